What follows belongs to an exercise in optimizing a design on an open flow for small area, a short achievable clock period and few clock cycles; a production flow would make more cautious choices.
The RTL was checked by simulation tests, not by an equivalence proof against the original design.
Runs are listed by start time; runs that overlapped did not see each other's results, and the first one shown may already differ from the original design.
The series may have gaps, and a smaller design here may also do less where the tests do not look.
Power and IR drop assume default switching activity.

===== flow/run.sh =====
#!/bin/bash
# synth_recipe.tcl (not shown) runs the flow's synth.tcl, then flattens the netlist and writes it again
# the make line also repeats each setting of config.mk as NAME=value (left out here)
make -C /OpenROAD-flow-scripts/flow DESIGN_CONFIG=/design/flow/config.mk WORK_HOME=/design/flow/orfs CLKGATE_MAP_FILE= SYNTH_SCRIPT=/design/flow/synth_recipe.tcl finish

===== flow/config.mk =====
export PLATFORM = sky130hd
export DESIGN_NAME = stack_arith_unit
export DESIGN_NICKNAME = stack_arith_unit
export VERILOG_FILES = /design/flow/design.v
export SDC_FILE = /design/flow/constraint.sdc
export NUM_CORES = 4
export LEC_CHECK = 0
export CAP_MARGIN = 20
export CORE_MARGIN = 2
export CORE_UTILIZATION = 40
export SLEW_MARGIN = 20

===== flow/constraint.sdc =====
create_clock -name core_clock -period 8.0 [get_ports {clk}]
set_input_delay 1.6000 -clock core_clock [delete_from_list [all_inputs] [get_ports {clk}]]
set_output_delay 1.6000 -clock core_clock [all_outputs]
set_load 0.01 [all_outputs]

===== flow/design.v =====
`default_nettype none
package sau_pkg;
    localparam int WORD_W   = 32;
    localparam int MODE_W   = 3;
    localparam int STATUS_W = 3;
    localparam int DEPTH_W  = 7;
    localparam logic [MODE_W-1:0] MODE_NOP  = 3'd0;
    localparam logic [MODE_W-1:0] MODE_PUSH = 3'd1;
    localparam logic [MODE_W-1:0] MODE_SWAP = 3'd2;
    localparam logic [MODE_W-1:0] MODE_ADD  = 3'd3;
    localparam logic [MODE_W-1:0] MODE_SUB  = 3'd4;
    localparam logic [MODE_W-1:0] MODE_DIV  = 3'd5;
    localparam logic [STATUS_W-1:0] STAT_OK      = 3'd0;
    localparam logic [STATUS_W-1:0] STAT_SHORT   = 3'd1;
    localparam logic [STATUS_W-1:0] STAT_DIVZERO = 3'd2;
    localparam logic [STATUS_W-1:0] STAT_FULL    = 3'd3;
    localparam logic [STATUS_W-1:0] STAT_HALTED  = 3'd4;
    typedef enum logic [2:0] {
        ST_IDLE,
        ST_EXEC,
        ST_SWAP2,
        ST_DIVW,
        ST_RESP
    } sau_state_t;
endpackage
`default_nettype wire
`default_nettype none
module sau_ram #(
    parameter int WIDTH = 32,
    parameter int DEPTH = 64
) (
    input  wire logic                     clk,
    input  wire logic                     we,
    input  wire logic [$clog2(DEPTH)-1:0] waddr,
    input  wire logic [WIDTH-1:0]         wdata,
    input  wire logic                     re,
    input  wire logic [$clog2(DEPTH)-1:0] raddr,
    output logic      [WIDTH-1:0]         rdata
);
    logic [WIDTH-1:0] mem_reg [DEPTH];
    logic [WIDTH-1:0] rdata_reg;
    always_ff @(posedge clk)
    begin
        if (we)
        begin
            mem_reg[waddr] <= wdata;
        end
        if (re)
        begin
            rdata_reg <= mem_reg[raddr];
        end
    end
    assign rdata = rdata_reg;
endmodule
`default_nettype wire
`default_nettype none
import sau_pkg::*;
module sau_div (
    input  wire logic                       clk,
    input  wire logic                       rst_n,
    input  wire logic                       start,
    input  wire logic [sau_pkg::WORD_W-1:0] num,
    input  wire logic [sau_pkg::WORD_W-1:0] den,
    output logic                            done,
    output logic      [sau_pkg::WORD_W-1:0] quot
);
    localparam int CNT_W = $clog2(WORD_W);
    logic              busy_reg, busy_next;
    logic              done_reg, done_next;
    logic              neg_reg, neg_next;
    logic [CNT_W-1:0]  cnt_reg, cnt_next;
    logic [WORD_W-1:0] rem_reg, rem_next;
    logic [WORD_W-1:0] quo_reg, quo_next;
    logic [WORD_W-1:0] den_reg, den_next;
    logic [WORD_W:0]   shifted;
    logic [WORD_W:0]   trial;
    logic              take;
    logic [WORD_W-1:0] num_mag;
    logic [WORD_W-1:0] den_mag;
    assign num_mag = num[WORD_W-1] ? (WORD_W'(0) - num) : num;
    assign den_mag = den[WORD_W-1] ? (WORD_W'(0) - den) : den;
    assign shifted = {rem_reg, quo_reg[WORD_W-1]};
    assign trial   = shifted - {1'b0, den_reg};
    assign take    = ~trial[WORD_W];
    always_comb
    begin
        busy_next = busy_reg;
        done_next = 1'b0;
        neg_next  = neg_reg;
        cnt_next  = cnt_reg;
        rem_next  = rem_reg;
        quo_next  = quo_reg;
        den_next  = den_reg;
        if (start)
        begin
            busy_next = 1'b1;
            neg_next  = num[WORD_W-1] ^ den[WORD_W-1];
            cnt_next  = '0;
            rem_next  = '0;
            quo_next  = num_mag;
            den_next  = den_mag;
        end
        else if (busy_reg)
        begin
            rem_next = take ? trial[WORD_W-1:0] : shifted[WORD_W-1:0];
            quo_next = {quo_reg[WORD_W-2:0], take};
            cnt_next = cnt_reg + CNT_W'(1);
            if (cnt_reg == CNT_W'(WORD_W - 1))
            begin
                busy_next = 1'b0;
                done_next = 1'b1;
            end
        end
    end
    always_ff @(posedge clk or negedge rst_n)
    begin
        if (!rst_n)
        begin
            busy_reg <= 1'b0;
            done_reg <= 1'b0;
            cnt_reg  <= '0;
        end
        else
        begin
            busy_reg <= busy_next;
            done_reg <= done_next;
            cnt_reg  <= cnt_next;
        end
    end
    always_ff @(posedge clk)
    begin
        neg_reg <= neg_next;
        rem_reg <= rem_next;
        quo_reg <= quo_next;
        den_reg <= den_next;
    end
    assign done = done_reg;
    assign quot = neg_reg ? (WORD_W'(0) - quo_reg) : quo_reg;
endmodule
`default_nettype wire
`default_nettype none
import sau_pkg::*;
module stack_arith_unit #(
    parameter int STACK_DEPTH = 64
) (
    input  wire logic        clk,
    input  wire logic        rst_n,
    input  wire logic        s_tvalid,
    output logic             s_tready,
    input  wire logic [31:0] s_tdata,    
    input  wire logic [2:0]  s_tuser,    
    output logic             m_tvalid,
    input  wire logic        m_tready,
    output logic      [47:0] m_tdata     
);
    localparam int AW = $clog2(STACK_DEPTH);
    localparam int CW = $clog2(STACK_DEPTH + 1);
    sau_pkg::sau_state_t  state_reg, state_next;
    logic [CW-1:0]        count_reg, count_next;
    logic                 halted_reg, halted_next;
    logic [WORD_W-1:0]    top_reg, top_next;
    logic [MODE_W-1:0]    mode_reg, mode_next;
    logic [STATUS_W-1:0]  status_reg, status_next;
    logic                 m_valid_reg, m_valid_next;
    logic [STATUS_W-1:0]  m_status_reg, m_status_next;
    logic [WORD_W-1:0]    m_top_reg, m_top_next;
    logic [DEPTH_W-1:0]   m_depth_reg, m_depth_next;
    logic                 s_accept;
    logic                 slot_free;
    logic                 op_binary;
    logic                 stack_full;
    logic                 stack_short;
    logic [CW-1:0]        cnt_m1;
    logic [CW-1:0]        cnt_m2;
    logic [CW+DEPTH_W-1:0] depth_ext;
    logic                 mem_we;
    logic [AW-1:0]        mem_waddr;
    logic [WORD_W-1:0]    mem_wdata;
    logic                 mem_re;
    logic [WORD_W-1:0]    mem_rdata;
    logic                 div_start;
    logic                 div_done;
    logic [WORD_W-1:0]    div_quot;
    logic [WORD_W-1:0]    alu_sum;
    logic [WORD_W-1:0]    alu_diff;
    assign s_tready    = (state_reg == ST_IDLE);
    assign s_accept    = s_tvalid && s_tready;
    assign slot_free   = !m_valid_reg || m_tready;
    assign op_binary   = (s_tuser == MODE_SWAP) || (s_tuser == MODE_ADD) ||
                         (s_tuser == MODE_SUB) || (s_tuser == MODE_DIV);
    assign stack_full  = (count_reg >= CW'(STACK_DEPTH));
    assign stack_short = (count_reg < CW'(2));
    assign cnt_m1      = count_reg - CW'(1);
    assign cnt_m2      = count_reg - CW'(2);
    assign depth_ext   = {{DEPTH_W{1'b0}}, count_reg};
    assign alu_sum     = mem_rdata + top_reg;
    assign alu_diff    = mem_rdata - top_reg;
    sau_ram #(
        .WIDTH(WORD_W),
        .DEPTH(STACK_DEPTH)
    ) u_stack_ram (
        .clk   (clk),
        .we    (mem_we),
        .waddr (mem_waddr),
        .wdata (mem_wdata),
        .re    (mem_re),
        .raddr (cnt_m2[AW-1:0]),
        .rdata (mem_rdata)
    );
    sau_div u_div (
        .clk   (clk),
        .rst_n (rst_n),
        .start (div_start),
        .num   (mem_rdata),
        .den   (top_reg),
        .done  (div_done),
        .quot  (div_quot)
    );
    always_comb
    begin
        state_next = state_reg;
        case (state_reg)
            ST_IDLE:
            begin
                if (s_accept)
                begin
                    if (!halted_reg && op_binary && !stack_short &&
                        !((s_tuser == MODE_DIV) && (top_reg == '0)))
                    begin
                        state_next = ST_EXEC;
                    end
                    else
                    begin
                        state_next = ST_RESP;
                    end
                end
            end
            ST_EXEC:
            begin
                case (mode_reg)
                    MODE_SWAP: state_next = ST_SWAP2;
                    MODE_DIV:  state_next = ST_DIVW;
                    default:   state_next = ST_RESP;
                endcase
            end
            ST_SWAP2:
            begin
                state_next = ST_RESP;
            end
            ST_DIVW:
            begin
                if (div_done)
                begin
                    state_next = ST_RESP;
                end
            end
            ST_RESP:
            begin
                if (slot_free)
                begin
                    state_next = ST_IDLE;
                end
            end
            default:
            begin
                state_next = ST_IDLE;
            end
        endcase
    end
    always_comb
    begin
        count_next    = count_reg;
        halted_next   = halted_reg;
        top_next      = top_reg;
        mode_next     = mode_reg;
        status_next   = status_reg;
        m_valid_next  = m_valid_reg && !m_tready;
        m_status_next = m_status_reg;
        m_top_next    = m_top_reg;
        m_depth_next  = m_depth_reg;
        mem_we        = 1'b0;
        mem_waddr     = cnt_m2[AW-1:0];
        mem_wdata     = top_reg;
        mem_re        = 1'b0;
        div_start     = 1'b0;
        case (state_reg)
            ST_IDLE:
            begin
                if (s_accept)
                begin
                    mode_next   = s_tuser;
                    status_next = STAT_OK;
                    if (halted_reg)
                    begin
                        status_next = STAT_HALTED;
                    end
                    else if (s_tuser == MODE_PUSH)
                    begin
                        if (stack_full)
                        begin
                            status_next = STAT_FULL;
                            halted_next = 1'b1;
                        end
                        else
                        begin
                            mem_we     = 1'b1;
                            mem_waddr  = count_reg[AW-1:0];
                            mem_wdata  = s_tdata;
                            top_next   = s_tdata;
                            count_next = count_reg + CW'(1);
                        end
                    end
                    else if (op_binary)
                    begin
                        if (stack_short)
                        begin
                            status_next = STAT_SHORT;
                            halted_next = 1'b1;
                        end
                        else if ((s_tuser == MODE_DIV) && (top_reg == '0))
                        begin
                            status_next = STAT_DIVZERO;
                            halted_next = 1'b1;
                        end
                        else
                        begin
                            mem_re = 1'b1;
                        end
                    end
                end
            end
            ST_EXEC:
            begin
                case (mode_reg)
                    MODE_SWAP:
                    begin
                        mem_we    = 1'b1;
                        mem_wdata = top_reg;
                        top_next  = mem_rdata;
                    end
                    MODE_ADD:
                    begin
                        mem_we     = 1'b1;
                        mem_wdata  = alu_sum;
                        top_next   = alu_sum;
                        count_next = cnt_m1;
                    end
                    MODE_SUB:
                    begin
                        mem_we     = 1'b1;
                        mem_wdata  = alu_diff;
                        top_next   = alu_diff;
                        count_next = cnt_m1;
                    end
                    MODE_DIV:
                    begin
                        div_start = 1'b1;
                    end
                    default:
                    begin
                        mem_we = 1'b0;
                    end
                endcase
            end
            ST_SWAP2:
            begin
                mem_we    = 1'b1;
                mem_waddr = cnt_m1[AW-1:0];
                mem_wdata = top_reg;
            end
            ST_DIVW:
            begin
                if (div_done)
                begin
                    mem_we     = 1'b1;
                    mem_wdata  = div_quot;
                    top_next   = div_quot;
                    count_next = cnt_m1;
                end
            end
            ST_RESP:
            begin
                if (slot_free)
                begin
                    m_valid_next  = 1'b1;
                    m_status_next = status_reg;
                    m_top_next    = (count_reg == '0) ? '0 : top_reg;
                    m_depth_next  = depth_ext[DEPTH_W-1:0];
                end
            end
            default:
            begin
                mem_we = 1'b0;
            end
        endcase
    end
    always_ff @(posedge clk or negedge rst_n)
    begin
        if (!rst_n)
        begin
            state_reg   <= ST_IDLE;
            count_reg   <= '0;
            halted_reg  <= 1'b0;
            m_valid_reg <= 1'b0;
        end
        else
        begin
            state_reg   <= state_next;
            count_reg   <= count_next;
            halted_reg  <= halted_next;
            m_valid_reg <= m_valid_next;
        end
    end
    always_ff @(posedge clk)
    begin
        top_reg      <= top_next;
        mode_reg     <= mode_next;
        status_reg   <= status_next;
        m_status_reg <= m_status_next;
        m_top_reg    <= m_top_next;
        m_depth_reg  <= m_depth_next;
    end
    assign m_tvalid = m_valid_reg;
    assign m_tdata  = {6'b0, m_depth_reg, m_top_reg, m_status_reg};
endmodule
`default_nettype wire

==> impl_table.tex, run 1 <==
\begin{tabular}{lr}
\hline
Metric & Value \\
\hline
\multicolumn{2}{l}{\textbf{Outcome}} \\
\quad Outcome & finished clean \\
\multicolumn{2}{l}{\textbf{Clock tree}} \\
\quad Number of buffers inserted during clock tree synthesis & 228 \\
\quad Insertion delay to the later sink of the worst-skew pair & 0.89 ns \\
\quad Postcts setup bufs & 0 \\
\quad TritonCTS clock tree & built \\
\quad Hold buffer count at cts & 0 \\
\quad Level count of the clock H-tree & 4 \\
\quad Root Driver & sky130\_fd\_sc\_hd\_\_clkbuf\_16 \\
\quad Clock sink count & 2276 \\
\quad Clk buf depth & 3 \\
\quad Clock slew at reported path FFs & 0.07 ns \\
\quad Cts repair resizes & 0 \\
\multicolumn{2}{l}{\textbf{Critical path}} \\
\quad Kind of capture point of the worst setup path & flip-flop \\
\quad Cell class contributing the biggest share of worst-path delay & simple AND/OR/NAND/NOR gates \\
\quad Top cell by count, worst path & sky130\_fd\_sc\_hd\_\_nand2\_1 \\
\quad Buffering stage count on the worst path with inverters included & 2 \\
\quad Master of the slowest instance on the critical path & sky130\_fd\_sc\_hd\_\_nor2\_4 \\
\quad Arr. time, crit path & 6.47 ns \\
\quad Series of cell instances along the critical path & clkdlybuf4s50\_1 -> nand2b\_1 -> nor4\_1 -> nand2\_1 -> nor2\_1 -> a31oi\_1 -> o21ai\_0 -> xor2\_1 -> nand2\_1 -> nor2\_4 -> buf\_4 \\
\quad Slowest cell delay on critical path & 0.84 ns \\
\quad Maximum net fanout on the critical path & 20 \\
\quad Setup crit start kind & input port \\
\quad Worst setup path category & in2reg \\
\quad Required time of the critical path & 8.54 ns \\
\multicolumn{2}{l}{\textbf{STA}} \\
\quad Final Max Slew Viols & 0 \\
\quad Number of failing setup endpoints in the final timing report & 0 \\
\quad Maximum achievable frequency & 169 MHz \\
\quad Post-layout min period & 5.93 ns \\
\quad Layout Skew & 0.0874 ns \\
\quad Least-Margin Pin Slew & 1.25 ns \\
\quad Setup repair after global routing missed its margin & no \\
\quad Accumulated negative setup slack & 0 ns \\
\quad Final clock period utilization by the worst path & 0.742 \\
\quad Max-slew headroom & 0.165 \\
\quad Hold Vio Cnt, Final & 0 \\
\multicolumn{2}{l}{\textbf{Global routing}} \\
\quad GR Util All Layers & 0.206 \\
\quad Vias in the first global route & 49200 \\
\quad Global-route wire length before repair & 363 mm \\
\quad Total grt overflow & 0 \\
\quad Pin count of the biggest net entering global routing & 148 \\
\quad Number of antenna violations at the first check in global routing & 19 \\
\multicolumn{2}{l}{\textbf{Synthesis}} \\
\quad Sequential-to-total area share from yosys stat & 0.712 \\
\quad Async SR Flop Fraction & 0.00835 \\
\quad Register bit total from synthesis & 2276 \\
\quad Number of synthesized flops with an enable pin & 2225 \\
\quad Distinct cell type count after synthesis & 92 \\
\quad Synthesized cell area & 0.0954 mm² \\
\quad Count of yosys warnings during synthesis & 3 \\
\quad Mean cell area of the mapped netlist & 18.8 µm² \\
\quad Top FF cell, synth & sky130\_fd\_sc\_hd\_\_edfxtp\_1 \\
\quad Synth Instances & 5078 \\
\quad Synth top area cells & sky130\_fd\_sc\_hd\_\_edfxtp\_1, sky130\_fd\_sc\_hd\_\_mux4\_2, sky130\_fd\_sc\_hd\_\_ha\_1 \\
\quad Share of the synthesized area in the top cell type & 0.700 \\
\quad Biggest area consumer among synthesized cells & sky130\_fd\_sc\_hd\_\_edfxtp\_1 \\
\multicolumn{2}{l}{\textbf{Placed design}} \\
\quad IO Port Bufs & 82 \\
\quad Routability congestion estimate & 0.932 \\
\quad \# placed instances & 8194 \\
\quad Detailed-placement wirelength estimate & 161 mm \\
\quad Instance area at placement & 0.101 mm² \\
\multicolumn{2}{l}{\textbf{Detailed routing}} \\
\quad Count of routing violations after the opening detailed-route iteration & 5894 \\
\quad Routed WL per cell & 29.1 µm \\
\quad Routed Antenna Nets & 0 \\
\quad Number of vias after detailed routing & 50700 \\
\quad Drt drc & 0 \\
\quad Drt first pass iters & 6 \\
\quad Routed Wire Length & 252 mm \\
\quad Vias per Instance & 5.87 \\
\multicolumn{2}{l}{\textbf{Layout}} \\
\quad Commonest non-fill, non-tap cell in the layout & sky130\_fd\_sc\_hd\_\_edfxtp\_1 \\
\quad Fraction of layout cells with a size suffix above 1 & 0.237 \\
\quad Design area & 0.109 mm² \\
\quad Non-Filler Instances & 8638 \\
\quad Layout overhead on the synthesized area & 14.6\% \\
\quad Fill cell count & 19800 \\
\quad Core occupancy in the finished layout & 0.460 \\
\quad Flip-flop count of the largest register after layout & 2048 \\
\quad Final net count & 5423 \\
\quad Most frequent cells in the layout & sky130\_fd\_sc\_hd\_\_edfxtp\_1, sky130\_fd\_sc\_hd\_\_mux4\_2, sky130\_fd\_sc\_hd\_\_a21oi\_1 \\
\multicolumn{2}{l}{\textbf{Run}} \\
\quad Max-cap violations & 0 \\
\multicolumn{2}{l}{\textbf{Floorplan}} \\
\quad Die Span Y & 492 µm \\
\quad Initial Utilization & 0.402 \\
\quad Full die area & 0.242 mm² \\
\quad Number of top-level pins & 89 \\
\quad Std-Cell Core Area & 0.237 mm² \\
\quad FP Rows & 179 \\
\quad Die X & 492 µm \\
\multicolumn{2}{l}{\textbf{Pwr}} \\
\quad Lkg Pwr & 0.0347 µW \\
\quad Power density of the placed cells & 466 mW/mm² \\
\quad Peak supply drop & 0.571 mV \\
\quad Power Total & 51000 µW \\
\multicolumn{2}{l}{\textbf{Worst hold path}} \\
\quad Hold WC Path Type & reg2reg \\
\hline
\end{tabular}
[area by class of cell]
type                            count  area, µm²  share of cell area
Timing Repair Buffer              247       2670              0.0244
Tap cell                         3167       3960              0.0363
Inverter                          115        432             0.00395
Multi-Input combinational cell   2409      26900               0.246
Antenna cell                        5       12.5            0.000114
Clock buffer                      280       5920              0.0542
Sequential cell                  2276      67900               0.622
Clock inverter                    139       1480              0.0135
[cells in the mapped netlist (16+ instances only)]
library cell               number
sky130_fd_sc_hd__a211oi_1      32
sky130_fd_sc_hd__mux4_2       664
sky130_fd_sc_hd__nor2b_1       22
sky130_fd_sc_hd__xor2_1        66
sky130_fd_sc_hd__ha_1         104
sky130_fd_sc_hd__or3_1         24
sky130_fd_sc_hd__a21o_1        24
sky130_fd_sc_hd__nor2_1       249
sky130_fd_sc_hd__inv_1        114
sky130_fd_sc_hd__xnor2_1       71
sky130_fd_sc_hd__o41ai_1       17
sky130_fd_sc_hd__nor4_1        16
sky130_fd_sc_hd__edfxtp_1    2225
sky130_fd_sc_hd__and3_1        17
sky130_fd_sc_hd__nand2b_1      27
sky130_fd_sc_hd__a22oi_1       24
sky130_fd_sc_hd__o21ai_0      205
sky130_fd_sc_hd__nand2_1      193
sky130_fd_sc_hd__o221ai_1      19
sky130_fd_sc_hd__o211ai_1      19
sky130_fd_sc_hd__o31ai_1       38
sky130_fd_sc_hd__buf_1         50
sky130_fd_sc_hd__o21bai_1      17
sky130_fd_sc_hd__a21oi_1      248
sky130_fd_sc_hd__mux2i_1       43
sky130_fd_sc_hd__dfxtp_1       32
sky130_fd_sc_hd__dfrtp_1       19
sky130_fd_sc_hd__a31oi_1       23
sky130_fd_sc_hd__clkbuf_1     214
sky130_fd_sc_hd__nor3_1        31
sky130_fd_sc_hd__nand3_1       29
sky130_fd_sc_hd__o22ai_1       22
[per-layer routing]
layer	global-route usage	vias up	part of all wire
met5	0	-	0
met3	0.0381	337	0.082
met1	0.302	26800	0.43
li1	-	21300	-
met4	0.0466	0	0.022
met2	0.320	2205	0.47
[report_power, final]
| part | switching, µW | internal [µW] | leakage, µW |
|---|---|---|---|
| Clock | 4560 | 6010 | 0.00360 |
| Combinational | 14000 | 7350 | 0.0104 |
| Sequential | 993 | 18100 | 0.0207 |
[kinds of logic (layout without fill, tap and decap cells)]
kind of cell / Yosys count / after routing / synth area share
AO/OA/AOI/OAI: 776 / 776 / 0.0503
AND/OR/NAND/NOR: 676 / 676 / 0.0331
adder cells (fa/ha/maj): 107 / 107 / 0.0143
flip-flops: 2276 / 2276 / 0.712
multiplexers: 707 / 707 / 0.161
buffers and inverters: 398 / 781 / 0.0163
XOR/XNOR: 137 / 137 / 0.0126
other: 1 / 11 / 0.0000393
[metrics by stage]
stage / hold slack (ns) / setup slack, ns
6_report: 0.431 / 2.07
5_1_grt: 0.448 / 1.74
2_1_floorplan: 0.400 / 1.36
3_5_place_dp: 0.417 / 1.28
4_1_cts: 0.436 / 2.21
3_3_place_gp: 0.411 / 1.35
[final timing paths]
path,startpoint,endpoint,slack (ns),cells after the start
setup / recovery,s_tuser[1],u_stack_ram.mem_reg[2][12],2.07,11
hold / removal,status_reg[1],m_status_reg[1],0.43,0
setup reg to reg,top_reg[4],u_stack_ram.mem_reg[19][25],2.29,14
hold reg to reg,status_reg[1],m_status_reg[1],0.43,0
max in group asynchronous,rst_n,count_reg[0],6.65,2
min in group asynchronous,rst_n,state_reg[2],1.08,2
Testbench counts, summed over its fixed seeds: cycles 124,228.
==> run 2: changes to the inputs <==
==> flow/design.v (replaced) <==
`default_nettype none
package sau_pkg;
    localparam int WORD_W   = 32;
    localparam int MODE_W   = 3;
    localparam int STATUS_W = 3;
    localparam int DEPTH_W  = 7;
    localparam logic [MODE_W-1:0] MODE_NOP  = 3'd0;
    localparam logic [MODE_W-1:0] MODE_PUSH = 3'd1;
    localparam logic [MODE_W-1:0] MODE_SWAP = 3'd2;
    localparam logic [MODE_W-1:0] MODE_ADD  = 3'd3;
    localparam logic [MODE_W-1:0] MODE_SUB  = 3'd4;
    localparam logic [MODE_W-1:0] MODE_DIV  = 3'd5;
    localparam logic [STATUS_W-1:0] STAT_OK      = 3'd0;
    localparam logic [STATUS_W-1:0] STAT_SHORT   = 3'd1;
    localparam logic [STATUS_W-1:0] STAT_DIVZERO = 3'd2;
    localparam logic [STATUS_W-1:0] STAT_FULL    = 3'd3;
    localparam logic [STATUS_W-1:0] STAT_HALTED  = 3'd4;
    typedef enum logic [2:0] {
        ST_IDLE,
        ST_EXEC,
        ST_SWAP2,
        ST_DIVW,
        ST_RESP
    } sau_state_t;
endpackage
`default_nettype wire
`default_nettype none
module sau_ram #(
    parameter int WIDTH = 32,
    parameter int DEPTH = 62
) (
    input  wire logic             clk,
    input  wire logic             we,
    input  wire logic [6:0]       cnt,
    input  wire logic [WIDTH-1:0] wdata,
    output logic      [WIDTH-1:0] rdata
);
    logic [DEPTH*WIDTH-1:0] mem_q;
    always_ff @(posedge clk)
    begin
        for (int j = 0; j < DEPTH; j++)
        begin
            if (we && (cnt == 7'(j + 2)))
            begin
                mem_q[j*WIDTH +: WIDTH] <= wdata;
            end
        end
    end
    always_comb
    begin
        rdata = '0;
        for (int j = 0; j < DEPTH; j++)
        begin
            rdata = rdata | ({WIDTH{cnt == 7'(j + 3)}} & mem_q[j*WIDTH +: WIDTH]);
        end
    end
endmodule
`default_nettype wire
`default_nettype none
import sau_pkg::*;
module sau_div (
    input  wire logic                       clk,
    input  wire logic                       rst_n,
    input  wire logic                       start,
    input  wire logic [sau_pkg::WORD_W-1:0] num,
    input  wire logic [sau_pkg::WORD_W-1:0] den,
    input  wire logic                       qbit,
    output logic                            busy,
    output logic                            shift,
    output logic                            step,
    output logic                            done,
    output logic      [4:0]                 shamt,
    output logic      [sau_pkg::WORD_W-1:0] quot
);
    function automatic logic [5:0] abs_msb(input logic [31:0] x);
        logic [31:0] y;
        logic [31:0] hi;
        logic [31:0] h;
        logic [31:0] zl;
        logic [31:0] ha;
        logic [4:0]  pos;
        y = x ^ {32{x[31]}};
        hi[31] = 1'b0;
        for (int i = 30; i >= 0; i--) hi[i] = hi[i+1] | y[i+1];
        h = y & ~hi;
        zl[0] = 1'b1;
        for (int i = 1; i < 32; i++) zl[i] = zl[i-1] & ~x[i-1];
        ha[0] = (h[0] & ~(x[31] & zl[0])) | (x[31] & ~|y);
        for (int i = 1; i < 32; i++)
            ha[i] = (h[i] & ~(x[31] & zl[i])) | (h[i-1] & x[31] & zl[i-1]);
        pos = '0;
        for (int i = 0; i < 32; i++) if (ha[i]) pos = pos | 5'(i);
        abs_msb = {~|x, pos};
    endfunction
    logic [1:0]  ph_reg;
    logic [4:0]  pn_reg, pd_reg;
    logic        nz_reg;
    logic        neg_reg;
    logic [4:0]  it_reg;
    logic [30:0] q_reg;
    logic [5:0]  sdiff;
    logic        qzero;
    logic [30:0] zl;
    logic [5:0]  msb_n, msb_d;
    assign msb_n = abs_msb(num);
    assign msb_d = abs_msb(den);
    assign sdiff = {1'b0, pn_reg} - {1'b0, pd_reg};
    assign qzero = nz_reg | sdiff[5];
    assign shamt = sdiff[4:0];
    assign shift = (ph_reg == 2'd1);
    assign step  = (ph_reg == 2'd2);
    assign busy  = shift | step;
    assign done  = (shift & qzero) | (step & (it_reg == 5'd0));
    always_ff @(posedge clk or negedge rst_n)
    begin
        if (!rst_n)
        begin
            ph_reg <= 2'd0;
        end
        else if (start)
        begin
            ph_reg <= 2'd1;
        end
        else if (done)
        begin
            ph_reg <= 2'd0;
        end
        else if (shift)
        begin
            ph_reg <= 2'd2;
        end
    end
    always_ff @(posedge clk)
    begin
        if (start)
        begin
            nz_reg  <= msb_n[5];
            pn_reg  <= msb_n[4:0];
            pd_reg  <= msb_d[4:0];
            neg_reg <= num[31] ^ den[31];
        end
        if (shift)
        begin
            it_reg <= sdiff[4:0];
            q_reg  <= '0;
        end
        else if (step)
        begin
            it_reg <= it_reg - 5'd1;
            q_reg  <= {q_reg[29:0], qbit};
        end
    end
    always_comb
    begin
        zl[0] = 1'b1;
        for (int i = 1; i < 31; i++) zl[i] = zl[i-1] & ~q_reg[i-1];
    end
    always_comb
    begin
        quot[0] = qbit;
        for (int i = 1; i < 32; i++)
        begin
            if (!neg_reg)
                quot[i] = q_reg[i-1];
            else if (qbit)
                quot[i] = ~q_reg[i-1];
            else
                quot[i] = q_reg[i-1] ^ ~zl[i-1];
        end
        if (shift)
            quot = '0;
    end
endmodule
`default_nettype wire
`default_nettype none
import sau_pkg::*;
module stack_arith_unit #(
    parameter int STACK_DEPTH = 64
) (
    input  wire logic        clk,
    input  wire logic        rst_n,
    input  wire logic        s_tvalid,
    output logic             s_tready,
    input  wire logic [31:0] s_tdata,    
    input  wire logic [2:0]  s_tuser,    
    output logic             m_tvalid,
    input  wire logic        m_tready,
    output logic      [47:0] m_tdata     
);
    logic                in_valid_reg;
    logic [MODE_W-1:0]   in_op_reg;
    logic [WORD_W-1:0]   in_data_reg;
    logic [WORD_W-1:0]   top_reg, top_next;
    logic [WORD_W-1:0]   sec_reg, sec_next;
    logic                sec_hi_reg, sec_hi_next;
    logic [DEPTH_W-1:0]  cnt_reg, cnt_next;
    logic                halted_reg;
    logic [STATUS_W-1:0] status_reg;
    logic                st_valid_reg;
    logic                skid_valid_reg;
    logic [41:0]         skid_reg;
    logic                op_push, op_swap, op_arith, op_div, op_bin;
    logic                full, short_stk, top_zero;
    logic                x_push, x_swap, x_arith, x_div;
    logic [STATUS_W-1:0] st_code;
    logic                adv, commit, skid_load;
    logic                sub_m;
    logic [33:0]         add_full;
    logic [32:0]         res;
    logic [WORD_W-1:0]   abs_top, abs_sec;
    logic [WORD_W-1:0]   mem_rdata;
    logic                div_busy, div_shift, div_step, div_done;
    logic [4:0]          div_shamt;
    logic [WORD_W-1:0]   div_quot;
    assign op_push   = (in_op_reg == MODE_PUSH);
    assign op_swap   = (in_op_reg == MODE_SWAP);
    assign op_arith  = (in_op_reg == MODE_ADD) || (in_op_reg == MODE_SUB);
    assign op_div    = (in_op_reg == MODE_DIV);
    assign op_bin    = op_swap || op_arith || op_div;
    assign full      = cnt_reg[6];
    assign short_stk = ~|cnt_reg[6:1];
    assign top_zero  = ~|top_reg;
    assign x_push    = !halted_reg && op_push && !full;
    assign x_swap    = !halted_reg && op_swap && !short_stk;
    assign x_arith   = !halted_reg && op_arith && !short_stk;
    assign x_div     = !halted_reg && op_div && !short_stk && !top_zero;
    always_comb
    begin
        if (halted_reg)
            st_code = STAT_HALTED;
        else if (op_push && full)
            st_code = STAT_FULL;
        else if (op_bin && short_stk)
            st_code = STAT_SHORT;
        else if (op_div && top_zero)
            st_code = STAT_DIVZERO;
        else
            st_code = STAT_OK;
    end
    assign adv       = in_valid_reg && !skid_valid_reg && !div_busy;
    assign commit    = (adv && !x_div) || div_done;
    assign skid_load = adv && st_valid_reg && !m_tready;
    assign s_tready  = !in_valid_reg || (!skid_valid_reg && !div_busy);
    assign sub_m    = div_busy ? !sec_hi_reg : in_op_reg[2];
    assign add_full = {sec_hi_reg, sec_reg, 1'b1} +
                      {sub_m, top_reg ^ {WORD_W{sub_m}}, sub_m};
    assign res      = add_full[33:1];
    assign abs_top  = top_reg[31] ? (WORD_W'(0) - top_reg) : top_reg;
    assign abs_sec  = sec_reg[31] ? (WORD_W'(0) - sec_reg) : sec_reg;
    sau_ram #(
        .WIDTH(WORD_W),
        .DEPTH(STACK_DEPTH - 2)
    ) u_stack_ram (
        .clk   (clk),
        .we    (adv && x_push),
        .cnt   (cnt_reg),
        .wdata (sec_reg),
        .rdata (mem_rdata)
    );
    sau_div u_div (
        .clk   (clk),
        .rst_n (rst_n),
        .start (adv && x_div),
        .num   (sec_reg),
        .den   (top_reg),
        .qbit  (!res[32]),
        .busy  (div_busy),
        .shift (div_shift),
        .step  (div_step),
        .done  (div_done),
        .shamt (div_shamt),
        .quot  (div_quot)
    );
    always_comb
    begin
        top_next    = top_reg;
        sec_next    = sec_reg;
        sec_hi_next = sec_hi_reg;
        cnt_next    = cnt_reg;
        if (adv)
        begin
            if (x_push)
            begin
                top_next = in_data_reg;
                sec_next = top_reg;
                cnt_next = cnt_reg + 7'd1;
            end
            else if (x_swap)
            begin
                top_next = sec_reg;
                sec_next = top_reg;
            end
            else if (x_arith)
            begin
                top_next = res[31:0];
                sec_next = mem_rdata;
                cnt_next = cnt_reg - 7'd1;
            end
            else if (x_div)
            begin
                top_next    = abs_top;
                sec_next    = abs_sec;
                sec_hi_next = 1'b0;
            end
        end
        else if (div_done)
        begin
            top_next = div_quot;
            sec_next = mem_rdata;
            cnt_next = cnt_reg - 7'd1;
        end
        else if (div_shift)
        begin
            top_next = top_reg << div_shamt;
        end
        else if (div_step)
        begin
            top_next    = top_reg >> 1;
            sec_next    = res[31:0];
            sec_hi_next = res[32];
        end
    end
    always_ff @(posedge clk or negedge rst_n)
    begin
        if (!rst_n)
        begin
            in_valid_reg   <= 1'b0;
            top_reg        <= '0;
            cnt_reg        <= '0;
            halted_reg     <= 1'b0;
            st_valid_reg   <= 1'b0;
            skid_valid_reg <= 1'b0;
        end
        else
        begin
            if (s_tready)
            begin
                in_valid_reg <= s_tvalid;
            end
            top_reg <= top_next;
            cnt_reg <= cnt_next;
            if (adv && (st_code != STAT_OK))
            begin
                halted_reg <= 1'b1;
            end
            if (commit)
            begin
                st_valid_reg <= 1'b1;
            end
            else if (adv || (m_tready && !skid_valid_reg))
            begin
                st_valid_reg <= 1'b0;
            end
            if (skid_valid_reg)
            begin
                skid_valid_reg <= !m_tready;
            end
            else
            begin
                skid_valid_reg <= skid_load;
            end
        end
    end
    always_ff @(posedge clk)
    begin
        if (s_tready)
        begin
            in_op_reg   <= s_tuser;
            in_data_reg <= s_tdata;
        end
        sec_reg    <= sec_next;
        sec_hi_reg <= sec_hi_next;
        if (commit)
        begin
            status_reg <= div_done ? STAT_OK : st_code;
        end
        if (skid_load)
        begin
            skid_reg <= {cnt_reg, top_reg, status_reg};
        end
    end
    assign m_tvalid = skid_valid_reg || st_valid_reg;
    assign m_tdata  = {6'b0, skid_valid_reg ? skid_reg : {cnt_reg, top_reg, status_reg}};
endmodule
`default_nettype wire
==> impl_table.tex, run 2 <==
\begin{tabular}{lr}
\hline
Metric & Value \\
\hline
\multicolumn{2}{l}{\textbf{Pwr}} \\
\quad Peak supply drop & 0.341 mV \\
\quad Power density of the placed cells & 417 mW/mm² \\
\quad Lkg Pwr & 0.0340 µW \\
\multicolumn{2}{l}{\textbf{Clock tree}} \\
\quad Insertion delay to the later sink of the worst-skew pair & 0.94 ns \\
\quad Cts repair resizes & 0 \\
\quad Clk buf depth & 3 \\
\quad Postcts setup bufs & 0 \\
\quad Root Driver & sky130\_fd\_sc\_hd\_\_clkbuf\_16 \\
\quad Clock sink count & 2190 \\
\quad Number of buffers inserted during clock tree synthesis & 216 \\
\quad Hold buffer count at cts & 0 \\
\quad Clock slew at reported path FFs & 0.06 ns \\
\quad TritonCTS clock tree & built \\
\quad Level count of the clock H-tree & 4 \\
\multicolumn{2}{l}{\textbf{Floorplan}} \\
\quad FP Rows & 175 \\
\quad Std-Cell Core Area & 0.227 mm² \\
\quad Die Span Y & 481 µm \\
\quad Full die area & 0.232 mm² \\
\quad Number of top-level pins & 89 \\
\quad Initial Utilization & 0.401 \\
\quad Die X & 481 µm \\
\multicolumn{2}{l}{\textbf{Global routing}} \\
\quad Number of antenna violations at the first check in global routing & 20 \\
\quad GR Util All Layers & 0.329 \\
\quad Global-route wire length before repair & 522 mm \\
\quad Pin count of the biggest net entering global routing & 76 \\
\quad Vias in the first global route & 61000 \\
\quad Total grt overflow & 0 \\
\multicolumn{2}{l}{\textbf{Layout}} \\
\quad Most frequent cells in the layout & sky130\_fd\_sc\_hd\_\_edfxtp\_1, sky130\_fd\_sc\_hd\_\_a22oi\_1, sky130\_fd\_sc\_hd\_\_nand2\_1 \\
\quad Final net count & 6634 \\
\quad Commonest non-fill, non-tap cell in the layout & sky130\_fd\_sc\_hd\_\_edfxtp\_1 \\
\quad Flip-flop count of the largest register after layout & 1984 \\
\quad Non-Filler Instances & 9717 \\
\quad Fraction of layout cells with a size suffix above 1 & 0.134 \\
\quad Layout overhead on the synthesized area & 14.8\% \\
\quad Core occupancy in the finished layout & 0.461 \\
\quad Fill cell count & 19700 \\
\multicolumn{2}{l}{\textbf{Worst hold path}} \\
\quad Min-delay src & status\_reg[0] \\
\quad Hold WC Path Type & reg2reg \\
\multicolumn{2}{l}{\textbf{STA}} \\
\quad Accumulated negative setup slack & 0 ns \\
\quad Post-layout min period & 6.95 ns \\
\quad Least-Margin Pin Slew & 1.31 ns \\
\quad Final clock period utilization by the worst path & 0.868 \\
\quad Layout Skew & 0.139 ns \\
\quad Setup repair after global routing missed its margin & no \\
\quad Number of failing setup endpoints in the final timing report & 0 \\
\quad Final Max Slew Viols & 0 \\
\quad Max-slew headroom & 0.129 \\
\quad Hold Vio Cnt, Final & 0 \\
\quad Final critical-path setup slack & 1.05 ns \\
\quad Maximum achievable frequency & 144 MHz \\
\multicolumn{2}{l}{\textbf{Synthesis}} \\
\quad Top-count cell post-synth & sky130\_fd\_sc\_hd\_\_edfxtp\_1 \\
\quad Sequential-to-total area share from yosys stat & 0.716 \\
\quad Synth Instances & 6346 \\
\quad Async SR Flop Fraction & 0.0205 \\
\quad Mean cell area of the mapped netlist & 14.4 µm² \\
\quad Top post-synthesis cells by count & sky130\_fd\_sc\_hd\_\_edfxtp\_1, sky130\_fd\_sc\_hd\_\_a22oi\_1, sky130\_fd\_sc\_hd\_\_nand2\_1 \\
\quad Register bit total from synthesis & 2190 \\
\quad Top FF cell, synth & sky130\_fd\_sc\_hd\_\_edfxtp\_1 \\
\quad Synth top area cells & sky130\_fd\_sc\_hd\_\_edfxtp\_1, sky130\_fd\_sc\_hd\_\_a22oi\_1, sky130\_fd\_sc\_hd\_\_nand2\_1 \\
\quad Count of yosys warnings during synthesis & 3 \\
\quad Number of synthesized flops with an enable pin & 2114 \\
\quad Biggest area consumer among synthesized cells & sky130\_fd\_sc\_hd\_\_edfxtp\_1 \\
\quad Share of the synthesized area in the top cell type & 0.697 \\
\quad Distinct cell type count after synthesis & 102 \\
\quad Synthesized cell area & 0.0911 mm² \\
\multicolumn{2}{l}{\textbf{Outcome}} \\
\quad Outcome & finished clean \\
\multicolumn{2}{l}{\textbf{Detailed routing}} \\
\quad Drt first pass iters & 9 \\
\quad Routed Wire Length & 391 mm \\
\quad Routed WL per cell & 40.3 µm \\
\quad Number of vias after detailed routing & 66900 \\
\quad Drt drc & 0 \\
\quad Count of routing violations after the opening detailed-route iteration & 12200 \\
\quad Vias per Instance & 6.88 \\
\quad Routed Antenna Nets & 0 \\
\multicolumn{2}{l}{\textbf{Critical path}} \\
\quad Master of the slowest instance on the critical path & sky130\_fd\_sc\_hd\_\_a2111oi\_0 \\
\quad Worst setup path startpoint & u\_div.q\_reg[1] \\
\quad Kind of capture point of the worst setup path & flip-flop \\
\quad Arr. time, crit path & 7.62 ns \\
\quad Reg-to-reg endpoint & top\_reg[30] \\
\quad Slowest cell delay on critical path & 0.42 ns \\
\quad Worst setup path category & reg2reg \\
\quad Required time of the critical path & 8.68 ns \\
\quad Internal reg-to-reg setup slack & 1.05 ns \\
\quad Setup crit start kind & flip-flop \\
\quad Top cell by count, worst path & sky130\_fd\_sc\_hd\_\_ha\_1 \\
\quad Maximum net fanout on the critical path & 4 \\
\quad Origin of the critical flop-to-flop path & u\_div.q\_reg[1] \\
\quad Depth of the most critical reg-to-reg path & 34 \\
\quad Setup crit end & top\_reg[30] \\
\multicolumn{2}{l}{\textbf{Placed design}} \\
\quad Detailed-placement wirelength estimate & 222 mm \\
\quad Routability congestion estimate & 0.917 \\
\quad IO Port Bufs & 82 \\
\quad \# placed instances & 9300 \\
\quad Post-Place Setup Slack & 1.18 ns \\
\multicolumn{2}{l}{\textbf{Run}} \\
\quad Max-cap violations & 0 \\
\hline
\end{tabular}
==> run 2: worst max-delay path: cells and delay by family (launching register included) <==
| family | cells | cell delay [ns] |
|---|---|---|
| buffers and inverters | 1 | 0.10 |
| and+or+nand+nor | 1 | 0.08 |
| DFF | 1 | 0.38 |
| AOI/OAI and AO/OA | 3 | 0.64 |
| adders and majority gates | 29 | 5.54 |
==> run 2: cell families (layout without fill, tap and decap cells) <==
group	Yosys count	count (layout)	synth area share
flip-flops	2190	2190	0.716
AO/OA/AOI/OAI	1631	1631	0.130
AND/OR/NAND/NOR	1614	1614	0.0852
buffers and inverters	542	881	0.0237
XOR/XNOR	145	145	0.0139
multiplexers	137	137	0.0188
adder cells (fa/ha/maj)	86	86	0.0119
other	1	24	0.0000412
==> run 2: report_power, final <==
group	total, µW	switching (µW)	internal [µW]	leakage, µW
clock	10500	4660	5820	0.00348
combinational	17600	12400	5210	0.0107
sequential	15500	537	15000	0.0198
==> run 2: through the flow <==
| step | instance area (µm²) | hold WS, ns | total power [µW] |
|---|---|---|---|
| CTS | 104000 | 0.459 | 43000 |
| floorplan | 91100 | 0.420 | 25800 |
| global placement | 97200 | 0.438 | 32400 |
| global route | 105000 | 0.482 | 44900 |
| finish | 105000 | 0.462 | 43600 |
| detailed placement | 97200 | 0.444 | 32600 |
==> run 2: final cells by class <==
| class | instances | area (µm²) | share of cell area |
|---|---|---|---|
| well taps | 3009 | 3760 | 0.0360 |
| diodes | 18 | 45.0 | 0.000431 |
| clock inverters | 153 | 1750 | 0.0167 |
| multi-input cells | 3619 | 24600 | 0.236 |
| inverters | 84 | 315 | 0.00301 |
| repair buffers | 399 | 3320 | 0.0317 |
| flip-flops and latches | 2190 | 65200 | 0.624 |
| clock buffers | 245 | 5510 | 0.0527 |
==> run 2: how the worst min path moves through the flow <==
stage	endpoint	slack [ns]	depth (start not counted)
2_1_floorplan	skid_reg[23]	0.42	0
3_3_place_gp	skid_reg[1]	0.44	0
5_1_grt	skid_reg[0]	0.48	0
4_1_cts	skid_reg[1]	0.46	0
6_report	skid_reg[0]	0.46	0
3_5_place_dp	skid_reg[1]	0.44	0
==> run 2: metal layers <==
metal | global-route usage | part of all wire | up-vias
met5 | 0.00725 | 0.0015 | -
met4 | 0.191 | 0.070 | 18
met3 | 0.104 | 0.15 | 1393
met2 | 0.489 | 0.43 | 6096
met1 | 0.425 | 0.35 | 33700
li1 | - | - | 25700
Testbench counts for the RTL of run 2, summed over its fixed seeds: cycles 35,812.
==> run 3: changes to the inputs <==
--- a/flow/design.v
+++ b/flow/design.v
@@ -70,8 +70,17 @@
     output logic                            step,
     output logic                            done,
     output logic      [4:0]                 shamt,
-    output logic      [sau_pkg::WORD_W-1:0] quot
+    output logic      [sau_pkg::WORD_W-1:0] quot,
+    output logic      [sau_pkg::WORD_W-1:0] num_abs,
+    output logic      [sau_pkg::WORD_W-1:0] den_abs
 );
+    function automatic logic [31:0] or_below(input logic [31:0] x);
+        logic [31:0] t;
+        t = x;
+        for (int d = 1; d < 32; d = d * 2)
+            t = t | (t << d);
+        or_below = t << 1;
+    endfunction
     function automatic logic [5:0] abs_msb(input logic [31:0] x);
         logic [31:0] y;
         logic [31:0] hi;
@@ -80,11 +89,12 @@
         logic [31:0] ha;
         logic [4:0]  pos;
         y = x ^ {32{x[31]}};
-        hi[31] = 1'b0;
-        for (int i = 30; i >= 0; i--) hi[i] = hi[i+1] | y[i+1];
+        hi = y;
+        for (int d = 1; d < 32; d = d * 2)
+            hi = hi | (hi >> d);
+        hi = hi >> 1;
         h = y & ~hi;
-        zl[0] = 1'b1;
-        for (int i = 1; i < 32; i++) zl[i] = zl[i-1] & ~x[i-1];
+        zl = ~or_below(x);
         ha[0] = (h[0] & ~(x[31] & zl[0])) | (x[31] & ~|y);
         for (int i = 1; i < 32; i++)
             ha[i] = (h[i] & ~(x[31] & zl[i])) | (h[i-1] & x[31] & zl[i-1]);
@@ -92,6 +102,9 @@
         for (int i = 0; i < 32; i++) if (ha[i]) pos = pos | 5'(i);
         abs_msb = {~|x, pos};
     endfunction
+    function automatic logic [31:0] abs_val(input logic [31:0] x);
+        abs_val = x ^ ({32{x[31]}} & or_below(x));
+    endfunction
     logic [1:0]  ph_reg;
     logic [4:0]  pn_reg, pd_reg;
     logic        nz_reg;
@@ -100,8 +113,10 @@
     logic [30:0] q_reg;
     logic [5:0]  sdiff;
     logic        qzero;
-    logic [30:0] zl;
+    logic [31:0] nzl;
     logic [5:0]  msb_n, msb_d;
+    assign num_abs = abs_val(num);
+    assign den_abs = abs_val(den);
     assign msb_n = abs_msb(num);
     assign msb_d = abs_msb(den);
     assign sdiff = {1'b0, pn_reg} - {1'b0, pd_reg};
@@ -150,11 +165,7 @@
             q_reg  <= {q_reg[29:0], qbit};
         end
     end
-    always_comb
-    begin
-        zl[0] = 1'b1;
-        for (int i = 1; i < 31; i++) zl[i] = zl[i-1] & ~q_reg[i-1];
-    end
+    assign nzl = or_below({1'b0, q_reg});
     always_comb
     begin
         quot[0] = qbit;
@@ -165,7 +176,7 @@
             else if (qbit)
                 quot[i] = ~q_reg[i-1];
             else
-                quot[i] = q_reg[i-1] ^ ~zl[i-1];
+                quot[i] = q_reg[i-1] ^ nzl[i-1];
         end
         if (shift)
             quot = '0;
@@ -245,14 +256,12 @@
     assign add_full = {sec_hi_reg, sec_reg, 1'b1} +
                       {sub_m, top_reg ^ {WORD_W{sub_m}}, sub_m};
     assign res      = add_full[33:1];
-    assign abs_top  = top_reg[31] ? (WORD_W'(0) - top_reg) : top_reg;
-    assign abs_sec  = sec_reg[31] ? (WORD_W'(0) - sec_reg) : sec_reg;
     sau_ram #(
         .WIDTH(WORD_W),
         .DEPTH(STACK_DEPTH - 2)
     ) u_stack_ram (
         .clk   (clk),
-        .we    (adv && x_push),
+        .we    (op_push),
         .cnt   (cnt_reg),
         .wdata (sec_reg),
         .rdata (mem_rdata)
@@ -269,7 +278,9 @@
         .step  (div_step),
         .done  (div_done),
         .shamt (div_shamt),
-        .quot  (div_quot)
+        .quot  (div_quot),
+        .num_abs (abs_sec),
+        .den_abs (abs_top)
     );
     always_comb
     begin
--- a/flow/config.mk
+++ b/flow/config.mk
@@ -5,7 +5,10 @@
 export SDC_FILE = /design/flow/constraint.sdc
 export NUM_CORES = 4
 export LEC_CHECK = 0
+export ABC_CLOCK_PERIOD_IN_PS = 2500
 export CAP_MARGIN = 20
 export CORE_MARGIN = 2
 export CORE_UTILIZATION = 40
+export SETUP_SLACK_MARGIN = 5
 export SLEW_MARGIN = 20
+export TNS_END_PERCENT = 100
==> impl_table.tex, run 3 <==
\begin{tabular}{lr}
\hline
Metric & Value \\
\hline
\multicolumn{2}{l}{\textbf{Critical path}} \\
\quad Required time of the critical path & 8.73 ns \\
\quad Kind of capture point of the worst setup path & flip-flop \\
\quad Setup crit start kind & flip-flop \\
\quad Maximum net fanout on the critical path & 4 \\
\quad Worst setup path category & reg2reg \\
\quad Slowest cell delay on critical path & 0.44 ns \\
\quad Master of the slowest instance on the critical path & sky130\_fd\_sc\_hd\_\_a211oi\_4 \\
\quad Series of cell instances along the critical path & inv\_2 -> ha\_4 -> buf\_6 -> nand2b\_4 -> buf\_12 -> nand2\_8 -> xnor2\_4 -> ha\_4 -> buf\_6 -> and3b\_1 -> a31oi\_2 -> a21o\_2 -> a211oi\_4 -> o211ai\_1 -> a21oi\_2 -> mux2i\_1 -> and4b\_1 -> a211oi\_2 \\
\quad Arr. time, crit path & 4.79 ns \\
\multicolumn{2}{l}{\textbf{Synthesis}} \\
\quad Biggest area consumer among synthesized cells & sky130\_fd\_sc\_hd\_\_edfxtp\_1 \\
\quad Synth top area cells & sky130\_fd\_sc\_hd\_\_edfxtp\_1, sky130\_fd\_sc\_hd\_\_a22oi\_1, sky130\_fd\_sc\_hd\_\_nand2\_1 \\
\quad Mean cell area of the mapped netlist & 14.8 µm² \\
\quad Register bit total from synthesis & 2190 \\
\quad Async SR Flop Fraction & 0.0205 \\
\quad Distinct cell type count after synthesis & 108 \\
\quad Top-count cell post-synth & sky130\_fd\_sc\_hd\_\_edfxtp\_1 \\
\quad Sequential-to-total area share from yosys stat & 0.722 \\
\quad Top FF cell, synth & sky130\_fd\_sc\_hd\_\_edfxtp\_1 \\
\quad Count of yosys warnings during synthesis & 3 \\
\quad Top post-synthesis cells by count & sky130\_fd\_sc\_hd\_\_edfxtp\_1, sky130\_fd\_sc\_hd\_\_a22oi\_1, sky130\_fd\_sc\_hd\_\_nand2\_1 \\
\quad Number of synthesized flops with an enable pin & 2114 \\
\quad Synth Instances & 6090 \\
\quad Synthesized cell area & 0.0904 mm² \\
\quad Share of the synthesized area in the top cell type & 0.702 \\
\multicolumn{2}{l}{\textbf{Detailed routing}} \\
\quad Routed Wire Length & 431 mm \\
\quad Drt first pass iters & 7 \\
\quad Routed Antenna Nets & 0 \\
\quad Vias per Instance & 6.95 \\
\quad Drt drc & 0 \\
\quad Number of vias after detailed routing & 70600 \\
\quad Count of routing violations after the opening detailed-route iteration & 15400 \\
\quad Routed WL per cell & 42.4 µm \\
\multicolumn{2}{l}{\textbf{STA}} \\
\quad Layout Skew & 0.0940 ns \\
\quad Final clock period utilization by the worst path & 0.508 \\
\quad Number of failing setup endpoints in the final timing report & 0 \\
\quad Hold Vio Cnt, Final & 0 \\
\quad Least-Margin Pin Slew & 1.18 ns \\
\quad Accumulated negative setup slack & 0 ns \\
\quad Post-layout min period & 4.06 ns \\
\quad Maximum achievable frequency & 246 MHz \\
\quad Max-slew headroom & 0.214 \\
\quad Setup repair after global routing missed its margin & yes \\
\quad Final Max Slew Viols & 0 \\
\multicolumn{2}{l}{\textbf{Global routing}} \\
\quad Vias in the first global route & 62800 \\
\quad Number of antenna violations at the first check in global routing & 38 \\
\quad Pin count of the biggest net entering global routing & 101 \\
\quad GR Util All Layers & 0.356 \\
\quad Global-route wire length before repair & 557 mm \\
\quad Total grt overflow & 0 \\
\multicolumn{2}{l}{\textbf{Pwr}} \\
\quad Power density of the placed cells & 457 mW/mm² \\
\quad Switching share of power & 0.415 \\
\quad Lkg Pwr & 0.0400 µW \\
\quad Design internal power & 31300 µW \\
\quad Peak supply drop & 0.408 mV \\
\quad Switching Power & 22200 µW \\
\quad Power Total & 53500 µW \\
\quad Portion of total power attributed to combinational logic & 0.522 \\
\quad Seq pwr share & 0.293 \\
\quad Clock network fraction of total power & 0.185 \\
\multicolumn{2}{l}{\textbf{Layout}} \\
\quad Layout overhead on the synthesized area & 29.6\% \\
\quad Area taken by flip-flops and latches & 0.0653 mm² \\
\quad Fill cell count & 18100 \\
\quad Design area & 0.117 mm² \\
\quad Most frequent cells in the layout & sky130\_fd\_sc\_hd\_\_edfxtp\_1, sky130\_fd\_sc\_hd\_\_a22oi\_1, sky130\_fd\_sc\_hd\_\_buf\_4 \\
\quad Flip-flop count of the largest register after layout & 1984 \\
\quad Area used by multi-input combinational logic & 0.0283 mm² \\
\quad Non-Filler Instances & 10200 \\
\quad Final net count & 7064 \\
\quad Commonest non-fill, non-tap cell in the layout & sky130\_fd\_sc\_hd\_\_edfxtp\_1 \\
\quad Fraction of layout cells with a size suffix above 1 & 0.304 \\
\multicolumn{2}{l}{\textbf{Floorplan}} \\
\quad Std-Cell Core Area & 0.225 mm² \\
\quad Die Span Y & 479 µm \\
\quad FP Rows & 174 \\
\quad Full die area & 0.230 mm² \\
\quad Initial Utilization & 0.402 \\
\quad Die X & 479 µm \\
\quad Number of top-level pins & 89 \\
\multicolumn{2}{l}{\textbf{Placed design}} \\
\quad IO Port Bufs & 82 \\
\quad Instance area at placement & 0.0969 mm² \\
\quad Detailed-placement wirelength estimate & 223 mm \\
\quad \# placed instances & 9003 \\
\quad Routability congestion estimate & 0.967 \\
\multicolumn{2}{l}{\textbf{Clock tree}} \\
\quad Clk buf depth & 3 \\
\quad TritonCTS clock tree & built \\
\quad Insertion delay to the later sink of the worst-skew pair & 0.94 ns \\
\quad Number of buffers inserted during clock tree synthesis & 211 \\
\quad Clock sink count & 2190 \\
\quad Hold buffer count at cts & 0 \\
\quad Level count of the clock H-tree & 4 \\
\quad Root Driver & sky130\_fd\_sc\_hd\_\_clkbuf\_16 \\
\quad Clock slew at reported path FFs & 0.06 ns \\
\multicolumn{2}{l}{\textbf{Worst hold path}} \\
\quad Hold WC Path Type & reg2reg \\
\multicolumn{2}{l}{\textbf{Run}} \\
\quad Max-cap violations & 0 \\
\multicolumn{2}{l}{\textbf{Outcome}} \\
\quad Outcome & finished clean \\
\hline
\end{tabular}
## run 3: cell types whose count changed after synthesis, sizes merged, moves of 22 or more
cell / delta
a22oi: -114
nand3: -108
nand2: -99
clkbuf: -81
buf: +62
a222oi: +59
ha: -30
nand4: -27
nor4: -25
nor3: -22
## run 3: through the flow
| stage | setup slack, ns | hold slack, ns | util |
|---|---|---|---|
| after floorplan | 4.14 | 0.422 | - |
| after global placement | 1.52 | 0.442 | 0.431 |
| after detailed placement | 2.85 | 0.442 | 0.431 |
| after CTS | 4.02 | 0.457 | 0.505 |
| after global routing | 3.88 | 0.469 | 0.521 |
| final | 3.94 | 0.454 | 0.521 |
## run 3: layout make-up
| cell class | count | area share |
|---|---|---|
| diodes | 23 | 0.000491 |
| clock buffers | 266 | 0.0470 |
| clock inverters | 115 | 0.0101 |
| inverters | 61 | 0.00222 |
| multi-input cells | 3413 | 0.242 |
| flip-flops and latches | 2190 | 0.557 |
| well taps | 2992 | 0.0320 |
| repair buffers | 1093 | 0.109 |
## run 3: layer usage
metal	track usage	up-vias	share of wire
met1	0.450	35000	0.33
met2	0.513	7288	0.41
met5	0	-	0.00072
met4	0.219	38	0.085
li1	-	26500	-
met3	0.141	1803	0.17
## run 3: critical path, delay by kind of cell, from the launching register on
kind | cells | cell delay (ns)
AOI/OAI and AO/OA | 6 | 1.40
and+or+nand+nor | 4 | 0.70
adders and majority gates | 2 | 0.50
buffers and inverters | 4 | 0.44
DFF | 1 | 0.39
muxes | 1 | 0.32
xor gates and xnor gates | 1 | 0.15
## run 3: power groups by stage
stage | Clock, µW | Combinational (µW) | Sequential [µW]
2_1_floorplan | 0 | 10600 | 16400
3_3_place_gp | 0 | 17900 | 16000
3_5_place_dp | 0 | 18100 | 15900
4_1_cts | 9850 | 24400 | 15600
5_1_grt | 10300 | 28500 | 15700
6_report | 9910 | 27900 | 15700
## run 3: path summary, 6_finish.rpt
path,start,end,slack [ns],cells past startpoint
min in group asynchronous,rst_n,skid_valid_reg,0.91,2
worst min-delay path,status_reg[0],skid_reg[0],0.45,0
worst min register to register,status_reg[0],skid_reg[0],0.45,0
worst max-delay path,u_div.ph_reg[0],top_reg[31],3.94,18
max in group asynchronous,rst_n,top_reg[2],6.37,2
worst max register to register,u_div.ph_reg[0],top_reg[31],3.94,18
## run 3: logic make-up (layout without fill, tap and decap cells)
family	count (synthesis)	after routing	share of synthesized area
flops	2190	2190	0.722
compound gates	1608	1608	0.131
simple gates	1416	1424	0.0790
buf+inv	500	1535	0.0231
xor+xnor	160	160	0.0155
mux	160	160	0.0221
fa+ha+maj	55	55	0.00770
other cells	1	29	0.0000415
## run 3: repair_timing
| action | CTS | global route |
|---|---|---|
| setup endpoints to repair | 1852 | 762 |
| gates cloned | 48 | 14 |
| setup buffers | 489 | 195 |
| resized for setup | 1166 | 387 |
| pin swaps | 283 | 221 |
Testbench counts for the RTL of run 3, summed over its fixed seeds: cycles 35,812.
==> run 4: changes to the inputs <==
--- a/flow/design.v
+++ b/flow/design.v
@@ -64,10 +64,13 @@
     input  wire logic                       start,
     input  wire logic [sau_pkg::WORD_W-1:0] num,
     input  wire logic [sau_pkg::WORD_W-1:0] den,
-    input  wire logic                       qbit,
+    input  wire logic                       qbit1,
+    input  wire logic                       qbit2,
     output logic                            busy,
+    output logic                            busy_next,
     output logic                            shift,
     output logic                            step,
+    output logic                            step_next,
     output logic                            done,
     output logic      [4:0]                 shamt,
     output logic      [sau_pkg::WORD_W-1:0] quot,
@@ -105,12 +108,13 @@
     function automatic logic [31:0] abs_val(input logic [31:0] x);
         abs_val = x ^ ({32{x[31]}} & or_below(x));
     endfunction
-    logic [1:0]  ph_reg;
+    logic        shift_reg, step_reg, busy_reg;
+    logic        shift_nx;
     logic [4:0]  pn_reg, pd_reg;
     logic        nz_reg;
     logic        neg_reg;
-    logic [4:0]  it_reg;
-    logic [30:0] q_reg;
+    logic [3:0]  it_reg;
+    logic [29:0] q_reg;
     logic [5:0]  sdiff;
     logic        qzero;
     logic [31:0] nzl;
@@ -121,28 +125,27 @@
     assign msb_d = abs_msb(den);
     assign sdiff = {1'b0, pn_reg} - {1'b0, pd_reg};
     assign qzero = nz_reg | sdiff[5];
-    assign shamt = sdiff[4:0];
-    assign shift = (ph_reg == 2'd1);
-    assign step  = (ph_reg == 2'd2);
-    assign busy  = shift | step;
-    assign done  = (shift & qzero) | (step & (it_reg == 5'd0));
+    assign shamt = {sdiff[4:1], 1'b0};
+    assign shift = shift_reg;
+    assign step  = step_reg;
+    assign busy  = busy_reg;
+    assign done  = (shift_reg & qzero) | (step_reg & (it_reg == 4'd0));
+    assign shift_nx  = start;
+    assign step_next = (shift_reg | step_reg) & !done;
+    assign busy_next = shift_nx | step_next;
     always_ff @(posedge clk or negedge rst_n)
     begin
         if (!rst_n)
         begin
-            ph_reg <= 2'd0;
+            shift_reg <= 1'b0;
+            step_reg  <= 1'b0;
+            busy_reg  <= 1'b0;
         end
-        else if (start)
-        begin
-            ph_reg <= 2'd1;
-        end
-        else if (done)
-        begin
-            ph_reg <= 2'd0;
-        end
-        else if (shift)
+        else
         begin
-            ph_reg <= 2'd2;
+            shift_reg <= shift_nx;
+            step_reg  <= step_next;
+            busy_reg  <= busy_next;
         end
     end
     always_ff @(posedge clk)
@@ -156,27 +159,28 @@
         end
         if (shift)
         begin
-            it_reg <= sdiff[4:0];
+            it_reg <= sdiff[4:1];
             q_reg  <= '0;
         end
         else if (step)
         begin
-            it_reg <= it_reg - 5'd1;
-            q_reg  <= {q_reg[29:0], qbit};
+            it_reg <= it_reg - 4'd1;
+            q_reg  <= {q_reg[27:0], qbit1, qbit2};
         end
     end
-    assign nzl = or_below({1'b0, q_reg});
+    assign nzl = or_below({2'b0, q_reg});
     always_comb
     begin
-        quot[0] = qbit;
-        for (int i = 1; i < 32; i++)
+        quot[0] = qbit2;
+        quot[1] = qbit1 ^ (neg_reg & qbit2);
+        for (int i = 2; i < 32; i++)
         begin
             if (!neg_reg)
-                quot[i] = q_reg[i-1];
-            else if (qbit)
-                quot[i] = ~q_reg[i-1];
+                quot[i] = q_reg[i-2];
+            else if (qbit1 || qbit2)
+                quot[i] = ~q_reg[i-2];
             else
-                quot[i] = q_reg[i-1] ^ nzl[i-1];
+                quot[i] = q_reg[i-2] ^ nzl[i-2];
         end
         if (shift)
             quot = '0;
@@ -198,29 +202,38 @@
     input  wire logic        m_tready,
     output logic      [47:0] m_tdata     
 );
-    logic                in_valid_reg;
-    logic [MODE_W-1:0]   in_op_reg;
+    localparam int RES_W = DEPTH_W + WORD_W + STATUS_W;
+    logic                in_valid_reg, in_valid_next;
+    logic [MODE_W-1:0]   in_op_reg, in_op_next;
     logic [WORD_W-1:0]   in_data_reg;
+    logic                ready_reg, ready_next;
     logic [WORD_W-1:0]   top_reg, top_next;
     logic [WORD_W-1:0]   sec_reg, sec_next;
     logic                sec_hi_reg, sec_hi_next;
+    logic [33:0]         tri_reg, tri_next;
     logic [DEPTH_W-1:0]  cnt_reg, cnt_next;
     logic                halted_reg;
-    logic [STATUS_W-1:0] status_reg;
-    logic                st_valid_reg;
-    logic                skid_valid_reg;
-    logic [41:0]         skid_reg;
+    logic                sub_reg, sub_next;
+    logic                out_valid_reg, out_valid_next;
+    logic [RES_W-1:0]    out_reg;
+    logic                skid_valid_reg, skid_valid_next;
+    logic [RES_W-1:0]    skid_reg;
     logic                op_push, op_swap, op_arith, op_div, op_bin;
     logic                full, short_stk, top_zero;
     logic                x_push, x_swap, x_arith, x_div;
     logic [STATUS_W-1:0] st_code;
-    logic                adv, commit, skid_load;
-    logic                sub_m;
+    logic                adv, commit, out_free;
+    logic [RES_W-1:0]    result;
     logic [33:0]         add_full;
     logic [32:0]         res;
     logic [WORD_W-1:0]   abs_top, abs_sec;
     logic [WORD_W-1:0]   mem_rdata;
-    logic                div_busy, div_shift, div_step, div_done;
+    logic [33:0]         tri_abs;
+    logic [34:0]         step1, step3;
+    logic                q1, q2, pick3;
+    logic [32:0]         rem2;
+    logic                div_busy, div_busy_next, div_shift, div_step;
+    logic                div_step_next, div_done;
     logic [4:0]          div_shamt;
     logic [WORD_W-1:0]   div_quot;
     assign op_push   = (in_op_reg == MODE_PUSH);
@@ -248,14 +261,22 @@
         else
             st_code = STAT_OK;
     end
-    assign adv       = in_valid_reg && !skid_valid_reg && !div_busy;
-    assign commit    = (adv && !x_div) || div_done;
-    assign skid_load = adv && st_valid_reg && !m_tready;
-    assign s_tready  = !in_valid_reg || (!skid_valid_reg && !div_busy);
-    assign sub_m    = div_busy ? !sec_hi_reg : in_op_reg[2];
+    assign adv      = in_valid_reg && !skid_valid_reg && !div_busy;
+    assign commit   = (adv && !x_div) || div_done;
+    assign out_free = !out_valid_reg || m_tready;
+    assign s_tready = ready_reg;
     assign add_full = {sec_hi_reg, sec_reg, 1'b1} +
-                      {sub_m, top_reg ^ {WORD_W{sub_m}}, sub_m};
+                      {sub_reg, top_reg ^ {WORD_W{sub_reg}}, sub_reg};
     assign res      = add_full[33:1];
+    assign tri_abs = {2'b0, abs_top} + {1'b0, abs_top, 1'b0};
+    assign step1   = {{3{sec_hi_reg}}, sec_reg} +
+                     ({2'b0, top_reg, 1'b0} ^ {35{sub_reg}}) + 35'(sub_reg);
+    assign step3   = {{3{sec_hi_reg}}, sec_reg} +
+                     ({1'b0, tri_reg} ^ {35{sub_reg}}) + 35'(sub_reg);
+    assign q1      = !step1[34];
+    assign pick3   = q1 ^ sec_hi_reg;
+    assign rem2    = pick3 ? step3[32:0] : res;
+    assign q2      = !rem2[32];
     sau_ram #(
         .WIDTH(WORD_W),
         .DEPTH(STACK_DEPTH - 2)
@@ -267,26 +288,30 @@
         .rdata (mem_rdata)
     );
     sau_div u_div (
-        .clk   (clk),
-        .rst_n (rst_n),
-        .start (adv && x_div),
-        .num   (sec_reg),
-        .den   (top_reg),
-        .qbit  (!res[32]),
-        .busy  (div_busy),
-        .shift (div_shift),
-        .step  (div_step),
-        .done  (div_done),
-        .shamt (div_shamt),
-        .quot  (div_quot),
-        .num_abs (abs_sec),
-        .den_abs (abs_top)
+        .clk       (clk),
+        .rst_n     (rst_n),
+        .start     (adv && x_div),
+        .num       (sec_reg),
+        .den       (top_reg),
+        .qbit1     (q1),
+        .qbit2     (q2),
+        .busy      (div_busy),
+        .busy_next (div_busy_next),
+        .shift     (div_shift),
+        .step      (div_step),
+        .step_next (div_step_next),
+        .done      (div_done),
+        .shamt     (div_shamt),
+        .quot      (div_quot),
+        .num_abs   (abs_sec),
+        .den_abs   (abs_top)
     );
     always_comb
     begin
         top_next    = top_reg;
         sec_next    = sec_reg;
         sec_hi_next = sec_hi_reg;
+        tri_next    = tri_reg;
         cnt_next    = cnt_reg;
         if (adv)
         begin
@@ -310,6 +335,7 @@
             else if (x_div)
             begin
                 top_next    = abs_top;
+                tri_next    = tri_abs;
                 sec_next    = abs_sec;
                 sec_hi_next = 1'b0;
             end
@@ -323,74 +349,90 @@
         else if (div_shift)
         begin
             top_next = top_reg << div_shamt;
+            tri_next = tri_reg << div_shamt;
         end
         else if (div_step)
         begin
-            top_next    = top_reg >> 1;
-            sec_next    = res[31:0];
-            sec_hi_next = res[32];
+            top_next    = top_reg >> 2;
+            tri_next    = tri_reg >> 2;
+            sec_next    = rem2[31:0];
+            sec_hi_next = rem2[32];
         end
     end
+    assign result = {cnt_next, top_next, div_done ? STAT_OK : st_code};
+    always_comb
+    begin
+        in_valid_next = ready_reg ? s_tvalid : in_valid_reg;
+        in_op_next    = ready_reg ? s_tuser : in_op_reg;
+        if (commit)
+        begin
+            out_valid_next  = 1'b1;
+            skid_valid_next = !out_free;
+        end
+        else if (m_tready)
+        begin
+            out_valid_next  = skid_valid_reg;
+            skid_valid_next = 1'b0;
+        end
+        else
+        begin
+            out_valid_next  = out_valid_reg;
+            skid_valid_next = skid_valid_reg;
+        end
+        ready_next = !in_valid_next || (!skid_valid_next && !div_busy_next);
+        sub_next   = div_step_next ? !sec_hi_next : in_op_next[2];
+    end
     always_ff @(posedge clk or negedge rst_n)
     begin
         if (!rst_n)
         begin
             in_valid_reg   <= 1'b0;
+            ready_reg      <= 1'b1;
             top_reg        <= '0;
             cnt_reg        <= '0;
             halted_reg     <= 1'b0;
-            st_valid_reg   <= 1'b0;
+            out_valid_reg  <= 1'b0;
             skid_valid_reg <= 1'b0;
         end
         else
         begin
-            if (s_tready)
-            begin
-                in_valid_reg <= s_tvalid;
-            end
-            top_reg <= top_next;
-            cnt_reg <= cnt_next;
+            in_valid_reg   <= in_valid_next;
+            ready_reg      <= ready_next;
+            top_reg        <= top_next;
+            cnt_reg        <= cnt_next;
             if (adv && (st_code != STAT_OK))
             begin
                 halted_reg <= 1'b1;
             end
-            if (commit)
-            begin
-                st_valid_reg <= 1'b1;
-            end
-            else if (adv || (m_tready && !skid_valid_reg))
-            begin
-                st_valid_reg <= 1'b0;
-            end
-            if (skid_valid_reg)
-            begin
-                skid_valid_reg <= !m_tready;
-            end
-            else
-            begin
-                skid_valid_reg <= skid_load;
-            end
+            out_valid_reg  <= out_valid_next;
+            skid_valid_reg <= skid_valid_next;
         end
     end
     always_ff @(posedge clk)
     begin
-        if (s_tready)
+        if (ready_reg)
         begin
-            in_op_reg   <= s_tuser;
             in_data_reg <= s_tdata;
         end
+        in_op_reg  <= in_op_next;
+        sub_reg    <= sub_next;
         sec_reg    <= sec_next;
         sec_hi_reg <= sec_hi_next;
-        if (commit)
+        tri_reg    <= tri_next;
+        if (commit && out_free)
+        begin
+            out_reg <= result;
+        end
+        else if (m_tready)
         begin
-            status_reg <= div_done ? STAT_OK : st_code;
+            out_reg <= skid_reg;
         end
-        if (skid_load)
+        if (commit)
         begin
-            skid_reg <= {cnt_reg, top_reg, status_reg};
+            skid_reg <= result;
         end
     end
-    assign m_tvalid = skid_valid_reg || st_valid_reg;
-    assign m_tdata  = {6'b0, skid_valid_reg ? skid_reg : {cnt_reg, top_reg, status_reg}};
+    assign m_tvalid = out_valid_reg;
+    assign m_tdata  = {6'b0, out_reg};
 endmodule
 `default_nettype wire
--- a/flow/config.mk
+++ b/flow/config.mk
@@ -5,10 +5,11 @@
 export SDC_FILE = /design/flow/constraint.sdc
 export NUM_CORES = 4
 export LEC_CHECK = 0
-export ABC_CLOCK_PERIOD_IN_PS = 2500
 export CAP_MARGIN = 20
 export CORE_MARGIN = 2
 export CORE_UTILIZATION = 40
+export CTS_CLUSTER_DIAMETER = 100
+export CTS_CLUSTER_SIZE = 25
 export SETUP_SLACK_MARGIN = 5
 export SLEW_MARGIN = 20
 export TNS_END_PERCENT = 100
==> impl_table.tex, run 4 <==
\begin{tabular}{lr}
\hline
Metric & Value \\
\hline
\multicolumn{2}{l}{\textbf{Global routing}} \\
\quad Met2 capacity usage during global routing & 0.504 \\
\quad Vias in the first global route & 69300 \\
\quad Pin count of the biggest net entering global routing & 95 \\
\quad Busiest grt layer & met2 \\
\quad Number of antenna violations at the first check in global routing & 25 \\
\quad Total grt overflow & 0 \\
\quad Global routing met3 resource utilization & 0.128 \\
\quad GR Util All Layers & 0.358 \\
\quad Global-route wire length before repair & 608 mm \\
\quad Met1 Track Usage GR & 0.475 \\
\multicolumn{2}{l}{\textbf{STA}} \\
\quad Number of failing setup endpoints in the final timing report & 0 \\
\quad Final Max Slew Viols & 0 \\
\quad Max-slew headroom & 0.118 \\
\quad Accumulated negative setup slack & 0 ns \\
\quad Maximum achievable frequency & 210 MHz \\
\quad Layout Skew & 0.0600 ns \\
\quad Final clock period utilization by the worst path & 0.595 \\
\quad Hold Vio Cnt, Final & 0 \\
\quad Setup repair after global routing missed its margin & yes \\
\quad Post-layout min period & 4.76 ns \\
\quad Worst hold margin & 0.534 ns \\
\quad Least-Margin Pin Slew & 1.32 ns \\
\multicolumn{2}{l}{\textbf{Synthesis}} \\
\quad Top post-synthesis cells by count & sky130\_fd\_sc\_hd\_\_edfxtp\_1, sky130\_fd\_sc\_hd\_\_a22oi\_1, sky130\_fd\_sc\_hd\_\_clkbuf\_1 \\
\quad Synth top area cells & sky130\_fd\_sc\_hd\_\_edfxtp\_1, sky130\_fd\_sc\_hd\_\_a22oi\_1, sky130\_fd\_sc\_hd\_\_a221oi\_1 \\
\quad Synthesized cell area & 0.0979 mm² \\
\quad Top FF cell, synth & sky130\_fd\_sc\_hd\_\_edfxtp\_1 \\
\quad Register bit total from synthesis & 2264 \\
\quad Mean cell area of the mapped netlist & 14.2 µm² \\
\quad Synth Instances & 6916 \\
\quad Top-count cell post-synth & sky130\_fd\_sc\_hd\_\_edfxtp\_1 \\
\quad Biggest area consumer among synthesized cells & sky130\_fd\_sc\_hd\_\_edfxtp\_1 \\
\quad Share of the synthesized area in the top cell type & 0.670 \\
\quad Count of yosys warnings during synthesis & 3 \\
\quad Number of synthesized flops with an enable pin & 2184 \\
\quad Sequential-to-total area share from yosys stat & 0.689 \\
\quad Async SR Flop Fraction & 0.0208 \\
\quad Distinct cell type count after synthesis & 96 \\
\multicolumn{2}{l}{\textbf{Critical path}} \\
\quad Required time of the critical path & 8.56 ns \\
\quad Top cell by count, worst path & sky130\_fd\_sc\_hd\_\_nor2\_4 \\
\quad Master of the slowest instance on the critical path & sky130\_fd\_sc\_hd\_\_or4\_4 \\
\quad Series of cell instances along the critical path & or4\_4 -> nor2\_4 -> nand3b\_1 -> or3\_4 -> nor2\_4 -> nor2\_2 -> xor2\_2 -> ha\_1 -> o21a\_1 -> o21ai\_2 -> nor3b\_4 -> o41a\_1 -> nand2b\_4 -> or4b\_4 -> a41o\_4 -> o21ai\_4 -> a21oi\_2 -> xor2\_1 -> a21oi\_1 \\
\quad Kind of capture point of the worst setup path & flip-flop \\
\quad Slowest cell delay on critical path & 0.60 ns \\
\quad Arr. time, crit path & 5.33 ns \\
\quad Depth of the most critical reg-to-reg path & 19 \\
\quad Setup crit start kind & flip-flop \\
\quad Maximum net fanout on the critical path & 4 \\
\quad Worst setup path category & reg2reg \\
\multicolumn{2}{l}{\textbf{Layout}} \\
\quad Layout overhead on the synthesized area & 20.7\% \\
\quad Commonest non-fill, non-tap cell in the layout & sky130\_fd\_sc\_hd\_\_edfxtp\_1 \\
\quad Most frequent cells in the layout & sky130\_fd\_sc\_hd\_\_edfxtp\_1, sky130\_fd\_sc\_hd\_\_buf\_4, sky130\_fd\_sc\_hd\_\_a22oi\_1 \\
\quad Fraction of layout cells with a size suffix above 1 & 0.235 \\
\quad Non-Filler Instances & 10700 \\
\quad Final net count & 7656 \\
\quad Flip-flop count of the largest register after layout & 1984 \\
\multicolumn{2}{l}{\textbf{Pwr}} \\
\quad Power density of the placed cells & 419 mW/mm² \\
\quad Seq pwr share & 0.335 \\
\quad Switching Power & 21800 µW \\
\quad Lkg Pwr & 0.0395 µW \\
\quad Design internal power & 27800 µW \\
\quad Switching share of power & 0.439 \\
\quad Portion of total power attributed to combinational logic & 0.530 \\
\quad Peak supply drop & 0.372 mV \\
\quad Clock network fraction of total power & 0.135 \\
\multicolumn{2}{l}{\textbf{Clock tree}} \\
\quad Root Driver & sky130\_fd\_sc\_hd\_\_clkbuf\_16 \\
\quad Clk buf depth & 3 \\
\quad Clock sink count & 2264 \\
\quad Level count of the clock H-tree & 3 \\
\quad Insertion delay to the later sink of the worst-skew pair & 0.86 ns \\
\quad TritonCTS clock tree & built \\
\quad Number of buffers inserted during clock tree synthesis & 111 \\
\quad Clock slew at reported path FFs & 0.10 ns \\
\quad Hold buffer count at cts & 0 \\
\multicolumn{2}{l}{\textbf{Placed design}} \\
\quad Detailed-placement wirelength estimate & 267 mm \\
\quad IO Port Bufs & 82 \\
\quad \# placed instances & 10000 \\
\quad Routability congestion estimate & 0.984 \\
\multicolumn{2}{l}{\textbf{Floorplan}} \\
\quad Die Span Y & 499 µm \\
\quad Full die area & 0.249 mm² \\
\quad Number of top-level pins & 89 \\
\quad FP Rows & 181 \\
\quad Die X & 499 µm \\
\quad Std-Cell Core Area & 0.243 mm² \\
\quad Initial Utilization & 0.402 \\
\multicolumn{2}{l}{\textbf{Detailed routing}} \\
\quad Drt drc & 0 \\
\quad Routed WL per cell & 43.0 µm \\
\quad Routed Antenna Nets & 0 \\
\quad Vias per Instance & 7.15 \\
\quad Count of routing violations after the opening detailed-route iteration & 15800 \\
\quad Number of vias after detailed routing & 76600 \\
\quad Routed Wire Length & 461 mm \\
\quad Drt first pass iters & 9 \\
\multicolumn{2}{l}{\textbf{Run}} \\
\quad Max-cap violations & 0 \\
\multicolumn{2}{l}{\textbf{Worst hold path}} \\
\quad Number of instances on the worst hold path & 2 \\
\quad Hold WC Path Type & reg2reg \\
\multicolumn{2}{l}{\textbf{Outcome}} \\
\quad Outcome & finished clean \\
\hline
\end{tabular}
==> run 4: cell count changes in the layout (fill, tap and decap cells not counted), sizes merged, moves of 88 or more <==
cell,delta
a22oi,-416
a21oi,+131
xor2,+90
buf,-154
nand2,-88
clkbuf,-163
a221oi,+286
ha,+95
a22o,+271
==> run 4: stage by stage <==
| stage | total power (µW) | area, µm² | utilization | setup slack [ns] |
|---|---|---|---|---|
| finish | 49600 | 118000 | 0.486 | 3.24 |
| global route | 50500 | 118000 | 0.486 | 3.07 |
| global placement | 35500 | 105000 | 0.433 | 2.26 |
| floorplan | 27800 | 99600 | - | 3.19 |
| CTS | 46800 | 116000 | 0.478 | 3.30 |
| detailed placement | 35700 | 105000 | 0.433 | 2.29 |
==> run 4: kinds of logic after synthesis <==
logic type	count (synthesis)	synth area share
buffers and inverters	557	0.0218
AOI/OAI and AO/OA	1999	0.151
other	1	0.0000383
muxes	199	0.0207
DFF	2264	0.689
adders and majority gates	152	0.0197
xor gates and xnor gates	260	0.0233
and+or+nand+nor	1484	0.0750
==> run 4: worst max-delay path: cells and delay by family (launching register included) <==
kind                     cells  cell delay (ns)
AND/OR/NAND/NOR              9             2.23
AO/OA/AOI/OAI                7             1.15
flip-flops                   1             0.46
adder cells (fa/ha/maj)      1             0.31
XOR/XNOR                     2             0.30
==> run 4: final cells by class <==
| cell class | count | area (µm²) |
|---|---|---|
| Tap cell | 3202 | 4010 |
| Fill cell | 20600 | 125000 |
| Clock inverter | 29 | 502 |
| Clock buffer | 117 | 2800 |
| Antenna cell | 23 | 57.6 |
| Timing Repair Buffer | 902 | 9300 |
| Sequential cell | 2264 | 67500 |
| Multi-Input combinational cell | 4111 | 33700 |
| Inverter | 75 | 298 |
==> run 4: final timing paths <==
| path | startpoint | to | slack (ns) |
|---|---|---|---|
| worst max-delay path | top_reg[1] | tri_reg[30] | 3.24 |
| worst min-delay path | skid_reg[36] | out_reg[36] | 0.53 |
| worst max register to register | top_reg[1] | tri_reg[30] | 3.24 |
| worst min register to register | skid_reg[36] | out_reg[36] | 0.53 |
| max in group asynchronous | rst_n | cnt_reg[4] | 6.31 |
| min in group asynchronous | rst_n | top_reg[26] | 0.93 |
==> run 4: routing by layer <==
layer | part of all wire | wire length [µm]
met5 | 0.00027 | 124
met4 | 0.077 | 35300
met3 | 0.16 | 76000
met2 | 0.41 | 188000
met1 | 0.35 | 162000
==> run 4: power groups by stage <==
stage	combinational, µW	clock (µW)	sequential [µW]
floorplan	10700	0	17100
global placement	18600	0	17000
detailed placement	18700	0	17000
CTS	23600	6620	16500
global route	26900	6970	16600
finish	26300	6670	16600
==> run 4: what timing repair did <==
action | 4_1_cts | 5_1_grt
endpoints found under the setup margin | 1823 | 620
setup buffers | 382 | 94
gates cloned | 34 | 2
gates resized for setup | 1000 | 215
pin swaps | 221 | 122
Testbench counts for the RTL of run 4, summed over its fixed seeds: cycles 31,124.
==> run 5: changes to the inputs <==
--- a/flow/design.v
+++ b/flow/design.v
@@ -66,6 +66,7 @@
     input  wire logic [sau_pkg::WORD_W-1:0] den,
     input  wire logic                       qbit1,
     input  wire logic                       qbit2,
+    input  wire logic                       qany,
     output logic                            busy,
     output logic                            busy_next,
     output logic                            shift,
@@ -84,26 +85,19 @@
             t = t | (t << d);
         or_below = t << 1;
     endfunction
-    function automatic logic [5:0] abs_msb(input logic [31:0] x);
+    function automatic logic [6:0] abs_msb(input logic [31:0] x);
         logic [31:0] y;
-        logic [31:0] hi;
+        logic [31:0] sm;
         logic [31:0] h;
-        logic [31:0] zl;
-        logic [31:0] ha;
         logic [4:0]  pos;
-        y = x ^ {32{x[31]}};
-        hi = y;
+        y  = x ^ {32{x[31]}};
+        sm = y;
         for (int d = 1; d < 32; d = d * 2)
-            hi = hi | (hi >> d);
-        hi = hi >> 1;
-        h = y & ~hi;
-        zl = ~or_below(x);
-        ha[0] = (h[0] & ~(x[31] & zl[0])) | (x[31] & ~|y);
-        for (int i = 1; i < 32; i++)
-            ha[i] = (h[i] & ~(x[31] & zl[i])) | (h[i-1] & x[31] & zl[i-1]);
+            sm = sm | (sm >> d);
+        h = sm & ~(sm >> 1);
         pos = '0;
-        for (int i = 0; i < 32; i++) if (ha[i]) pos = pos | 5'(i);
-        abs_msb = {~|x, pos};
+        for (int i = 0; i < 32; i++) if (h[i]) pos = pos | 5'(i);
+        abs_msb = {~|x, x[31] & sm[0] & (sm == y), pos};
     endfunction
     function automatic logic [31:0] abs_val(input logic [31:0] x);
         abs_val = x ^ ({32{x[31]}} & or_below(x));
@@ -118,7 +112,7 @@
     logic [5:0]  sdiff;
     logic        qzero;
     logic [31:0] nzl;
-    logic [5:0]  msb_n, msb_d;
+    logic [6:0]  msb_n, msb_d;
     assign num_abs = abs_val(num);
     assign den_abs = abs_val(den);
     assign msb_n = abs_msb(num);
@@ -152,9 +146,9 @@
     begin
         if (start)
         begin
-            nz_reg  <= msb_n[5];
-            pn_reg  <= msb_n[4:0];
-            pd_reg  <= msb_d[4:0];
+            nz_reg  <= msb_n[6];
+            pn_reg  <= msb_n[4:0] + 5'(msb_n[5]);
+            pd_reg  <= msb_d[4:0] + 5'(msb_d[5]);
             neg_reg <= num[31] ^ den[31];
         end
         if (shift)
@@ -177,7 +171,7 @@
         begin
             if (!neg_reg)
                 quot[i] = q_reg[i-2];
-            else if (qbit1 || qbit2)
+            else if (qany)
                 quot[i] = ~q_reg[i-2];
             else
                 quot[i] = q_reg[i-2] ^ nzl[i-2];
@@ -210,7 +204,10 @@
     logic [WORD_W-1:0]   top_reg, top_next;
     logic [WORD_W-1:0]   sec_reg, sec_next;
     logic                sec_hi_reg, sec_hi_next;
-    logic [33:0]         tri_reg, tri_next;
+    logic [34:0]         tri_reg, tri_next;
+    logic                tneg_reg;
+    logic                sub1_reg, sub1_next;
+    logic                sub3_reg, sub3_next;
     logic [DEPTH_W-1:0]  cnt_reg, cnt_next;
     logic                halted_reg;
     logic                sub_reg, sub_next;
@@ -224,13 +221,15 @@
     logic [STATUS_W-1:0] st_code;
     logic                adv, commit, out_free;
     logic [RES_W-1:0]    result;
+    logic [WORD_W-1:0]   res_top;
+    logic [DEPTH_W-1:0]  res_cnt;
     logic [33:0]         add_full;
     logic [32:0]         res;
     logic [WORD_W-1:0]   abs_top, abs_sec;
     logic [WORD_W-1:0]   mem_rdata;
-    logic [33:0]         tri_abs;
+    logic [34:0]         tri_top;
     logic [34:0]         step1, step3;
-    logic                q1, q2, pick3;
+    logic                q1, q2, pick3, q2_if0, q2_if1;
     logic [32:0]         rem2;
     logic                div_busy, div_busy_next, div_shift, div_step;
     logic                div_step_next, div_done;
@@ -268,15 +267,17 @@
     assign add_full = {sec_hi_reg, sec_reg, 1'b1} +
                       {sub_reg, top_reg ^ {WORD_W{sub_reg}}, sub_reg};
     assign res      = add_full[33:1];
-    assign tri_abs = {2'b0, abs_top} + {1'b0, abs_top, 1'b0};
+    assign tri_top = {{3{top_reg[31]}}, top_reg} + {{2{top_reg[31]}}, top_reg, 1'b0};
     assign step1   = {{3{sec_hi_reg}}, sec_reg} +
-                     ({2'b0, top_reg, 1'b0} ^ {35{sub_reg}}) + 35'(sub_reg);
+                     ({2'b0, top_reg, 1'b0} ^ {35{sub1_reg}}) + 35'(sub1_reg);
     assign step3   = {{3{sec_hi_reg}}, sec_reg} +
-                     ({1'b0, tri_reg} ^ {35{sub_reg}}) + 35'(sub_reg);
+                     (tri_reg ^ {35{sub3_reg}}) + 35'(sub3_reg);
     assign q1      = !step1[34];
     assign pick3   = q1 ^ sec_hi_reg;
     assign rem2    = pick3 ? step3[32:0] : res;
-    assign q2      = !rem2[32];
+    assign q2_if0  = sec_hi_reg ? !step3[32] : !res[32];
+    assign q2_if1  = sec_hi_reg ? !res[32] : !step3[32];
+    assign q2      = q1 ? q2_if1 : q2_if0;
     sau_ram #(
         .WIDTH(WORD_W),
         .DEPTH(STACK_DEPTH - 2)
@@ -295,6 +296,7 @@
         .den       (top_reg),
         .qbit1     (q1),
         .qbit2     (q2),
+        .qany      (q1 || q2_if0),
         .busy      (div_busy),
         .busy_next (div_busy_next),
         .shift     (div_shift),
@@ -335,7 +337,7 @@
             else if (x_div)
             begin
                 top_next    = abs_top;
-                tri_next    = tri_abs;
+                tri_next    = tri_top;
                 sec_next    = abs_sec;
                 sec_hi_next = 1'b0;
             end
@@ -354,12 +356,36 @@
         else if (div_step)
         begin
             top_next    = top_reg >> 2;
-            tri_next    = tri_reg >> 2;
+            tri_next    = {{2{tri_reg[34]}}, tri_reg[34:2]};
             sec_next    = rem2[31:0];
             sec_hi_next = rem2[32];
         end
     end
-    assign result = {cnt_next, top_next, div_done ? STAT_OK : st_code};
+    always_comb
+    begin
+        res_top = top_reg;
+        res_cnt = cnt_reg;
+        if (div_done)
+        begin
+            res_top = div_quot;
+            res_cnt = cnt_reg - 7'd1;
+        end
+        else if (x_push)
+        begin
+            res_top = in_data_reg;
+            res_cnt = cnt_reg + 7'd1;
+        end
+        else if (x_swap)
+        begin
+            res_top = sec_reg;
+        end
+        else if (x_arith)
+        begin
+            res_top = res[31:0];
+            res_cnt = cnt_reg - 7'd1;
+        end
+    end
+    assign result = {res_cnt, res_top, div_done ? STAT_OK : st_code};
     always_comb
     begin
         in_valid_next = ready_reg ? s_tvalid : in_valid_reg;
@@ -381,6 +407,8 @@
         end
         ready_next = !in_valid_next || (!skid_valid_next && !div_busy_next);
         sub_next   = div_step_next ? !sec_hi_next : in_op_next[2];
+        sub1_next  = !sec_hi_next;
+        sub3_next  = !sec_hi_next ^ (adv && x_div ? top_reg[31] : tneg_reg);
     end
     always_ff @(posedge clk or negedge rst_n)
     begin
@@ -416,6 +444,12 @@
         end
         in_op_reg  <= in_op_next;
         sub_reg    <= sub_next;
+        sub1_reg   <= sub1_next;
+        sub3_reg   <= sub3_next;
+        if (adv && x_div)
+        begin
+            tneg_reg <= top_reg[31];
+        end
         sec_reg    <= sec_next;
         sec_hi_reg <= sec_hi_next;
         tri_reg    <= tri_next;
--- a/flow/config.mk
+++ b/flow/config.mk
@@ -10,6 +10,7 @@
 export CORE_UTILIZATION = 40
 export CTS_CLUSTER_DIAMETER = 100
 export CTS_CLUSTER_SIZE = 25
-export SETUP_SLACK_MARGIN = 5
+export PLACE_DENSITY = 0.5
+export SETUP_SLACK_MARGIN = 4
 export SLEW_MARGIN = 20
 export TNS_END_PERCENT = 100
==> impl_table.tex, run 5 <==
\begin{tabular}{lr}
\hline
Metric & Value \\
\hline
\multicolumn{2}{l}{\textbf{Placed design}} \\
\quad Detailed-placement wirelength estimate & 297 mm \\
\quad Post-Place Setup Slack & 1.95 ns \\
\quad IO Port Bufs & 82 \\
\quad Routability congestion estimate & 1.01 \\
\multicolumn{2}{l}{\textbf{Synthesis}} \\
\quad Top-count cell post-synth & sky130\_fd\_sc\_hd\_\_edfxtp\_1 \\
\quad Top post-synthesis cells by count & sky130\_fd\_sc\_hd\_\_edfxtp\_1, sky130\_fd\_sc\_hd\_\_a22oi\_1, sky130\_fd\_sc\_hd\_\_nand2\_1 \\
\quad Distinct cell type count after synthesis & 97 \\
\quad Sequential-to-total area share from yosys stat & 0.673 \\
\quad Complex-gate fraction of the synthesized area & 0.153 \\
\quad Dominant combinational cell family by area after synthesis & compound AO/OA/AOI/OAI gates \\
\quad Multiplexer share of the synthesized area & 0.0197 \\
\quad Synthesized-area fraction occupied by xor and xnor cells & 0.0235 \\
\quad Share of synthesized cell area in full adder, half adder and majority cells & 0.0227 \\
\quad Mean cell area of the mapped netlist & 13.5 µm² \\
\quad Synth Instances & 7426 \\
\quad Synthesized cell area & 0.100 mm² \\
\quad Number of synthesized flops with an enable pin & 2185 \\
\quad Synth top area cells & sky130\_fd\_sc\_hd\_\_edfxtp\_1, sky130\_fd\_sc\_hd\_\_a22oi\_1, sky130\_fd\_sc\_hd\_\_ha\_1 \\
\quad Biggest area consumer among synthesized cells & sky130\_fd\_sc\_hd\_\_edfxtp\_1 \\
\quad Count of yosys warnings during synthesis & 3 \\
\quad Async SR Flop Fraction & 0.0207 \\
\quad Share of the synthesized area in the top cell type & 0.654 \\
\quad Register bit total from synthesis & 2268 \\
\quad Simple-gate area share of the yosys netlist & 0.0833 \\
\quad Top FF cell, synth & sky130\_fd\_sc\_hd\_\_edfxtp\_1 \\
\multicolumn{2}{l}{\textbf{Pwr}} \\
\quad Power density of the placed cells & 415 mW/mm² \\
\quad Peak supply drop & 0.395 mV \\
\quad Lkg Pwr & 0.0389 µW \\
\multicolumn{2}{l}{\textbf{Floorplan}} \\
\quad Die Span Y & 505 µm \\
\quad Std-Cell Core Area & 0.249 mm² \\
\quad Initial Utilization & 0.403 \\
\quad Number of top-level pins & 89 \\
\quad FP Rows & 183 \\
\quad Die X & 505 µm \\
\quad Full die area & 0.255 mm² \\
\multicolumn{2}{l}{\textbf{Clock tree}} \\
\quad Root Driver & sky130\_fd\_sc\_hd\_\_clkbuf\_16 \\
\quad Clk buf depth & 3 \\
\quad Level count of the clock H-tree & 3 \\
\quad Clock slew at reported path FFs & 0.10 ns \\
\quad Hold buffer count at cts & 0 \\
\quad Number of buffers inserted during clock tree synthesis & 111 \\
\quad Insertion delay to the later sink of the worst-skew pair & 0.89 ns \\
\quad TritonCTS clock tree & built \\
\quad Clock sink count & 2268 \\
\multicolumn{2}{l}{\textbf{STA}} \\
\quad Final critical-path setup slack & 3.71 ns \\
\quad Final Max Slew Viols & 0 \\
\quad Maximum achievable frequency & 233 MHz \\
\quad Max-slew headroom & 0.150 \\
\quad Layout Skew & 0.0717 ns \\
\quad Setup repair after global routing missed its margin & yes \\
\quad Least-Margin Pin Slew & 1.28 ns \\
\quad Hold Vio Cnt, Final & 0 \\
\quad Number of failing setup endpoints in the final timing report & 0 \\
\quad Accumulated negative setup slack & 0 ns \\
\quad Post-layout min period & 4.29 ns \\
\quad Final clock period utilization by the worst path & 0.536 \\
\multicolumn{2}{l}{\textbf{Critical path}} \\
\quad Setup crit start kind & flip-flop \\
\quad Worst setup path category & reg2reg \\
\quad Internal reg-to-reg setup slack & 3.71 ns \\
\quad Maximum net fanout on the critical path & 15 \\
\quad Top cell by count, worst path & sky130\_fd\_sc\_hd\_\_buf\_12 \\
\quad Required time of the critical path & 8.62 ns \\
\quad Cell class contributing the biggest share of worst-path delay & compound AO/OA/AOI/OAI gates \\
\quad Buffering stage count on the worst path with inverters included & 5 \\
\quad Slowest cell delay on critical path & 0.45 ns \\
\quad Arr. time, crit path & 4.90 ns \\
\quad Master of the slowest instance on the critical path & sky130\_fd\_sc\_hd\_\_o41ai\_4 \\
\quad Reg-to-reg endpoint & out\_reg[19] \\
\quad Kind of capture point of the worst setup path & flip-flop \\
\quad Origin of the critical flop-to-flop path & sub3\_reg \\
\quad Series of cell instances along the critical path & buf\_4 -> buf\_12 -> xor2\_1 -> ha\_1 -> o211a\_1 -> o31ai\_4 -> a211o\_1 -> a211o\_1 -> a21oi\_2 -> or3b\_4 -> a31oi\_4 -> buf\_12 -> buf\_12 -> buf\_6 -> o41ai\_4 -> mux2i\_1 -> a31oi\_1 \\
\quad Depth of the most critical reg-to-reg path & 17 \\
\multicolumn{2}{l}{\textbf{Worst hold path}} \\
\quad Worst hold path endpoint & tneg\_reg \\
\quad Number of instances on the worst hold path & 1 \\
\quad Min-delay src & tneg\_reg \\
\quad Hold WC Path Type & reg2reg \\
\multicolumn{2}{l}{\textbf{Layout}} \\
\quad Layout overhead on the synthesized area & 16.7\% \\
\quad Fill cell count & 22000 \\
\quad Area taken by flip-flops and latches & 0.0676 mm² \\
\quad Most frequent cells in the layout & sky130\_fd\_sc\_hd\_\_edfxtp\_1, sky130\_fd\_sc\_hd\_\_a22oi\_1, sky130\_fd\_sc\_hd\_\_nand2\_1 \\
\quad Flip-flop count of the largest register after layout & 1984 \\
\quad Fraction of layout cells with a size suffix above 1 & 0.179 \\
\quad Commonest non-fill, non-tap cell in the layout & sky130\_fd\_sc\_hd\_\_edfxtp\_1 \\
\quad Area used by multi-input combinational logic & 0.0340 mm² \\
\quad Final net count & 7982 \\
\multicolumn{2}{l}{\textbf{Detailed routing}} \\
\quad Drt drc & 0 \\
\quad Vias per Instance & 6.98 \\
\quad Routed WL per cell & 45.9 µm \\
\quad Routed Antenna Nets & 0 \\
\quad Number of vias after detailed routing & 77700 \\
\quad Drt first pass iters & 10 \\
\quad Count of routing violations after the opening detailed-route iteration & 13700 \\
\quad Routed Wire Length & 511 mm \\
\multicolumn{2}{l}{\textbf{Global routing}} \\
\quad GR Util All Layers & 0.386 \\
\quad Total grt overflow & 0 \\
\quad Number of antenna violations at the first check in global routing & 36 \\
\quad Global-route wire length before repair & 665 mm \\
\quad Pin count of the biggest net entering global routing & 77 \\
\quad Vias in the first global route & 70700 \\
\multicolumn{2}{l}{\textbf{Run}} \\
\quad Max-cap violations & 0 \\
\multicolumn{2}{l}{\textbf{Outcome}} \\
\quad Outcome & finished clean \\
\hline
\end{tabular}
run 5: cell types whose count changed after synthesis, moves of 15 or more:
cell / change
sky130_fd_sc_hd__nand2_1: +130
sky130_fd_sc_hd__nand4_1: -17
sky130_fd_sc_hd__ha_1: +28
sky130_fd_sc_hd__a22oi_1: +466
sky130_fd_sc_hd__buf_1: +21
sky130_fd_sc_hd__inv_1: +40
sky130_fd_sc_hd__and3_1: +15
sky130_fd_sc_hd__nand3_1: +58
sky130_fd_sc_hd__clkbuf_1: +15
sky130_fd_sc_hd__a221oi_1: -231
sky130_fd_sc_hd__a31oi_1: +22
sky130_fd_sc_hd__nor2_1: +48
sky130_fd_sc_hd__o221ai_1: +15
sky130_fd_sc_hd__a22o_1: -218
run 5: cell families after synthesis:
logic type,after synthesis
multiplexers,192
AO/OA/AOI/OAI,2151
other,1
AND/OR/NAND/NOR,1728
adder cells (fa/ha/maj),180
buffers and inverters,637
XOR/XNOR,269
flip-flops,2268
run 5: area by class of cell:
cell class	instances	share of cell area
Clock buffer	114	0.0240
Sequential cell	2268	0.578
Timing Repair Buffer	732	0.0637
Antenna cell	9	0.000192
Tap cell	3330	0.0356
Inverter	119	0.00410
Clock inverter	29	0.00414
Multi-Input combinational cell	4531	0.291
run 5: power by group:
part	internal (µW)	leakage (µW)	switching, µW
registers	15700	0.0206	1040
logic	8910	0.0167	16100
clock network	2680	0.00160	4090
run 5: through the flow:
| stage | area [µm²] | std cells | power (µW) | hold WS [ns] | utilization |
|---|---|---|---|---|---|
| after floorplan | 101000 | 7431 | 28300 | 0.447 | - |
| after global placement | 107000 | 10600 | 36300 | 0.473 | 0.431 |
| after detailed placement | 107000 | 10600 | 36300 | 0.468 | 0.431 |
| after CTS | 114000 | 11000 | 45400 | 0.489 | 0.460 |
| after global routing | 117000 | 11100 | 50000 | 0.500 | 0.470 |
| final | 117000 | 11100 | 48600 | 0.499 | 0.470 |
run 5: worst max path at each step:
stage | from | end | slack (ns) | cells past startpoint
floorplan | sec_reg[0] | out_reg[33] | 3.56 | 14
global placement | sub_reg | out_reg[11] | 1.86 | 14
detailed placement | sub_reg | out_reg[11] | 1.95 | 14
CTS | sub_reg | out_reg[11] | 3.70 | 16
global route | top_reg[1] | out_reg[19] | 3.71 | 18
finish | sub3_reg | out_reg[19] | 3.71 | 17
run 5: what timing repair did:
item / in CTS / in global routing
pin swaps: 95 / 117
endpoints found under the setup margin: 584 / 205
resized for setup: 413 / 301
setup buffers: 188 / 120
gates cloned: 14 / 8
run 5: layer usage:
metal,wire (µm),track usage,up-vias,share of wire
li1,-,-,30100,-
met2,229000,0.605,6046,0.45
met4,40200,0.235,26,0.079
met1,182000,0.490,40000,0.36
met3,59200,0.0841,1466,0.12
met5,181,0,-,0.00035
Testbench counts for the RTL of run 5, summed over its fixed seeds: cycles 31,124.
==> run 6: changes to the inputs <==
--- a/flow/design.v
+++ b/flow/design.v
@@ -85,19 +85,21 @@
             t = t | (t << d);
         or_below = t << 1;
     endfunction
-    function automatic logic [6:0] abs_msb(input logic [31:0] x);
+    function automatic logic [5:0] abs_msb(input logic [31:0] x);
         logic [31:0] y;
         logic [31:0] sm;
         logic [31:0] h;
-        logic [4:0]  pos;
+        logic [4:0]  pos0, pos1;
         y  = x ^ {32{x[31]}};
         sm = y;
         for (int d = 1; d < 32; d = d * 2)
             sm = sm | (sm >> d);
         h = sm & ~(sm >> 1);
-        pos = '0;
-        for (int i = 0; i < 32; i++) if (h[i]) pos = pos | 5'(i);
-        abs_msb = {~|x, x[31] & sm[0] & (sm == y), pos};
+        pos0 = '0;
+        pos1 = '0;
+        for (int i = 0; i < 32; i++) if (h[i]) pos0 = pos0 | 5'(i);
+        for (int i = 0; i < 31; i++) if (h[i]) pos1 = pos1 | 5'(i + 1);
+        abs_msb = {~|x, (x[31] & sm[0] & (sm == y)) ? pos1 : pos0};
     endfunction
     function automatic logic [31:0] abs_val(input logic [31:0] x);
         abs_val = x ^ ({32{x[31]}} & or_below(x));
@@ -112,7 +114,7 @@
     logic [5:0]  sdiff;
     logic        qzero;
     logic [31:0] nzl;
-    logic [6:0]  msb_n, msb_d;
+    logic [5:0]  msb_n, msb_d;
     assign num_abs = abs_val(num);
     assign den_abs = abs_val(den);
     assign msb_n = abs_msb(num);
@@ -146,9 +148,9 @@
     begin
         if (start)
         begin
-            nz_reg  <= msb_n[6];
-            pn_reg  <= msb_n[4:0] + 5'(msb_n[5]);
-            pd_reg  <= msb_d[4:0] + 5'(msb_d[5]);
+            nz_reg  <= msb_n[5];
+            pn_reg  <= msb_n[4:0];
+            pd_reg  <= msb_d[4:0];
             neg_reg <= num[31] ^ den[31];
         end
         if (shift)
@@ -169,12 +171,7 @@
         quot[1] = qbit1 ^ (neg_reg & qbit2);
         for (int i = 2; i < 32; i++)
         begin
-            if (!neg_reg)
-                quot[i] = q_reg[i-2];
-            else if (qany)
-                quot[i] = ~q_reg[i-2];
-            else
-                quot[i] = q_reg[i-2] ^ nzl[i-2];
+            quot[i] = qany ? (q_reg[i-2] ^ neg_reg) : (q_reg[i-2] ^ (neg_reg & nzl[i-2]));
         end
         if (shift)
             quot = '0;
@@ -201,7 +198,8 @@
     logic [MODE_W-1:0]   in_op_reg, in_op_next;
     logic [WORD_W-1:0]   in_data_reg;
     logic                ready_reg, ready_next;
-    logic [WORD_W-1:0]   top_reg, top_next;
+    logic [WORD_W-1:0]   top_reg, top_next, top_early;
+    logic                top_take_res, top_take_quot;
     logic [WORD_W-1:0]   sec_reg, sec_next;
     logic                sec_hi_reg, sec_hi_next;
     logic [34:0]         tri_reg, tri_next;
@@ -212,14 +210,16 @@
     logic                halted_reg;
     logic                sub_reg, sub_next;
     logic                out_valid_reg, out_valid_next;
-    logic [RES_W-1:0]    out_reg;
     logic                skid_valid_reg, skid_valid_next;
-    logic [RES_W-1:0]    skid_reg;
+    logic [1:0]          oq_cnt_reg, oq_cnt_next;
+    logic                wp_reg, rp_reg;
+    logic [RES_W-1:0]    slot0_reg, slot1_reg;
+    logic                take;
     logic                op_push, op_swap, op_arith, op_div, op_bin;
     logic                full, short_stk, top_zero;
     logic                x_push, x_swap, x_arith, x_div;
     logic [STATUS_W-1:0] st_code;
-    logic                adv, commit, out_free;
+    logic                adv, commit;
     logic [RES_W-1:0]    result;
     logic [WORD_W-1:0]   res_top;
     logic [DEPTH_W-1:0]  res_cnt;
@@ -262,7 +262,7 @@
     end
     assign adv      = in_valid_reg && !skid_valid_reg && !div_busy;
     assign commit   = (adv && !x_div) || div_done;
-    assign out_free = !out_valid_reg || m_tready;
+    assign take     = out_valid_reg && m_tready;
     assign s_tready = ready_reg;
     assign add_full = {sec_hi_reg, sec_reg, 1'b1} +
                       {sub_reg, top_reg ^ {WORD_W{sub_reg}}, sub_reg};
@@ -310,7 +310,7 @@
     );
     always_comb
     begin
-        top_next    = top_reg;
+        top_early   = top_reg;
         sec_next    = sec_reg;
         sec_hi_next = sec_hi_reg;
         tri_next    = tri_reg;
@@ -319,24 +319,23 @@
         begin
             if (x_push)
             begin
-                top_next = in_data_reg;
+                top_early = in_data_reg;
                 sec_next = top_reg;
                 cnt_next = cnt_reg + 7'd1;
             end
             else if (x_swap)
             begin
-                top_next = sec_reg;
+                top_early = sec_reg;
                 sec_next = top_reg;
             end
             else if (x_arith)
             begin
-                top_next = res[31:0];
                 sec_next = mem_rdata;
                 cnt_next = cnt_reg - 7'd1;
             end
             else if (x_div)
             begin
-                top_next    = abs_top;
+                top_early    = abs_top;
                 tri_next    = tri_top;
                 sec_next    = abs_sec;
                 sec_hi_next = 1'b0;
@@ -344,30 +343,32 @@
         end
         else if (div_done)
         begin
-            top_next = div_quot;
             sec_next = mem_rdata;
             cnt_next = cnt_reg - 7'd1;
         end
         else if (div_shift)
         begin
-            top_next = top_reg << div_shamt;
+            top_early = top_reg << div_shamt;
             tri_next = tri_reg << div_shamt;
         end
         else if (div_step)
         begin
-            top_next    = top_reg >> 2;
+            top_early    = top_reg >> 2;
             tri_next    = {{2{tri_reg[34]}}, tri_reg[34:2]};
             sec_next    = rem2[31:0];
             sec_hi_next = rem2[32];
         end
     end
+    assign top_take_res  = adv && x_arith;
+    assign top_take_quot = !adv && div_done;
+    assign top_next = top_take_res ? res[31:0] :
+                      top_take_quot ? div_quot : top_early;
     always_comb
     begin
         res_top = top_reg;
         res_cnt = cnt_reg;
         if (div_done)
         begin
-            res_top = div_quot;
             res_cnt = cnt_reg - 7'd1;
         end
         else if (x_push)
@@ -381,30 +382,21 @@
         end
         else if (x_arith)
         begin
-            res_top = res[31:0];
             res_cnt = cnt_reg - 7'd1;
         end
+        if (div_done)
+            res_top = div_quot;
+        else if (x_arith)
+            res_top = res[31:0];
     end
     assign result = {res_cnt, res_top, div_done ? STAT_OK : st_code};
     always_comb
     begin
         in_valid_next = ready_reg ? s_tvalid : in_valid_reg;
         in_op_next    = ready_reg ? s_tuser : in_op_reg;
-        if (commit)
-        begin
-            out_valid_next  = 1'b1;
-            skid_valid_next = !out_free;
-        end
-        else if (m_tready)
-        begin
-            out_valid_next  = skid_valid_reg;
-            skid_valid_next = 1'b0;
-        end
-        else
-        begin
-            out_valid_next  = out_valid_reg;
-            skid_valid_next = skid_valid_reg;
-        end
+        oq_cnt_next     = oq_cnt_reg + 2'(commit) - 2'(take);
+        out_valid_next  = (oq_cnt_next != 2'd0);
+        skid_valid_next = oq_cnt_next[1];
         ready_next = !in_valid_next || (!skid_valid_next && !div_busy_next);
         sub_next   = div_step_next ? !sec_hi_next : in_op_next[2];
         sub1_next  = !sec_hi_next;
@@ -421,6 +413,9 @@
             halted_reg     <= 1'b0;
             out_valid_reg  <= 1'b0;
             skid_valid_reg <= 1'b0;
+            oq_cnt_reg     <= '0;
+            wp_reg         <= 1'b0;
+            rp_reg         <= 1'b0;
         end
         else
         begin
@@ -434,6 +429,9 @@
             end
             out_valid_reg  <= out_valid_next;
             skid_valid_reg <= skid_valid_next;
+            oq_cnt_reg     <= oq_cnt_next;
+            wp_reg         <= wp_reg ^ commit;
+            rp_reg         <= rp_reg ^ take;
         end
     end
     always_ff @(posedge clk)
@@ -453,20 +451,16 @@
         sec_reg    <= sec_next;
         sec_hi_reg <= sec_hi_next;
         tri_reg    <= tri_next;
-        if (commit && out_free)
-        begin
-            out_reg <= result;
-        end
-        else if (m_tready)
+        if (commit && !wp_reg)
         begin
-            out_reg <= skid_reg;
+            slot0_reg <= result;
         end
-        if (commit)
+        if (commit && wp_reg)
         begin
-            skid_reg <= result;
+            slot1_reg <= result;
         end
     end
     assign m_tvalid = out_valid_reg;
-    assign m_tdata  = {6'b0, out_reg};
+    assign m_tdata  = {6'b0, rp_reg ? slot1_reg : slot0_reg};
 endmodule
 `default_nettype wire
--- a/flow/config.mk
+++ b/flow/config.mk
@@ -10,7 +10,7 @@
 export CORE_UTILIZATION = 40
 export CTS_CLUSTER_DIAMETER = 100
 export CTS_CLUSTER_SIZE = 25
-export PLACE_DENSITY = 0.5
+export PLACE_DENSITY = 0.45
 export SETUP_SLACK_MARGIN = 4
 export SLEW_MARGIN = 20
 export TNS_END_PERCENT = 100
==> impl_table.tex, run 6 <==
\begin{tabular}{lr}
\hline
Metric & Value \\
\hline
\multicolumn{2}{l}{\textbf{Synthesis}} \\
\quad Synth top area cells & sky130\_fd\_sc\_hd\_\_edfxtp\_1, sky130\_fd\_sc\_hd\_\_a22oi\_1, sky130\_fd\_sc\_hd\_\_ha\_1 \\
\quad Top FF cell, synth & sky130\_fd\_sc\_hd\_\_edfxtp\_1 \\
\quad Top-count cell post-synth & sky130\_fd\_sc\_hd\_\_edfxtp\_1 \\
\quad Distinct cell type count after synthesis & 89 \\
\quad Dominant combinational cell family by area after synthesis & compound AO/OA/AOI/OAI gates \\
\quad Sequential-to-total area share from yosys stat & 0.681 \\
\quad Synth Instances & 7100 \\
\quad Mean cell area of the mapped netlist & 14.0 µm² \\
\quad Register bit total from synthesis & 2271 \\
\quad Count of yosys warnings during synthesis & 3 \\
\quad Share of synthesized cell area in full adder, half adder and majority cells & 0.0229 \\
\quad Top post-synthesis cells by count & sky130\_fd\_sc\_hd\_\_edfxtp\_1, sky130\_fd\_sc\_hd\_\_a22oi\_1, sky130\_fd\_sc\_hd\_\_clkbuf\_1 \\
\quad Biggest area consumer among synthesized cells & sky130\_fd\_sc\_hd\_\_edfxtp\_1 \\
\quad Complex-gate fraction of the synthesized area & 0.156 \\
\quad Share of the synthesized area in the top cell type & 0.661 \\
\quad Synthesized-area fraction occupied by xor and xnor cells & 0.0266 \\
\quad Simple-gate area share of the yosys netlist & 0.0697 \\
\quad Synthesized cell area & 0.0993 mm² \\
\quad Multiplexer share of the synthesized area & 0.0207 \\
\quad Number of synthesized flops with an enable pin & 2185 \\
\quad Async SR Flop Fraction & 0.0220 \\
\multicolumn{2}{l}{\textbf{Floorplan}} \\
\quad Die X & 502 µm \\
\quad Number of top-level pins & 89 \\
\quad Initial Utilization & 0.403 \\
\quad Die Span Y & 502 µm \\
\quad Full die area & 0.252 mm² \\
\quad Std-Cell Core Area & 0.246 mm² \\
\quad FP Rows & 182 \\
\multicolumn{2}{l}{\textbf{Pwr}} \\
\quad Peak supply drop & 0.320 mV \\
\quad Power density of the placed cells & 450 mW/mm² \\
\quad Lkg Pwr & 0.0394 µW \\
\multicolumn{2}{l}{\textbf{Critical path}} \\
\quad Arr. time, crit path & 4.84 ns \\
\quad Setup crit start kind & flip-flop \\
\quad Internal reg-to-reg setup slack & 3.74 ns \\
\quad Worst setup path category & reg2reg \\
\quad Kind of capture point of the worst setup path & flip-flop \\
\quad Required time of the critical path & 8.58 ns \\
\quad Depth of the most critical reg-to-reg path & 14 \\
\quad Reg-to-reg endpoint & slot0\_reg[9] \\
\quad Maximum net fanout on the critical path & 6 \\
\quad Origin of the critical flop-to-flop path & top\_reg[6] \\
\multicolumn{2}{l}{\textbf{Detailed routing}} \\
\quad Routed Wire Length & 537 mm \\
\quad Vias per Instance & 7.01 \\
\quad Routed Antenna Nets & 0 \\
\quad Count of routing violations after the opening detailed-route iteration & 13700 \\
\quad Number of vias after detailed routing & 77300 \\
\quad Drt drc & 0 \\
\quad Drt first pass iters & 6 \\
\quad Routed WL per cell & 48.6 µm \\
\multicolumn{2}{l}{\textbf{Clock tree}} \\
\quad Level count of the clock H-tree & 3 \\
\quad Clock sink count & 2271 \\
\quad Hold buffer count at cts & 0 \\
\quad Clk buf depth & 3 \\
\quad Insertion delay to the later sink of the worst-skew pair & 0.88 ns \\
\quad Clock slew at reported path FFs & 0.10 ns \\
\quad Number of buffers inserted during clock tree synthesis & 114 \\
\quad TritonCTS clock tree & built \\
\quad Root Driver & sky130\_fd\_sc\_hd\_\_clkbuf\_16 \\
\multicolumn{2}{l}{\textbf{Placed design}} \\
\quad IO Port Bufs & 82 \\
\quad Post-Place Setup Slack & 2.08 ns \\
\quad Instance area at placement & 0.107 mm² \\
\quad Detailed-placement wirelength estimate & 321 mm \\
\quad Routability congestion estimate & 0.999 \\
\multicolumn{2}{l}{\textbf{STA}} \\
\quad Layout Skew & 0.0777 ns \\
\quad Accumulated negative setup slack & 0 ns \\
\quad Max-slew headroom & 0.105 \\
\quad Hold Vio Cnt, Final & 0 \\
\quad Least-Margin Pin Slew & 1.33 ns \\
\quad Post-layout min period & 4.26 ns \\
\quad Final clock period utilization by the worst path & 0.533 \\
\quad Setup repair after global routing missed its margin & yes \\
\quad Number of failing setup endpoints in the final timing report & 0 \\
\quad Final critical-path setup slack & 3.74 ns \\
\quad Worst hold margin & 0.525 ns \\
\quad Maximum achievable frequency & 235 MHz \\
\quad Final Max Slew Viols & 0 \\
\multicolumn{2}{l}{\textbf{Layout}} \\
\quad Final net count & 7889 \\
\quad Fraction of layout cells with a size suffix above 1 & 0.215 \\
\quad Flip-flop count of the largest register after layout & 1984 \\
\quad Most frequent cells in the layout & sky130\_fd\_sc\_hd\_\_edfxtp\_1, sky130\_fd\_sc\_hd\_\_buf\_4, sky130\_fd\_sc\_hd\_\_a22oi\_1 \\
\quad Fill cell count & 21700 \\
\quad Design area & 0.118 mm² \\
\quad Area used by multi-input combinational logic & 0.0331 mm² \\
\quad Area taken by flip-flops and latches & 0.0676 mm² \\
\quad Commonest non-fill, non-tap cell in the layout & sky130\_fd\_sc\_hd\_\_edfxtp\_1 \\
\quad Layout overhead on the synthesized area & 19.3\% \\
\multicolumn{2}{l}{\textbf{Run}} \\
\quad Max-cap violations & 0 \\
\multicolumn{2}{l}{\textbf{Global routing}} \\
\quad Number of antenna violations at the first check in global routing & 35 \\
\quad GR Util All Layers & 0.413 \\
\quad Vias in the first global route & 69800 \\
\quad Pin count of the biggest net entering global routing & 92 \\
\quad Total grt overflow & 0 \\
\quad Global-route wire length before repair & 689 mm \\
\multicolumn{2}{l}{\textbf{Worst hold path}} \\
\quad Min-delay src & tneg\_reg \\
\quad Number of instances on the worst hold path & 1 \\
\quad Worst hold path endpoint & tneg\_reg \\
\quad Hold WC Path Type & reg2reg \\
\multicolumn{2}{l}{\textbf{Outcome}} \\
\quad Outcome & finished clean \\
\hline
\end{tabular}
==> run 6: cell type report <==
| class | instances | share of cell area |
|---|---|---|
| Inverter | 107 | 0.00412 |
| Timing Repair Buffer | 943 | 0.0806 |
| Timing Repair inverter | 1 | 0.0000951 |
| Antenna cell | 15 | 0.000317 |
| Clock inverter | 33 | 0.00528 |
| Multi-Input combinational cell | 4232 | 0.279 |
| Sequential cell | 2271 | 0.571 |
| Tap cell | 3312 | 0.0350 |
| Clock buffer | 124 | 0.0247 |
==> run 6: how the worst max path moves through the flow <==
stage	slack [ns]	from	end
final	3.74	top_reg[6]	slot0_reg[9]
after floorplan	3.57	sec_reg[0]	slot0_reg[9]
after global routing	3.66	top_reg[6]	slot0_reg[9]
after CTS	3.80	sub3_reg	slot0_reg[27]
after global placement	2.10	sub1_reg	slot0_reg[27]
after detailed placement	2.08	sub1_reg	slot0_reg[27]
==> run 6: metal layers <==
layer	vias to the layer above	share of wire	global-route usage
met5	-	0.00028	0
li1	29600	-	-
met1	40700	0.39	0.562
met2	5753	0.43	0.620
met3	1253	0.12	0.0989
met4	20	0.062	0.200
==> run 6: power by group <==
group	switching, µW	internal, µW
registers	834	15800
logic	19600	10100
clock network	4250	2810
total	24600	28700
==> run 6: cells by family after synthesis <==
family / after synthesis
flops: 2271
compound gates: 2152
simple gates: 1403
buf+inv: 603
xor+xnor: 301
mux: 189
fa+ha+maj: 180
other cells: 1
==> run 6: timing repair <==
item	4_1_cts	5_1_grt
setup buffers	274	120
setup endpoints to repair	750	246
pin swaps	135	112
cloned	20	8
resized for setup	538	287
endpoints found under the hold margin	0	0
==> run 6: metrics by stage <==
step	util	std cells	total power, µW
after floorplan	-	7105	29000
after global placement	0.435	10400	39700
after detailed placement	0.436	10400	39700
after CTS	0.471	10900	50600
after global routing	0.481	11000	54600
final	0.481	11000	53400
==> run 6: worst max-delay path: stages, from the launching register on <==
cell                      delay, ns
sky130_fd_sc_hd__dfrtp_1       0.41
sky130_fd_sc_hd__buf_12        0.16
sky130_fd_sc_hd__xor2_1        0.17
sky130_fd_sc_hd__ha_1          0.29
sky130_fd_sc_hd__a211o_1       0.32
sky130_fd_sc_hd__or3_1         0.33
sky130_fd_sc_hd__o21ai_2       0.10
sky130_fd_sc_hd__o41ai_4       0.15
sky130_fd_sc_hd__o32a_4        0.36
sky130_fd_sc_hd__a311o_2       0.40
sky130_fd_sc_hd__buf_8         0.16
sky130_fd_sc_hd__or4_4         0.54
sky130_fd_sc_hd__o31ai_4       0.24
sky130_fd_sc_hd__xor2_2        0.22
sky130_fd_sc_hd__o22ai_2       0.11
Testbench counts for the RTL of run 6, summed over its fixed seeds: cycles 31,124.
==> run 7: changes to the inputs <==
--- a/flow/config.mk
+++ b/flow/config.mk
@@ -7,10 +7,10 @@
 export LEC_CHECK = 0
 export CAP_MARGIN = 20
 export CORE_MARGIN = 2
-export CORE_UTILIZATION = 40
+export CORE_UTILIZATION = 45
 export CTS_CLUSTER_DIAMETER = 100
 export CTS_CLUSTER_SIZE = 25
-export PLACE_DENSITY = 0.45
+export PLACE_DENSITY = 0.5
 export SETUP_SLACK_MARGIN = 4
 export SLEW_MARGIN = 20
 export TNS_END_PERCENT = 100
==> impl_table.tex, run 7 <==
\begin{tabular}{lr}
\hline
Metric & Value \\
\hline
\multicolumn{2}{l}{\textbf{Synthesis}} \\
\quad Top post-synthesis cells by count & sky130\_fd\_sc\_hd\_\_edfxtp\_1, sky130\_fd\_sc\_hd\_\_a22oi\_1, sky130\_fd\_sc\_hd\_\_clkbuf\_1 \\
\quad Async SR Flop Fraction & 0.0220 \\
\quad Top FF cell, synth & sky130\_fd\_sc\_hd\_\_edfxtp\_1 \\
\quad Number of synthesized flops with an enable pin & 2185 \\
\quad Register bit total from synthesis & 2271 \\
\quad Synthesized cell area & 0.0993 mm² \\
\quad Top-count cell post-synth & sky130\_fd\_sc\_hd\_\_edfxtp\_1 \\
\quad Mean cell area of the mapped netlist & 14.0 µm² \\
\quad Count of yosys warnings during synthesis & 3 \\
\quad Biggest area consumer among synthesized cells & sky130\_fd\_sc\_hd\_\_edfxtp\_1 \\
\quad Synth Instances & 7100 \\
\quad Share of the synthesized area in the top cell type & 0.661 \\
\quad Sequential-to-total area share from yosys stat & 0.681 \\
\quad Synth top area cells & sky130\_fd\_sc\_hd\_\_edfxtp\_1, sky130\_fd\_sc\_hd\_\_a22oi\_1, sky130\_fd\_sc\_hd\_\_ha\_1 \\
\quad Distinct cell type count after synthesis & 89 \\
\multicolumn{2}{l}{\textbf{Critical path}} \\
\quad Worst setup path category & reg2reg \\
\quad Master of the slowest instance on the critical path & sky130\_fd\_sc\_hd\_\_dfxtp\_4 \\
\quad Internal reg-to-reg setup slack & 3.81 ns \\
\quad Setup crit start kind & flip-flop \\
\quad Maximum net fanout on the critical path & 16 \\
\quad Kind of capture point of the worst setup path & flip-flop \\
\quad Required time of the critical path & 8.72 ns \\
\quad Series of cell instances along the critical path & buf\_4 -> buf\_16 -> xor2\_1 -> ha\_1 -> nand2\_1 -> nor2\_1 -> o2111ai\_4 -> nand2\_4 -> nor3\_1 -> a311o\_1 -> buf\_12 -> nor4\_2 -> mux2i\_1 -> o311ai\_4 -> a22o\_4 \\
\quad Arr. time, crit path & 4.91 ns \\
\quad Slowest cell delay on critical path & 0.40 ns \\
\multicolumn{2}{l}{\textbf{Layout}} \\
\quad Most frequent cells in the layout & sky130\_fd\_sc\_hd\_\_edfxtp\_1, sky130\_fd\_sc\_hd\_\_a22oi\_1, sky130\_fd\_sc\_hd\_\_buf\_4 \\
\quad Commonest non-fill, non-tap cell in the layout & sky130\_fd\_sc\_hd\_\_edfxtp\_1 \\
\quad Flip-flop count of the largest register after layout & 1984 \\
\quad Layout overhead on the synthesized area & 16.3\% \\
\quad Fill cell count & 18400 \\
\quad Final net count & 7731 \\
\quad Fraction of layout cells with a size suffix above 1 & 0.193 \\
\multicolumn{2}{l}{\textbf{Global routing}} \\
\quad Number of antenna violations at the first check in global routing & 24 \\
\quad Global-route wire length before repair & 653 mm \\
\quad Vias in the first global route & 69600 \\
\quad Total grt overflow & 0 \\
\quad GR Util All Layers & 0.437 \\
\quad Pin count of the biggest net entering global routing & 80 \\
\multicolumn{2}{l}{\textbf{Pwr}} \\
\quad Power Total & 51500 µW \\
\quad Power density of the placed cells & 446 mW/mm² \\
\quad Peak supply drop & 0.331 mV \\
\quad Lkg Pwr & 0.0380 µW \\
\multicolumn{2}{l}{\textbf{Clock tree}} \\
\quad Level count of the clock H-tree & 3 \\
\quad Insertion delay to the later sink of the worst-skew pair & 0.86 ns \\
\quad Hold buffer count at cts & 0 \\
\quad Number of buffers inserted during clock tree synthesis & 112 \\
\quad TritonCTS clock tree & built \\
\quad Clk buf depth & 3 \\
\quad Clock sink count & 2271 \\
\quad Root Driver & sky130\_fd\_sc\_hd\_\_clkbuf\_16 \\
\quad Clock slew at reported path FFs & 0.11 ns \\
\multicolumn{2}{l}{\textbf{Detailed routing}} \\
\quad Drt drc & 0 \\
\quad Routed Antenna Nets & 0 \\
\quad Count of routing violations after the opening detailed-route iteration & 13400 \\
\quad Routed WL per cell & 48.2 µm \\
\quad Drt first pass iters & 8 \\
\quad Routed Wire Length & 503 mm \\
\quad Number of vias after detailed routing & 76600 \\
\quad Vias per Instance & 7.34 \\
\multicolumn{2}{l}{\textbf{Floorplan}} \\
\quad Initial Utilization & 0.452 \\
\quad Number of top-level pins & 89 \\
\quad Die Span Y & 474 µm \\
\quad Std-Cell Core Area & 0.220 mm² \\
\quad Full die area & 0.224 mm² \\
\quad FP Rows & 172 \\
\quad Die X & 474 µm \\
\multicolumn{2}{l}{\textbf{STA}} \\
\quad Maximum achievable frequency & 239 MHz \\
\quad Setup repair after global routing missed its margin & yes \\
\quad Final Max Slew Viols & 0 \\
\quad Number of failing setup endpoints in the final timing report & 0 \\
\quad Worst hold margin & 0.497 ns \\
\quad Layout Skew & 0.0645 ns \\
\quad Max-slew headroom & 0.156 \\
\quad Least-Margin Pin Slew & 1.27 ns \\
\quad Accumulated negative setup slack & 0 ns \\
\quad Hold Vio Cnt, Final & 0 \\
\quad Final clock period utilization by the worst path & 0.524 \\
\quad Post-layout min period & 4.19 ns \\
\multicolumn{2}{l}{\textbf{Placed design}} \\
\quad Detailed-placement wirelength estimate & 297 mm \\
\quad IO Port Bufs & 82 \\
\quad Routability congestion estimate & 1.02 \\
\multicolumn{2}{l}{\textbf{Outcome}} \\
\quad Outcome & finished clean \\
\multicolumn{2}{l}{\textbf{Worst hold path}} \\
\quad Hold WC Path Type & reg2reg \\
\multicolumn{2}{l}{\textbf{Run}} \\
\quad Max-cap violations & 0 \\
\hline
\end{tabular}
[run 7: final timing paths]
check                          from          end  depth (start not counted)
hold / removal             tneg_reg     tneg_reg                          1
hold reg to reg            tneg_reg     tneg_reg                          1
setup reg to reg           sub3_reg  top_reg[10]                         15
setup / recovery           sub3_reg  top_reg[10]                         15
min in group asynchronous     rst_n   top_reg[4]                          2
max in group asynchronous     rst_n  top_reg[16]                          2
[run 7: cells by family after synthesis]
| family | synth area share |
|---|---|
| XOR/XNOR | 0.0266 |
| other | 0.0000378 |
| multiplexers | 0.0207 |
| AND/OR/NAND/NOR | 0.0697 |
| AO/OA/AOI/OAI | 0.156 |
| adder cells (fa/ha/maj) | 0.0229 |
| flip-flops | 0.681 |
| buffers and inverters | 0.0231 |
[run 7: report_power, final]
| part | leakage [µW] | internal, µW | switching (µW) |
|---|---|---|---|
| Clock | 0.00164 | 2730 | 4070 |
| Combinational | 0.0157 | 8890 | 19000 |
| Sequential | 0.0206 | 15800 | 936 |
[run 7: per-stage QoR]
step                area, µm²  std cells  setup slack, ns   util
CTS                    113000      10300             3.86  0.516
global placement       106000       9936             1.87  0.483
global route           115000      10400             3.76  0.526
finish                 115000      10400             3.81  0.526
floorplan               99800       7105             3.57      -
detailed placement     106000       9940             2.27  0.484
[run 7: layout make-up]
type / count / area (µm²) / share of cell area
Clock buffer: 117 / 2840 / 0.0246
Clock inverter: 29 / 573 / 0.00496
Sequential cell: 2271 / 67600 / 0.586
Multi-Input combinational cell: 4233 / 32800 / 0.284
Tap cell: 2871 / 3590 / 0.0311
Antenna cell: 14 / 35.0 / 0.000303
Inverter: 107 / 453 / 0.00392
Timing Repair Buffer: 787 / 7480 / 0.0648
[run 7: routing by layer]
metal  routed length [µm]  GRT usage  part of all wire  vias to the layer above
met1               174000      0.543              0.35                    39500
met3                60000      0.106              0.12                     1548
li1                     -          -                 -                    29300
met5                  392    0.00930           0.00078                        -
met2               227000      0.685              0.45                     6193
met4                41200      0.276             0.082                       22
[run 7: worst max-delay path, delay by kind of cell (launching register included)]
kind,cells,cell delay (ns)
XOR/XNOR,1,0.22
multiplexers,1,0.35
buffers and inverters,3,0.49
AND/OR/NAND/NOR,5,1.06
AO/OA/AOI/OAI,4,1.12
adder cells (fa/ha/maj),1,0.40
flip-flops,1,0.40
[run 7: what timing repair did]
action | CTS | global route
gates cloned | 7 | 7
pin swaps | 85 | 107
setup buffers | 201 | 114
endpoints found under the setup margin | 406 | 195
resized for setup | 454 | 235
==> run 8: changes to the inputs <==
--- a/flow/config.mk
+++ b/flow/config.mk
@@ -7,10 +7,10 @@
 export LEC_CHECK = 0
 export CAP_MARGIN = 20
 export CORE_MARGIN = 2
-export CORE_UTILIZATION = 45
+export CORE_UTILIZATION = 50
 export CTS_CLUSTER_DIAMETER = 100
 export CTS_CLUSTER_SIZE = 25
-export PLACE_DENSITY = 0.5
+export PLACE_DENSITY = 0.55
 export SETUP_SLACK_MARGIN = 4
 export SLEW_MARGIN = 20
 export TNS_END_PERCENT = 100
==> impl_table.tex, run 8 <==
\begin{tabular}{lr}
\hline
Metric & Value \\
\hline
\multicolumn{2}{l}{\textbf{Synthesis}} \\
\quad Top FF cell, synth & sky130\_fd\_sc\_hd\_\_edfxtp\_1 \\
\quad Mean cell area of the mapped netlist & 14.0 µm² \\
\quad Distinct cell type count after synthesis & 89 \\
\quad Share of the synthesized area in the top cell type & 0.661 \\
\quad Register bit total from synthesis & 2271 \\
\quad Top post-synthesis cells by count & sky130\_fd\_sc\_hd\_\_edfxtp\_1, sky130\_fd\_sc\_hd\_\_a22oi\_1, sky130\_fd\_sc\_hd\_\_clkbuf\_1 \\
\quad Biggest area consumer among synthesized cells & sky130\_fd\_sc\_hd\_\_edfxtp\_1 \\
\quad Number of synthesized flops with an enable pin & 2185 \\
\quad Synthesized cell area & 0.0993 mm² \\
\quad Sequential-to-total area share from yosys stat & 0.681 \\
\quad Top-count cell post-synth & sky130\_fd\_sc\_hd\_\_edfxtp\_1 \\
\quad Synth top area cells & sky130\_fd\_sc\_hd\_\_edfxtp\_1, sky130\_fd\_sc\_hd\_\_a22oi\_1, sky130\_fd\_sc\_hd\_\_ha\_1 \\
\quad Synth Instances & 7100 \\
\quad Count of yosys warnings during synthesis & 3 \\
\quad Async SR Flop Fraction & 0.0220 \\
\multicolumn{2}{l}{\textbf{Floorplan}} \\
\quad FP Rows & 163 \\
\quad Die Span Y & 450 µm \\
\quad Initial Utilization & 0.503 \\
\quad Number of top-level pins & 89 \\
\quad Full die area & 0.202 mm² \\
\quad Std-Cell Core Area & 0.197 mm² \\
\quad Die X & 450 µm \\
\multicolumn{2}{l}{\textbf{Critical path}} \\
\quad Kind of capture point of the worst setup path & flip-flop \\
\quad Arr. time, crit path & 4.80 ns \\
\quad Required time of the critical path & 8.55 ns \\
\quad Worst setup path category & reg2reg \\
\quad Maximum net fanout on the critical path & 16 \\
\quad Setup crit start kind & flip-flop \\
\multicolumn{2}{l}{\textbf{STA}} \\
\quad Final clock period utilization by the worst path & 0.532 \\
\quad Number of failing setup endpoints in the final timing report & 0 \\
\quad Hold Vio Cnt, Final & 0 \\
\quad Final Max Slew Viols & 0 \\
\quad Maximum achievable frequency & 235 MHz \\
\quad Post-layout min period & 4.25 ns \\
\quad Setup repair after global routing missed its margin & yes \\
\quad Layout Skew & 0.0613 ns \\
\quad Least-Margin Pin Slew & 1.30 ns \\
\quad Max-slew headroom & 0.135 \\
\quad Worst hold margin & 0.496 ns \\
\quad Accumulated negative setup slack & 0 ns \\
\multicolumn{2}{l}{\textbf{Detailed routing}} \\
\quad Routed Antenna Nets & 0 \\
\quad Drt drc & 0 \\
\quad Drt first pass iters & 10 \\
\quad Number of vias after detailed routing & 78100 \\
\quad Count of routing violations after the opening detailed-route iteration & 14300 \\
\quad Routed WL per cell & 47.9 µm \\
\quad Vias per Instance & 7.62 \\
\quad Routed Wire Length & 491 mm \\
\multicolumn{2}{l}{\textbf{Layout}} \\
\quad Most frequent cells in the layout & sky130\_fd\_sc\_hd\_\_edfxtp\_1, sky130\_fd\_sc\_hd\_\_a22oi\_1, sky130\_fd\_sc\_hd\_\_buf\_4 \\
\quad Core occupancy in the finished layout & 0.587 \\
\quad Layout overhead on the synthesized area & 16.7\% \\
\quad Area taken by flip-flops and latches & 0.0676 mm² \\
\quad Commonest non-fill, non-tap cell in the layout & sky130\_fd\_sc\_hd\_\_edfxtp\_1 \\
\quad Non-Filler Instances & 10200 \\
\quad Flip-flop count of the largest register after layout & 1984 \\
\quad Area used by multi-input combinational logic & 0.0330 mm² \\
\quad Fraction of layout cells with a size suffix above 1 & 0.198 \\
\quad Fill cell count & 15600 \\
\quad Final net count & 7774 \\
\multicolumn{2}{l}{\textbf{Global routing}} \\
\quad Busiest grt layer & met2 \\
\quad Pin count of the biggest net entering global routing & 83 \\
\quad Met1 Track Usage GR & 0.572 \\
\quad GR Util All Layers & 0.468 \\
\quad Met2 capacity usage during global routing & 0.704 \\
\quad Global routing met3 resource utilization & 0.145 \\
\quad Total grt overflow & 0 \\
\quad Global-route wire length before repair & 636 mm \\
\quad Number of antenna violations at the first check in global routing & 36 \\
\quad Vias in the first global route & 69800 \\
\multicolumn{2}{l}{\textbf{Clock tree}} \\
\quad Insertion delay to the later sink of the worst-skew pair & 0.87 ns \\
\quad Clk buf depth & 3 \\
\quad Clock slew at reported path FFs & 0.11 ns \\
\quad Hold buffer count at cts & 0 \\
\quad Level count of the clock H-tree & 3 \\
\quad Root Driver & sky130\_fd\_sc\_hd\_\_clkbuf\_16 \\
\quad Clock sink count & 2271 \\
\quad TritonCTS clock tree & built \\
\quad Number of buffers inserted during clock tree synthesis & 110 \\
\multicolumn{2}{l}{\textbf{Placed design}} \\
\quad IO Port Bufs & 82 \\
\quad Routability congestion estimate & 1.06 \\
\quad Detailed-placement wirelength estimate & 284 mm \\
\quad \# placed instances & 9685 \\
\multicolumn{2}{l}{\textbf{Outcome}} \\
\quad Outcome & finished clean \\
\multicolumn{2}{l}{\textbf{Pwr}} \\
\quad Peak supply drop & 0.375 mV \\
\quad Power density of the placed cells & 449 mW/mm² \\
\quad Lkg Pwr & 0.0384 µW \\
\multicolumn{2}{l}{\textbf{Worst hold path}} \\
\quad Hold WC Path Type & reg2reg \\
\multicolumn{2}{l}{\textbf{Run}} \\
\quad Max-cap violations & 0 \\
\hline
\end{tabular}
run 8: cell counts after synthesis:
Identical to the previous run, type by type.
run 8: area by class of cell:
type / instances / area share
Clock inverter: 24 / 0.00371
Timing Repair Buffer: 833 / 0.0714
Sequential cell: 2271 / 0.584
Tap cell: 2640 / 0.0285
Inverter: 107 / 0.00392
Multi-Input combinational cell: 4232 / 0.285
Antenna cell: 20 / 0.000432
Clock buffer: 115 / 0.0239
run 8: worst paths after layout:
check / start / to / slack (ns) / cells past startpoint
setup / recovery: sub3_reg / slot0_reg[10] / 3.75 / 15
hold / removal: tneg_reg / tneg_reg / 0.50 / 1
setup reg to reg: sub3_reg / slot0_reg[10] / 3.75 / 15
hold reg to reg: tneg_reg / tneg_reg / 0.50 / 1
max in group asynchronous: rst_n / cnt_reg[5] / 6.26 / 2
min in group asynchronous: rst_n / top_reg[7] / 0.96 / 2
run 8: timing repair:
action | CTS | global route
endpoints found under the setup margin | 848 | 318
gates cloned | 9 | 13
endpoints found under the hold margin | 0 | 0
setup buffers | 211 | 165
resized for setup | 448 | 304
pin swaps | 84 | 125
run 8: kinds of logic (layout without fill, tap and decap cells):
group,after synthesis,after routing,synth area share
flops,2271,2271,0.681
compound gates,2152,2153,0.156
simple gates,1403,1403,0.0697
buf+inv,603,1079,0.0231
xor+xnor,301,301,0.0266
mux,189,189,0.0207
fa+ha+maj,180,180,0.0229
other cells,1,26,0.0000378
run 8: metrics by stage:
step / instance area (µm²) / setup slack [ns] / power, µW
6_report: 116000 / 3.75 / 52000
4_1_cts: 113000 / 3.86 / 48700
3_5_place_dp: 106000 / 2.22 / 39700
2_1_floorplan: 99800 / 3.57 / 29000
3_3_place_gp: 106000 / 2.08 / 39600
5_1_grt: 116000 / 3.70 / 52800
run 8: critical path, stage by stage, from the launching register on:
cell	delay, ns
sky130_fd_sc_hd__dfxtp_4	0.44
sky130_fd_sc_hd__buf_4	0.14
sky130_fd_sc_hd__buf_8	0.18
sky130_fd_sc_hd__xor2_1	0.34
sky130_fd_sc_hd__ha_1	0.38
sky130_fd_sc_hd__nand4_1	0.15
sky130_fd_sc_hd__nor2_1	0.07
sky130_fd_sc_hd__o31ai_2	0.34
sky130_fd_sc_hd__nand2_2	0.13
sky130_fd_sc_hd__a311o_2	0.58
sky130_fd_sc_hd__buf_6	0.19
sky130_fd_sc_hd__or4_4	0.48
sky130_fd_sc_hd__buf_4	0.17
sky130_fd_sc_hd__o21ai_2	0.11
sky130_fd_sc_hd__xor2_1	0.15
sky130_fd_sc_hd__o22ai_1	0.11
run 8: layer usage:
| layer | vias up | part of all wire |
|---|---|---|
| li1 | 29400 | - |
| met3 | 2055 | 0.14 |
| met5 | - | 0.00032 |
| met2 | 7227 | 0.44 |
| met4 | 22 | 0.096 |
| met1 | 39400 | 0.33 |
run 8: power breakdown:
group	leakage [µW]	switching (µW)	internal [µW]
Combinational	0.0162	19500	9320
Clock	0.00155	4000	2580
Sequential	0.0206	886	15800
Total	0.0384	24300	27700
==> run 9: changes to the inputs <==
==> flow/config.mk (replaced) <==
export PLATFORM = sky130hd
export DESIGN_NAME = stack_arith_unit
export DESIGN_NICKNAME = stack_arith_unit
export VERILOG_FILES = /design/flow/design.v
export SDC_FILE = /design/flow/constraint.sdc
export NUM_CORES = 4
export LEC_CHECK = 0
export CAP_MARGIN = 10
export CORE_MARGIN = 2
export CORE_UTILIZATION = 45
export CTS_CLUSTER_DIAMETER = 100
export CTS_CLUSTER_SIZE = 25
export PLACE_DENSITY = 0.5
export SETUP_SLACK_MARGIN = 4
export SLEW_MARGIN = 10
export TNS_END_PERCENT = 100
==> impl_table.tex, run 9 <==
\begin{tabular}{lr}
\hline
Metric & Value \\
\hline
\multicolumn{2}{l}{\textbf{Outcome}} \\
\quad Outcome & finished clean \\
\multicolumn{2}{l}{\textbf{Floorplan}} \\
\quad Initial Utilization & 0.452 \\
\quad Std-Cell Core Area & 0.220 mm² \\
\quad FP Rows & 172 \\
\quad Die X & 474 µm \\
\quad Full die area & 0.224 mm² \\
\quad Number of top-level pins & 89 \\
\quad Die Span Y & 474 µm \\
\multicolumn{2}{l}{\textbf{Clock tree}} \\
\quad Clock slew at reported path FFs & 0.10 ns \\
\quad Number of buffers inserted during clock tree synthesis & 112 \\
\quad TritonCTS clock tree & built \\
\quad Insertion delay to the later sink of the worst-skew pair & 0.87 ns \\
\quad Level count of the clock H-tree & 3 \\
\quad Clock sink count & 2271 \\
\quad Root Driver & sky130\_fd\_sc\_hd\_\_clkbuf\_16 \\
\quad Clk buf depth & 3 \\
\multicolumn{2}{l}{\textbf{Synthesis}} \\
\quad Number of synthesized flops with an enable pin & 2185 \\
\quad Synth top area cells & sky130\_fd\_sc\_hd\_\_edfxtp\_1, sky130\_fd\_sc\_hd\_\_a22oi\_1, sky130\_fd\_sc\_hd\_\_ha\_1 \\
\quad Distinct cell type count after synthesis & 89 \\
\quad Top-count cell post-synth & sky130\_fd\_sc\_hd\_\_edfxtp\_1 \\
\quad Count of yosys warnings during synthesis & 3 \\
\quad Async SR Flop Fraction & 0.0220 \\
\quad Biggest area consumer among synthesized cells & sky130\_fd\_sc\_hd\_\_edfxtp\_1 \\
\quad Synth Instances & 7100 \\
\quad Sequential-to-total area share from yosys stat & 0.681 \\
\quad Synthesized cell area & 0.0993 mm² \\
\quad Top post-synthesis cells by count & sky130\_fd\_sc\_hd\_\_edfxtp\_1, sky130\_fd\_sc\_hd\_\_a22oi\_1, sky130\_fd\_sc\_hd\_\_clkbuf\_1 \\
\quad Share of the synthesized area in the top cell type & 0.661 \\
\quad Register bit total from synthesis & 2271 \\
\quad Mean cell area of the mapped netlist & 14.0 µm² \\
\quad Top FF cell, synth & sky130\_fd\_sc\_hd\_\_edfxtp\_1 \\
\multicolumn{2}{l}{\textbf{Layout}} \\
\quad Fraction of layout cells with a size suffix above 1 & 0.204 \\
\quad Area taken by flip-flops and latches & 0.0676 mm² \\
\quad Final net count & 7754 \\
\quad Commonest non-fill, non-tap cell in the layout & sky130\_fd\_sc\_hd\_\_edfxtp\_1 \\
\quad Design area & 0.116 mm² \\
\quad Flip-flop count of the largest register after layout & 1984 \\
\quad Area used by multi-input combinational logic & 0.0333 mm² \\
\quad Layout overhead on the synthesized area & 17.2\% \\
\quad Most frequent cells in the layout & sky130\_fd\_sc\_hd\_\_edfxtp\_1, sky130\_fd\_sc\_hd\_\_a22oi\_1, sky130\_fd\_sc\_hd\_\_buf\_4 \\
\quad Fill cell count & 18300 \\
\multicolumn{2}{l}{\textbf{Detailed routing}} \\
\quad Routed WL per cell & 48.3 µm \\
\quad Number of vias after detailed routing & 76800 \\
\quad Routed Antenna Nets & 0 \\
\quad Drt drc & 0 \\
\quad Count of routing violations after the opening detailed-route iteration & 13200 \\
\quad Vias per Instance & 7.35 \\
\quad Drt first pass iters & 8 \\
\quad Routed Wire Length & 505 mm \\
\multicolumn{2}{l}{\textbf{STA}} \\
\quad Post-layout min period & 4.25 ns \\
\quad Final clock period utilization by the worst path & 0.532 \\
\quad Setup repair after global routing missed its margin & yes \\
\quad Max-slew headroom & 0.144 \\
\quad Least-Margin Pin Slew & 1.27 ns \\
\quad Number of failing setup endpoints in the final timing report & 0 \\
\quad Final Max Slew Viols & 0 \\
\quad Accumulated negative setup slack & 0 ns \\
\quad Hold Vio Cnt, Final & 0 \\
\quad Layout Skew & 0.0764 ns \\
\quad Maximum achievable frequency & 235 MHz \\
\multicolumn{2}{l}{\textbf{Pwr}} \\
\quad Peak supply drop & 0.379 mV \\
\quad Lkg Pwr & 0.0384 µW \\
\quad Power density of the placed cells & 447 mW/mm² \\
\multicolumn{2}{l}{\textbf{Global routing}} \\
\quad Pin count of the biggest net entering global routing & 80 \\
\quad Global-route wire length before repair & 655 mm \\
\quad Total grt overflow & 0 \\
\quad Vias in the first global route & 69700 \\
\quad Number of antenna violations at the first check in global routing & 32 \\
\quad GR Util All Layers & 0.438 \\
\multicolumn{2}{l}{\textbf{Critical path}} \\
\quad Arr. time, crit path & 5.01 ns \\
\quad Setup crit start kind & flip-flop \\
\quad Kind of capture point of the worst setup path & flip-flop \\
\quad Required time of the critical path & 8.75 ns \\
\quad Maximum net fanout on the critical path & 5 \\
\quad Worst setup path category & reg2reg \\
\quad Depth of the most critical reg-to-reg path & 19 \\
\multicolumn{2}{l}{\textbf{Placed design}} \\
\quad Routability congestion estimate & 1.02 \\
\quad Detailed-placement wirelength estimate & 296 mm \\
\quad IO Port Bufs & 82 \\
\quad Instance area at placement & 0.106 mm² \\
\multicolumn{2}{l}{\textbf{Run}} \\
\quad Max-cap violations & 0 \\
\multicolumn{2}{l}{\textbf{Worst hold path}} \\
\quad Number of instances on the worst hold path & 1 \\
\quad Hold WC Path Type & reg2reg \\
\hline
\end{tabular}
[run 9: cell counts after synthesis]
No cell type changed its count.
[run 9: repair_timing]
item / in CTS / in global routing
pin swaps: 91 / 117
cloned: 11 / 6
hold buffers: 0 / 0
resized for setup: 453 / 384
setup endpoints to repair: 406 / 335
endpoints found under the hold margin: 0 / 0
setup buffers: 215 / 121
[run 9: per-stage QoR]
stage,hold slack [ns],instances,setup slack [ns],utilization,total power [µW]
finish,0.499,10500,3.75,0.530,52100
floorplan,0.463,7105,3.57,-,29000
global placement,0.469,9936,1.87,0.483,39800
global route,0.508,10400,3.63,0.530,53000
detailed placement,0.476,9937,1.90,0.483,39900
CTS,0.500,10300,3.80,0.517,49300
[run 9: area by class of cell]
| type | instances | area share |
|---|---|---|
| Sequential cell | 2271 | 0.581 |
| Tap cell | 2871 | 0.0309 |
| Multi-Input combinational cell | 4232 | 0.286 |
| Inverter | 107 | 0.00385 |
| Clock inverter | 29 | 0.00402 |
| Antenna cell | 13 | 0.000280 |
| Timing Repair Buffer | 811 | 0.0696 |
| Clock buffer | 116 | 0.0244 |
[run 9: report_power, final]
group | total, µW | switching [µW] | leakage (µW) | internal, µW
Combinational | 28600 | 19400 | 0.0162 | 9230
Clock | 6720 | 4070 | 0.00160 | 2650
Sequential | 16700 | 936 | 0.0206 | 15800
[run 9: worst paths after layout]
path,start,end,slack [ns]
setup / recovery,top_reg[2],top_reg[10],3.75
hold / removal,tneg_reg,tneg_reg,0.50
setup reg to reg,top_reg[2],top_reg[10],3.75
hold reg to reg,tneg_reg,tneg_reg,0.50
max in group asynchronous,rst_n,top_reg[16],6.23
min in group asynchronous,rst_n,top_reg[4],0.92
[run 9: logic make-up after synthesis]
| logic type | synth area share |
|---|---|
| buf+inv | 0.0231 |
| xor+xnor | 0.0266 |
| mux | 0.0207 |
| fa+ha+maj | 0.0229 |
| other cells | 0.0000378 |
| compound gates | 0.156 |
| simple gates | 0.0697 |
| flops | 0.681 |
[run 9: critical path: stages (launching register included)]
cell,delay [ns]
sky130_fd_sc_hd__dfrtp_2,0.46
sky130_fd_sc_hd__buf_4,0.17
sky130_fd_sc_hd__xor2_1,0.16
sky130_fd_sc_hd__ha_4,0.29
sky130_fd_sc_hd__nand3_1,0.09
sky130_fd_sc_hd__o211ai_1,0.20
sky130_fd_sc_hd__buf_4,0.17
sky130_fd_sc_hd__nand4_1,0.11
sky130_fd_sc_hd__buf_6,0.16
sky130_fd_sc_hd__a31oi_4,0.26
sky130_fd_sc_hd__buf_6,0.15
sky130_fd_sc_hd__a21oi_4,0.06
sky130_fd_sc_hd__or3_4,0.36
sky130_fd_sc_hd__a21oi_4,0.28
sky130_fd_sc_hd__buf_6,0.18
sky130_fd_sc_hd__buf_6,0.11
sky130_fd_sc_hd__nor4_4,0.04
sky130_fd_sc_hd__mux2i_2,0.20
sky130_fd_sc_hd__o311ai_4,0.43
sky130_fd_sc_hd__a22o_4,0.24
[run 9: layer usage]
metal	GRT usage	part of all wire	routed length (µm)
met5	0	0.00019	94
met4	0.277	0.084	42600
met3	0.112	0.12	62300
met2	0.684	0.45	226000
met1	0.544	0.34	174000

[re-timing with driven ports]
The results above use ideal ports. As a check the final layouts listed here were re-extracted and re-timed, cells and wires unchanged. Step 1 sets driving cells, clkbuf_16 on the clock port and buf_2 on the other inputs (assumed; they add their load-dependent delay and slew). Step 2 also shifts input and output timing later by t, the mid clock arrival at the registers, as if the neighbouring blocks saw the same clock. a / b / c = ideal ports / drivers / drivers and shift; a / b = the first two.
run | shift t [ns] | slack for setup (ns) | worst hold slack (ns) | clock arrival spread, ns | cell pins on the clock port's net
run 1 | 0.940 | 2.065 / 2.132 / 1.193 | 0.431 / 0.431 / 0.431 | 0.087 / 0.087 | 1
run 2 | 0.967 | 1.052 / 1.052 / 1.052 | 0.462 / 0.462 / 0.462 | 0.139 / 0.139 | 1
run 3 | 0.978 | 3.940 / 3.940 / 3.940 | 0.454 / 0.454 / 0.454 | 0.109 / 0.109 | 1
run 4 | 0.935 | 3.240 / 3.240 / 3.240 | 0.534 / 0.534 / 0.534 | 0.077 / 0.077 | 1
run 5 | 0.945 | 3.715 / 3.715 / 3.715 | 0.499 / 0.499 / 0.499 | 0.074 / 0.074 | 1
run 6 | 0.936 | 3.740 / 3.740 / 3.740 | 0.525 / 0.525 / 0.525 | 0.087 / 0.086 | 1
run 7 | 0.945 | 3.808 / 3.808 / 3.808 | 0.497 / 0.497 / 0.497 | 0.079 / 0.078 | 1
run 8 | 0.921 | 3.748 / 3.748 / 3.748 | 0.496 / 0.496 / 0.496 | 0.067 / 0.068 | 1
run 9 | 0.933 | 3.746 / 3.746 / 3.746 | 0.499 / 0.499 / 0.499 | 0.084 / 0.084 | 1
After both steps every run listed still meets setup and hold. For run 1, which loses most, drivers alone change the setup slack by +0.067 ns; drivers and shift together by -0.872 ns.
